From an optimization exercise on the open Yosys and OpenROAD flow, aimed at small area; shortcuts taken in it are not production practice. RTL that was checked went through simulation tests only; none was proved equivalent to the original. The runs stand in the order in which they began. Some may have run side by side, so a run need not build on the results above it, and the first need not be the original design. Not every run is shown, and edits may drop behaviour that the tests do not exercise. Only the layout flow was run in runs 6 and 7; the RTL was not checked for function there.

$ cat config.mk
export PLATFORM = sky130hd
export DESIGN_NAME = tower_defense_top
export DESIGN_NICKNAME = tower_defense_top
export VERILOG_FILES = /design/flow/design.v
export SDC_FILE = /design/flow/constraint.sdc
export NUM_CORES = 4
export LEC_CHECK = 0
export CAP_MARGIN = 20
export CORE_MARGIN = 2
export CORE_UTILIZATION = 40
export SLEW_MARGIN = 20
$ cat constraint.sdc
create_clock -name core_clock -period 12.0 [get_ports {clk}]
set_input_delay 2.4000 -clock core_clock [delete_from_list [all_inputs] [get_ports {clk}]]
set_output_delay 2.4000 -clock core_clock [all_outputs]
set_load 0.01 [all_outputs]
$ cat design.v
package video_pkg;
    typedef logic [9:0] coord_t;
    typedef logic [4:0] tile_t;
    typedef struct packed {
        logic [3:0] r;
        logic [3:0] g;
        logic [3:0] b;
    } rgb_t;
    localparam int TILE_SIZE = 26;
    localparam rgb_t COL_BLACK      = 12'h000;
    localparam rgb_t COL_WHITE      = 12'hFFF;
    localparam rgb_t COL_BANNER_RED = 12'hF00;
    localparam rgb_t COL_BG         = 12'h111;
    localparam rgb_t COL_GRID       = 12'h222;
    localparam rgb_t COL_PATH       = 12'h532;
    localparam rgb_t COL_ENEMY      = 12'hD22;
    localparam rgb_t COL_CURSOR     = 12'hFF0;
    localparam rgb_t COL_UI         = 12'h222;
endpackage
package game_pkg;
    typedef enum logic [1:0] {
        ST_MENU,
        ST_GAME,
        ST_GAMEOVER
    } game_state_e;
    typedef enum logic [1:0] {
        SW_IDLE,
        SW_ENEMIES,
        SW_SPAWN
    } sweep_e;
    localparam int GRID_W         = 24;
    localparam int GRID_H         = 18;
    localparam int CURSOR_HOME_X  = 12;
    localparam int CURSOR_HOME_Y  = 9;
    localparam int MAX_LIVES      = 10;
    localparam int PATH_END       = 2200;
    localparam int SPAWN_INTERVAL = 31;
    localparam int PATH_C1 = 507;
    localparam int PATH_C2 = 741;
    localparam int PATH_C3 = 1115;
    localparam int PATH_C4 = 1245;
    localparam int PATH_C5 = 1499;
    localparam int PATH_C6 = 1729;
    localparam int PATH_Y0 = 73;
    localparam int PATH_X1 = 507;
    localparam int PATH_Y2 = 307;
    localparam int PATH_X3 = 133;
    localparam int PATH_Y4 = 177;
    localparam int PATH_X5 = 387;
    localparam int PATH_Y6 = 407;
    typedef struct packed {
        logic up;
        logic down;
        logic left;
        logic right;
        logic center;
    } press_t;
    typedef struct packed {
        logic [4:0] x;
        logic [4:0] y;
    } cursor_t;
    typedef struct packed {
        logic        active;
        logic [15:0] progress;
        logic [9:0]  x;
        logic [9:0]  y;
    } enemy_t;
endpackage
module player_input (
    input  logic        clk,
    input  logic        reset_i,
    input  video_pkg::coord_t      x_i,
    input  video_pkg::coord_t      y_i,
    input  logic        btn_up_i,
    input  logic        btn_down_i,
    input  logic        btn_left_i,
    input  logic        btn_right_i,
    input  logic        btn_center_i,
    input  game_pkg::game_state_e state_i,
    input  logic        new_game_i,
    output game_pkg::press_t      press_o,
    output game_pkg::cursor_t     cursor_o
);
    logic    frame_strobe;
    game_pkg::press_t  btn_now;
    game_pkg::press_t  btn_prev_q;
    game_pkg::cursor_t cursor_q;
    assign frame_strobe = (x_i == '0) && (y_i == '0);
    assign btn_now = {btn_up_i, btn_down_i, btn_left_i, btn_right_i, btn_center_i};
    assign press_o = frame_strobe ? game_pkg::press_t'(btn_now & ~btn_prev_q) : '0;
    always_ff @(posedge clk) begin
        if (reset_i) begin
            btn_prev_q <= '0;
        end else if (frame_strobe) begin
            btn_prev_q <= btn_now;
        end
    end
    always_ff @(posedge clk) begin
        if (reset_i || new_game_i) begin
            cursor_q.x <= 5'(game_pkg::CURSOR_HOME_X);
            cursor_q.y <= 5'(game_pkg::CURSOR_HOME_Y);
        end else if (state_i == game_pkg::ST_GAME) begin
            if (press_o.up && cursor_q.y != '0) begin
                cursor_q.y <= cursor_q.y - 1'b1;
            end else if (press_o.down && cursor_q.y != 5'(game_pkg::GRID_H - 1)) begin
                cursor_q.y <= cursor_q.y + 1'b1;
            end
            if (press_o.left && cursor_q.x != '0) begin
                cursor_q.x <= cursor_q.x - 1'b1;
            end else if (press_o.right && cursor_q.x != 5'(game_pkg::GRID_W - 1)) begin
                cursor_q.x <= cursor_q.x + 1'b1;
            end
        end
    end
    assign cursor_o = cursor_q;
endmodule
module game_flow (
    input  logic        clk,
    input  logic        reset_i,
    input  logic        center_i,
    input  logic        escape_i,
    output game_pkg::game_state_e state_o,
    output logic [3:0]  lives_o,
    output logic        new_game_o
);
    game_pkg::game_state_e state_q;
    logic [3:0]  lives_q;
    assign new_game_o = (state_q == game_pkg::ST_MENU) && center_i;
    always_ff @(posedge clk) begin
        if (reset_i) begin
            state_q <= game_pkg::ST_MENU;
            lives_q <= 4'(game_pkg::MAX_LIVES);
        end else begin
            case (state_q)
                game_pkg::ST_MENU: begin
                    if (center_i) begin
                        state_q <= game_pkg::ST_GAME;
                        lives_q <= 4'(game_pkg::MAX_LIVES);
                    end
                end
                game_pkg::ST_GAME: begin
                    if (escape_i && lives_q != '0) begin
                        lives_q <= lives_q - 1'b1;
                        if (lives_q == 4'd1) begin
                            state_q <= game_pkg::ST_GAMEOVER;
                        end
                    end
                end
                game_pkg::ST_GAMEOVER: begin
                    if (center_i) begin
                        state_q <= game_pkg::ST_MENU;
                    end
                end
                default: state_q <= game_pkg::ST_MENU;
            endcase
        end
    end
    assign state_o = state_q;
    assign lives_o = lives_q;
endmodule
module wave_engine #(
    parameter int MAX_ENEMIES = 16,
    parameter int TICK_DIV    = 4
) (
    input  logic                     clk,
    input  logic                     reset_i,
    input  game_pkg::game_state_e              state_i,
    input  logic                     new_game_i,
    output logic [MAX_ENEMIES*37-1:0]       enemies_o,
    output logic                     escape_o
);
    localparam int IDX_W = (MAX_ENEMIES > 1) ? $clog2(MAX_ENEMIES) : 1;
    localparam int DIV_W = (TICK_DIV > 1) ? $clog2(TICK_DIV) : 1;
    localparam int SPN_W = $clog2(game_pkg::SPAWN_INTERVAL);
    logic [MAX_ENEMIES-1:0]   act_q;
    logic [MAX_ENEMIES-1:0][15:0] prog_q;
    logic [MAX_ENEMIES-1:0][9:0]  ex_q;
    logic [MAX_ENEMIES-1:0][9:0]  ey_q;
    logic [DIV_W-1:0]         div_q;
    logic                     tick;
    game_pkg::sweep_e                   sweep_q;
    logic [IDX_W-1:0]         idx_q;
    logic [SPN_W-1:0]         spawn_cnt_q;
    logic                     free_found;
    logic [IDX_W-1:0]         free_idx;
    logic                     cur_active;
    logic [15:0]              cur_progress;
    logic [15:0]              next_prog;
    logic [19:0]              next_xy;
    logic [19:0]              spawn_xy;
    function automatic logic [19:0] path_xy(input logic [15:0] p);
        int pi;
        int ex;
        int ey;
        pi = int'(p);
        if (pi < game_pkg::PATH_C1) begin
            ex = pi;
            ey = game_pkg::PATH_Y0;
        end else if (pi < game_pkg::PATH_C2) begin
            ex = game_pkg::PATH_X1;
            ey = game_pkg::PATH_Y0 + (pi - game_pkg::PATH_C1);
        end else if (pi < game_pkg::PATH_C3) begin
            ex = game_pkg::PATH_X1 - (pi - game_pkg::PATH_C2);
            ey = game_pkg::PATH_Y2;
        end else if (pi < game_pkg::PATH_C4) begin
            ex = game_pkg::PATH_X3;
            ey = game_pkg::PATH_Y2 - (pi - game_pkg::PATH_C3);
        end else if (pi < game_pkg::PATH_C5) begin
            ex = game_pkg::PATH_X3 + (pi - game_pkg::PATH_C4);
            ey = game_pkg::PATH_Y4;
        end else if (pi < game_pkg::PATH_C6) begin
            ex = game_pkg::PATH_X5;
            ey = game_pkg::PATH_Y4 + (pi - game_pkg::PATH_C5);
        end else begin
            ex = game_pkg::PATH_X5 - (pi - game_pkg::PATH_C6);
            ey = game_pkg::PATH_Y6;
        end
        path_xy = {10'(ex), 10'(ey)};
    endfunction
    assign tick = (div_q == '0);
    always_ff @(posedge clk) begin
        if (reset_i || new_game_i || tick) begin
            div_q <= DIV_W'(TICK_DIV - 1);
        end else begin
            div_q <= div_q - 1'b1;
        end
    end
    always_comb begin
        free_found = 1'b0;
        free_idx   = '0;
        for (int i = MAX_ENEMIES - 1; i >= 0; i--) begin
            if (!act_q[i]) begin
                free_found = 1'b1;
                free_idx   = IDX_W'(i);
            end
        end
    end
    assign cur_active   = act_q[idx_q];
    assign cur_progress = prog_q[idx_q];
    assign next_prog    = cur_progress + 16'd1;
    assign next_xy      = path_xy(next_prog);
    assign spawn_xy     = path_xy(16'd0);
    always_ff @(posedge clk) begin
        escape_o <= 1'b0;
        if (reset_i || new_game_i) begin
            sweep_q     <= game_pkg::SW_IDLE;
            idx_q       <= '0;
            spawn_cnt_q <= '0;
            act_q       <= '0;
        end else if (state_i == game_pkg::ST_GAME && tick) begin
            case (sweep_q)
                game_pkg::SW_IDLE: begin
                    sweep_q <= game_pkg::SW_ENEMIES;
                    idx_q   <= '0;
                end
                game_pkg::SW_ENEMIES: begin
                    if (cur_active) begin
                        if (cur_progress > 16'(game_pkg::PATH_END)) begin
                            act_q[idx_q] <= 1'b0;
                            escape_o     <= 1'b1;
                        end else begin
                            prog_q[idx_q] <= next_prog;
                            ex_q[idx_q]   <= next_xy[19:10];
                            ey_q[idx_q]   <= next_xy[9:0];
                        end
                    end
                    if (idx_q == IDX_W'(MAX_ENEMIES - 1)) begin
                        sweep_q <= game_pkg::SW_SPAWN;
                    end else begin
                        idx_q <= idx_q + 1'b1;
                    end
                end
                game_pkg::SW_SPAWN: begin
                    sweep_q <= game_pkg::SW_ENEMIES;
                    idx_q   <= '0;
                    if (spawn_cnt_q == SPN_W'(game_pkg::SPAWN_INTERVAL - 1)) begin
                        spawn_cnt_q <= '0;
                        if (free_found) begin
                            act_q[free_idx]  <= 1'b1;
                            prog_q[free_idx] <= '0;
                            ex_q[free_idx]   <= spawn_xy[19:10];
                            ey_q[free_idx]   <= spawn_xy[9:0];
                        end
                    end else begin
                        spawn_cnt_q <= spawn_cnt_q + 1'b1;
                    end
                end
                default: sweep_q <= game_pkg::SW_IDLE;
            endcase
        end
    end
    for (genvar g = 0; g < MAX_ENEMIES; g++) begin : g_pack
        assign enemies_o[g*37 +: 37] = {act_q[g], prog_q[g], ex_q[g], ey_q[g]};
    end
endmodule
module scene_render #(
    parameter int MAX_ENEMIES = 16
) (
    input  video_pkg::coord_t                   x_i,
    input  video_pkg::coord_t                   y_i,
    input  logic                     visible_i,
    input  game_pkg::game_state_e              state_i,
    input  game_pkg::cursor_t                  cursor_i,
    input  logic [MAX_ENEMIES*37-1:0]       enemies_i,
    output video_pkg::rgb_t                     pixel_o
);
    localparam int PATH_HALF  = video_pkg::TILE_SIZE / 2;
    localparam int ENEMY_HALF = 7;
    localparam int UI_BAR_H   = 25;
    video_pkg::tile_t      grid_x;
    video_pkg::tile_t      grid_y;
    logic [4:0] off_x;
    logic [4:0] off_y;
    logic       on_path;
    logic       on_enemy;
    logic       on_cursor;
    logic       in_menu_banner;
    logic       in_over_banner;
    function automatic logic in_range(input int v, input int lo, input int hi);
        in_range = (v >= lo) && (v <= hi);
    endfunction
    function automatic logic path_hit(input int px, input int py);
        path_hit = (in_range(py, game_pkg::PATH_Y0 - PATH_HALF, game_pkg::PATH_Y0 + PATH_HALF) &&
                in_range(px, 0, game_pkg::PATH_X1 + PATH_HALF)) ||
               (in_range(px, game_pkg::PATH_X1 - PATH_HALF, game_pkg::PATH_X1 + PATH_HALF) &&
                in_range(py, game_pkg::PATH_Y0 - PATH_HALF, game_pkg::PATH_Y2 + PATH_HALF)) ||
               (in_range(py, game_pkg::PATH_Y2 - PATH_HALF, game_pkg::PATH_Y2 + PATH_HALF) &&
                in_range(px, game_pkg::PATH_X3 - PATH_HALF, game_pkg::PATH_X1 + PATH_HALF)) ||
               (in_range(px, game_pkg::PATH_X3 - PATH_HALF, game_pkg::PATH_X3 + PATH_HALF) &&
                in_range(py, game_pkg::PATH_Y4 - PATH_HALF, game_pkg::PATH_Y2 + PATH_HALF)) ||
               (in_range(py, game_pkg::PATH_Y4 - PATH_HALF, game_pkg::PATH_Y4 + PATH_HALF) &&
                in_range(px, game_pkg::PATH_X3 - PATH_HALF, game_pkg::PATH_X5 + PATH_HALF)) ||
               (in_range(px, game_pkg::PATH_X5 - PATH_HALF, game_pkg::PATH_X5 + PATH_HALF) &&
                in_range(py, game_pkg::PATH_Y4 - PATH_HALF, game_pkg::PATH_Y6 + PATH_HALF)) ||
               (in_range(py, game_pkg::PATH_Y6 - PATH_HALF, game_pkg::PATH_Y6 + PATH_HALF) &&
                in_range(px, 0, game_pkg::PATH_X5 + PATH_HALF));
    endfunction
    assign grid_x = video_pkg::tile_t'(x_i / video_pkg::TILE_SIZE);
    assign grid_y = video_pkg::tile_t'(y_i / video_pkg::TILE_SIZE);
    assign off_x  = 5'(x_i % video_pkg::TILE_SIZE);
    assign off_y  = 5'(y_i % video_pkg::TILE_SIZE);
    assign on_path = path_hit(int'(x_i), int'(y_i));
    always_comb begin
        on_enemy = 1'b0;
        for (int i = 0; i < MAX_ENEMIES; i++) begin
            if (enemies_i[i*37+36] &&
                in_range(int'(x_i), int'(enemies_i[i*37+10 +: 10]) - ENEMY_HALF,
                         int'(enemies_i[i*37+10 +: 10]) + ENEMY_HALF) &&
                in_range(int'(y_i), int'(enemies_i[i*37 +: 10]) - ENEMY_HALF,
                         int'(enemies_i[i*37 +: 10]) + ENEMY_HALF)) begin
                on_enemy = 1'b1;
            end
        end
    end
    assign on_cursor = (grid_x == cursor_i.x) && (grid_y == cursor_i.y) &&
                       ((((off_y == 5'd12) || (off_y == 5'd13)) &&
                         in_range(int'(off_x), 7, 18)) ||
                        (((off_x == 5'd12) || (off_x == 5'd13)) &&
                         in_range(int'(off_y), 7, 18)));
    assign in_menu_banner = in_range(int'(x_i), 160, 479) && in_range(int'(y_i), 100, 139);
    assign in_over_banner = in_range(int'(x_i), 200, 439) && in_range(int'(y_i), 180, 219);
    always_comb begin
        pixel_o = video_pkg::COL_BLACK;
        if (visible_i) begin
            case (state_i)
                game_pkg::ST_MENU: begin
                    if (in_menu_banner) begin
                        pixel_o = video_pkg::COL_WHITE;
                    end
                end
                game_pkg::ST_GAME: begin
                    pixel_o = video_pkg::COL_BG;
                    if (off_x == '0 || off_y == '0) begin
                        pixel_o = video_pkg::COL_GRID;
                    end
                    if (on_path) begin
                        pixel_o = video_pkg::COL_PATH;
                    end
                    if (on_enemy) begin
                        pixel_o = video_pkg::COL_ENEMY;
                    end
                    if (on_cursor) begin
                        pixel_o = video_pkg::COL_CURSOR;
                    end
                    if (int'(y_i) < UI_BAR_H) begin
                        pixel_o = video_pkg::COL_UI;
                    end
                end
                game_pkg::ST_GAMEOVER: begin
                    if (in_over_banner) begin
                        pixel_o = video_pkg::COL_BANNER_RED;
                    end
                end
                default: pixel_o = video_pkg::COL_BLACK;
            endcase
        end
    end
endmodule
module tower_defense_top #(
    parameter int MAX_ENEMIES = 16,
    parameter int TICK_DIV    = 4
) (
    input  logic       clk,
    input  logic       reset_i,
    input  logic       visible_i,
    input  video_pkg::coord_t     x_i,
    input  video_pkg::coord_t     y_i,
    input  logic       btn_up_i,
    input  logic       btn_down_i,
    input  logic       btn_left_i,
    input  logic       btn_right_i,
    input  logic       btn_center_i,
    output video_pkg::rgb_t       pixel_o,
    output logic [3:0] lives_o
);
    game_pkg::press_t                   press;
    game_pkg::cursor_t                  cursor;
    game_pkg::game_state_e              state;
    logic                     new_game;
    logic                     escape;
    logic [MAX_ENEMIES*37-1:0]       enemies;   
    player_input player_input_inst (
        .clk          (clk),
        .reset_i      (reset_i),
        .x_i          (x_i),
        .y_i          (y_i),
        .btn_up_i     (btn_up_i),
        .btn_down_i   (btn_down_i),
        .btn_left_i   (btn_left_i),
        .btn_right_i  (btn_right_i),
        .btn_center_i (btn_center_i),
        .state_i      (state),
        .new_game_i   (new_game),
        .press_o      (press),
        .cursor_o     (cursor)
    );
    game_flow game_flow_inst (
        .clk        (clk),
        .reset_i    (reset_i),
        .center_i   (press.center),
        .escape_i   (escape),
        .state_o    (state),
        .lives_o    (lives_o),
        .new_game_o (new_game)
    );
    wave_engine #(
        .MAX_ENEMIES (MAX_ENEMIES),
        .TICK_DIV    (TICK_DIV)
    ) wave_engine_inst (
        .clk        (clk),
        .reset_i    (reset_i),
        .state_i    (state),
        .new_game_i (new_game),
        .enemies_o  (enemies),
        .escape_o   (escape)
    );
    scene_render #(
        .MAX_ENEMIES (MAX_ENEMIES)
    ) scene_render_inst (
        .x_i       (x_i),
        .y_i       (y_i),
        .visible_i (visible_i),
        .state_i   (state),
        .cursor_i  (cursor),
        .enemies_i (enemies),
        .pixel_o   (pixel_o)
    );
endmodule
$ cat run.sh
#!/bin/bash
# synth_recipe.tcl (not shown) runs the flow's synth.tcl, then flattens the netlist and writes it again
# the make line also repeats each setting of config.mk as NAME=value (left out here)
make -C /OpenROAD-flow-scripts/flow DESIGN_CONFIG=/design/flow/config.mk WORK_HOME=/design/flow/orfs CLKGATE_MAP_FILE= SYNTH_SCRIPT=/design/flow/synth_recipe.tcl finish
==> out/summary.txt, run 1 <==
Share of the synthesized area in the top cell type: 0.2522
Post-synth cell types: 122
Slew HR: 0.09870
Worst min path class: flip-flop to flip-flop
Critical Path Sink: pixel_o[1]
Post_cts resized: 0
Fin util: 0.4334
Commonest non-fill, non-tap cells in the layout: nand2_1 (956), ha_1 (723), nor2_1 (624), edfxtp_1 (576), o21ai_0 (483)
Reg2reg end: wave_engine_inst.ey_q[128]
Period utilization: 0.9390
Iter 0 DRT Violations: 9,188
RR Startpoint: wave_engine_inst.idx_q[0]
Routed length per instance: 29.07 um
Biggest area consumer among synthesized cells: edfxtp_1
First-pass DRT Iterations: 8
Vias in the first global route: 62,751
CP cell instances: buf_2 -> nor2b_1 -> ha_1 -> nor2b_1 -> o21ai_1 -> o41a_1 -> or3_1 -> a21boi_0 -> a21o_1 -> a221oi_1 -> buf_4 -> o221ai_1 -> and3b_1 -> a211oi_1 -> nor2_1 -> xnor2_1 -> nor4_1 -> o21ai_1 -> o21ai_1 -> o221ai_1 -> clkdlybuf4s50_1
Post-place setup slack: 0.8239 ns
CP startpoint: y_i[8]
CTS tree: done
Die area: 0.1748 mm2
Endpoint class of the critical path: primary output
Initial antenna violation count: 26
Global route overflow: 0
Outcome: complete, no violations
Hold-fix buffers, CTS: 0
Residual DRC: 0
Area Growth Syn to Fin: 7.340%
Syn_area_per_cell: 8.417 um2
Clk root buf: clkbuf_16
Critical path's slowest cell: o41a_1
Minimum clock period after layout: 11.27 ns
Asr flop ratio synth: 0
Port Buffers: 43
GPL Wtd Cong: 1.069
Top Family by Delay on Critical Path: compound AO/OA/AOI/OAI gates
Synth Net Count: 8,904
Ports: 44
Die extent in x: 418.1 um
Starting Density: 0.4038
Setup bufs post-CTS: 0
Yosys warning count: 4
Max_cap viols: 0
Nets: 8,620
Commonest non-fill, non-tap cell in the layout: nand2_1
Clock transition at the registers of the reported paths: 0.06 ns
WP depth: 21
Final hold vios: 0
Setup CP Type: primary input to primary output
Total wire length: 295.0 mm
Synth Cell Area: 0.06858 mm2
Slew @ Worst Pin: 1.343 ns
Worst Path Arrival: 8.87 ns
Share of layout cells above drive strength 1: 0.07241
Synth Instances: 8,148
Slew Limit Fails: 0
DR vias: 68,101
Clock Sinks: 627
First-pass GRT wire length: 429.0 mm
Total GRT Usage: 0.3261
Core Box Area: 0.1698 mm2
Crit-path max FO: 18
EDFF count, synth: 576
Ranking of synthesized cells by area: edfxtp_1 (25%), ha_1 (13%), nand2_1 (5.2%)
Worst r2r path cells: 20
RSZ-0062 raised after global routing: no
Buffers and inverters on the worst path: 3
CTS max path bufs: 3
Drt via density: 6.709
CP startpoint kind: primary input
Dominant synthesized flop cell: edfxtp_1
Clock latency on the worst-skew pair: 0.74 ns
Cts bufs inserted: 79
Fillcell total: 16,711
Worst Path Required: 9.60 ns
Std cell rows: 151
TNS Setup: 0 ns
Critical Path Most Common Cell: o21ai_1
Final WS setup: 0.7321 ns
HP Start: wave_engine_inst.div_q[0]
Seq/Total Area, Yosys: 0.2671
Die H: 418.1 um
H-tree lvl count: 3
Routed Antenna Nets: 0
Worst Skew: 0.06336 ns
Hpwl dp: 208.8 mm
Reg2reg setup slack: 2.81 ns
Fmax achieved: 88.75 MHz
# setup viols final: 0
Largest net degree at the start of global routing: 141
Max incr delay on CP: 0.56 ns
#FFs+latches synth: 627
[registers in the layout, summed over array words and instances (netlist names), 5 cells and up]
signal and count:
player_input_inst.btn_prev_q 5, wave_engine_inst.ex_q 160, wave_engine_inst.spawn_cnt_q 5, wave_engine_inst.act_q 16, wave_engine_inst.prog_q 256, wave_engine_inst.ey_q 160, player_input_inst.cursor_q 10
[metrics by stage]
step	hold slack [ns]	std cells	instance area, um2
floorplan	0.3579	8148	68580
global placement	0.3640	9998	70900
detailed placement	0.3703	9998	70920
CTS	0.3843	10142	73530
global route	0.3949	10145	73600
finish	0.3822	10150	73610
[cell type report]
| cell class | instances | area (um2) | area share |
|---|---|---|---|
| diodes | 5 | 12.51 | 0.0001700 |
| clock buffers | 100 | 2069 | 0.02811 |
| clock inverters | 44 | 536.8 | 0.007292 |
| inverters | 208 | 783.3 | 0.01064 |
| multi-input cells | 6705 | 47180 | 0.6408 |
| flip-flops and latches | 627 | 18330 | 0.2489 |
| well taps | 2218 | 2775 | 0.03770 |
| repair buffers | 243 | 1936 | 0.02629 |
[routing by layer]
metal / routed length [um] / global-route usage / vias up
met2: 123100 / 0.4841 / 4134
met3: 35220 / 0.09267 / 1093
li1: - / - / 30068
met4: 23010 / 0.2055 / 32
met1: 113500 / 0.4155 / 32774
met5: 207 / 0 / -
[cell families after synthesis]
group                    Yosys count  synth area share
flip-flops                       627            0.2671
adder cells (fa/ha/maj)          730            0.1335
buffers and inverters            816           0.04897
AO/OA/AOI/OAI                   2657            0.2674
AND/OR/NAND/NOR                 2581            0.1708
multiplexers                     138           0.03532
XOR/XNOR                         599           0.07692
[how the worst min path moves through the flow]
| stage | endpoint | cells past startpoint |
|---|---|---|
| 3_3_place_gp | wave_engine_inst.div_q[0] | 1 |
| 6_report | wave_engine_inst.div_q[0] | 1 |
| 5_1_grt | wave_engine_inst.div_q[0] | 1 |
| 3_5_place_dp | wave_engine_inst.div_q[0] | 1 |
| 2_1_floorplan | wave_engine_inst.div_q[0] | 1 |
| 4_1_cts | wave_engine_inst.div_q[0] | 1 |
[synth_stat cells (all sizes together) (64+ instances only)]
cell type,count
nand2,958
ha,724
nor2,649
edfxtp,576
o21ai,542
clkbuf,480
a21oi,447
xnor2,380
a22oi,303
o21a,275
nand3,274
a21o,249
a221oi,219
xor2,218
inv,201
nor3,183
buf,121
nand4,105
a31oi,99
nor4,90
mux4,78
a21boi,72
nor2b,71
and3,64
[worst reg2reg max path, stage by stage, from the launching register on]
cell	delay, ns
dfxtp_4	0.77
buf_4	0.48
mux4_2	0.63
a22oi_1	0.20
nand2_1	0.57
ha_1	0.61
nor2b_1	0.19
inv_1	0.11
a221oi_2	0.08
a22oi_2	0.43
o31ai_1	0.18
a211oi_2	0.54
nand2_2	0.35
nor2_2	0.52
a32oi_1	0.13
o21ai_0	0.78
nand3_1	0.15
a21oi_1	0.80
a211o_1	1.01
a221oi_1	0.28
a21oi_1	0.20
Power of run 1 is not shown: the default activity estimate is doubtful for this run.
==> inputs of run 2 (changes only) <==
--- a/design.v
+++ b/design.v
@@ -158,95 +158,38 @@
     assign state_o = state_q;
     assign lives_o = lives_q;
 endmodule
-module wave_engine #(
-    parameter int MAX_ENEMIES = 16,
-    parameter int TICK_DIV    = 4
-) (
-    input  logic                     clk,
-    input  logic                     reset_i,
-    input  game_pkg::game_state_e              state_i,
-    input  logic                     new_game_i,
-    output logic [MAX_ENEMIES*37-1:0]       enemies_o,
-    output logic                     escape_o
+module wave_engine (
+    input  logic                  clk,
+    input  logic                  reset_i,
+    input  game_pkg::game_state_e state_i,
+    input  logic                  new_game_i,
+    output game_pkg::sweep_e      sweep_o,
+    output logic [3:0]            idx_o,
+    output logic [4:0]            spawn_cnt_o,
+    output logic [6:0]            wrap_o,
+    output logic                  escape_o
 );
-    localparam int IDX_W = (MAX_ENEMIES > 1) ? $clog2(MAX_ENEMIES) : 1;
-    localparam int DIV_W = (TICK_DIV > 1) ? $clog2(TICK_DIV) : 1;
-    localparam int SPN_W = $clog2(game_pkg::SPAWN_INTERVAL);
-    logic [MAX_ENEMIES-1:0]   act_q;
-    logic [MAX_ENEMIES-1:0][15:0] prog_q;
-    logic [MAX_ENEMIES-1:0][9:0]  ex_q;
-    logic [MAX_ENEMIES-1:0][9:0]  ey_q;
-    logic [DIV_W-1:0]         div_q;
-    logic                     tick;
-    game_pkg::sweep_e                   sweep_q;
-    logic [IDX_W-1:0]         idx_q;
-    logic [SPN_W-1:0]         spawn_cnt_q;
-    logic                     free_found;
-    logic [IDX_W-1:0]         free_idx;
-    logic                     cur_active;
-    logic [15:0]              cur_progress;
-    logic [15:0]              next_prog;
-    logic [19:0]              next_xy;
-    logic [19:0]              spawn_xy;
-    function automatic logic [19:0] path_xy(input logic [15:0] p);
-        int pi;
-        int ex;
-        int ey;
-        pi = int'(p);
-        if (pi < game_pkg::PATH_C1) begin
-            ex = pi;
-            ey = game_pkg::PATH_Y0;
-        end else if (pi < game_pkg::PATH_C2) begin
-            ex = game_pkg::PATH_X1;
-            ey = game_pkg::PATH_Y0 + (pi - game_pkg::PATH_C1);
-        end else if (pi < game_pkg::PATH_C3) begin
-            ex = game_pkg::PATH_X1 - (pi - game_pkg::PATH_C2);
-            ey = game_pkg::PATH_Y2;
-        end else if (pi < game_pkg::PATH_C4) begin
-            ex = game_pkg::PATH_X3;
-            ey = game_pkg::PATH_Y2 - (pi - game_pkg::PATH_C3);
-        end else if (pi < game_pkg::PATH_C5) begin
-            ex = game_pkg::PATH_X3 + (pi - game_pkg::PATH_C4);
-            ey = game_pkg::PATH_Y4;
-        end else if (pi < game_pkg::PATH_C6) begin
-            ex = game_pkg::PATH_X5;
-            ey = game_pkg::PATH_Y4 + (pi - game_pkg::PATH_C5);
-        end else begin
-            ex = game_pkg::PATH_X5 - (pi - game_pkg::PATH_C6);
-            ey = game_pkg::PATH_Y6;
-        end
-        path_xy = {10'(ex), 10'(ey)};
-    endfunction
+    logic [1:0]       div_q;
+    logic             tick;
+    game_pkg::sweep_e sweep_q;
+    logic [3:0]       idx_q;
+    logic [4:0]       spawn_cnt_q;
+    logic [6:0]       wrap_q;
     assign tick = (div_q == '0);
     always_ff @(posedge clk) begin
         if (reset_i || new_game_i || tick) begin
-            div_q <= DIV_W'(TICK_DIV - 1);
+            div_q <= 2'd3;
         end else begin
             div_q <= div_q - 1'b1;
         end
     end
-    always_comb begin
-        free_found = 1'b0;
-        free_idx   = '0;
-        for (int i = MAX_ENEMIES - 1; i >= 0; i--) begin
-            if (!act_q[i]) begin
-                free_found = 1'b1;
-                free_idx   = IDX_W'(i);
-            end
-        end
-    end
-    assign cur_active   = act_q[idx_q];
-    assign cur_progress = prog_q[idx_q];
-    assign next_prog    = cur_progress + 16'd1;
-    assign next_xy      = path_xy(next_prog);
-    assign spawn_xy     = path_xy(16'd0);
     always_ff @(posedge clk) begin
         escape_o <= 1'b0;
         if (reset_i || new_game_i) begin
             sweep_q     <= game_pkg::SW_IDLE;
             idx_q       <= '0;
             spawn_cnt_q <= '0;
-            act_q       <= '0;
+            wrap_q      <= '0;
         end else if (state_i == game_pkg::ST_GAME && tick) begin
             case (sweep_q)
                 game_pkg::SW_IDLE: begin
@@ -254,17 +197,10 @@
                     idx_q   <= '0;
                 end
                 game_pkg::SW_ENEMIES: begin
-                    if (cur_active) begin
-                        if (cur_progress > 16'(game_pkg::PATH_END)) begin
-                            act_q[idx_q] <= 1'b0;
-                            escape_o     <= 1'b1;
-                        end else begin
-                            prog_q[idx_q] <= next_prog;
-                            ex_q[idx_q]   <= next_xy[19:10];
-                            ey_q[idx_q]   <= next_xy[9:0];
-                        end
+                    if (spawn_cnt_q == '0 && wrap_q == 7'(idx_q) + 7'd72) begin
+                        escape_o <= 1'b1;
                     end
-                    if (idx_q == IDX_W'(MAX_ENEMIES - 1)) begin
+                    if (idx_q == 4'd15) begin
                         sweep_q <= game_pkg::SW_SPAWN;
                     end else begin
                         idx_q <= idx_q + 1'b1;
@@ -273,14 +209,9 @@
                 game_pkg::SW_SPAWN: begin
                     sweep_q <= game_pkg::SW_ENEMIES;
                     idx_q   <= '0;
-                    if (spawn_cnt_q == SPN_W'(game_pkg::SPAWN_INTERVAL - 1)) begin
+                    if (spawn_cnt_q == 5'd30) begin
                         spawn_cnt_q <= '0;
-                        if (free_found) begin
-                            act_q[free_idx]  <= 1'b1;
-                            prog_q[free_idx] <= '0;
-                            ex_q[free_idx]   <= spawn_xy[19:10];
-                            ey_q[free_idx]   <= spawn_xy[9:0];
-                        end
+                        wrap_q      <= wrap_q + 1'b1;
                     end else begin
                         spawn_cnt_q <= spawn_cnt_q + 1'b1;
                     end
@@ -289,23 +220,100 @@
             endcase
         end
     end
-    for (genvar g = 0; g < MAX_ENEMIES; g++) begin : g_pack
-        assign enemies_o[g*37 +: 37] = {act_q[g], prog_q[g], ex_q[g], ey_q[g]};
-    end
+    assign sweep_o     = sweep_q;
+    assign idx_o       = idx_q;
+    assign spawn_cnt_o = spawn_cnt_q;
+    assign wrap_o      = wrap_q;
 endmodule
-module scene_render #(
-    parameter int MAX_ENEMIES = 16
+module enemy_hit #(
+    parameter bit VERT = 0
 ) (
-    input  video_pkg::coord_t                   x_i,
-    input  video_pkg::coord_t                   y_i,
-    input  logic                     visible_i,
-    input  game_pkg::game_state_e              state_i,
-    input  game_pkg::cursor_t                  cursor_i,
-    input  logic [MAX_ENEMIES*37-1:0]       enemies_i,
-    output video_pkg::rgb_t                     pixel_o
+    input  logic [9:0]            v,
+    input  logic [9:0]            w,
+    input  game_pkg::sweep_e      sweep_i,
+    input  logic [3:0]            idx_i,
+    input  logic [4:0]            spawn_cnt_i,
+    input  logic [6:0]            wrap_i,
+    output logic                  hit_o
+);
+    logic        band;
+    logic        dneg;
+    logic [11:0] pbase;
+    logic [11:0] ps;
+    logic [11:0] pe;
+    logic [11:0] q;
+    logic [12:0] b;
+    logic [7:0]  z;
+    logic [2:0]  q2;
+    logic [4:0]  r;
+    logic [6:0]  t;
+    logic [7:0]  m;
+    logic [3:0]  slot;
+    logic        u;
+    logic [4:0]  e;
+    logic signed [12:0] lowc;
+    logic signed [12:0] highc;
+    logic signed [12:0] es;
+    logic        exists;
+    always_comb begin
+        band = 1'b0; dneg = 1'b0; pbase = '0; ps = '0; pe = '0;
+        if (!VERT) begin
+            if (w >= 10'd66 && w <= 10'd80) begin
+                band = 1'b1; dneg = 1'b0; pbase = 12'd0;    ps = 12'd0;    pe = 12'd506;
+            end else if (w >= 10'd300 && w <= 10'd314) begin
+                band = 1'b1; dneg = 1'b1; pbase = 12'd1248; ps = 12'd741;  pe = 12'd1114;
+            end else if (w >= 10'd170 && w <= 10'd184) begin
+                band = 1'b1; dneg = 1'b0; pbase = 12'd1112; ps = 12'd1245; pe = 12'd1498;
+            end else if (w >= 10'd400 && w <= 10'd414) begin
+                band = 1'b1; dneg = 1'b1; pbase = 12'd2116; ps = 12'd1729; pe = 12'd2116;
+            end
+        end else begin
+            if (w >= 10'd500 && w <= 10'd514) begin
+                band = 1'b1; dneg = 1'b0; pbase = 12'd434;  ps = 12'd507;  pe = 12'd740;
+            end else if (w >= 10'd126 && w <= 10'd140) begin
+                band = 1'b1; dneg = 1'b1; pbase = 12'd1422; ps = 12'd1115; pe = 12'd1244;
+            end else if (w >= 10'd380 && w <= 10'd394) begin
+                band = 1'b1; dneg = 1'b0; pbase = 12'd1322; ps = 12'd1499; pe = 12'd1728;
+            end
+        end
+        q  = dneg ? pbase - 12'(v) : pbase + 12'(v);
+        b  = 13'(q) + 13'd22 - 13'(spawn_cnt_i);
+        z  = 8'(b[11:5]) + 8'(b[4:0]);
+        if (z >= 8'd155)      q2 = 3'd5;
+        else if (z >= 8'd124) q2 = 3'd4;
+        else if (z >= 8'd93)  q2 = 3'd3;
+        else if (z >= 8'd62)  q2 = 3'd2;
+        else if (z >= 8'd31)  q2 = 3'd1;
+        else                  q2 = 3'd0;
+        r  = 5'(z - 8'd31 * 8'(q2));
+        t  = b[11:5] + 7'(q2);
+        m  = 8'(wrap_i) - 8'(t);
+        exists = ((m >= 8'd1) && (m <= 8'd16)) || ((m >= 8'd73) && !m[7]);
+        slot = m[7:0] <= 8'd16 ? 4'(m - 8'd1) : 4'(m - 8'd73);
+        u  = (sweep_i == game_pkg::SW_SPAWN) ||
+             (sweep_i == game_pkg::SW_ENEMIES && slot < idx_i);
+        e  = 5'd30 - r + 5'(u);
+        lowc  = 13'(ps) + 13'd8 - 13'(q);
+        highc = 13'(pe) + 13'd8 - 13'(q);
+        es = {8'd0, e};
+        hit_o = band && !b[12] && (r >= 5'd15) && exists &&
+                (e >= 5'd1) && (e <= 5'd15) &&
+                (lowc <= es) && (highc >= es);
+    end
+endmodule
+module scene_render (
+    input  video_pkg::coord_t     x_i,
+    input  video_pkg::coord_t     y_i,
+    input  logic                  visible_i,
+    input  game_pkg::game_state_e state_i,
+    input  game_pkg::cursor_t     cursor_i,
+    input  game_pkg::sweep_e      sweep_i,
+    input  logic [3:0]            idx_i,
+    input  logic [4:0]            spawn_cnt_i,
+    input  logic [6:0]            wrap_i,
+    output video_pkg::rgb_t       pixel_o
 );
     localparam int PATH_HALF  = video_pkg::TILE_SIZE / 2;
-    localparam int ENEMY_HALF = 7;
     localparam int UI_BAR_H   = 25;
     video_pkg::tile_t      grid_x;
     video_pkg::tile_t      grid_y;
@@ -313,6 +321,8 @@
     logic [4:0] off_y;
     logic       on_path;
     logic       on_enemy;
+    logic       hit_h;
+    logic       hit_v;
     logic       on_cursor;
     logic       in_menu_banner;
     logic       in_over_banner;
@@ -340,18 +350,15 @@
     assign off_x  = 5'(x_i % video_pkg::TILE_SIZE);
     assign off_y  = 5'(y_i % video_pkg::TILE_SIZE);
     assign on_path = path_hit(int'(x_i), int'(y_i));
-    always_comb begin
-        on_enemy = 1'b0;
-        for (int i = 0; i < MAX_ENEMIES; i++) begin
-            if (enemies_i[i*37+36] &&
-                in_range(int'(x_i), int'(enemies_i[i*37+10 +: 10]) - ENEMY_HALF,
-                         int'(enemies_i[i*37+10 +: 10]) + ENEMY_HALF) &&
-                in_range(int'(y_i), int'(enemies_i[i*37 +: 10]) - ENEMY_HALF,
-                         int'(enemies_i[i*37 +: 10]) + ENEMY_HALF)) begin
-                on_enemy = 1'b1;
-            end
-        end
-    end
+    enemy_hit #(.VERT(0)) hit_h_inst (
+        .v (x_i), .w (y_i), .sweep_i (sweep_i), .idx_i (idx_i),
+        .spawn_cnt_i (spawn_cnt_i), .wrap_i (wrap_i), .hit_o (hit_h)
+    );
+    enemy_hit #(.VERT(1)) hit_v_inst (
+        .v (y_i), .w (x_i), .sweep_i (sweep_i), .idx_i (idx_i),
+        .spawn_cnt_i (spawn_cnt_i), .wrap_i (wrap_i), .hit_o (hit_v)
+    );
+    assign on_enemy = hit_h || hit_v;
     assign on_cursor = (grid_x == cursor_i.x) && (grid_y == cursor_i.y) &&
                        ((((off_y == 5'd12) || (off_y == 5'd13)) &&
                          in_range(int'(off_x), 7, 18)) ||
@@ -396,10 +403,7 @@
         end
     end
 endmodule
-module tower_defense_top #(
-    parameter int MAX_ENEMIES = 16,
-    parameter int TICK_DIV    = 4
-) (
+module tower_defense_top (
     input  logic       clk,
     input  logic       reset_i,
     input  logic       visible_i,
@@ -418,7 +422,10 @@
     game_pkg::game_state_e              state;
     logic                     new_game;
     logic                     escape;
-    logic [MAX_ENEMIES*37-1:0]       enemies;   
+    game_pkg::sweep_e         sweep;
+    logic [3:0]               idx;
+    logic [4:0]               spawn_cnt;
+    logic [6:0]               wrap;
     player_input player_input_inst (
         .clk          (clk),
         .reset_i      (reset_i),
@@ -443,26 +450,27 @@
         .lives_o    (lives_o),
         .new_game_o (new_game)
     );
-    wave_engine #(
-        .MAX_ENEMIES (MAX_ENEMIES),
-        .TICK_DIV    (TICK_DIV)
-    ) wave_engine_inst (
-        .clk        (clk),
-        .reset_i    (reset_i),
-        .state_i    (state),
-        .new_game_i (new_game),
-        .enemies_o  (enemies),
-        .escape_o   (escape)
+    wave_engine wave_engine_inst (
+        .clk         (clk),
+        .reset_i     (reset_i),
+        .state_i     (state),
+        .new_game_i  (new_game),
+        .sweep_o     (sweep),
+        .idx_o       (idx),
+        .spawn_cnt_o (spawn_cnt),
+        .wrap_o      (wrap),
+        .escape_o    (escape)
     );
-    scene_render #(
-        .MAX_ENEMIES (MAX_ENEMIES)
-    ) scene_render_inst (
-        .x_i       (x_i),
-        .y_i       (y_i),
-        .visible_i (visible_i),
-        .state_i   (state),
-        .cursor_i  (cursor),
-        .enemies_i (enemies),
-        .pixel_o   (pixel_o)
+    scene_render scene_render_inst (
+        .x_i         (x_i),
+        .y_i         (y_i),
+        .visible_i   (visible_i),
+        .state_i     (state),
+        .cursor_i    (cursor),
+        .sweep_i     (sweep),
+        .idx_i       (idx),
+        .spawn_cnt_i (spawn_cnt),
+        .wrap_i      (wrap),
+        .pixel_o     (pixel_o)
     );
 endmodule
--- a/config.mk
+++ b/config.mk
@@ -5,6 +5,7 @@
 export SDC_FILE = /design/flow/constraint.sdc
 export NUM_CORES = 4
 export LEC_CHECK = 0
+export ABC_AREA = 1
 export CAP_MARGIN = 20
 export CORE_MARGIN = 2
 export CORE_UTILIZATION = 40
==> run 2 against run 1 <==
Sequential cell count is 585 lower. Hold slack better by 0.028 ns. Global-route usage decreased by 8.1 points. The layout now fails its checks (negative setup slack). Via count down 79%. First-iteration DRC count fell by 92%. Sequential share of layout area decreased by 20 points. Utilization is 17 points higher. Clock skew shrank 0.054 ns. Maximum frequency fell by 29%. Worst setup slack got worse by 4.5 ns. Final cell count down 71%.
==> out/summary.txt, run 2 <==
Asr flop ratio synth: 0 (unchanged)
Core Box Area: 0.03139 mm2 (-82%)
SO Viols: negative setup slack
Routed Antenna Nets: 0 (unchanged)
Routed length per instance: 14.54 um (-50%)
Yosys warning count: 6 (+2)
Largest register FFs: 10 (-96%)
Cts bufs inserted: 5 (-94%)
Commonest non-fill, non-tap cell in the layout: buf_4
Ports: 44 (unchanged)
CTS tree: done
Register with the most flip-flops: player_input_inst.cursor_q
Period utilization: 1.316 (+0.3765)
Clk root buf: clkbuf_16
Worst min path class: flip-flop to flip-flop
Seq/Total Area, Yosys: 0.06644 (-0.2007)
Hold-fix buffers, CTS: 0 (unchanged)
Residual DRC: 0 (unchanged)
Std cell rows: 65 (-57%)
Largest family of logic cells by synthesized area: simple AND/OR/NAND/NOR gates
Critical Path Most Common Cell: buf_4
Biggest area consumer among synthesized cells: ha_1
Max_cap viols: 0 (unchanged)
Adder-cell share of the synthesized area: 0.2446 (+0.1110)
Die H: 181.9 um (-56%)
Vias in the first global route: 14,128 (-77%)
XOR/XNOR share of the synthesized area: 0.1037 (+0.02679)
Global route overflow: 0 (unchanged)
Outcome: failed layout checks
Post-synthesis mux area share: 0 (-0.03532)
Commonest cells post-synth: nand2_1 (389), inv_1 (359), ha_1 (217)
Clock latency on the worst-skew pair: 0.30 ns (-0.44 ns)
Dominant synthesized flop cell: dfxtp_1
GPL Wtd Cong: 0.9797 (-8.4%)
Multi-input logic area: 0.01178 mm2 (-75%)
Final hold vios: 0 (unchanged)
EDFF count, synth: 0 (-100%)
Drt via density: 5.034 (-25%)
# setup viols final: 8 (+8)
Die area: 0.03308 mm2 (-81%)
Largest regs: player_input_inst.cursor_q (10), wave_engine_inst.wrap_q (7)
Buffers and inverters on the worst path: 29 (+26)
Synth Cell Area: 0.01266 mm2 (-82%)
Simple-gate share of the synthesized area: 0.3087 (+0.1380)
Clock transition at the registers of the reported paths: 0.06 ns (about the same)
Synth Instances: 1,986 (-76%)
CTS max path bufs: 2 (-1)
Synth Net Count: 2,250 (-75%)
CP startpoint kind: primary input
Endpoint class of the critical path: primary output
Most frequent cell after synthesis: nand2_1
Antenna Cells: 0 (-5)
Design area: 0.01888 mm2 (-74%)
Largest net degree at the start of global routing: 23 (-84%)
Worst Skew: 0.009294 ns (-0.05407 ns)
Worst Path Required: 9.60 ns (about the same)
Slew Limit Fails: 0 (unchanged)
Share of the synthesized area in the top cell type: 0.2145 (-0.03767)
Hpwl dp: 33.83 mm (-84%)
Fillcell total: 2,920 (-83%)
Port Buffers: 43 (unchanged)
H-tree lvl count: 2 (-1)
Fin util: 0.6016 (+0.1681)
Initial antenna violation count: 0 (-100%)
Iter 0 DRT Violations: 772 (-92%)
Total GRT Usage: 0.2451 (-0.08102)
Fmax achieved: 63.35 MHz (-29%)
Clock Sinks: 42 (-93%)
Syn_area_per_cell: 6.373 um2 (-24%)
Commonest non-fill, non-tap cells in the layout: buf_4 (463), nand2_1 (336), inv_1 (327), ha_1 (185), nor2_1 (104)
Nets: 2,768 (-68%)
#FFs+latches synth: 42 (-93%)
Die extent in x: 181.9 um (-56%)
First-pass GRT wire length: 66.52 mm (-84%)
Final WS setup: -3.786 ns (-4.518 ns)
Setup CP Type: primary input to primary output
Total wire length: 42.26 mm (-86%)
Minimum clock period after layout: 15.79 ns (+4.518 ns)
Reg area: 840.8 um2 (-95%)
Slew @ Worst Pin: 0.9490 ns (-0.3940 ns)
Critical path's slowest cell: fa_2
Worst Path Arrival: 13.39 ns (+4.52 ns)
Max incr delay on CP: 0.41 ns (-0.15 ns)
Top Family by Delay on Critical Path: buffers and inverters
Share of layout cells above drive strength 1: 0.3614 (+0.2890)
Area Growth Syn to Fin: 49.21%
Starting Density: 0.4031 (-0.0006259)
Crit-path max FO: 7 (-11)
RSZ-0062 raised after global routing: yes
Ranking of synthesized cells by area: ha_1 (21%), nand2_1 (12%), inv_1 (11%)
Post-synth cell types: 65 (-47%)
Compound-gate portion of the synthesized area: 0.1531 (-0.1142)
First-pass DRT Iterations: 7 (-1)
DR vias: 14,628 (-79%)
Slew HR: 0.3658 (+0.2671)
Area after DPL: 0.01655 mm2 (-77%)
## run 2: cell types whose count changed after synthesis, sizes merged, moves of 335 or more
cell    delta
clkbuf   -475
nand2    -527
xnor2    -335
edfxtp   -576
o21ai    -451
ha       -507
nor2     -487
## run 2: layout make-up
| cell class | count | share of cell area |
|---|---|---|
| multi-input combinational | 1540 | 0.6237 |
| tap | 402 | 0.02663 |
| timing repair buffer | 531 | 0.2209 |
| inverter | 384 | 0.07725 |
| sequential | 42 | 0.04452 |
| clock buffer | 7 | 0.007023 |
## run 2: worst paths after layout
kind	start	endpoint	slack [ns]	depth (start not counted)
max	y_i[6]	pixel_o[1]	-3.79	82
min	wave_engine_inst.div_q[0]	wave_engine_inst.div_q[0]	0.41	1
max reg2reg	game_flow_inst.state_q[0]	wave_engine_inst.wrap_q[6]	9.38	11
min reg2reg	wave_engine_inst.div_q[0]	wave_engine_inst.div_q[0]	0.41	1
## run 2: cell families (layout without fill, tap and decap cells)
family	after synthesis	after routing
AND/OR/NAND/NOR	829	829
adder cells (fa/ha/maj)	236	236
flip-flops	42	42
buffers and inverters	404	922
XOR/XNOR	149	149
AO/OA/AOI/OAI	326	326
## run 2: timing repair
item / CTS / global route
pin swaps: 109 / 180
endpoints found under the setup margin: 8 / 8
gates resized for setup: 245 / 209
setup buffers: 76 / 39
hold endpoints to repair: 0 / 0
## run 2: per-layer routing
layer	track usage	wire, um	vias up
li1	-	-	7546
met1	0.2960	18250	6672
met2	0.4421	20790	316
met3	0.03089	1655	94
met4	0.09387	1559	0
met5	0	0	-
## run 2: through the flow
stage               setup WS, ns  std cells  hold slack, ns  TNS [ns]
floorplan                 -2.983       1986          0.3651    -22.85
global placement          -5.424       2785          0.3732    -42.43
detailed placement        -5.453       2785          0.3932    -42.73
CTS                       -3.792       2868          0.4088    -29.82
global route              -4.444       2906          0.4191    -34.81
finish                    -3.786       2906          0.4100    -29.58
Power of run 2 is not shown: default switching activity piles up to over one toggle a cycle in this logic, so the estimate is an artifact.
==> inputs of run 3 (changes only) <==
--- a/design.v
+++ b/design.v
@@ -65,6 +65,24 @@
         logic [9:0]  x;
         logic [9:0]  y;
     } enemy_t;
+    function automatic logic [12:0] radd(input logic [11:0] a, input logic [11:0] b,
+                                         input logic ci);
+        logic c;
+        c = ci;
+        for (int i = 0; i < 12; i++) begin
+            radd[i] = a[i] ^ b[i] ^ c;
+            c = (a[i] & b[i]) | (c & (a[i] ^ b[i]));
+        end
+        radd[12] = c;
+    endfunction
+    function automatic logic rge(input logic [11:0] a, input logic [11:0] b);
+        logic g;
+        g = 1'b1;
+        for (int i = 0; i < 12; i++) begin
+            g = (a[i] & ~b[i]) | (~(a[i] ^ b[i]) & g);
+        end
+        rge = g;
+    endfunction
 endpackage
 module player_input (
     input  logic        clk,
@@ -230,75 +248,114 @@
 ) (
     input  logic [9:0]            v,
     input  logic [9:0]            w,
-    input  game_pkg::sweep_e      sweep_i,
+    input  logic                  spawn_i,       
+    input  logic                  enemies_i,     
     input  logic [3:0]            idx_i,
-    input  logic [4:0]            spawn_cnt_i,
     input  logic [6:0]            wrap_i,
+    input  logic [19:0]           ar_i,
+    input  logic [3:0]            borrow_i,
     output logic                  hit_o
 );
     logic        band;
+    logic        first;
     logic        dneg;
-    logic [11:0] pbase;
-    logic [11:0] ps;
-    logic [11:0] pe;
-    logic [11:0] q;
-    logic [12:0] b;
-    logic [7:0]  z;
-    logic [2:0]  q2;
+    logic [1:0]  ksel;
+    logic [7:0]  csel;
+    logic [10:0] chi;
+    logic [10:0] clo;
+    logic [4:0]  ar;
+    logic        borrow;
+    logic [4:0]  a5;
+    logic [5:0]  za;
+    logic [5:0]  zb;
+    logic [4:0]  xr;
+    logic [5:0]  xq;
+    logic [4:0]  xr2;
+    logic [5:0]  sum0;
+    logic [5:0]  sum1;
+    logic        cy;
     logic [4:0]  r;
-    logic [6:0]  t;
-    logic [7:0]  m;
-    logic [3:0]  slot;
-    logic        u;
-    logic [4:0]  e;
-    logic signed [12:0] lowc;
-    logic signed [12:0] highc;
-    logic signed [12:0] es;
-    logic        exists;
+    logic [7:0]  pp;
+    logic [7:0]  xq2;
+    logic [7:0]  mma;
+    logic [7:0]  mmb;
+    logic        exa, exb, ua, ub;
+    logic        tneg;
+    logic signed [11:0] ehi;
+    logic signed [11:0] elo;
+    logic [5:0]  lo0;
+    logic signed [6:0] hi0;
+    logic        h0, h1;
+    logic signed [6:0] rs;
+    function automatic logic exists_f(input logic [7:0] mm);
+        exists_f = (mm[7:4] == 4'b0000) || (mm[7:3] == 5'b01001) || (mm[7:3] == 5'b01010);
+    endfunction
+    function automatic logic moved_f(input logic [7:0] mm, input logic [3:0] idx,
+                                     input logic spawn, input logic enemies);
+        logic [3:0] slot;
+        slot = {mm[3] ^ mm[6], mm[2:0]};
+        moved_f = spawn || (enemies && (slot < idx));
+    endfunction
     always_comb begin
-        band = 1'b0; dneg = 1'b0; pbase = '0; ps = '0; pe = '0;
+        band = 1'b0; first = 1'b0; dneg = 1'b0; ksel = 2'd0; csel = '0; chi = '0; clo = '0;
         if (!VERT) begin
             if (w >= 10'd66 && w <= 10'd80) begin
-                band = 1'b1; dneg = 1'b0; pbase = 12'd0;    ps = 12'd0;    pe = 12'd506;
+                band = 1'b1; first = 1'b1; ksel = 2'd0; csel = 8'd255; chi = 11'd484; clo = 11'd0;
             end else if (w >= 10'd300 && w <= 10'd314) begin
-                band = 1'b1; dneg = 1'b1; pbase = 12'd1248; ps = 12'd741;  pe = 12'd1114;
+                band = 1'b1; dneg = 1'b1; ksel = 2'd1; csel = 8'd215; chi = 11'd156; clo = 11'd529;
             end else if (w >= 10'd170 && w <= 10'd184) begin
-                band = 1'b1; dneg = 1'b0; pbase = 12'd1112; ps = 12'd1245; pe = 12'd1498;
+                band = 1'b1; ksel = 2'd2; csel = 8'd219; chi = 11'd364; clo = 11'd111;
             end else if (w >= 10'd400 && w <= 10'd414) begin
-                band = 1'b1; dneg = 1'b1; pbase = 12'd2116; ps = 12'd1729; pe = 12'd2116;
+                band = 1'b1; dneg = 1'b1; ksel = 2'd1; csel = 8'd187; chi = 11'd22; clo = 11'd409;
             end
         end else begin
             if (w >= 10'd500 && w <= 10'd514) begin
-                band = 1'b1; dneg = 1'b0; pbase = 12'd434;  ps = 12'd507;  pe = 12'd740;
+                band = 1'b1; ksel = 2'd0; csel = 8'd241; chi = 11'd284; clo = 11'd51;
             end else if (w >= 10'd126 && w <= 10'd140) begin
-                band = 1'b1; dneg = 1'b1; pbase = 12'd1422; ps = 12'd1115; pe = 12'd1244;
+                band = 1'b1; dneg = 1'b1; ksel = 2'd2; csel = 8'd209; chi = 11'd200; clo = 11'd329;
             end else if (w >= 10'd380 && w <= 10'd394) begin
-                band = 1'b1; dneg = 1'b0; pbase = 12'd1322; ps = 12'd1499; pe = 12'd1728;
+                band = 1'b1; ksel = 2'd3; csel = 8'd212; chi = 11'd384; clo = 11'd155;
             end
         end
-        q  = dneg ? pbase - 12'(v) : pbase + 12'(v);
-        b  = 13'(q) + 13'd22 - 13'(spawn_cnt_i);
-        z  = 8'(b[11:5]) + 8'(b[4:0]);
-        if (z >= 8'd155)      q2 = 3'd5;
-        else if (z >= 8'd124) q2 = 3'd4;
-        else if (z >= 8'd93)  q2 = 3'd3;
-        else if (z >= 8'd62)  q2 = 3'd2;
-        else if (z >= 8'd31)  q2 = 3'd1;
-        else                  q2 = 3'd0;
-        r  = 5'(z - 8'd31 * 8'(q2));
-        t  = b[11:5] + 7'(q2);
-        m  = 8'(wrap_i) - 8'(t);
-        exists = ((m >= 8'd1) && (m <= 8'd16)) || ((m >= 8'd73) && !m[7]);
-        slot = m[7:0] <= 8'd16 ? 4'(m - 8'd1) : 4'(m - 8'd73);
-        u  = (sweep_i == game_pkg::SW_SPAWN) ||
-             (sweep_i == game_pkg::SW_ENEMIES && slot < idx_i);
-        e  = 5'd30 - r + 5'(u);
-        lowc  = 13'(ps) + 13'd8 - 13'(q);
-        highc = 13'(pe) + 13'd8 - 13'(q);
-        es = {8'd0, e};
-        hit_o = band && !b[12] && (r >= 5'd15) && exists &&
-                (e >= 5'd1) && (e <= 5'd15) &&
-                (lowc <= es) && (highc >= es);
+        ar     = ar_i[ksel*5 +: 5];
+        borrow = borrow_i[ksel];
+        a5 = v[9:5];
+        za = {1'b0, a5} + {1'b0, v[4:0]};
+        zb = {1'b0, a5} + {1'b0, v[4:0]} + 6'd1;
+        xr = zb[5] ? zb[4:0] : za[4:0];
+        xq = {1'b0, a5} + {5'd0, zb[5]};
+        xr2  = dneg ? ~xr : xr;
+        sum0 = {1'b0, ar} + {1'b0, xr2};
+        sum1 = {1'b0, ar} + {1'b0, xr2} + 6'd1;
+        cy   = sum1[5];
+        r    = cy ? sum1[4:0] : sum0[4:0];
+        pp  = {1'b0, wrap_i} + csel + {7'd0, borrow};
+        xq2 = dneg ? {2'b00, xq} : ~{2'b00, xq};
+        mma = pp + xq2;
+        mmb = pp + xq2 + 8'd1;
+        exa = exists_f(mma);
+        exb = exists_f(mmb);
+        ua  = moved_f(mma, idx_i, spawn_i, enemies_i);
+        ub  = moved_f(mmb, idx_i, spawn_i, enemies_i);
+        tneg = first && borrow && (xq == 6'd0) && !cy;
+        if (dneg) begin
+            ehi = 12'(chi) - 12'(v);
+            elo = 12'(clo) - 12'(v);
+        end else begin
+            ehi = 12'(v) - 12'(chi);
+            elo = first ? 12'sd29 : 12'(v) - 12'(clo);
+        end
+        if (ehi < 12'sd15)      lo0 = 6'd15;
+        else if (ehi > 12'sd31) lo0 = 6'd32;
+        else                    lo0 = ehi[5:0];
+        if (elo > 12'sd29)      hi0 = 7'sd29;
+        else if (elo < -12'sd2) hi0 = -7'sd2;
+        else                    hi0 = elo[6:0];
+        rs = {2'b00, r};
+        h0 = ({1'b0, r} >= lo0) && (rs <= hi0);
+        h1 = ({1'b0, r} > lo0) && (rs <= hi0 + 7'sd1);
+        hit_o = band && !tneg &&
+                (cy ? (exa && (ua ? h1 : h0)) : (exb && (ub ? h1 : h0)));
     end
 endmodule
 module scene_render (
@@ -350,13 +407,26 @@
     assign off_x  = 5'(x_i % video_pkg::TILE_SIZE);
     assign off_y  = 5'(y_i % video_pkg::TILE_SIZE);
     assign on_path = path_hit(int'(x_i), int'(y_i));
+    logic [19:0]     ar;
+    logic [3:0]      borrow;
+    logic            spawn_st;
+    logic            enemies_st;
+    localparam logic [19:0] KR = {5'd11, 5'd18, 5'd30, 5'd22};
+    always_comb begin
+        for (int k = 0; k < 4; k++) begin
+            borrow[k]     = spawn_cnt_i > KR[k*5 +: 5];
+            ar[k*5 +: 5]  = borrow[k] ? 5'(KR[k*5 +: 5] + 5'd31 - spawn_cnt_i) : 5'(KR[k*5 +: 5] - spawn_cnt_i);
+        end
+    end
+    assign spawn_st   = (sweep_i == game_pkg::SW_SPAWN);
+    assign enemies_st = (sweep_i == game_pkg::SW_ENEMIES);
     enemy_hit #(.VERT(0)) hit_h_inst (
-        .v (x_i), .w (y_i), .sweep_i (sweep_i), .idx_i (idx_i),
-        .spawn_cnt_i (spawn_cnt_i), .wrap_i (wrap_i), .hit_o (hit_h)
+        .v (x_i), .w (y_i), .spawn_i (spawn_st), .enemies_i (enemies_st), .idx_i (idx_i),
+        .wrap_i (wrap_i), .ar_i (ar), .borrow_i (borrow), .hit_o (hit_h)
     );
     enemy_hit #(.VERT(1)) hit_v_inst (
-        .v (y_i), .w (x_i), .sweep_i (sweep_i), .idx_i (idx_i),
-        .spawn_cnt_i (spawn_cnt_i), .wrap_i (wrap_i), .hit_o (hit_v)
+        .v (y_i), .w (x_i), .spawn_i (spawn_st), .enemies_i (enemies_st), .idx_i (idx_i),
+        .wrap_i (wrap_i), .ar_i (ar), .borrow_i (borrow), .hit_o (hit_v)
     );
     assign on_enemy = hit_h || hit_v;
     assign on_cursor = (grid_x == cursor_i.x) && (grid_y == cursor_i.y) &&
==> run 3 against run 2 <==
Now clean on timing, DRC and antenna. Final cell count decreased by 2.9%. Non-clock buffer count decreased by 288. Clock skew decreased by 0.0028 ns. Die area increased by 4.6%. Critical path depth decreased by 35. Synthesized cell count increased by 9.8%. Highest routed layer unchanged. Critical endpoint unchanged. Worst setup slack improved by 4.3 ns. Hold slack got worse by 0.013 ns. First-iteration DRC count increased by 34%. Routed wire length increased by 3.3%. Via count increased by 2.6%. Register-to-register slack got worse by 0.08 ns.
==> out/summary.txt, run 3 <==
Placed instance count: 2,803 (+0.65%)
Ports: 44 (unchanged)
Largest register FFs: 10 (unchanged)
Most frequent cell after synthesis: nand2_1
Worst min path class: flip-flop to flip-flop
Clk root buf: clkbuf_16
Slew HR: 0.4024 (+0.03659)
Final hold vios: 0 (unchanged)
Clock transition at the registers of the reported paths: 0.06 ns (about the same)
Biggest area consumer among synthesized cells: ha_1
DR vias: 15,012 (+2.6%)
Buffers and inverters on the worst path: 10 (-66%)
Dominant synthesized flop cell: dfxtp_1
Max_cap viols: 0 (unchanged)
Max incr delay on CP: 0.44 ns (+0.03 ns)
Routed Antenna Nets: 0 (unchanged)
Yosys warning count: 6 (unchanged)
Clock latency on the worst-skew pair: 0.30 ns (about the same)
Period utilization: 0.9558 (-0.3597)
Post-synth cell types: 66 (+1.5%)
Drt via density: 5.318 (+5.6%)
Slew @ Worst Pin: 0.8942 ns (-0.05475 ns)
Synth Net Count: 2,414 (+7.3%)
Outcome: complete, no violations
Routed length per instance: 15.47 um (+6.4%)
Core Box Area: 0.03254 mm2 (+3.6%)
CTS max path bufs: 2 (unchanged)
Area after DPL: 0.01543 mm2 (-6.7%)
Syn_area_per_cell: 6.073 um2 (-4.7%)
Minimum clock period after layout: 11.47 ns (-4.317 ns)
Iter 0 DRT Violations: 1,036 (+34%)
Initial antenna violation count: 0 (unchanged)
Design area: 0.01593 mm2 (-16%)
Die extent in x: 186.0 um (+2.3%)
Hold-fix buffers, CTS: 0 (unchanged)
Std cell rows: 66 (+1.5%)
Worst Skew: 0.006529 ns (-0.002765 ns)
First-pass DRT Iterations: 5 (-2)
Slew Limit Fails: 0 (unchanged)
Non-Filler Instances: 2,823 (-2.9%)
Crit-path max FO: 15 (+8)
Port Buffers: 43 (unchanged)
Register with the most flip-flops: player_input_inst.cursor_q
EDFF count, synth: 0 (unchanged)
Largest regs: player_input_inst.cursor_q (10), wave_engine_inst.wrap_q (7)
Cts bufs inserted: 5 (unchanged)
CTS tree: done
Top Family by Delay on Critical Path: simple AND/OR/NAND/NOR gates
Synth Cell Area: 0.01325 mm2 (+4.7%)
Hold_ws: 0.3968 ns (-0.01322 ns)
Die H: 186.0 um (+2.3%)
Commonest non-fill, non-tap cell in the layout: nand2_1
Reg2reg setup slack: 9.30 ns (-0.08 ns)
H-tree lvl count: 2 (unchanged)
# setup viols final: 0 (-8)
Critical path's slowest cell: clkdlybuf4s50_1
Total wire length: 43.67 mm (+3.3%)
Synth Instances: 2,181 (+9.8%)
GPL Wtd Cong: 0.9885 (+0.90%)
Largest net degree at the start of global routing: 25 (+8.7%)
Seq/Total Area, Yosys: 0.06348 (-0.002956)
Total GRT Usage: 0.2532 (+0.008081)
Share of layout cells above drive strength 1: 0.1432 (-0.2182)
Clock Sinks: 42 (unchanged)
Ranking of synthesized cells by area: ha_1 (17%), nand2_1 (14%), inv_1 (8.9%)
Worst Path Required: 9.60 ns (about the same)
Residual DRC: 0 (unchanged)
Commonest non-fill, non-tap cells in the layout: nand2_1 (470), inv_1 (313), buf_4 (195), nor2_1 (186), ha_1 (171)
Asr flop ratio synth: 0 (unchanged)
Nets: 2,613 (-5.6%)
Endpoint class of the critical path: primary output
Die area: 0.03458 mm2 (+4.6%)
Commonest cells post-synth: nand2_1 (478), inv_1 (314), nor2_1 (194)
CP startpoint kind: primary input
Setup CP Type: primary input to primary output
Vias in the first global route: 14,196 (+0.48%)
Global route overflow: 0 (unchanged)
Starting Density: 0.4071 (+0.003943)
#FFs+latches synth: 42 (unchanged)
Fin util: 0.4897 (-0.1119)
Antenna Cells: 0 (unchanged)
Fmax achieved: 87.19 MHz (+38%)
Share of the synthesized area in the top cell type: 0.1672 (-0.04733)
Critical Path Most Common Cell: nand2_1
Worst Path Arrival: 9.07 ns (-4.32 ns)
Area Growth Syn to Fin: 20.28%
Hpwl dp: 36.44 mm (+7.7%)
First-pass GRT wire length: 70.43 mm (+5.9%)
## run 3: worst paths after layout
kind / endpoint / cells past startpoint / startpoint
worst min-delay path: wave_engine_inst.div_q[0] / 1 / wave_engine_inst.div_q[0]
worst max-delay path: pixel_o[1] / 47 / y_i[0]
worst max register to register: wave_engine_inst.wrap_q[6] / 13 / game_flow_inst.state_q[0]
worst min register to register: wave_engine_inst.div_q[0] / 1 / wave_engine_inst.div_q[0]
## run 3: through the flow
step | setup TNS, ns | worst slack [ns]
after floorplan | 0 | 0.9992
after global placement | -0.08598 | -0.04572
after detailed placement | -0.5254 | -0.1399
after CTS | 0 | 0.006836
after global routing | -0.07160 | -0.04558
final | 0 | 0.5306
## run 3: final cells by class
cell class | instances | area (um2)
Inverter | 331 | 1249
Fill cell | 3456 | 16600
Clock buffer | 7 | 132.6
Timing Repair Buffer | 243 | 1979
Tap cell | 442 | 553.0
Clock inverter | 1 | 30.03
Sequential cell | 42 | 840.8
Multi-Input combinational cell | 1757 | 11150
## run 3: per-layer routing
layer	up-vias	part of all wire	GRT usage
li1	7627	-	-
met1	6928	0.47	0.3453
met2	397	0.46	0.4327
met3	60	0.046	0.01487
met4	0	0.022	0.06646
met5	-	0	0
## run 3: timing repair
action | in CTS | in global routing
setup buffers | 2 | 10
pin swaps | 6 | 17
gates resized for setup | 16 | 67
setup endpoints to repair | 7 | 8
cloned | 0 | 0
## run 3: kinds of logic after synthesis
kind of cell | synth area share
buffers and inverters | 0.1114
AOI/OAI and AO/OA | 0.1795
adders and majority gates | 0.2095
xor gates and xnor gates | 0.09456
and+or+nand+nor | 0.3393
DFF | 0.06348
muxes | 0.002267
Power of run 3 is not shown: the default activity estimate is doubtful for this run.
==> inputs of run 4 (changes only) <==
--- a/design.v
+++ b/design.v
@@ -71,7 +71,7 @@
         c = ci;
         for (int i = 0; i < 12; i++) begin
             radd[i] = a[i] ^ b[i] ^ c;
-            c = (a[i] & b[i]) | (c & (a[i] ^ b[i]));
+            c = (a[i] & b[i]) | (a[i] & c) | (b[i] & c);
         end
         radd[12] = c;
     endfunction
@@ -79,7 +79,7 @@
         logic g;
         g = 1'b1;
         for (int i = 0; i < 12; i++) begin
-            g = (a[i] & ~b[i]) | (~(a[i] ^ b[i]) & g);
+            g = (a[i] & ~b[i]) | ((a[i] | ~b[i]) & g);
         end
         rge = g;
     endfunction
@@ -261,101 +261,100 @@
     logic        dneg;
     logic [1:0]  ksel;
     logic [7:0]  csel;
-    logic [10:0] chi;
-    logic [10:0] clo;
+    logic [4:0]  lo_b;
+    logic [4:0]  hi_b;
     logic [4:0]  ar;
     logic        borrow;
-    logic [4:0]  a5;
     logic [5:0]  za;
-    logic [5:0]  zb;
+    logic        zc;
     logic [4:0]  xr;
     logic [5:0]  xq;
     logic [4:0]  xr2;
     logic [5:0]  sum0;
-    logic [5:0]  sum1;
     logic        cy;
     logic [4:0]  r;
     logic [7:0]  pp;
     logic [7:0]  xq2;
-    logic [7:0]  mma;
-    logic [7:0]  mmb;
-    logic        exa, exb, ua, ub;
+    logic [7:0]  mm;
+    logic [3:0]  slot;
+    logic        ex, moved;
     logic        tneg;
-    logic signed [11:0] ehi;
-    logic signed [11:0] elo;
-    logic [5:0]  lo0;
-    logic signed [6:0] hi0;
     logic        h0, h1;
-    logic signed [6:0] rs;
-    function automatic logic exists_f(input logic [7:0] mm);
-        exists_f = (mm[7:4] == 4'b0000) || (mm[7:3] == 5'b01001) || (mm[7:3] == 5'b01010);
+    function automatic logic ge(input logic [9:0] a, input logic [9:0] b);
+        ge = game_pkg::rge(12'(a), 12'(b));
     endfunction
-    function automatic logic moved_f(input logic [7:0] mm, input logic [3:0] idx,
-                                     input logic spawn, input logic enemies);
-        logic [3:0] slot;
-        slot = {mm[3] ^ mm[6], mm[2:0]};
-        moved_f = spawn || (enemies && (slot < idx));
+    function automatic logic inr(input logic [9:0] x, input logic [9:0] lo, input logic [9:0] hi);
+        inr = ge(x, lo) && ge(hi, x);
     endfunction
+    function automatic logic [4:0] lin(input logic [9:0] v, input logic [4:0] c, input logic neg);
+        lin = neg ? 5'(game_pkg::radd(12'(c), ~(12'(v[4:0])), 1'b1))
+                  : 5'(game_pkg::radd(12'(v[4:0]), ~(12'(c)), 1'b1));
+    endfunction
+    logic        lo_free, lo_none, hi_free, hi_none;
+    logic [4:0]  klo, khi;
+    logic [4:0]  vx;
+    logic [5:0]  dlo, dhi;
     always_comb begin
-        band = 1'b0; first = 1'b0; dneg = 1'b0; ksel = 2'd0; csel = '0; chi = '0; clo = '0;
+        band = 1'b0; first = 1'b0; dneg = 1'b0; ksel = 2'd0; csel = '0;
+        lo_free = 1'b1; lo_none = 1'b0; hi_free = 1'b1; hi_none = 1'b0;
+        klo = '0; khi = '0;
         if (!VERT) begin
-            if (w >= 10'd66 && w <= 10'd80) begin
-                band = 1'b1; first = 1'b1; ksel = 2'd0; csel = 8'd255; chi = 11'd484; clo = 11'd0;
-            end else if (w >= 10'd300 && w <= 10'd314) begin
-                band = 1'b1; dneg = 1'b1; ksel = 2'd1; csel = 8'd215; chi = 11'd156; clo = 11'd529;
-            end else if (w >= 10'd170 && w <= 10'd184) begin
-                band = 1'b1; ksel = 2'd2; csel = 8'd219; chi = 11'd364; clo = 11'd111;
-            end else if (w >= 10'd400 && w <= 10'd414) begin
-                band = 1'b1; dneg = 1'b1; ksel = 2'd1; csel = 8'd187; chi = 11'd22; clo = 11'd409;
+            if (inr(w, 10'd66, 10'd80)) begin
+                band = 1'b1; first = 1'b1; ksel = 2'd0; csel = 8'd255;
+                lo_free = !ge(v, 10'd500); lo_none = ge(v, 10'd514); klo = 5'(-484);
+            end else if (inr(w, 10'd300, 10'd314)) begin
+                band = 1'b1; dneg = 1'b1; ksel = 2'd1; csel = 8'd215;
+                lo_none = !ge(v, 10'd127); lo_free = ge(v, 10'd141); klo = 5'(156 + 1);
+                hi_free = !ge(v, 10'd501); hi_none = ge(v, 10'd515); khi = 5'(529 + 1);
+            end else if (inr(w, 10'd170, 10'd184)) begin
+                band = 1'b1; ksel = 2'd2; csel = 8'd219;
+                lo_free = !ge(v, 10'd380); lo_none = ge(v, 10'd394); klo = 5'(-364);
+                hi_none = !ge(v, 10'd126); hi_free = ge(v, 10'd140); khi = 5'(-111);
+            end else if (inr(w, 10'd400, 10'd414)) begin
+                band = 1'b1; dneg = 1'b1; ksel = 2'd1; csel = 8'd187;
+                lo_free = ge(v, 10'd7); klo = 5'(22 + 1);
+                hi_free = !ge(v, 10'd381); hi_none = ge(v, 10'd395); khi = 5'(409 + 1);
             end
         end else begin
-            if (w >= 10'd500 && w <= 10'd514) begin
-                band = 1'b1; ksel = 2'd0; csel = 8'd241; chi = 11'd284; clo = 11'd51;
-            end else if (w >= 10'd126 && w <= 10'd140) begin
-                band = 1'b1; dneg = 1'b1; ksel = 2'd2; csel = 8'd209; chi = 11'd200; clo = 11'd329;
-            end else if (w >= 10'd380 && w <= 10'd394) begin
-                band = 1'b1; ksel = 2'd3; csel = 8'd212; chi = 11'd384; clo = 11'd155;
+            if (inr(w, 10'd500, 10'd514)) begin
+                band = 1'b1; ksel = 2'd0; csel = 8'd241;
+                lo_free = !ge(v, 10'd300); lo_none = ge(v, 10'd314); klo = 5'(-284);
+                hi_none = !ge(v, 10'd66); hi_free = ge(v, 10'd80); khi = 5'(-51);
+            end else if (inr(w, 10'd126, 10'd140)) begin
+                band = 1'b1; dneg = 1'b1; ksel = 2'd2; csel = 8'd209;
+                lo_none = !ge(v, 10'd171); lo_free = ge(v, 10'd185); klo = 5'(200 + 1);
+                hi_free = !ge(v, 10'd301); hi_none = ge(v, 10'd315); khi = 5'(329 + 1);
+            end else if (inr(w, 10'd380, 10'd394)) begin
+                band = 1'b1; ksel = 2'd3; csel = 8'd212;
+                lo_free = !ge(v, 10'd400); lo_none = ge(v, 10'd414); klo = 5'(-384);
+                hi_none = !ge(v, 10'd170); hi_free = ge(v, 10'd184); khi = 5'(-155);
             end
         end
+        vx   = dneg ? ~v[4:0] : v[4:0];
+        lo_b = lo_none ? 5'd31 : lo_free ? 5'd15 : 5'(game_pkg::radd(12'(vx), 12'(klo), 1'b0));
+        hi_b = hi_none ? 5'd0  : hi_free ? 5'd29 : 5'(game_pkg::radd(12'(vx), 12'(khi), 1'b0));
         ar     = ar_i[ksel*5 +: 5];
         borrow = borrow_i[ksel];
-        a5 = v[9:5];
-        za = {1'b0, a5} + {1'b0, v[4:0]};
-        zb = {1'b0, a5} + {1'b0, v[4:0]} + 6'd1;
-        xr = zb[5] ? zb[4:0] : za[4:0];
-        xq = {1'b0, a5} + {5'd0, zb[5]};
+        za = {1'b0, v[9:5]} + {1'b0, v[4:0]};
+        zc = za[5] || (za[4:0] == 5'd31);
+        xr = zc ? 5'(game_pkg::radd(12'(za[4:0]), 12'd1, 1'b0)) : za[4:0];
+        xq = 6'(game_pkg::radd(12'(v[9:5]), 12'd0, zc));
         xr2  = dneg ? ~xr : xr;
         sum0 = {1'b0, ar} + {1'b0, xr2};
-        sum1 = {1'b0, ar} + {1'b0, xr2} + 6'd1;
-        cy   = sum1[5];
-        r    = cy ? sum1[4:0] : sum0[4:0];
-        pp  = {1'b0, wrap_i} + csel + {7'd0, borrow};
+        cy   = sum0[5] || (sum0[4:0] == 5'd31);
+        r    = cy ? 5'(game_pkg::radd(12'(sum0[4:0]), 12'd1, 1'b0)) : sum0[4:0];
+        pp  = 8'(game_pkg::radd(12'(wrap_i), 12'(csel), borrow));
         xq2 = dneg ? {2'b00, xq} : ~{2'b00, xq};
-        mma = pp + xq2;
-        mmb = pp + xq2 + 8'd1;
-        exa = exists_f(mma);
-        exb = exists_f(mmb);
-        ua  = moved_f(mma, idx_i, spawn_i, enemies_i);
-        ub  = moved_f(mmb, idx_i, spawn_i, enemies_i);
-        tneg = first && borrow && (xq == 6'd0) && !cy;
-        if (dneg) begin
-            ehi = 12'(chi) - 12'(v);
-            elo = 12'(clo) - 12'(v);
-        end else begin
-            ehi = 12'(v) - 12'(chi);
-            elo = first ? 12'sd29 : 12'(v) - 12'(clo);
-        end
-        if (ehi < 12'sd15)      lo0 = 6'd15;
-        else if (ehi > 12'sd31) lo0 = 6'd32;
-        else                    lo0 = ehi[5:0];
-        if (elo > 12'sd29)      hi0 = 7'sd29;
-        else if (elo < -12'sd2) hi0 = -7'sd2;
-        else                    hi0 = elo[6:0];
-        rs = {2'b00, r};
-        h0 = ({1'b0, r} >= lo0) && (rs <= hi0);
-        h1 = ({1'b0, r} > lo0) && (rs <= hi0 + 7'sd1);
-        hit_o = band && !tneg &&
-                (cy ? (exa && (ua ? h1 : h0)) : (exb && (ub ? h1 : h0)));
+        mm  = pp + xq2 + {7'd0, !cy};
+        ex    = (mm[7:4] == 4'b0000) || (mm[7:3] == 5'b01001) || (mm[7:3] == 5'b01010);
+        slot  = {mm[3] ^ mm[6], mm[2:0]};
+        moved = spawn_i || (enemies_i && !game_pkg::rge(12'(slot), 12'(idx_i)));
+        tneg  = first && borrow && (xq == 6'd0) && !cy;
+        dlo = 6'(game_pkg::radd(12'(r), ~(12'(lo_b)), 1'b1));
+        dhi = 6'(game_pkg::radd(12'(hi_b), ~(12'(r)), 1'b1));
+        h0 = !dlo[5] && !dhi[5];
+        h1 = !dlo[5] && (dlo[4:0] != 5'd0) && (!dhi[5] || dhi == 6'h3f);
+        hit_o = band && !tneg && ex && (moved ? h1 : h0);
     end
 endmodule
 module scene_render (
@@ -370,12 +369,7 @@
     input  logic [6:0]            wrap_i,
     output video_pkg::rgb_t       pixel_o
 );
-    localparam int PATH_HALF  = video_pkg::TILE_SIZE / 2;
-    localparam int UI_BAR_H   = 25;
-    video_pkg::tile_t      grid_x;
-    video_pkg::tile_t      grid_y;
-    logic [4:0] off_x;
-    logic [4:0] off_y;
+    logic       on_grid;
     logic       on_path;
     logic       on_enemy;
     logic       hit_h;
@@ -383,30 +377,45 @@
     logic       on_cursor;
     logic       in_menu_banner;
     logic       in_over_banner;
-    function automatic logic in_range(input int v, input int lo, input int hi);
-        in_range = (v >= lo) && (v <= hi);
+    logic       in_ui_bar;
+    logic [9:0] cx7;
+    logic [9:0] cy7;
+    logic [9:0] dx;
+    logic [9:0] dy;
+    function automatic logic ge(input logic [9:0] a, input logic [9:0] b);
+        ge = game_pkg::rge(12'(a), 12'(b));
     endfunction
-    function automatic logic path_hit(input int px, input int py);
-        path_hit = (in_range(py, game_pkg::PATH_Y0 - PATH_HALF, game_pkg::PATH_Y0 + PATH_HALF) &&
-                in_range(px, 0, game_pkg::PATH_X1 + PATH_HALF)) ||
-               (in_range(px, game_pkg::PATH_X1 - PATH_HALF, game_pkg::PATH_X1 + PATH_HALF) &&
-                in_range(py, game_pkg::PATH_Y0 - PATH_HALF, game_pkg::PATH_Y2 + PATH_HALF)) ||
-               (in_range(py, game_pkg::PATH_Y2 - PATH_HALF, game_pkg::PATH_Y2 + PATH_HALF) &&
-                in_range(px, game_pkg::PATH_X3 - PATH_HALF, game_pkg::PATH_X1 + PATH_HALF)) ||
-               (in_range(px, game_pkg::PATH_X3 - PATH_HALF, game_pkg::PATH_X3 + PATH_HALF) &&
-                in_range(py, game_pkg::PATH_Y4 - PATH_HALF, game_pkg::PATH_Y2 + PATH_HALF)) ||
-               (in_range(py, game_pkg::PATH_Y4 - PATH_HALF, game_pkg::PATH_Y4 + PATH_HALF) &&
-                in_range(px, game_pkg::PATH_X3 - PATH_HALF, game_pkg::PATH_X5 + PATH_HALF)) ||
-               (in_range(px, game_pkg::PATH_X5 - PATH_HALF, game_pkg::PATH_X5 + PATH_HALF) &&
-                in_range(py, game_pkg::PATH_Y4 - PATH_HALF, game_pkg::PATH_Y6 + PATH_HALF)) ||
-               (in_range(py, game_pkg::PATH_Y6 - PATH_HALF, game_pkg::PATH_Y6 + PATH_HALF) &&
-                in_range(px, 0, game_pkg::PATH_X5 + PATH_HALF));
+    function automatic logic inr(input logic [9:0] x, input logic [9:0] lo, input logic [9:0] hi);
+        inr = ge(x, lo) && ge(hi, x);
+    endfunction
+    function automatic logic path_hit(input logic [9:0] px, input logic [9:0] py);
+        path_hit = (inr(py, 10'd60,  10'd86)  && inr(px, 10'd0,   10'd520)) ||
+                   (inr(px, 10'd494, 10'd520) && inr(py, 10'd60,  10'd320)) ||
+                   (inr(py, 10'd294, 10'd320) && inr(px, 10'd120, 10'd520)) ||
+                   (inr(px, 10'd120, 10'd146) && inr(py, 10'd164, 10'd320)) ||
+                   (inr(py, 10'd164, 10'd190) && inr(px, 10'd120, 10'd400)) ||
+                   (inr(px, 10'd374, 10'd400) && inr(py, 10'd164, 10'd420)) ||
+                   (inr(py, 10'd394, 10'd420) && inr(px, 10'd0,   10'd400));
+    endfunction
+    function automatic logic mult26(input logic [9:0] c);
+        mult26 = 1'b0;
+        for (int k = 0; k < 25; k++) begin
+            if (c == 10'(26 * k)) mult26 = 1'b1;
+        end
     endfunction
-    assign grid_x = video_pkg::tile_t'(x_i / video_pkg::TILE_SIZE);
-    assign grid_y = video_pkg::tile_t'(y_i / video_pkg::TILE_SIZE);
-    assign off_x  = 5'(x_i % video_pkg::TILE_SIZE);
-    assign off_y  = 5'(y_i % video_pkg::TILE_SIZE);
-    assign on_path = path_hit(int'(x_i), int'(y_i));
+    assign on_grid = mult26(x_i) || mult26(y_i);
+    assign on_path = path_hit(x_i, y_i);
+    assign cx7 = 10'(game_pkg::radd(12'({cursor_i.x, 4'b0}) + 12'({cursor_i.x, 3'b0}),
+                                    12'({cursor_i.x, 1'b0}), 1'b0)) + 10'd7;
+    assign cy7 = 10'(game_pkg::radd(12'({cursor_i.y, 4'b0}) + 12'({cursor_i.y, 3'b0}),
+                                    12'({cursor_i.y, 1'b0}), 1'b0)) + 10'd7;
+    assign dx  = 10'(game_pkg::radd(12'(x_i), ~(12'(cx7)), 1'b1));
+    assign dy  = 10'(game_pkg::radd(12'(y_i), ~(12'(cy7)), 1'b1));
+    assign on_cursor = ((dy == 10'd5 || dy == 10'd6) && !ge(dx, 10'd12)) ||
+                       ((dx == 10'd5 || dx == 10'd6) && !ge(dy, 10'd12));
+    assign in_menu_banner = inr(x_i, 10'd160, 10'd479) && inr(y_i, 10'd100, 10'd139);
+    assign in_over_banner = inr(x_i, 10'd200, 10'd439) && inr(y_i, 10'd180, 10'd219);
+    assign in_ui_bar      = !ge(y_i, 10'd25);
     logic [19:0]     ar;
     logic [3:0]      borrow;
     logic            spawn_st;
@@ -414,8 +423,8 @@
     localparam logic [19:0] KR = {5'd11, 5'd18, 5'd30, 5'd22};
     always_comb begin
         for (int k = 0; k < 4; k++) begin
-            borrow[k]     = spawn_cnt_i > KR[k*5 +: 5];
-            ar[k*5 +: 5]  = borrow[k] ? 5'(KR[k*5 +: 5] + 5'd31 - spawn_cnt_i) : 5'(KR[k*5 +: 5] - spawn_cnt_i);
+            borrow[k]    = !game_pkg::rge(12'(KR[k*5 +: 5]), 12'(spawn_cnt_i));
+            ar[k*5 +: 5] = 5'(game_pkg::radd(12'(KR[k*5 +: 5]), ~(12'(spawn_cnt_i)), !borrow[k]));
         end
     end
     assign spawn_st   = (sweep_i == game_pkg::SW_SPAWN);
@@ -429,13 +438,6 @@
         .wrap_i (wrap_i), .ar_i (ar), .borrow_i (borrow), .hit_o (hit_v)
     );
     assign on_enemy = hit_h || hit_v;
-    assign on_cursor = (grid_x == cursor_i.x) && (grid_y == cursor_i.y) &&
-                       ((((off_y == 5'd12) || (off_y == 5'd13)) &&
-                         in_range(int'(off_x), 7, 18)) ||
-                        (((off_x == 5'd12) || (off_x == 5'd13)) &&
-                         in_range(int'(off_y), 7, 18)));
-    assign in_menu_banner = in_range(int'(x_i), 160, 479) && in_range(int'(y_i), 100, 139);
-    assign in_over_banner = in_range(int'(x_i), 200, 439) && in_range(int'(y_i), 180, 219);
     always_comb begin
         pixel_o = video_pkg::COL_BLACK;
         if (visible_i) begin
@@ -447,7 +449,7 @@
                 end
                 game_pkg::ST_GAME: begin
                     pixel_o = video_pkg::COL_BG;
-                    if (off_x == '0 || off_y == '0) begin
+                    if (on_grid) begin
                         pixel_o = video_pkg::COL_GRID;
                     end
                     if (on_path) begin
@@ -459,7 +461,7 @@
                     if (on_cursor) begin
                         pixel_o = video_pkg::COL_CURSOR;
                     end
-                    if (int'(y_i) < UI_BAR_H) begin
+                    if (in_ui_bar) begin
                         pixel_o = video_pkg::COL_UI;
                     end
                 end
--- a/config.mk
+++ b/config.mk
@@ -9,4 +9,5 @@
 export CAP_MARGIN = 20
 export CORE_MARGIN = 2
 export CORE_UTILIZATION = 40
+export SETUP_SLACK_MARGIN = 0.4
 export SLEW_MARGIN = 20
==> run 4 against run 3 <==
First-iteration DRC count shrank 34%. Still clean on timing, DRC and antenna. Worst setup slack improved by 0.16 ns. Global-route usage is 2.2 points lower. Hold slack got worse by 0.0022 ns. Register-to-register slack lost 0.02 ns. Maximum frequency grew 1.4%. Utilization fell by 1.2 points. Synthesized area down 24%. Clock skew hardly changed. Highest routed layer unchanged. Sequential cell count is the same. Routed wire length shrank 31%.
==> out/summary.txt, run 4 <==
DR vias: 9,840 (-34%)
RSZ-0062 raised after global routing: no
Critical Path Most Common Cell: nand2_1
Largest register FFs: 10 (unchanged)
Nets: 1,791 (-31%)
Area Growth Syn to Fin: 16.39%
Post-synth cell types: 62 (-6.1%)
Clock latency on the worst-skew pair: 0.29 ns (about the same)
Period utilization: 0.9427 (-0.01312)
Die area: 0.02635 mm2 (-24%)
Port Buffers: 43 (unchanged)
Core Box Area: 0.02446 mm2 (-25%)
Commonest cells post-synth: nand2_1 (295), inv_1 (233), ha_1 (128)
Worst min-delay path endpoint: wave_engine_inst.div_q[0]
Cts bufs inserted: 5 (unchanged)
Antenna Cells: 0 (unchanged)
Synth Net Count: 1,692 (-30%)
Worst Path Arrival: 8.91 ns (-0.16 ns)
CTS tree: done
Largest regs: player_input_inst.cursor_q (10), wave_engine_inst.wrap_q (7)
Vias in the first global route: 9,794 (-31%)
#FFs+latches synth: 42 (unchanged)
Register with the most flip-flops: player_input_inst.cursor_q
Outcome: complete, no violations
HP Start: wave_engine_inst.div_q[0]
Iter 0 DRT Violations: 686 (-34%)
Setup CP Type: primary input to primary output
Worst min path class: flip-flop to flip-flop
GPL Wtd Cong: 0.9806 (-0.80%)
Clock transition at the registers of the reported paths: 0.06 ns (about the same)
First-pass DRT Iterations: 5 (unchanged)
CP startpoint kind: primary input
Syn_area_per_cell: 6.822 um2 (+12%)
Total GRT Usage: 0.2313 (-0.02192)
Worst Path Required: 9.60 ns (about the same)
Biggest area consumer among synthesized cells: ha_1
Commonest non-fill, non-tap cells in the layout: nand2_1 (289), inv_1 (229), ha_1 (119), nor2_1 (101), nand3_1 (86)
Endpoint class of the critical path: primary output
Ports: 44 (unchanged)
Yosys warning count: 6 (unchanged)
Multi-input logic area: 0.008280 mm2 (-26%)
Crit-path max FO: 4 (-11)
Max_cap viols: 0 (unchanged)
Worst hold stages: 1 (unchanged)
Std cell rows: 57 (-14%)
Starting Density: 0.4100 (+0.002862)
Routed length per instance: 15.92 um (+2.9%)
Share of layout cells above drive strength 1: 0.1395 (-0.003727)
Slew Limit Fails: 0 (unchanged)
Share of the synthesized area in the top cell type: 0.1597 (-0.007501)
Synth Cell Area: 0.01003 mm2 (-24%)
Reg2reg end: player_input_inst.cursor_q[9]
Most frequent cell after synthesis: nand2_1
RR Startpoint: player_input_inst.cursor_q[5]
Hpwl dp: 25.51 mm (-30%)
Final hold vios: 0 (unchanged)
H-tree lvl count: 2 (unchanged)
EDFF count, synth: 0 (unchanged)
Asr flop ratio synth: 0 (unchanged)
# setup viols final: 0 (unchanged)
Fin util: 0.4772 (-0.01249)
Initial antenna violation count: 0 (unchanged)
Commonest non-fill, non-tap cell in the layout: nand2_1
Worst Skew: 0.006043 ns (-0.0004867 ns)
Reg2reg setup slack: 9.28 ns (-0.02 ns)
Routed Antenna Nets: 0 (unchanged)
Critical path's slowest cell: fa_1
Fmax achieved: 88.40 MHz (+1.4%)
Worst r2r path cells: 12 (-1)
Global route overflow: 0 (unchanged)
Fillcell total: 2,517 (-27%)
Slew HR: 0.5422 (+0.1397)
Residual DRC: 0 (unchanged)
Dominant synthesized flop cell: dfxtp_1
Hold_ws: 0.3946 ns (-0.002246 ns)
Seq/Total Area, Yosys: 0.08384 (+0.02036)
Clk root buf: clkbuf_16
Clock Sinks: 42 (unchanged)
Synth Instances: 1,470 (-33%)
First-pass GRT wire length: 49.12 mm (-30%)
Die extent in x: 162.3 um (-13%)
Reg area: 840.8 um2 (unchanged)
Drt via density: 5.195 (-2.3%)
Total wire length: 30.16 mm (-31%)
Ranking of synthesized cells by area: ha_1 (16%), fa_1 (13%), nand2_1 (11%)
Die H: 162.3 um (-13%)
CTS max path bufs: 2 (unchanged)
Max incr delay on CP: 0.54 ns (+0.10 ns)
Largest net degree at the start of global routing: 20 (-20%)
TNS Setup: 0 ns (unchanged)
Minimum clock period after layout: 11.31 ns (-0.1574 ns)
Slew @ Worst Pin: 0.6805 ns (-0.2137 ns)
==> run 4: changes by cell type in the layout (fill, tap and decap cells not counted), sizes merged, moves of 30 or more <==
cell | previous run | this run
nand2 | 509 | 313
buf | 202 | 78
nor2 | 207 | 123
inv | 325 | 249
a21oi | 146 | 90
nand3 | 140 | 90
ha | 177 | 128
o21ai | 142 | 96
fa | 28 | 66
xor2 | 103 | 68
nand4 | 61 | 31
==> run 4: worst max-delay path by stage <==
stage           start         end  slack, ns  depth (start not counted)
6_report       y_i[5]  pixel_o[1]       0.69                         36
5_1_grt        x_i[4]  pixel_o[1]       0.35                         38
3_3_place_gp   y_i[0]  pixel_o[1]       0.06                         37
4_1_cts        x_i[0]  pixel_o[1]       0.40                         35
3_5_place_dp   y_i[0]  pixel_o[1]      -0.05                         37
2_1_floorplan  x_i[0]  pixel_o[1]       1.17                         33
==> run 4: timing repair <==
action	CTS	global route
hold buffers	0	0
gates cloned	0	0
setup buffers	4	3
pin swaps	7	27
gates resized for setup	29	78
endpoints found under the setup margin	8	8
==> run 4: area by class of cell <==
cell class | count | share of cell area
well taps | 324 | 0.03473
repair buffers | 119 | 0.08683
clock buffers | 5 | 0.01072
flip-flops and latches | 42 | 0.07203
inverters | 253 | 0.08211
multi-input cells | 1148 | 0.7094
clock inverters | 3 | 0.004181
==> run 4: per-stage QoR <==
step	setup slack [ns]	std cells	instance area (um2)
detailed placement	-0.04612	1879	11200
floorplan	1.173	1470	10030
global placement	0.05543	1879	11200
finish	0.6880	1894	11670
CTS	0.4035	1891	11450
global route	0.3483	1894	11670
==> run 4: cells by family (layout without fill, tap and decap cells) <==
| kind of cell | after synthesis | after routing | synth area share |
|---|---|---|---|
| compound gates | 233 | 233 | 0.1301 |
| xor+xnor | 99 | 99 | 0.08721 |
| fa+ha+maj | 194 | 194 | 0.2915 |
| flops | 42 | 42 | 0.08384 |
| simple gates | 619 | 619 | 0.2910 |
| buf+inv | 280 | 380 | 0.1133 |
| mux | 3 | 3 | 0.003119 |
==> run 4: critical path: cells and delay by family <==
family | cells | cell delay [ns]
xor+xnor | 3 | 0.44
buf+inv | 6 | 0.89
compound gates | 4 | 0.50
fa+ha+maj | 10 | 3.22
simple gates | 13 | 1.45
==> run 4: metal layers <==
metal / part of all wire / up-vias / track usage
met5: 0 / - / 0
met4: 0.027 / 0 / 0.06879
met3: 0.053 / 50 / 0.02852
met2: 0.46 / 274 / 0.3884
met1: 0.46 / 4526 / 0.3118
li1: - / 4990 / -
Power of run 4 is not shown: the default activity estimate is doubtful for this run.
==> inputs of run 5 (changes only) <==
--- a/config.mk
+++ b/config.mk
@@ -8,6 +8,6 @@
 export ABC_AREA = 1
 export CAP_MARGIN = 20
 export CORE_MARGIN = 2
-export CORE_UTILIZATION = 40
+export CORE_UTILIZATION = 60
 export SETUP_SLACK_MARGIN = 0.4
 export SLEW_MARGIN = 20
==> run 5 against run 4 <==
Non-clock buffer count is 9 lower. Highest routed layer unchanged. Still clean. Synthesized area stayed put. Critical path depth is 1 higher. Via count is 1.8% higher. Critical path type unchanged. Routed wire length is 6.4% lower.
==> out/summary.txt, run 5 <==
Outcome: complete, no violations
Initial antenna violation count: 0 (unchanged)
Total wire length: 28.23 mm (-6.4%)
Reg2reg setup slack: 8.75 ns (-0.53 ns)
Worst r2r path cells: 11 (-1)
Die H: 133.3 um (-18%)
Critical Path Most Common Cell: nand2_1
CTS max path bufs: 2 (unchanged)
Clock Sinks: 42 (unchanged)
Simple-gate share of the synthesized area: 0.2910 (unchanged)
Hpwl dp: 23.33 mm (-8.6%)
Cts bufs inserted: 5 (unchanged)
Endpoint class of the critical path: primary output
Drt via density: 5.627 (+8.3%)
Residual DRC: 0 (unchanged)
Slew Limit Fails: 0 (unchanged)
Slew HR: 0.3377 (-0.2045)
Seq/Total Area, Yosys: 0.08384 (unchanged)
Multi-input logic area: 0.008290 mm2 (+0.12%)
Starting Density: 0.6090 (+0.1991)
Placed instance count: 1,764 (-6.1%)
Nets: 1,782 (-0.50%)
Routed length per instance: 15.85 um (-0.47%)
HP Start: wave_engine_inst.div_q[0]
Largest register FFs: 10 (unchanged)
Reg2reg end: wave_engine_inst.wrap_q[6]
Vias in the first global route: 9,377 (-4.3%)
Share of the synthesized area in the top cell type: 0.1597 (unchanged)
Minimum clock period after layout: 11.47 ns (+0.1580 ns)
Die extent in x: 133.3 um (-18%)
Synth Net Count: 1,692 (unchanged)
Post-synthesis mux area share: 0.003119 (unchanged)
RSZ-0062 raised after global routing: yes
Max incr delay on CP: 0.54 ns (about the same)
Dominant synthesized flop cell: dfxtp_1
Fin util: 0.6953 (+0.2181)
First-pass GRT wire length: 45.31 mm (-7.8%)
Share of layout cells above drive strength 1: 0.1320 (-0.007524)
RR Startpoint: game_flow_inst.state_q[0]
Setup CP Type: primary input to primary output
Met3 Use GR: 0.03957 (+0.01105)
Antenna Cells: 0 (unchanged)
Hold-fix buffers, CTS: 0 (unchanged)
Clock latency on the worst-skew pair: 0.29 ns (about the same)
Iter 0 DRT Violations: 704 (+2.6%)
CP startpoint kind: primary input
Port Buffers: 43 (unchanged)
Area Growth Syn to Fin: 14.16%
Worst Skew: 0.004582 ns (-0.001460 ns)
Core Box Area: 0.01647 mm2 (-33%)
M1 GR Usage: 0.4131 (+0.1014)
Synth Cell Area: 0.01003 mm2 (unchanged)
Largest regs: player_input_inst.cursor_q (10), wave_engine_inst.wrap_q (7)
First-pass DRT Iterations: 5 (unchanged)
Busiest grt layer: met2
Critical path's slowest cell: fa_2
EDFF count, synth: 0 (unchanged)
Met2 Resource Use GR: 0.5435 (+0.1551)
Register with the most flip-flops: player_input_inst.cursor_q
CTS tree: done
Compound-gate portion of the synthesized area: 0.1301 (unchanged)
Non-Filler Instances: 1,781 (-6.0%)
Slew @ Worst Pin: 0.9898 ns (+0.3093 ns)
Clk root buf: clkbuf_16
Synth Instances: 1,470 (unchanged)
Ports: 44 (unchanged)
Commonest cells post-synth: nand2_1 (295), inv_1 (233), ha_1 (128)
Reg area: 840.8 um2 (unchanged)
Asr flop ratio synth: 0 (unchanged)
Adder-cell share of the synthesized area: 0.2915 (unchanged)
XOR/XNOR share of the synthesized area: 0.08721 (unchanged)
H-tree lvl count: 2 (unchanged)
Final hold vios: 0 (unchanged)
Most frequent cell after synthesis: nand2_1
Std cell rows: 47 (-18%)
Worst min path class: flip-flop to flip-flop
Commonest non-fill, non-tap cell in the layout: nand2_1
Die area: 0.01776 mm2 (-33%)
Fillcell total: 1,485 (-41%)
Syn_area_per_cell: 6.822 um2 (unchanged)
#FFs+latches synth: 42 (unchanged)
Global route overflow: 0 (unchanged)
Crit-path max FO: 4 (unchanged)
DR vias: 10,021 (+1.8%)
Routed Antenna Nets: 0 (unchanged)
Commonest non-fill, non-tap cells in the layout: nand2_1 (288), inv_1 (231), ha_1 (124), nor2_1 (101), nand3_1 (85)
TNS Setup: 0 ns (unchanged)
Total GRT Usage: 0.3130 (+0.08169)
Biggest area consumer among synthesized cells: ha_1
GPL Wtd Cong: 1.011 (+3.1%)
Max_cap viols: 0 (unchanged)
# setup viols final: 0 (unchanged)
Worst Path Required: 9.60 ns (about the same)
Ranking of synthesized cells by area: ha_1 (16%), fa_1 (13%), nand2_1 (11%)
Worst min-delay path endpoint: wave_engine_inst.div_q[0]
Period utilization: 0.9558 (+0.01316)
Fmax achieved: 87.18 MHz (-1.4%)
Worst hold stages: 1 (unchanged)
Yosys warning count: 6 (unchanged)
Post-synth cell types: 62 (unchanged)
Largest family of logic cells by synthesized area: adder cells
Largest net degree at the start of global routing: 20 (unchanged)
Worst Path Arrival: 9.07 ns (+0.16 ns)
Clock transition at the registers of the reported paths: 0.06 ns (about the same)
## run 5: cell counts after synthesis
No cell type changed its count.
## run 5: what timing repair did
action                     4_1_cts  5_1_grt
setup buffers                    2        7
setup endpoints to repair        8        8
gates resized for setup         16       70
pin swaps                        5       14
## run 5: cell families after synthesis
family / Yosys count
adder cells (fa/ha/maj): 194
buffers and inverters: 280
AND/OR/NAND/NOR: 619
flip-flops: 42
multiplexers: 3
XOR/XNOR: 99
AO/OA/AOI/OAI: 233
## run 5: area by class of cell
class,count,area share
clock buffer,6,0.01126
clock inverter,2,0.001202
inverter,253,0.08372
multi-input combinational,1148,0.7242
sequential,42,0.07344
tap,220,0.02404
timing repair buffer,110,0.08219
## run 5: routing by layer
layer,part of all wire,routed length (um),vias up
met5,0,0,-
met3,0.063,1774,45
li1,-,-,4976
met1,0.43,12070,4680
met4,0.020,565,0
met2,0.49,13820,320
## run 5: how the worst max path moves through the flow
stage / from / endpoint / slack (ns) / cells past startpoint
6_report: x_i[0] / pixel_o[1] / 0.53 / 37
4_1_cts: y_i[0] / pixel_o[1] / 0.29 / 38
3_5_place_dp: y_i[0] / pixel_o[1] / -0.16 / 38
5_1_grt: x_i[0] / pixel_o[1] / 0.22 / 38
2_1_floorplan: x_i[0] / pixel_o[1] / 1.17 / 33
3_3_place_gp: y_i[0] / pixel_o[1] / 0.06 / 37
## run 5: worst max-delay path: cells and delay by family
family | cells | cell delay, ns
multiplexers | 1 | 0.23
AO/OA/AOI/OAI | 5 | 0.88
AND/OR/NAND/NOR | 14 | 1.33
adder cells (fa/ha/maj) | 9 | 2.91
XOR/XNOR | 2 | 0.32
buffers and inverters | 6 | 1.00
## run 5: metrics by stage
stage / hold WS, ns / cell area (um2) / setup slack [ns]
floorplan: 0.3651 / 10030 / 1.173
global placement: 0.3751 / 11000 / 0.05787
detailed placement: 0.3940 / 11000 / -0.1578
CTS: 0.4085 / 11180 / 0.2919
global route: 0.4262 / 11450 / 0.2180
finish: 0.4111 / 11450 / 0.5300
Power of run 5 is not shown: the default activity estimate is doubtful for this run.
==> inputs of run 6 (changes only) <==
--- a/design.v
+++ b/design.v
@@ -181,92 +181,77 @@
     input  logic                  reset_i,
     input  game_pkg::game_state_e state_i,
     input  logic                  new_game_i,
-    output game_pkg::sweep_e      sweep_o,
-    output logic [3:0]            idx_o,
+    output logic [4:0]            pos_o,
     output logic [4:0]            spawn_cnt_o,
     output logic [6:0]            wrap_o,
     output logic                  escape_o
 );
     logic [1:0]       div_q;
     logic             tick;
-    game_pkg::sweep_e sweep_q;
-    logic [3:0]       idx_q;
+    logic [4:0]       pos_q;
     logic [4:0]       spawn_cnt_q;
     logic [6:0]       wrap_q;
-    assign tick = (div_q == '0);
+    logic             spawn_step;
+    logic             wrap_step;
+    assign tick       = (div_q == 2'd0);
+    assign spawn_step = pos_q[4] && !pos_q[0];
+    assign wrap_step  = (spawn_cnt_q == 5'd30);
     always_ff @(posedge clk) begin
         if (reset_i || new_game_i || tick) begin
             div_q <= 2'd3;
         end else begin
-            div_q <= div_q - 1'b1;
+            div_q <= 2'(game_pkg::radd(12'(div_q), 12'hfff, 1'b0));
         end
     end
     always_ff @(posedge clk) begin
-        escape_o <= 1'b0;
         if (reset_i || new_game_i) begin
-            sweep_q     <= game_pkg::SW_IDLE;
-            idx_q       <= '0;
+            pos_q       <= 5'd31;
             spawn_cnt_q <= '0;
             wrap_q      <= '0;
         end else if (state_i == game_pkg::ST_GAME && tick) begin
-            case (sweep_q)
-                game_pkg::SW_IDLE: begin
-                    sweep_q <= game_pkg::SW_ENEMIES;
-                    idx_q   <= '0;
+            pos_q <= spawn_step ? 5'd0 : 5'(game_pkg::radd(12'(pos_q), 12'd1, 1'b0));
+            if (spawn_step) begin
+                spawn_cnt_q <= wrap_step ? 5'd0 : 5'(game_pkg::radd(12'(spawn_cnt_q), 12'd1, 1'b0));
+                if (wrap_step) begin
+                    wrap_q <= 7'(game_pkg::radd(12'(wrap_q), 12'd1, 1'b0));
                 end
-                game_pkg::SW_ENEMIES: begin
-                    if (spawn_cnt_q == '0 && wrap_q == 7'(idx_q) + 7'd72) begin
-                        escape_o <= 1'b1;
-                    end
-                    if (idx_q == 4'd15) begin
-                        sweep_q <= game_pkg::SW_SPAWN;
-                    end else begin
-                        idx_q <= idx_q + 1'b1;
-                    end
-                end
-                game_pkg::SW_SPAWN: begin
-                    sweep_q <= game_pkg::SW_ENEMIES;
-                    idx_q   <= '0;
-                    if (spawn_cnt_q == 5'd30) begin
-                        spawn_cnt_q <= '0;
-                        wrap_q      <= wrap_q + 1'b1;
-                    end else begin
-                        spawn_cnt_q <= spawn_cnt_q + 1'b1;
-                    end
-                end
-                default: sweep_q <= game_pkg::SW_IDLE;
-            endcase
+            end
         end
     end
-    assign sweep_o     = sweep_q;
-    assign idx_o       = idx_q;
+    assign escape_o = (div_q == 2'd3) && !pos_q[4] && (pos_q != 5'd0) &&
+                      (spawn_cnt_q == 5'd0) && (wrap_q == 7'(game_pkg::radd(12'(pos_q), 12'd71, 1'b0)));
+    assign pos_o       = pos_q;
     assign spawn_cnt_o = spawn_cnt_q;
     assign wrap_o      = wrap_q;
 endmodule
-module enemy_hit #(
-    parameter bit VERT = 0
-) (
-    input  logic [9:0]            v,
-    input  logic [9:0]            w,
-    input  logic                  spawn_i,       
-    input  logic                  enemies_i,     
-    input  logic [3:0]            idx_i,
+module enemy_hit (
+    input  logic [9:0]            x_i,
+    input  logic [9:0]            y_i,
+    input  logic [4:0]            pos_i,         
     input  logic [6:0]            wrap_i,
     input  logic [19:0]           ar_i,
     input  logic [3:0]            borrow_i,
     output logic                  hit_o
 );
-    logic        band;
+    logic        hb0, hb2, hb4, hb6, vb1, vb3, vb5;
+    logic        valid;
     logic        first;
+    logic        vert;
     logic        dneg;
     logic [1:0]  ksel;
     logic [7:0]  csel;
-    logic [4:0]  lo_b;
-    logic [4:0]  hi_b;
+    logic        corner;
+    logic        sx, sy;
+    logic [4:0]  khb;
+    logic        seg6end;
+    logic [4:0]  hb;
+    logic [4:0]  hx, hy;
     logic [4:0]  ar;
     logic        borrow;
-    logic [5:0]  za;
-    logic        zc;
+    logic [5:0]  zax, zay;
+    logic        zcx, zcy;
+    logic [4:0]  xrx, xry;
+    logic [5:0]  xqx, xqy;
     logic [4:0]  xr;
     logic [5:0]  xq;
     logic [4:0]  xr2;
@@ -279,66 +264,76 @@
     logic [3:0]  slot;
     logic        ex, moved;
     logic        tneg;
-    logic        h0, h1;
+    logic [5:0]  dlo;
     function automatic logic ge(input logic [9:0] a, input logic [9:0] b);
         ge = game_pkg::rge(12'(a), 12'(b));
     endfunction
     function automatic logic inr(input logic [9:0] x, input logic [9:0] lo, input logic [9:0] hi);
         inr = ge(x, lo) && ge(hi, x);
     endfunction
-    function automatic logic [4:0] lin(input logic [9:0] v, input logic [4:0] c, input logic neg);
-        lin = neg ? 5'(game_pkg::radd(12'(c), ~(12'(v[4:0])), 1'b1))
-                  : 5'(game_pkg::radd(12'(v[4:0]), ~(12'(c)), 1'b1));
-    endfunction
-    logic        lo_free, lo_none, hi_free, hi_none;
-    logic [4:0]  klo, khi;
-    logic [4:0]  vx;
-    logic [5:0]  dlo, dhi;
+    task automatic seg(input int k);
+        valid = 1'b1;
+        case (k)
+            0: begin vert = 1'b0; dneg = 1'b0; ksel = 2'd0; csel = 8'd255; first = 1'b1; end
+            1: begin vert = 1'b1; dneg = 1'b0; ksel = 2'd0; csel = 8'd241; end
+            2: begin vert = 1'b0; dneg = 1'b1; ksel = 2'd1; csel = 8'd215; end
+            3: begin vert = 1'b1; dneg = 1'b1; ksel = 2'd2; csel = 8'd209; end
+            4: begin vert = 1'b0; dneg = 1'b0; ksel = 2'd2; csel = 8'd219; end
+            5: begin vert = 1'b1; dneg = 1'b0; ksel = 2'd3; csel = 8'd212; end
+            default: begin vert = 1'b0; dneg = 1'b1; ksel = 2'd1; csel = 8'd187; end
+        endcase
+    endtask
+    task automatic crn(input int k, input int cxv, input int cyv, input bit nx, input bit ny);
+        seg(k);
+        corner = 1'b1;
+        sx = nx;
+        sy = ny;
+        khb = 5'(15 - (nx ? -cxv : cxv) - (ny ? -cyv : cyv) + (nx ? 1 : 0) + (ny ? 1 : 0));
+    endtask
     always_comb begin
-        band = 1'b0; first = 1'b0; dneg = 1'b0; ksel = 2'd0; csel = '0;
-        lo_free = 1'b1; lo_none = 1'b0; hi_free = 1'b1; hi_none = 1'b0;
-        klo = '0; khi = '0;
-        if (!VERT) begin
-            if (inr(w, 10'd66, 10'd80)) begin
-                band = 1'b1; first = 1'b1; ksel = 2'd0; csel = 8'd255;
-                lo_free = !ge(v, 10'd500); lo_none = ge(v, 10'd514); klo = 5'(-484);
-            end else if (inr(w, 10'd300, 10'd314)) begin
-                band = 1'b1; dneg = 1'b1; ksel = 2'd1; csel = 8'd215;
-                lo_none = !ge(v, 10'd127); lo_free = ge(v, 10'd141); klo = 5'(156 + 1);
-                hi_free = !ge(v, 10'd501); hi_none = ge(v, 10'd515); khi = 5'(529 + 1);
-            end else if (inr(w, 10'd170, 10'd184)) begin
-                band = 1'b1; ksel = 2'd2; csel = 8'd219;
-                lo_free = !ge(v, 10'd380); lo_none = ge(v, 10'd394); klo = 5'(-364);
-                hi_none = !ge(v, 10'd126); hi_free = ge(v, 10'd140); khi = 5'(-111);
-            end else if (inr(w, 10'd400, 10'd414)) begin
-                band = 1'b1; dneg = 1'b1; ksel = 2'd1; csel = 8'd187;
-                lo_free = ge(v, 10'd7); klo = 5'(22 + 1);
-                hi_free = !ge(v, 10'd381); hi_none = ge(v, 10'd395); khi = 5'(409 + 1);
-            end
-        end else begin
-            if (inr(w, 10'd500, 10'd514)) begin
-                band = 1'b1; ksel = 2'd0; csel = 8'd241;
-                lo_free = !ge(v, 10'd300); lo_none = ge(v, 10'd314); klo = 5'(-284);
-                hi_none = !ge(v, 10'd66); hi_free = ge(v, 10'd80); khi = 5'(-51);
-            end else if (inr(w, 10'd126, 10'd140)) begin
-                band = 1'b1; dneg = 1'b1; ksel = 2'd2; csel = 8'd209;
-                lo_none = !ge(v, 10'd171); lo_free = ge(v, 10'd185); klo = 5'(200 + 1);
-                hi_free = !ge(v, 10'd301); hi_none = ge(v, 10'd315); khi = 5'(329 + 1);
-            end else if (inr(w, 10'd380, 10'd394)) begin
-                band = 1'b1; ksel = 2'd3; csel = 8'd212;
-                lo_free = !ge(v, 10'd400); lo_none = ge(v, 10'd414); klo = 5'(-384);
-                hi_none = !ge(v, 10'd170); hi_free = ge(v, 10'd184); khi = 5'(-155);
-            end
+        hb0 = inr(y_i, 10'd66, 10'd80);
+        hb2 = inr(y_i, 10'd300, 10'd314);
+        hb4 = inr(y_i, 10'd170, 10'd184);
+        hb6 = inr(y_i, 10'd400, 10'd414);
+        vb1 = inr(x_i, 10'd500, 10'd514);
+        vb3 = inr(x_i, 10'd126, 10'd140);
+        vb5 = inr(x_i, 10'd380, 10'd394);
+        valid = 1'b0; first = 1'b0; vert = 1'b0; dneg = 1'b0; ksel = 2'd0; csel = '0;
+        corner = 1'b0; sx = 1'b0; sy = 1'b0; khb = 5'd15; seg6end = 1'b0;
+        if (vb1 && hb0)      crn(0, 507, 73,  1'b0, 1'b1);
+        else if (vb1 && hb2) crn(1, 507, 307, 1'b0, 1'b0);
+        else if (vb3 && hb2) crn(2, 133, 307, 1'b1, 1'b0);
+        else if (vb3 && hb4) crn(3, 133, 177, 1'b1, 1'b1);
+        else if (vb5 && hb4) crn(4, 387, 177, 1'b0, 1'b1);
+        else if (vb5 && hb6) crn(5, 387, 407, 1'b0, 1'b0);
+        else if (vb5 && hb2) seg(ge(10'(wrap_i), 10'd49) ? 5 : 2);
+        else if (hb0 && !ge(x_i, 10'd507))                     seg(0);
+        else if (vb1 && inr(y_i, 10'd73, 10'd306))            seg(1);
+        else if (hb2 && inr(x_i, 10'd134, 10'd507))           seg(2);
+        else if (vb3 && inr(y_i, 10'd178, 10'd307))           seg(3);
+        else if (hb4 && inr(x_i, 10'd133, 10'd386))           seg(4);
+        else if (vb5 && inr(y_i, 10'd177, 10'd406))           seg(5);
+        else if (hb6 && !ge(x_i, 10'd388)) begin
+            seg(6);
+            seg6end = !ge(x_i, 10'd7);
         end
-        vx   = dneg ? ~v[4:0] : v[4:0];
-        lo_b = lo_none ? 5'd31 : lo_free ? 5'd15 : 5'(game_pkg::radd(12'(vx), 12'(klo), 1'b0));
-        hi_b = hi_none ? 5'd0  : hi_free ? 5'd29 : 5'(game_pkg::radd(12'(vx), 12'(khi), 1'b0));
+        hx = 5'(sx ? ~x_i[4:0] : x_i[4:0]);
+        hy = 5'(sy ? ~y_i[4:0] : y_i[4:0]);
+        if (corner)       hb = 5'(game_pkg::radd(12'(game_pkg::radd(12'(hx), 12'(hy), 1'b0)), 12'(khb), 1'b0));
+        else if (seg6end) hb = 5'(game_pkg::radd(12'(~x_i[4:0]), 12'd23, 1'b0));    
+        else              hb = 5'd15;
         ar     = ar_i[ksel*5 +: 5];
         borrow = borrow_i[ksel];
-        za = {1'b0, v[9:5]} + {1'b0, v[4:0]};
-        zc = za[5] || (za[4:0] == 5'd31);
-        xr = zc ? 5'(game_pkg::radd(12'(za[4:0]), 12'd1, 1'b0)) : za[4:0];
-        xq = 6'(game_pkg::radd(12'(v[9:5]), 12'd0, zc));
+        zax = {1'b0, x_i[9:5]} + {1'b0, x_i[4:0]};
+        zcx = zax[5] || (zax[4:0] == 5'd31);
+        xrx = zcx ? 5'(game_pkg::radd(12'(zax[4:0]), 12'd1, 1'b0)) : zax[4:0];
+        xqx = 6'(game_pkg::radd(12'(x_i[9:5]), 12'd0, zcx));
+        zay = {1'b0, y_i[9:5]} + {1'b0, y_i[4:0]};
+        zcy = zay[5] || (zay[4:0] == 5'd31);
+        xry = zcy ? 5'(game_pkg::radd(12'(zay[4:0]), 12'd1, 1'b0)) : zay[4:0];
+        xqy = 6'(game_pkg::radd(12'(y_i[9:5]), 12'd0, zcy));
+        xr  = vert ? xry : xrx;
+        xq  = vert ? xqy : xqx;
         xr2  = dneg ? ~xr : xr;
         sum0 = {1'b0, ar} + {1'b0, xr2};
         cy   = sum0[5] || (sum0[4:0] == 5'd31);
@@ -348,13 +343,11 @@
         mm  = pp + xq2 + {7'd0, !cy};
         ex    = (mm[7:4] == 4'b0000) || (mm[7:3] == 5'b01001) || (mm[7:3] == 5'b01010);
         slot  = {mm[3] ^ mm[6], mm[2:0]};
-        moved = spawn_i || (enemies_i && !game_pkg::rge(12'(slot), 12'(idx_i)));
+        moved = !game_pkg::rge(12'(slot), 12'(pos_i));
         tneg  = first && borrow && (xq == 6'd0) && !cy;
-        dlo = 6'(game_pkg::radd(12'(r), ~(12'(lo_b)), 1'b1));
-        dhi = 6'(game_pkg::radd(12'(hi_b), ~(12'(r)), 1'b1));
-        h0 = !dlo[5] && !dhi[5];
-        h1 = !dlo[5] && (dlo[4:0] != 5'd0) && (!dhi[5] || dhi == 6'h3f);
-        hit_o = band && !tneg && ex && (moved ? h1 : h0);
+        dlo = 6'(game_pkg::radd(12'(r), ~(12'(hb)), 1'b1));
+        hit_o = valid && !tneg && ex &&
+                (moved ? (!dlo[5] && dlo != 6'd0) : (!dlo[5] && r != 5'd30));
     end
 endmodule
 module scene_render (
@@ -363,8 +356,7 @@
     input  logic                  visible_i,
     input  game_pkg::game_state_e state_i,
     input  game_pkg::cursor_t     cursor_i,
-    input  game_pkg::sweep_e      sweep_i,
-    input  logic [3:0]            idx_i,
+    input  logic [4:0]            pos_i,
     input  logic [4:0]            spawn_cnt_i,
     input  logic [6:0]            wrap_i,
     output video_pkg::rgb_t       pixel_o
@@ -372,8 +364,6 @@
     logic       on_grid;
     logic       on_path;
     logic       on_enemy;
-    logic       hit_h;
-    logic       hit_v;
     logic       on_cursor;
     logic       in_menu_banner;
     logic       in_over_banner;
@@ -418,8 +408,6 @@
     assign in_ui_bar      = !ge(y_i, 10'd25);
     logic [19:0]     ar;
     logic [3:0]      borrow;
-    logic            spawn_st;
-    logic            enemies_st;
     localparam logic [19:0] KR = {5'd11, 5'd18, 5'd30, 5'd22};
     always_comb begin
         for (int k = 0; k < 4; k++) begin
@@ -427,17 +415,10 @@
             ar[k*5 +: 5] = 5'(game_pkg::radd(12'(KR[k*5 +: 5]), ~(12'(spawn_cnt_i)), !borrow[k]));
         end
     end
-    assign spawn_st   = (sweep_i == game_pkg::SW_SPAWN);
-    assign enemies_st = (sweep_i == game_pkg::SW_ENEMIES);
-    enemy_hit #(.VERT(0)) hit_h_inst (
-        .v (x_i), .w (y_i), .spawn_i (spawn_st), .enemies_i (enemies_st), .idx_i (idx_i),
-        .wrap_i (wrap_i), .ar_i (ar), .borrow_i (borrow), .hit_o (hit_h)
-    );
-    enemy_hit #(.VERT(1)) hit_v_inst (
-        .v (y_i), .w (x_i), .spawn_i (spawn_st), .enemies_i (enemies_st), .idx_i (idx_i),
-        .wrap_i (wrap_i), .ar_i (ar), .borrow_i (borrow), .hit_o (hit_v)
+    enemy_hit enemy_hit_inst (
+        .x_i (x_i), .y_i (y_i), .pos_i (pos_i), .wrap_i (wrap_i),
+        .ar_i (ar), .borrow_i (borrow), .hit_o (on_enemy)
     );
-    assign on_enemy = hit_h || hit_v;
     always_comb begin
         pixel_o = video_pkg::COL_BLACK;
         if (visible_i) begin
@@ -494,8 +475,7 @@
     game_pkg::game_state_e              state;
     logic                     new_game;
     logic                     escape;
-    game_pkg::sweep_e         sweep;
-    logic [3:0]               idx;
+    logic [4:0]               pos;
     logic [4:0]               spawn_cnt;
     logic [6:0]               wrap;
     player_input player_input_inst (
@@ -527,8 +507,7 @@
         .reset_i     (reset_i),
         .state_i     (state),
         .new_game_i  (new_game),
-        .sweep_o     (sweep),
-        .idx_o       (idx),
+        .pos_o       (pos),
         .spawn_cnt_o (spawn_cnt),
         .wrap_o      (wrap),
         .escape_o    (escape)
@@ -539,8 +518,7 @@
         .visible_i   (visible_i),
         .state_i     (state),
         .cursor_i    (cursor),
-        .sweep_i     (sweep),
-        .idx_i       (idx),
+        .pos_i       (pos),
         .spawn_cnt_i (spawn_cnt),
         .wrap_i      (wrap),
         .pixel_o     (pixel_o)
--- a/config.mk
+++ b/config.mk
@@ -9,5 +9,6 @@
 export CAP_MARGIN = 20
 export CORE_MARGIN = 2
 export CORE_UTILIZATION = 60
+export GPL_TIMING_DRIVEN = 0
 export SETUP_SLACK_MARGIN = 0.4
 export SLEW_MARGIN = 20
==> run 6 against run 5 <==
Critical path depth increased by 6. Routed wire length down 5.2%. Sequential share of layout area up 0.31 points. First-iteration DRC count rose by 4.3%. Hold slack better by 0.0048 ns. Clock skew is 0.0021 ns higher. Global-route usage rose by 1.4 points. Non-clock buffer count down 12. Critical path type unchanged.
==> out/summary.txt, run 6 <==
Commonest cells post-synth: nand2_1 (280), inv_1 (205), ha_1 (123)
Clk root buf: clkbuf_16
EDFF count, synth: 0 (unchanged)
Fmax achieved: 88.02 MHz (+0.96%)
Ranking of synthesized cells by area: ha_1 (17%), nand2_1 (12%), fa_1 (9.7%)
CTS max path bufs: 2 (unchanged)
Area Growth Syn to Fin: 15.26%
Biggest area consumer among synthesized cells: ha_1
GPL Wtd Cong: 0.9995 (-1.1%)
Post-place setup slack: -0.9152 ns (-0.7574 ns)
Area after DPL: 0.009724 mm2 (-12%)
Synth Net Count: 1,559 (-7.9%)
Asr flop ratio synth: 0 (unchanged)
Worst Path Arrival: 8.96 ns (-0.11 ns)
Slew HR: 0.3102 (-0.02754)
Core Box Area: 0.01464 mm2 (-11%)
Cts bufs inserted: 5 (unchanged)
Hpwl dp: 21.41 mm (-8.2%)
Die H: 127.0 um (-4.7%)
Std cell rows: 44 (-6.4%)
Port Buffers: 42 (-2.3%)
Hold-fix buffers, CTS: 0 (unchanged)
CP startpoint kind: primary input
DR vias: 9,481 (-5.4%)
CTS tree: done
First-pass GRT wire length: 43.06 mm (-5.0%)
Design area: 0.01046 mm2 (-8.6%)
Max_cap viols: 0 (unchanged)
Antenna Cells: 0 (unchanged)
Most frequent cell after synthesis: nand2_1
Commonest non-fill, non-tap cells in the layout: nand2_1 (267), inv_1 (194), ha_1 (118), nor2_1 (99), nand3_1 (93)
Largest register FFs: 10 (unchanged)
Non-Filler Instances: 1,633 (-8.3%)
Commonest non-fill, non-tap cell in the layout: nand2_1
Seq/Total Area, Yosys: 0.08825 (+0.004409)
Final hold vios: 0 (unchanged)
Final WS setup: 0.6392 ns (+0.1092 ns)
Share of layout cells above drive strength 1: 0.1539 (+0.02193)
Worst min path class: flip-flop to flip-flop
Clock latency on the worst-skew pair: 0.29 ns (about the same)
Setup CP Type: primary input to primary output
Clock Sinks: 40 (-4.8%)
Initial antenna violation count: 0 (unchanged)
Endpoint class of the critical path: primary output
Ports: 44 (unchanged)
Critical path's slowest cell: fa_2
Die area: 0.01612 mm2 (-9.2%)
Total wire length: 26.77 mm (-5.2%)
Placed instance count: 1,590 (-9.9%)
Minimum clock period after layout: 11.36 ns (-0.1092 ns)
Global route overflow: 0 (unchanged)
Outcome: complete, no violations
Dominant synthesized flop cell: dfxtp_1
Synth Cell Area: 0.009074 mm2 (-9.5%)
Post-synth cell types: 56 (-9.7%)
Routed Antenna Nets: 0 (unchanged)
Syn_area_per_cell: 6.652 um2 (-2.5%)
Vias in the first global route: 8,974 (-4.3%)
Residual DRC: 0 (unchanged)
Yosys warning count: 5 (-1)
Clock transition at the registers of the reported paths: 0.06 ns (about the same)
Share of the synthesized area in the top cell type: 0.1696 (+0.009908)
Period utilization: 0.9467 (-0.009100)
First-pass DRT Iterations: 6 (+1)
Slew Limit Fails: 0 (unchanged)
RSZ-0062 raised after global routing: no
Iter 0 DRT Violations: 734 (+4.3%)
Crit-path max FO: 10 (+6)
Routed length per instance: 16.39 um (+3.4%)
Fillcell total: 1,286 (-13%)
Slew @ Worst Pin: 1.022 ns (+0.03200 ns)
Die extent in x: 127.0 um (-4.7%)
# setup viols final: 0 (unchanged)
Worst Path Required: 9.60 ns (about the same)
#FFs+latches synth: 40 (-4.8%)
Max incr delay on CP: 0.52 ns (-0.02 ns)
Total GRT Usage: 0.3270 (+0.01398)
Drt via density: 5.806 (+3.2%)
Largest net degree at the start of global routing: 15 (-25%)
Register with the most flip-flops: player_input_inst.cursor_q
Fin util: 0.7142 (+0.01891)
H-tree lvl count: 2 (unchanged)
Worst Skew: 0.006709 ns (+0.002126 ns)
Starting Density: 0.6196 (+0.01057)
Nets: 1,643 (-7.8%)
Largest regs: player_input_inst.cursor_q (10), wave_engine_inst.wrap_q (7)
Critical Path Most Common Cell: nand2_1
Synth Instances: 1,364 (-7.2%)
-- run 6: cell count changes after synthesis, sizes merged, moves of 6 or more --
cell	before	now
inv	248	224
o21ai	96	73
fa	66	44
nand2	313	298
xor2	68	56
nor3	30	41
a21oi	90	80
nand3	90	99
nor2	123	131
buf	23	16
xnor2	31	25
-- run 6: final timing paths --
check                            start                         to  slack, ns  depth (start not counted)
min          wave_engine_inst.div_q[0]  wave_engine_inst.div_q[0]       0.42                          1
max reg2reg  wave_engine_inst.pos_q[0]  game_flow_inst.lives_q[1]       8.93                         15
max                             y_i[2]                 pixel_o[4]       0.64                         43
min reg2reg  wave_engine_inst.div_q[0]  wave_engine_inst.div_q[0]       0.42                          1
-- run 6: layout make-up --
cell class                      instances  area, um2  share of cell area
Multi-Input combinational cell       1077       7561              0.7229
Inverter                              226      870.8             0.08326
Sequential cell                        40      800.8             0.07656
Timing Repair Buffer                   77      633.1             0.06053
Tap cell                              184      230.2             0.02201
Buffer                                 21      191.4             0.01830
Clock buffer                            5      125.1             0.01196
Clock inverter                          3      46.29            0.004426
-- run 6: timing repair --
item,in CTS,in global routing
setup endpoints to repair,2,2
resized for setup,114,91
pin swaps,11,31
setup buffers,14,21
-- run 6: logic make-up (layout without fill, tap and decap cells) --
logic type      after synthesis  in the layout  synth area share
xor+xnor                     81             81           0.07819
compound gates              198            198            0.1234
buf+inv                     247            332            0.1109
fa+ha+maj                   168            168            0.2678
flops                        40             40           0.08825
mux                           5              5          0.005791
simple gates                625            625            0.3257
-- run 6: critical path: cells and delay by family --
kind,cells,cell delay (ns)
buffers and inverters,10,1.26
XOR/XNOR,2,0.41
AO/OA/AOI/OAI,2,0.28
AND/OR/NAND/NOR,22,2.23
adder cells (fa/ha/maj),7,2.38
-- run 6: metal layers --
layer  global-route usage  up-vias  share of wire  wire length (um)
met5                    0        -              0                 0
met2               0.5370      417           0.45             12090
met4              0.08403        0          0.028               737
met1               0.4364     4375           0.43             11530
li1                     -     4639              -                 -
met3              0.07538       50          0.090              2420
-- run 6: through the flow --
step	hold slack, ns	TNS (ns)
global route	0.4458	0
CTS	0.4153	0
finish	0.4159	0
detailed placement	0.4006	-1.824
global placement	0.3968	-1.728
floorplan	0.3824	0
Power of run 6 is not shown: the default activity estimate is doubtful for this run.
==> inputs of run 7 (changes only) <==
--- a/config.mk
+++ b/config.mk
@@ -9,6 +9,5 @@
 export CAP_MARGIN = 20
 export CORE_MARGIN = 2
 export CORE_UTILIZATION = 60
-export GPL_TIMING_DRIVEN = 0
 export SETUP_SLACK_MARGIN = 0.4
 export SLEW_MARGIN = 20
==> run 7 against run 6 <==
Critical endpoint unchanged. Via count rose by 3.8%. Routed wire length rose by 9.8%. First-iteration DRC count increased by 15%. Sequential cell count unchanged. Worst setup slack gained 0.15 ns. Final cell count increased by 4.2%. Synthesized cell count is the same.
==> out/summary.txt, run 7 <==
Compound-gate portion of the synthesized area: 0.1234 (unchanged)
Outcome: complete, no violations
Clock latency on the worst-skew pair: 0.29 ns (about the same)
Biggest area consumer among synthesized cells: ha_1
Routed length per instance: 17.29 um (+5.4%)
Nets: 1,711 (+4.1%)
Largest net degree at the start of global routing: 17 (+2)
Initial antenna violation count: 0 (unchanged)
Slew @ Worst Pin: 0.9397 ns (-0.08214 ns)
GPL Wtd Cong: 1.005 (+0.56%)
# setup viols final: 0 (unchanged)
Commonest non-fill, non-tap cell in the layout: nand2_1
Worst min path class: flip-flop to flip-flop
Setup CP Type: primary input to primary output
Cts bufs inserted: 5 (unchanged)
Largest register FFs: 10 (unchanged)
CTS tree: done
Share of layout cells above drive strength 1: 0.1872 (+0.03331)
Register with the most flip-flops: player_input_inst.cursor_q
Worst Skew: 0.008010 ns (+0.001301 ns)
Global route overflow: 0 (unchanged)
Hpwl dp: 23.31 mm (+8.9%)
First-pass GRT wire length: 46.17 mm (+7.2%)
Die H: 127.0 um (unchanged)
Port Buffers: 43 (+2.4%)
Max incr delay on CP: 0.55 ns (+0.03 ns)
Dominant synthesized flop cell: dfxtp_1
Post-synthesis mux area share: 0.005792 (unchanged)
Total wire length: 29.40 mm (+9.8%)
Max_cap viols: 0 (unchanged)
RSZ-0062 raised after global routing: no
Seq/Total Area, Yosys: 0.08825 (unchanged)
Syn_area_per_cell: 6.652 um2 (unchanged)
Routed Antenna Nets: 0 (unchanged)
Asr flop ratio synth: 0 (unchanged)
Period utilization: 0.9343 (-0.01244)
Adder-cell share of the synthesized area: 0.2678 (unchanged)
Die area: 0.01612 mm2 (unchanged)
Fmax achieved: 89.19 MHz (+1.3%)
Ranking of synthesized cells by area: ha_1 (17%), nand2_1 (12%), fa_1 (9.7%)
Commonest non-fill, non-tap cells in the layout: nand2_1 (266), inv_1 (200), ha_1 (116), buf_4 (115), nor2_1 (97)
Critical path's slowest cell: clkdlybuf4s50_1
Post-synth cell types: 56 (unchanged)
Clock Sinks: 40 (unchanged)
Yosys warning count: 5 (unchanged)
Die extent in x: 127.0 um (unchanged)
Ports: 44 (unchanged)
#FFs+latches synth: 40 (unchanged)
Area Growth Syn to Fin: 21.36%
Iter 0 DRT Violations: 841 (+15%)
Share of the synthesized area in the top cell type: 0.1696 (unchanged)
First-pass DRT Iterations: 5 (-1)
XOR/XNOR share of the synthesized area: 0.07819 (unchanged)
CTS max path bufs: 2 (unchanged)
Commonest cells post-synth: nand2_1 (280), inv_1 (205), ha_1 (123)
Drt via density: 5.783 (-0.39%)
Simple-gate share of the synthesized area: 0.3257 (unchanged)
Total GRT Usage: 0.3541 (+0.02710)
EDFF count, synth: 0 (unchanged)
Starting Density: 0.6196 (unchanged)
Final hold vios: 0 (unchanged)
Minimum clock period after layout: 11.21 ns (-0.1492 ns)
Synth Cell Area: 0.009074 mm2 (unchanged)
Synth Net Count: 1,559 (unchanged)
Most frequent cell after synthesis: nand2_1
Slew HR: 0.3656 (+0.05545)
Largest family of logic cells by synthesized area: simple AND/OR/NAND/NOR gates
CP startpoint kind: primary input
Synth Instances: 1,364 (unchanged)
Hold_ws: 0.4125 ns (-0.003345 ns)
Core Box Area: 0.01464 mm2 (unchanged)
Worst Path Arrival: 8.81 ns (-0.15 ns)
DR vias: 9,837 (+3.8%)
H-tree lvl count: 2 (unchanged)
Std cell rows: 44 (unchanged)
Antenna Cells: 0 (unchanged)
Worst Path Required: 9.60 ns (about the same)
Endpoint class of the critical path: primary output
Residual DRC: 0 (unchanged)
Clock transition at the registers of the reported paths: 0.06 ns (about the same)
Hold-fix buffers, CTS: 0 (unchanged)
Vias in the first global route: 9,576 (+6.7%)
Crit-path max FO: 5 (-5)
Largest regs: player_input_inst.cursor_q (10), wave_engine_inst.wrap_q (7)
Slew Limit Fails: 0 (unchanged)
Clk root buf: clkbuf_16
## run 7: cell counts after synthesis
Identical to the previous run, type by type.
## run 7: final cells by class
class	instances	area [um2]
repair buffers	166	1396
well taps	184	230.2
clock buffers	5	125.1
fillers	1137	3632
inverters	226	863.3
flip-flops and latches	40	800.8
multi-input cells	1077	7553
clock inverters	3	42.54
## run 7: critical path: cells and delay by family
| family | cells | cell delay, ns |
|---|---|---|
| AO/OA/AOI/OAI | 2 | 0.34 |
| adder cells (fa/ha/maj) | 8 | 3.10 |
| AND/OR/NAND/NOR | 18 | 1.70 |
| buffers and inverters | 7 | 1.24 |
## run 7: layer usage
layer  part of all wire  vias to the layer above  GRT usage
met5                  0                        -          0
met4              0.034                        0     0.1008
met3              0.082                       80    0.06365
met2               0.48                      423     0.6237
met1               0.41                     4561     0.4448
li1                   -                     4773          -
## run 7: stage by stage
step	TNS (ns)	setup WS [ns]	util	cell area [um2]	std cells
finish	0	0.7885	0.7520	11010	1701
global route	0	0.3748	0.7520	11010	1701
CTS	0	0.4090	0.7193	10530	1674
detailed placement	-0.02026	-0.02026	0.7039	10310	1665
global placement	0	0.1292	0.7039	10310	1665
floorplan	0	1.366	-	9074	1364
## run 7: cells by family (layout without fill, tap and decap cells)
family,count (synthesis),in the layout
simple gates,625,625
mux,5,5
buf+inv,247,400
flops,40,40
fa+ha+maj,168,168
xor+xnor,81,81
compound gates,198,198
## run 7: final timing paths
| check | slack (ns) | end | depth (start not counted) | startpoint |
|---|---|---|---|---|
| max | 0.79 | pixel_o[4] | 35 | x_i[8] |
| min | 0.41 | wave_engine_inst.div_q[0] | 1 | wave_engine_inst.div_q[0] |
| max reg2reg | 8.96 | game_flow_inst.lives_q[1] | 15 | wave_engine_inst.pos_q[0] |
| min reg2reg | 0.41 | wave_engine_inst.div_q[0] | 1 | wave_engine_inst.div_q[0] |
## run 7: what timing repair did
| action | in CTS | in global routing |
|---|---|---|
| resized for setup | 25 | 108 |
| endpoints found under the hold margin | 0 | 0 |
| setup endpoints to repair | 2 | 2 |
| setup buffers | 1 | 26 |
| gates cloned | 0 | 1 |
| pin swaps | 6 | 43 |
Power of run 7 is not shown: the default activity estimate is doubtful for this run.
==> inputs of run 8 (changes only) <==
--- a/design.v
+++ b/design.v
@@ -97,12 +97,15 @@
     input  game_pkg::game_state_e state_i,
     input  logic        new_game_i,
     output game_pkg::press_t      press_o,
-    output game_pkg::cursor_t     cursor_o
+    output logic [9:0]  cur_x_o,
+    output logic [9:0]  cur_y_o
 );
     logic    frame_strobe;
     game_pkg::press_t  btn_now;
     game_pkg::press_t  btn_prev_q;
-    game_pkg::cursor_t cursor_q;
+    logic [9:0] cx_q;
+    logic [9:0] cy_q;
+    logic       mv_x, mv_y, dec_x, dec_y;
     assign frame_strobe = (x_i == '0) && (y_i == '0);
     assign btn_now = {btn_up_i, btn_down_i, btn_left_i, btn_right_i, btn_center_i};
     assign press_o = frame_strobe ? game_pkg::press_t'(btn_now & ~btn_prev_q) : '0;
@@ -113,24 +116,25 @@
             btn_prev_q <= btn_now;
         end
     end
+    assign dec_y = press_o.up && cy_q != 10'd7;
+    assign dec_x = press_o.left && cx_q != 10'd7;
+    assign mv_y  = dec_y || (press_o.down && cy_q != 10'd449);
+    assign mv_x  = dec_x || (press_o.right && cx_q != 10'd605);
     always_ff @(posedge clk) begin
         if (reset_i || new_game_i) begin
-            cursor_q.x <= 5'(game_pkg::CURSOR_HOME_X);
-            cursor_q.y <= 5'(game_pkg::CURSOR_HOME_Y);
+            cx_q <= 10'd319;
+            cy_q <= 10'd241;
         end else if (state_i == game_pkg::ST_GAME) begin
-            if (press_o.up && cursor_q.y != '0) begin
-                cursor_q.y <= cursor_q.y - 1'b1;
-            end else if (press_o.down && cursor_q.y != 5'(game_pkg::GRID_H - 1)) begin
-                cursor_q.y <= cursor_q.y + 1'b1;
+            if (mv_y) begin
+                cy_q <= 10'(game_pkg::radd(12'(cy_q), dec_y ? 12'hfe6 : 12'd26, 1'b0));
             end
-            if (press_o.left && cursor_q.x != '0) begin
-                cursor_q.x <= cursor_q.x - 1'b1;
-            end else if (press_o.right && cursor_q.x != 5'(game_pkg::GRID_W - 1)) begin
-                cursor_q.x <= cursor_q.x + 1'b1;
+            if (mv_x) begin
+                cx_q <= 10'(game_pkg::radd(12'(cx_q), dec_x ? 12'hfe6 : 12'd26, 1'b0));
             end
         end
     end
-    assign cursor_o = cursor_q;
+    assign cur_x_o = cx_q;
+    assign cur_y_o = cy_q;
 endmodule
 module game_flow (
     input  logic        clk,
@@ -355,7 +359,8 @@
     input  video_pkg::coord_t     y_i,
     input  logic                  visible_i,
     input  game_pkg::game_state_e state_i,
-    input  game_pkg::cursor_t     cursor_i,
+    input  logic [9:0]            cur_x_i,
+    input  logic [9:0]            cur_y_i,
     input  logic [4:0]            pos_i,
     input  logic [4:0]            spawn_cnt_i,
     input  logic [6:0]            wrap_i,
@@ -395,10 +400,8 @@
     endfunction
     assign on_grid = mult26(x_i) || mult26(y_i);
     assign on_path = path_hit(x_i, y_i);
-    assign cx7 = 10'(game_pkg::radd(12'({cursor_i.x, 4'b0}) + 12'({cursor_i.x, 3'b0}),
-                                    12'({cursor_i.x, 1'b0}), 1'b0)) + 10'd7;
-    assign cy7 = 10'(game_pkg::radd(12'({cursor_i.y, 4'b0}) + 12'({cursor_i.y, 3'b0}),
-                                    12'({cursor_i.y, 1'b0}), 1'b0)) + 10'd7;
+    assign cx7 = cur_x_i;
+    assign cy7 = cur_y_i;
     assign dx  = 10'(game_pkg::radd(12'(x_i), ~(12'(cx7)), 1'b1));
     assign dy  = 10'(game_pkg::radd(12'(y_i), ~(12'(cy7)), 1'b1));
     assign on_cursor = ((dy == 10'd5 || dy == 10'd6) && !ge(dx, 10'd12)) ||
@@ -471,7 +474,8 @@
     output logic [3:0] lives_o
 );
     game_pkg::press_t                   press;
-    game_pkg::cursor_t                  cursor;
+    logic [9:0]               cur_x;
+    logic [9:0]               cur_y;
     game_pkg::game_state_e              state;
     logic                     new_game;
     logic                     escape;
@@ -491,7 +495,8 @@
         .state_i      (state),
         .new_game_i   (new_game),
         .press_o      (press),
-        .cursor_o     (cursor)
+        .cur_x_o      (cur_x),
+        .cur_y_o      (cur_y)
     );
     game_flow game_flow_inst (
         .clk        (clk),
@@ -517,7 +522,8 @@
         .y_i         (y_i),
         .visible_i   (visible_i),
         .state_i     (state),
-        .cursor_i    (cursor),
+        .cur_x_i     (cur_x),
+        .cur_y_i     (cur_y),
         .pos_i       (pos),
         .spawn_cnt_i (spawn_cnt),
         .wrap_i      (wrap),
--- a/config.mk
+++ b/config.mk
@@ -8,6 +8,7 @@
 export ABC_AREA = 1
 export CAP_MARGIN = 20
 export CORE_MARGIN = 2
-export CORE_UTILIZATION = 60
-export SETUP_SLACK_MARGIN = 0.4
+export CORE_UTILIZATION = 75
+export GPL_TIMING_DRIVEN = 0
+export SETUP_SLACK_MARGIN = 0.2
 export SLEW_MARGIN = 20
==> run 8 against run 7 <==
The run now fails in global routing (5_1_grt). Synthesized area fell by 6.8%. Synthesized cell count fell by 6.7%.
==> out/summary.txt, run 8 <==
Synth Cell Area: 0.008454 mm2 (-6.8%)
Std cell rows: 38 (-14%)
Clock Sinks: 48 (+20%)
Synth Instances: 1,272 (-6.7%)
Share of the synthesized area in the top cell type: 0.1406 (-0.02901)
Hpwl dp: 19.84 mm (-15%)
#FFs+latches synth: 48 (+20%)
Global route overflow: 74
Commonest cells post-synth: nand2_1 (300), inv_1 (169), nor2_1 (103)
Post-GRT worst EP: pixel_o[11]
Post-place setup slack: -0.9237 ns (-0.9035 ns)
Clk root buf: clkbuf_16
Synth Net Count: 1,445 (-7.3%)
Outcome: did not finish
EDFF count, synth: 0 (unchanged)
Dominant synthesized flop cell: dfxtp_1
Biggest area consumer among synthesized cells: ha_1
Exit stage: global routing (5_1_grt)
Ports: 44 (unchanged)
Log Error: [ERROR GRT-0232] Routing congestion too high. Check the congestion heatmap in the GUI.
Largest net degree at the start of global routing: 14
Total GRT Usage: 0.8185
Die H: 110.2 um (-13%)
Syn_area_per_cell: 6.647 um2 (about the same)
GPL Wtd Cong: 1.016 (+1.1%)
H-tree lvl count: 2 (unchanged)
Worst endpoint pin kind: output port
Asr flop ratio synth: 0 (unchanged)
Post-synth cell types: 64 (+14%)
CTS max path bufs: 2 (unchanged)
Die extent in x: 110.2 um (-13%)
Seq/Total Area, Yosys: 0.1137 (+0.02541)
Starting Density: 0.7731 (+0.1535)
Yosys warning count: 5 (unchanged)
Ranking of synthesized cells by area: ha_1 (14%), nand2_1 (13%), fa_1 (12%)
Cts bufs inserted: 5 (unchanged)
Most frequent cell after synthesis: nand2_1
Area after DPL: 0.009050 mm2 (-12%)
Port Buffers: 42 (-2.3%)
-- run 8: changes by cell type after synthesis, moves of 7 or more --
| cell | previous run | this run |
|---|---|---|
| nand2_1 | 280 | 300 |
| inv_2 | 17 | 32 |
| dfxtp_1 | 40 | 48 |
| xnor2_1 | 25 | 16 |
| o21ai_0 | 64 | 53 |
| xor2_1 | 56 | 38 |
| nor3_1 | 37 | 22 |
| nand3b_1 | 11 | 4 |
| a21oi_1 | 78 | 69 |
| inv_1 | 205 | 169 |
| ha_1 | 123 | 95 |
-- run 8: worst min-delay path by stage --
stage / from / to
detailed placement: wave_engine_inst.div_q[0] / wave_engine_inst.div_q[0]
global placement: wave_engine_inst.div_q[0] / wave_engine_inst.div_q[0]
floorplan: wave_engine_inst.div_q[0] / wave_engine_inst.div_q[0]
CTS: wave_engine_inst.div_q[0] / wave_engine_inst.div_q[0]
-- run 8: stage by stage --
stage | util | instances | setup TNS (ns) | hold WS (ns)
after CTS | 0.8676 | 1482 | 0 | 0.4430
after floorplan | - | 1272 | 0 | 0.3824
after detailed placement | 0.8276 | 1454 | -1.808 | 0.4018
after global placement | 0.8276 | 1454 | -1.348 | 0.4000
-- run 8: per-layer routing --
metal | GRT overflow | global-route usage
met5 | 0 | 0.4509
met4 | 28 | 0.8161
met3 | 0 | 0.7284
met2 | 43 | 0.9597
met1 | 3 | 0.7874
-- run 8: repair_timing --
item,CTS
setup buffers,21
resized for setup,78
hold buffers,0
setup endpoints to repair,2
pin swaps,15
-- run 8: logic make-up after synthesis --
| group | share of synthesized area |
|---|---|
| xor+xnor | 0.05594 |
| buf+inv | 0.1071 |
| flops | 0.1137 |
| fa+ha+maj | 0.2602 |
| mux | 0.005032 |
| simple gates | 0.3275 |
| compound gates | 0.1305 |
==> inputs of run 9 (changes only) <==
--- a/config.mk
+++ b/config.mk
@@ -8,7 +8,7 @@
 export ABC_AREA = 1
 export CAP_MARGIN = 20
 export CORE_MARGIN = 2
-export CORE_UTILIZATION = 75
+export CORE_UTILIZATION = 62
 export GPL_TIMING_DRIVEN = 0
-export SETUP_SLACK_MARGIN = 0.2
+export SETUP_SLACK_MARGIN = 0.4
 export SLEW_MARGIN = 20
==> run 9 against run 8 <==
Synthesized area stayed put. Synthesized cell count stayed put. The run now finishes clean.
==> out/summary.txt, run 9 <==
Fillcell total: 1,040
Hold-fix buffers, CTS: 0 (unchanged)
Clock transition at the registers of the reported paths: 0.06 ns
Yosys warning count: 5 (unchanged)
Setup CP Type: primary input to primary output
Outcome: complete, no violations
Port Buffers: 42 (unchanged)
Die H: 120.8 um (+9.6%)
Routed Antenna Nets: 0
Global route overflow: 0
Slew Limit Fails: 0
Core Box Area: 0.01330 mm2
Iter 0 DRT Violations: 771
Residual DRC: 0
Clk root buf: clkbuf_16
RSZ-0062 raised after global routing: no
Commonest non-fill, non-tap cell in the layout: nand2_1
Worst Skew: 0.004112 ns
Share of the synthesized area in the top cell type: 0.1406 (unchanged)
Hold_ws: 0.4174 ns
CTS tree: done
Most frequent cell after synthesis: nand2_1
Vias in the first global route: 8,555
Largest net degree at the start of global routing: 15
Commonest non-fill, non-tap cells in the layout: nand2_1 (280), inv_1 (164), nor2_1 (92), ha_1 (86), nand3_1 (84)
Std cell rows: 42 (+11%)
Synth Instances: 1,272 (unchanged)
Endpoint class of the critical path: primary output
Biggest area consumer among synthesized cells: ha_1
Area Growth Syn to Fin: 20.81%
DR vias: 9,136
Period utilization: 0.9422
Cts bufs inserted: 5 (unchanged)
Die area: 0.01459 mm2
Fmax achieved: 88.45 MHz
Final hold vios: 0
Largest regs: player_input_inst.cx_q (9), player_input_inst.cy_q (9), wave_engine_inst.wrap_q (7)
Worst Path Arrival: 8.91 ns
Worst min path class: flip-flop to flip-flop
#FFs+latches synth: 48 (unchanged)
First-pass DRT Iterations: 7
First-pass GRT wire length: 40.81 mm
Antenna Cells: 0
H-tree lvl count: 2 (unchanged)
Post-synth cell types: 64 (unchanged)
Starting Density: 0.6359 (-0.1372)
Seq/Total Area, Yosys: 0.1137 (unchanged)
Busiest grt layer: met2
Total GRT Usage: 0.3463
M1 GR Usage: 0.4446
Max_cap viols: 0
Ports: 44 (unchanged)
# setup viols final: 0
Asr flop ratio synth: 0 (unchanged)
GPL Wtd Cong: 0.9776 (-3.8%)
Slew HR: 0.4319
Routed length per instance: 16.65 um
Die extent in x: 120.8 um (+9.6%)
Hpwl dp: 19.32 mm (-2.6%)
Critical Path Most Common Cell: nand2_1
Clock latency on the worst-skew pair: 0.29 ns
TNS Setup: 0 ns
Met3 Use GR: 0.05755
Worst Path Required: 9.60 ns
Commonest cells post-synth: nand2_1 (300), inv_1 (169), nor2_1 (103)
Share of layout cells above drive strength 1: 0.1931
Met2 Resource Use GR: 0.5893
CTS max path bufs: 2 (unchanged)
Initial antenna violation count: 0
Dominant synthesized flop cell: dfxtp_1
Crit-path max FO: 7
Synth Net Count: 1,445 (unchanged)
Max incr delay on CP: 0.41 ns
Synth Cell Area: 0.008454 mm2 (unchanged)
Drt via density: 5.860
Ranking of synthesized cells by area: ha_1 (14%), nand2_1 (13%), fa_1 (12%)
Slew @ Worst Pin: 0.8475 ns
Minimum clock period after layout: 11.31 ns
EDFF count, synth: 0 (unchanged)
Critical path's slowest cell: fa_1
Total wire length: 25.95 mm
Syn_area_per_cell: 6.647 um2 (unchanged)
CP startpoint kind: primary input
Clock Sinks: 48 (unchanged)
Nets: 1,555
run 9: cell counts after synthesis:
Identical to the previous run, type by type.
run 9: kinds of logic (layout without fill, tap and decap cells):
group           after synthesis  in the layout  synth area share
simple gates                608            608            0.3275
buf+inv                     225            336            0.1071
flops                        48             48            0.1137
fa+ha+maj                   146            146            0.2602
compound gates              187            187            0.1305
mux                           4              4          0.005032
xor+xnor                     54             54           0.05594
run 9: layout make-up:
class,count,area [um2],share of cell area
repair buffers,103,847.1,0.08294
well taps,176,220.2,0.02156
plain buffers,23,205.2,0.02009
clock inverters,1,30.03,0.002940
multi-input cells,999,6999,0.6853
flip-flops and latches,48,960.9,0.09408
inverters,202,798.3,0.07816
clock buffers,7,152.6,0.01495
run 9: worst paths after layout:
path | from | end | slack, ns | cells past startpoint
max | x_i[1] | pixel_o[4] | 0.69 | 45
min reg2reg | wave_engine_inst.div_q[0] | wave_engine_inst.div_q[0] | 0.42 | 1
max reg2reg | player_input_inst.cx_q[1] | player_input_inst.cx_q[9] | 7.86 | 16
min | wave_engine_inst.div_q[0] | wave_engine_inst.div_q[0] | 0.42 | 1
run 9: metrics by stage:
step                setup WS [ns]  utilization  instances  instance area [um2]
finish                     0.6937       0.7682       1559                10210
global route               0.3393       0.7682       1559                10210
CTS                        0.4262       0.7344       1531                 9764
detailed placement        -0.8553       0.6841       1490                 9095
global placement          -0.7671       0.6841       1490                 9095
floorplan                   1.397            -       1272                 8454
run 9: timing repair:
item,in CTS,in global routing
gates resized for setup,113,123
setup buffers,33,28
setup endpoints to repair,2,2
pin swaps,21,54
run 9: worst max-delay path: cells and delay by family:
family	cells	cell delay [ns]
AOI/OAI and AO/OA	2	0.32
xor gates and xnor gates	3	0.66
adders and majority gates	9	2.75
buffers and inverters	8	0.62
and+or+nand+nor	23	2.10
run 9: routing by layer:
layer  share of wire  wire, um  vias to the layer above
li1                -         -                     4392
met1            0.41     10670                     4216
met2            0.47     12190                      423
met3           0.078      2036                      105
met4           0.041      1054                        0
met5               0         0                        -
Power of run 9 is not shown: the default activity estimate is doubtful for this run.
==> inputs of run 10 (changes only) <==
--- a/config.mk
+++ b/config.mk
@@ -6,9 +6,9 @@
 export NUM_CORES = 4
 export LEC_CHECK = 0
 export ABC_AREA = 1
-export CAP_MARGIN = 20
+export CAP_MARGIN = 0
 export CORE_MARGIN = 2
 export CORE_UTILIZATION = 62
 export GPL_TIMING_DRIVEN = 0
-export SETUP_SLACK_MARGIN = 0.4
-export SLEW_MARGIN = 20
+export SETUP_SLACK_MARGIN = 0.2
+export SLEW_MARGIN = 0
==> run 10 against run 9 <==
Hold slack got worse by 0.00083 ns. Register-to-register slack about the same. Worst setup slack got worse by 0.19 ns. Synthesized area did not move. Utilization decreased by 2.1 points. Via count shrank 2.2%. Clock skew fell by 0.00079 ns. Final cell count fell by 0.90%. Global-route usage fell by 0.38 points. Sequential cell count unchanged. Critical endpoint unchanged. Largest cell class unchanged. Highest routed layer unchanged.
==> out/summary.txt, run 10 <==
Slew @ Worst Pin: 0.8509 ns (+0.003393 ns)
Worst min path class: flip-flop to flip-flop
Commonest non-fill, non-tap cells in the layout: nand2_1 (288), inv_1 (166), nor2_1 (92), ha_1 (91), nand3_1 (88)
Final hold vios: 0 (unchanged)
Largest net degree at the start of global routing: 15 (unchanged)
Routed length per instance: 16.26 um (-2.3%)
GPL Wtd Cong: 0.9776 (unchanged)
First-pass GRT wire length: 40.45 mm (-0.86%)
Worst Skew: 0.003317 ns (-0.0007947 ns)
Crit-path max FO: 6 (-1)
Post-synth cell types: 64 (unchanged)
Die H: 120.8 um (unchanged)
Max incr delay on CP: 0.57 ns (+0.16 ns)
Ranking of synthesized cells by area: ha_1 (14%), nand2_1 (13%), fa_1 (12%)
Synth Cell Area: 0.008454 mm2 (unchanged)
Setup CP Type: primary input to primary output
Drt via density: 5.781 (-1.4%)
Port Buffers: 42 (unchanged)
Slew Limit Fails: 0 (unchanged)
Biggest area consumer among synthesized cells: ha_1
Synth Net Count: 1,445 (unchanged)
Max_cap viols: 0 (unchanged)
Clock latency on the worst-skew pair: 0.28 ns (about the same)
Hold_ws: 0.4165 ns (-0.0008320 ns)
Top Family by Delay on Critical Path: adder cells
Cts bufs inserted: 5 (unchanged)
Outcome: complete, no violations
Yosys warning count: 5 (unchanged)
# setup viols final: 0 (unchanged)
Ports: 44 (unchanged)
Hpwl dp: 19.32 mm (unchanged)
Seq/Total Area, Yosys: 0.1137 (unchanged)
Area Growth Syn to Fin: 17.52%
Vias in the first global route: 8,429 (-1.5%)
Endpoint class of the critical path: primary output
Die extent in x: 120.8 um (unchanged)
Fmax achieved: 86.97 MHz (-1.7%)
Syn_area_per_cell: 6.647 um2 (unchanged)
Total GRT Usage: 0.3425 (-0.003771)
CP startpoint kind: primary input
Residual DRC: 0 (unchanged)
Slew HR: 0.4296 (-0.002274)
Clock transition at the registers of the reported paths: 0.06 ns (about the same)
H-tree lvl count: 2 (unchanged)
Nets: 1,541 (-0.90%)
Hold-fix buffers, CTS: 0 (unchanged)
Commonest cells post-synth: nand2_1 (300), inv_1 (169), nor2_1 (103)
Std cell rows: 42 (unchanged)
Dominant synthesized flop cell: dfxtp_1
Core Box Area: 0.01330 mm2 (unchanged)
Buffers and inverters on the worst path: 10 (+2)
Fin util: 0.7473 (-0.02089)
EDFF count, synth: 0 (unchanged)
First-pass DRT Iterations: 5 (-2)
Minimum clock period after layout: 11.50 ns (+0.1915 ns)
Die area: 0.01459 mm2 (unchanged)
Antenna Cells: 0 (unchanged)
Starting Density: 0.6359 (unchanged)
Worst Path Required: 9.60 ns (about the same)
Fillcell total: 1,100 (+5.8%)
Share of the synthesized area in the top cell type: 0.1406 (unchanged)
Clk root buf: clkbuf_16
Clock Sinks: 48 (unchanged)
Routed Antenna Nets: 0 (unchanged)
CTS tree: done
Initial antenna violation count: 0 (unchanged)
CTS max path bufs: 2 (unchanged)
Period utilization: 0.9582 (+0.01596)
Critical Path Most Common Cell: nand2_1
Iter 0 DRT Violations: 756 (-1.9%)
Most frequent cell after synthesis: nand2_1
Largest regs: player_input_inst.cx_q (9), player_input_inst.cy_q (9), wave_engine_inst.wrap_q (7)
#FFs+latches synth: 48 (unchanged)
Commonest non-fill, non-tap cell in the layout: nand2_1
Total wire length: 25.12 mm (-3.2%)
Global route overflow: 0 (unchanged)
Asr flop ratio synth: 0 (unchanged)
Synth Instances: 1,272 (unchanged)
Share of layout cells above drive strength 1: 0.1651 (-0.02797)
Worst Path Arrival: 9.10 ns (+0.19 ns)
RSZ-0062 raised after global routing: no
DR vias: 8,931 (-2.2%)
Critical path's slowest cell: fa_1
-- run 10: cell counts after synthesis --
Identical to the previous run, type by type.
-- run 10: repair_timing --
item / CTS / global route
pin swaps: 14 / 31
setup endpoints to repair: 2 / 2
resized for setup: 91 / 84
setup buffers: 26 / 21
-- run 10: layout make-up --
cell class,count,area (um2),share of cell area
plain buffers,23,193.9,0.01952
clock buffers,7,152.6,0.01536
clock inverters,1,30.03,0.003022
inverters,202,785.8,0.07908
multi-input cells,999,6858,0.6902
flip-flops and latches,48,960.9,0.09671
well taps,176,220.2,0.02216
repair buffers,89,734.5,0.07392
-- run 10: path summary, 6_finish.rpt --
path / from / endpoint / slack [ns] / cells after the start
setup / recovery: y_i[9] / pixel_o[4] / 0.50 / 36
setup reg to reg: player_input_inst.cx_q[1] / player_input_inst.cx_q[9] / 7.85 / 16
hold / removal: wave_engine_inst.div_q[0] / wave_engine_inst.div_q[0] / 0.42 / 1
hold reg to reg: wave_engine_inst.div_q[0] / wave_engine_inst.div_q[0] / 0.42 / 1
-- run 10: logic make-up (layout without fill, tap and decap cells) --
group | Yosys count | count (layout) | share of synthesized area
xor gates and xnor gates | 54 | 54 | 0.05594
DFF | 48 | 48 | 0.1137
adders and majority gates | 146 | 146 | 0.2602
AOI/OAI and AO/OA | 187 | 187 | 0.1305
buffers and inverters | 225 | 322 | 0.1071
and+or+nand+nor | 608 | 608 | 0.3275
muxes | 4 | 4 | 0.005032
-- run 10: metal layers --
layer  share of wire  up-vias  routed length (um)  global-route usage
met5               0        -                   0                   0
met4           0.032        0                 811              0.1003
met3           0.076       78                1906             0.04953
met2            0.47      383               11850              0.5847
met1            0.42     4108               10550              0.4495
li1                -     4362                   -                   -
-- run 10: through the flow --
step           setup TNS, ns  instance area, um2  std cells  worst slack (ns)
2_1_floorplan              0                8454       1272             1.397
3_3_place_gp          -1.486                9095       1490           -0.7671
3_5_place_dp          -1.666                9095       1490           -0.8553
4_1_cts                    0                9647       1524            0.3315
5_1_grt                    0                9936       1545            0.1901
6_report                   0                9936       1545            0.5022
Power of run 10 is not shown: the default activity estimate is doubtful for this run.
==> inputs of run 11 (changes only) <==
--- a/config.mk
+++ b/config.mk
@@ -10,5 +10,5 @@
 export CORE_MARGIN = 2
 export CORE_UTILIZATION = 62
 export GPL_TIMING_DRIVEN = 0
-export SETUP_SLACK_MARGIN = 0.2
+export SETUP_SLACK_MARGIN = 0.0
 export SLEW_MARGIN = 0
==> run 11 against run 10 <==
Still clean on timing, DRC and antenna. Count of clock-buffer cells in the layout is the same. Global-route usage shrank 0.75 points. Hold slack is essentially flat. Critical path depth grew 2. Final cell count shrank 0.58%. Synthesized area is the same. Critical path type unchanged. Largest cell class unchanged.
==> out/summary.txt, run 11 <==
Syn_area_per_cell: 6.647 um2 (unchanged)
Worst Path Required: 9.60 ns (about the same)
Synth Cell Area: 0.008454 mm2 (unchanged)
Clock transition at the registers of the reported paths: 0.06 ns (about the same)
First-pass DRT Iterations: 5 (unchanged)
Critical Path Most Common Cell: nand2_1
Antenna Cells: 0 (unchanged)
M1 GR Usage: 0.4401 (-0.009326)
Most frequent cell after synthesis: nand2_1
DR vias: 8,815 (-1.3%)
Worst hold stages: 1 (unchanged)
Post-place setup slack: -0.8553 ns (unchanged)
Clk root buf: clkbuf_16
Total GRT Usage: 0.3351 (-0.007478)
Commonest non-fill, non-tap cells in the layout: nand2_1 (287), inv_1 (167), nor2_1 (96), ha_1 (91), nand3_1 (89)
Core Box Area: 0.01330 mm2 (unchanged)
Max incr delay on CP: 0.57 ns (about the same)
Busiest grt layer: met2
H-tree lvl count: 2 (unchanged)
Outcome: complete, no violations
HP Start: wave_engine_inst.div_q[0]
Drt via density: 5.739 (-0.72%)
Routed length per instance: 16.10 um (-0.96%)
Worst r2r path cells: 16 (unchanged)
Std cell rows: 42 (unchanged)
Clock Sinks: 48 (unchanged)
Die area: 0.01459 mm2 (unchanged)
RR Startpoint: player_input_inst.cx_q[1]
Residual DRC: 0 (unchanged)
Hold_ws: 0.4167 ns (+0.0001630 ns)
Synth Net Count: 1,445 (unchanged)
Share of the synthesized area in the top cell type: 0.1406 (unchanged)
Critical path's slowest cell: fa_1
Max_cap viols: 0 (unchanged)
Share of layout cells above drive strength 1: 0.1500 (-0.01508)
Slew Limit Fails: 0 (unchanged)
Largest net degree at the start of global routing: 15 (unchanged)
Asr flop ratio synth: 0 (unchanged)
First-pass GRT wire length: 39.49 mm (-2.4%)
Worst min path class: flip-flop to flip-flop
Reg2reg end: player_input_inst.cx_q[9]
Crit-path max FO: 7 (+1)
Endpoint class of the critical path: primary output
Starting Density: 0.6359 (unchanged)
Final WS setup: 0.3699 ns (-0.1323 ns)
GPL Wtd Cong: 0.9776 (unchanged)
Ports: 44 (unchanged)
Buffers and inverters on the worst path: 7 (-3)
Worst Path Arrival: 9.23 ns (+0.13 ns)
Port Buffers: 42 (unchanged)
Area Growth Syn to Fin: 15.98%
Clock latency on the worst-skew pair: 0.28 ns (about the same)
Initial antenna violation count: 0 (unchanged)
CTS max path bufs: 2 (unchanged)
Vias in the first global route: 8,253 (-2.1%)
Reg2reg setup slack: 7.86 ns (about the same)
CP startpoint kind: primary input
Worst min-delay path endpoint: wave_engine_inst.div_q[0]
Post-synth cell types: 64 (unchanged)
Die extent in x: 120.8 um (unchanged)
# setup viols final: 0 (unchanged)
Met2 Resource Use GR: 0.5727 (-0.01201)
Slew @ Worst Pin: 0.8581 ns (+0.007177 ns)
Ranking of synthesized cells by area: ha_1 (14%), nand2_1 (13%), fa_1 (12%)
Commonest non-fill, non-tap cell in the layout: nand2_1
WP depth: 38 (+5.6%)
Commonest cells post-synth: nand2_1 (300), inv_1 (169), nor2_1 (103)
Final hold vios: 0 (unchanged)
Largest regs: player_input_inst.cx_q (9), player_input_inst.cy_q (9), wave_engine_inst.wrap_q (7)
Biggest area consumer among synthesized cells: ha_1
Cts bufs inserted: 5 (unchanged)
Period utilization: 0.9692 (+0.01103)
#FFs+latches synth: 48 (unchanged)
Total wire length: 24.74 mm (-1.5%)
Top Family by Delay on Critical Path: adder cells
Minimum clock period after layout: 11.63 ns (+0.1323 ns)
Synth Instances: 1,272 (unchanged)
Nets: 1,532 (-0.58%)
Seq/Total Area, Yosys: 0.1137 (unchanged)
Routed Antenna Nets: 0 (unchanged)
Worst Skew: 0.003255 ns (-0.00006220 ns)
Iter 0 DRT Violations: 741 (-2.0%)
Dominant synthesized flop cell: dfxtp_1
Fmax achieved: 85.98 MHz (-1.1%)
Yosys warning count: 5 (unchanged)
Global route overflow: 0 (unchanged)
Setup CP Type: primary input to primary output
Slew HR: 0.4248 (-0.004811)
Hpwl dp: 19.32 mm (unchanged)
CTS tree: done
Fillcell total: 1,124 (+2.2%)
Met3 Use GR: 0.05000 (+0.0004717)
EDFF count, synth: 0 (unchanged)
Die H: 120.8 um (unchanged)
==> run 11: worst max path at each step <==
stage	slack [ns]	from	endpoint
global placement	-0.77	x_i[1]	pixel_o[11]
detailed placement	-0.86	x_i[1]	pixel_o[11]
finish	0.37	y_i[8]	pixel_o[11]
CTS	0.005	x_i[4]	pixel_o[4]
floorplan	1.40	y_i[0]	pixel_o[4]
global route	-0.05	y_i[7]	pixel_o[11]
==> run 11: through the flow <==
step	setup TNS (ns)	cells	cell area, um2	util
after detailed placement	-1.666	1490	9095	0.6841
after CTS	0	1511	9460	0.7116
after global placement	-1.486	1490	9095	0.6841
final	0	1536	9806	0.7375
after floorplan	0	1272	8454	-
after global routing	-0.04731	1536	9806	0.7375
==> run 11: area by class of cell <==
cell class              instances  area [um2]  area share
flip-flops and latches         48       960.9     0.09800
clock buffers                   7       152.6     0.01557
multi-input cells             999        6819      0.6954
plain buffers                  23       182.7     0.01863
clock inverters                 1       30.03    0.003062
inverters                     202       770.7     0.07860
repair buffers                 80       669.4     0.06827
well taps                     176       220.2     0.02246
==> run 11: what timing repair did <==
| action | in CTS | in global routing |
|---|---|---|
| endpoints found under the setup margin | 2 | 2 |
| hold buffers | 0 | 0 |
| setup buffers | 13 | 24 |
| pin swaps | 6 | 19 |
| gates cloned | 0 | 1 |
| gates resized for setup | 58 | 70 |
==> run 11: per-layer routing <==
layer  part of all wire  vias up  wire [um]
li1                   -     4340          -
met1               0.43     4051      10620
met5                  0        -          0
met3              0.073       59       1816
met2               0.47      365      11610
met4              0.028        0        695
==> run 11: cell families after synthesis <==
group	after synthesis	share of synthesized area
xor gates and xnor gates	54	0.05594
AOI/OAI and AO/OA	187	0.1305
muxes	4	0.005032
buffers and inverters	225	0.1071
and+or+nand+nor	608	0.3275
adders and majority gates	146	0.2602
DFF	48	0.1137
Power of run 11 is not shown: the default activity estimate is doubtful for this run.
==> inputs of run 12 (changes only) <==
--- a/design.v
+++ b/design.v
@@ -103,8 +103,8 @@
     logic    frame_strobe;
     game_pkg::press_t  btn_now;
     game_pkg::press_t  btn_prev_q;
-    logic [9:0] cx_q;
-    logic [9:0] cy_q;
+    logic [8:0] cx_q;    
+    logic [8:0] cy_q;
     logic       mv_x, mv_y, dec_x, dec_y;
     assign frame_strobe = (x_i == '0) && (y_i == '0);
     assign btn_now = {btn_up_i, btn_down_i, btn_left_i, btn_right_i, btn_center_i};
@@ -116,25 +116,25 @@
             btn_prev_q <= btn_now;
         end
     end
-    assign dec_y = press_o.up && cy_q != 10'd7;
-    assign dec_x = press_o.left && cx_q != 10'd7;
-    assign mv_y  = dec_y || (press_o.down && cy_q != 10'd449);
-    assign mv_x  = dec_x || (press_o.right && cx_q != 10'd605);
+    assign dec_y = press_o.up && cy_q != 9'd3;
+    assign dec_x = press_o.left && cx_q != 9'd3;
+    assign mv_y  = dec_y || (press_o.down && cy_q != 9'd224);
+    assign mv_x  = dec_x || (press_o.right && cx_q != 9'd302);
     always_ff @(posedge clk) begin
         if (reset_i || new_game_i) begin
-            cx_q <= 10'd319;
-            cy_q <= 10'd241;
+            cx_q <= 9'd159;
+            cy_q <= 9'd120;
         end else if (state_i == game_pkg::ST_GAME) begin
             if (mv_y) begin
-                cy_q <= 10'(game_pkg::radd(12'(cy_q), dec_y ? 12'hfe6 : 12'd26, 1'b0));
+                cy_q <= 9'(game_pkg::radd(12'(cy_q), dec_y ? 12'hff3 : 12'd13, 1'b0));
             end
             if (mv_x) begin
-                cx_q <= 10'(game_pkg::radd(12'(cx_q), dec_x ? 12'hfe6 : 12'd26, 1'b0));
+                cx_q <= 9'(game_pkg::radd(12'(cx_q), dec_x ? 12'hff3 : 12'd13, 1'b0));
             end
         end
     end
-    assign cur_x_o = cx_q;
-    assign cur_y_o = cy_q;
+    assign cur_x_o = {cx_q, 1'b1};
+    assign cur_y_o = {cy_q, 1'b1};
 endmodule
 module game_flow (
     input  logic        clk,
@@ -239,6 +239,7 @@
 );
     logic        hb0, hb2, hb4, hb6, vb1, vb3, vb5;
     logic        valid;
+    logic [2:0]  sin;
     logic        first;
     logic        vert;
     logic        dneg;
@@ -275,25 +276,6 @@
     function automatic logic inr(input logic [9:0] x, input logic [9:0] lo, input logic [9:0] hi);
         inr = ge(x, lo) && ge(hi, x);
     endfunction
-    task automatic seg(input int k);
-        valid = 1'b1;
-        case (k)
-            0: begin vert = 1'b0; dneg = 1'b0; ksel = 2'd0; csel = 8'd255; first = 1'b1; end
-            1: begin vert = 1'b1; dneg = 1'b0; ksel = 2'd0; csel = 8'd241; end
-            2: begin vert = 1'b0; dneg = 1'b1; ksel = 2'd1; csel = 8'd215; end
-            3: begin vert = 1'b1; dneg = 1'b1; ksel = 2'd2; csel = 8'd209; end
-            4: begin vert = 1'b0; dneg = 1'b0; ksel = 2'd2; csel = 8'd219; end
-            5: begin vert = 1'b1; dneg = 1'b0; ksel = 2'd3; csel = 8'd212; end
-            default: begin vert = 1'b0; dneg = 1'b1; ksel = 2'd1; csel = 8'd187; end
-        endcase
-    endtask
-    task automatic crn(input int k, input int cxv, input int cyv, input bit nx, input bit ny);
-        seg(k);
-        corner = 1'b1;
-        sx = nx;
-        sy = ny;
-        khb = 5'(15 - (nx ? -cxv : cxv) - (ny ? -cyv : cyv) + (nx ? 1 : 0) + (ny ? 1 : 0));
-    endtask
     always_comb begin
         hb0 = inr(y_i, 10'd66, 10'd80);
         hb2 = inr(y_i, 10'd300, 10'd314);
@@ -302,25 +284,44 @@
         vb1 = inr(x_i, 10'd500, 10'd514);
         vb3 = inr(x_i, 10'd126, 10'd140);
         vb5 = inr(x_i, 10'd380, 10'd394);
-        valid = 1'b0; first = 1'b0; vert = 1'b0; dneg = 1'b0; ksel = 2'd0; csel = '0;
-        corner = 1'b0; sx = 1'b0; sy = 1'b0; khb = 5'd15; seg6end = 1'b0;
-        if (vb1 && hb0)      crn(0, 507, 73,  1'b0, 1'b1);
-        else if (vb1 && hb2) crn(1, 507, 307, 1'b0, 1'b0);
-        else if (vb3 && hb2) crn(2, 133, 307, 1'b1, 1'b0);
-        else if (vb3 && hb4) crn(3, 133, 177, 1'b1, 1'b1);
-        else if (vb5 && hb4) crn(4, 387, 177, 1'b0, 1'b1);
-        else if (vb5 && hb6) crn(5, 387, 407, 1'b0, 1'b0);
-        else if (vb5 && hb2) seg(ge(10'(wrap_i), 10'd49) ? 5 : 2);
-        else if (hb0 && !ge(x_i, 10'd507))                     seg(0);
-        else if (vb1 && inr(y_i, 10'd73, 10'd306))            seg(1);
-        else if (hb2 && inr(x_i, 10'd134, 10'd507))           seg(2);
-        else if (vb3 && inr(y_i, 10'd178, 10'd307))           seg(3);
-        else if (hb4 && inr(x_i, 10'd133, 10'd386))           seg(4);
-        else if (vb5 && inr(y_i, 10'd177, 10'd406))           seg(5);
+        valid = 1'b1; corner = 1'b0; seg6end = 1'b0; sin = 3'd0;
+        if (vb1 && hb0)      begin corner = 1'b1; sin = 3'd0; end
+        else if (vb1 && hb2) begin corner = 1'b1; sin = 3'd1; end
+        else if (vb3 && hb2) begin corner = 1'b1; sin = 3'd2; end
+        else if (vb3 && hb4) begin corner = 1'b1; sin = 3'd3; end
+        else if (vb5 && hb4) begin corner = 1'b1; sin = 3'd4; end
+        else if (vb5 && hb6) begin corner = 1'b1; sin = 3'd5; end
+        else if (vb5 && hb2) sin = ge(10'(wrap_i), 10'd49) ? 3'd5 : 3'd2;
+        else if (hb0 && !ge(x_i, 10'd507))                     sin = 3'd0;
+        else if (vb1 && inr(y_i, 10'd73, 10'd306))            sin = 3'd1;
+        else if (hb2 && inr(x_i, 10'd134, 10'd507))           sin = 3'd2;
+        else if (vb3 && inr(y_i, 10'd178, 10'd307))           sin = 3'd3;
+        else if (hb4 && inr(x_i, 10'd133, 10'd386))           sin = 3'd4;
+        else if (vb5 && inr(y_i, 10'd177, 10'd406))           sin = 3'd5;
         else if (hb6 && !ge(x_i, 10'd388)) begin
-            seg(6);
+            sin = 3'd6;
             seg6end = !ge(x_i, 10'd7);
-        end
+        end else valid = 1'b0;
+        first = (sin == 3'd0);
+        vert  = sin[0];
+        dneg  = (sin == 3'd2) || (sin == 3'd3) || (sin == 3'd6);
+        case (sin)
+            3'd0: begin ksel = 2'd0; csel = 8'd255; end
+            3'd1: begin ksel = 2'd0; csel = 8'd241; end
+            3'd2: begin ksel = 2'd1; csel = 8'd215; end
+            3'd3: begin ksel = 2'd2; csel = 8'd209; end
+            3'd4: begin ksel = 2'd2; csel = 8'd219; end
+            3'd5: begin ksel = 2'd3; csel = 8'd212; end
+            default: begin ksel = 2'd1; csel = 8'd187; end
+        endcase
+        case (sin)
+            3'd0: begin sx = 1'b0; sy = 1'b1; khb = 5'(15 - 507 + 73 + 1); end
+            3'd1: begin sx = 1'b0; sy = 1'b0; khb = 5'(15 - 507 - 307); end
+            3'd2: begin sx = 1'b1; sy = 1'b0; khb = 5'(15 + 133 - 307 + 1); end
+            3'd3: begin sx = 1'b1; sy = 1'b1; khb = 5'(15 + 133 + 177 + 2); end
+            3'd4: begin sx = 1'b0; sy = 1'b1; khb = 5'(15 - 387 + 177 + 1); end
+            default: begin sx = 1'b0; sy = 1'b0; khb = 5'(15 - 387 - 407); end
+        endcase
         hx = 5'(sx ? ~x_i[4:0] : x_i[4:0]);
         hy = 5'(sy ? ~y_i[4:0] : y_i[4:0]);
         if (corner)       hb = 5'(game_pkg::radd(12'(game_pkg::radd(12'(hx), 12'(hy), 1'b0)), 12'(khb), 1'b0));
==> run 12 against run 11 <==
Still clean on timing, DRC and antenna. Sequential share of layout area grew 0.58 points. Non-clock buffer count decreased by 15. Utilization shrank 0.96 points. Clock skew grew 0.0016 ns. Register-to-register slack got worse by 0.04 ns. Via count shrank 5.9%. Die area shrank 3.8%. Synthesized cell count down 6.4%. Final cell count shrank 6.4%. First-iteration DRC count grew 2.0%. Synthesized area is 3.9% lower.
==> out/summary.txt, run 12 <==
H-tree lvl count: 2 (unchanged)
Routed Antenna Nets: 0 (unchanged)
Total wire length: 22.94 mm (-7.3%)
Slew Limit Fails: 0 (unchanged)
Reg2reg end: player_input_inst.cy_q[8]
Clock transition at the registers of the reported paths: 0.07 ns (about the same)
Synth Cell Area: 0.008127 mm2 (-3.9%)
CTS max path bufs: 2 (unchanged)
Fmax achieved: 85.39 MHz (-0.70%)
Commonest cells post-synth: nand2_1 (247), inv_1 (177), nor2_1 (102)
Clk root buf: clkbuf_16
CP startpoint: y_i[4]
Biggest area consumer among synthesized cells: ha_1
Worst Path Arrival: 9.31 ns (+0.08 ns)
Total GRT Usage: 0.3249 (-0.01019)
Slew @ Worst Pin: 0.8458 ns (-0.01233 ns)
Period utilization: 0.9760 (+0.006788)
Starting Density: 0.6388 (+0.002876)
Worst min path class: flip-flop to flip-flop
Largest regs: player_input_inst.cx_q (9), player_input_inst.cy_q (9), wave_engine_inst.wrap_q (7)
Non-Filler Instances: 1,437 (-6.4%)
Cts bufs inserted: 5 (unchanged)
Std cell rows: 41 (-2.4%)
Hold-fix buffers, CTS: 0 (unchanged)
Worst hold stages: 1 (unchanged)
Final WS setup: 0.2884 ns (-0.08145 ns)
GPL Wtd Cong: 0.9869 (+0.95%)
Initial antenna violation count: 0 (unchanged)
Max incr delay on CP: 0.62 ns (+0.05 ns)
EDFF count, synth: 0 (unchanged)
Synth Net Count: 1,363 (-5.7%)
#FFs+latches synth: 48 (unchanged)
Worst r2r path cells: 17 (+1)
Post-synth cell types: 62 (-3.1%)
Clock latency on the worst-skew pair: 0.29 ns (about the same)
Die H: 118.5 um (-1.9%)
First-pass GRT wire length: 37.32 mm (-5.5%)
Clock Sinks: 48 (unchanged)
Largest net degree at the start of global routing: 20 (+5)
WP depth: 40 (+5.3%)
# setup viols final: 0 (unchanged)
Die area: 0.01404 mm2 (-3.8%)
Seq/Total Area, Yosys: 0.1182 (+0.004585)
Outcome: complete, no violations
Ports: 44 (unchanged)
Worst min-delay path endpoint: wave_engine_inst.div_q[0]
Post-place setup slack: -1.077 ns (-0.2218 ns)
Share of layout cells above drive strength 1: 0.1146 (-0.03538)
Share of the synthesized area in the top cell type: 0.1478 (+0.007211)
DR vias: 8,291 (-5.9%)
Commonest non-fill, non-tap cell in the layout: nand2_1
HP Start: wave_engine_inst.div_q[0]
Die extent in x: 118.5 um (-1.9%)
Endpoint class of the critical path: primary output
Worst Skew: 0.004857 ns (+0.001602 ns)
Placed instance count: 1,405 (-5.7%)
Yosys warning count: 5 (unchanged)
Asr flop ratio synth: 0 (unchanged)
Minimum clock period after layout: 11.71 ns (+0.08145 ns)
Max_cap viols: 0 (unchanged)
Area Growth Syn to Fin: 13.96%
Vias in the first global route: 7,748 (-6.1%)
Hpwl dp: 18.35 mm (-5.0%)
Dominant synthesized flop cell: dfxtp_1
Setup CP Type: primary input to primary output
Final hold vios: 0 (unchanged)
Commonest non-fill, non-tap cells in the layout: nand2_1 (239), inv_1 (173), nor2_1 (99), ha_1 (94)
Crit-path max FO: 10 (+3)
Routed length per instance: 15.97 um (-0.86%)
Drt via density: 5.770 (+0.54%)
Reg2reg setup slack: 7.82 ns (-0.04 ns)
Worst Path Required: 9.60 ns (about the same)
Critical Path Most Common Cell: nand4_1
Global route overflow: 0 (unchanged)
Iter 0 DRT Violations: 756 (+2.0%)
Slew HR: 0.4331 (+0.008266)
Nets: 1,437 (-6.2%)
Critical path's slowest cell: clkdlybuf4s50_1
Residual DRC: 0 (unchanged)
CTS tree: done
Synth Instances: 1,190 (-6.4%)
Port Buffers: 42 (unchanged)
RR Startpoint: player_input_inst.cy_q[5]
First-pass DRT Iterations: 5 (unchanged)
Top Family by Delay on Critical Path: simple AND/OR/NAND/NOR gates
Buffers and inverters on the worst path: 9 (+2)
Ranking of synthesized cells by area: ha_1 (15%), fa_1 (12%), dfxtp_1 (12%)
CP startpoint kind: primary input
Antenna Cells: 0 (unchanged)
Most frequent cell after synthesis: nand2_1
Core Box Area: 0.01272 mm2 (-4.3%)
Syn_area_per_cell: 6.829 um2 (+2.7%)
-- run 12: cell count changes in the layout (fill, tap and decap cells not counted), sizes merged, moves of 4 or more --
cell     change
buf         -18
inv          -5
nor2        -10
a221oi       +4
nand3       -23
or2          -4
o2111ai      +5
mux2i        +4
nand2       -51
-- run 12: cell type report --
class                           instances  area [um2]
Tap cell                              172       215.2
Multi-Input combinational cell        923        6420
Sequential cell                        48       960.9
Buffer                                 20       167.7
Timing Repair Buffer                   68       579.3
Clock inverter                          2       17.52
Clock buffer                            6       138.9
Inverter                              198       762.0
Fill cell                            1068        3461
-- run 12: worst reg2reg max path: stages (launching register included) --
cell,delay (ns)
dfxtp_1,0.48
nor3_1,0.10
nand3_1,0.12
inv_1,0.06
nor3_2,0.68
inv_1,0.18
fa_1,0.43
fa_1,0.39
fa_1,0.37
inv_1,0.07
fa_1,0.17
fa_1,0.19
fa_1,0.19
fa_1,0.19
xnor2_1,0.07
nor2_1,0.18
a21oi_1,0.09
o21a_1,0.12
-- run 12: per-stage QoR --
| step | hold WS (ns) | setup TNS, ns | instance area (um2) | util |
|---|---|---|---|---|
| after floorplan | 0.3824 | 0 | 8127 | - |
| after global placement | 0.3981 | -3.916 | 8762 | 0.6887 |
| after detailed placement | 0.4012 | -4.195 | 8772 | 0.6895 |
| after CTS | 0.4192 | 0 | 9089 | 0.7144 |
| after global routing | 0.4400 | -0.1203 | 9261 | 0.7280 |
| final | 0.4117 | 0 | 9261 | 0.7280 |
-- run 12: logic make-up after synthesis --
| group | after synthesis | share of synthesized area |
|---|---|---|
| xor+xnor | 56 | 0.06035 |
| flops | 48 | 0.1182 |
| buf+inv | 219 | 0.1065 |
| mux | 6 | 0.007391 |
| compound gates | 198 | 0.1481 |
| fa+ha+maj | 146 | 0.2697 |
| simple gates | 517 | 0.2896 |
-- run 12: how the worst max path moves through the flow --
| stage | slack, ns | endpoint |
|---|---|---|
| floorplan | 1.21 | pixel_o[10] |
| global placement | -1.00 | pixel_o[10] |
| detailed placement | -1.08 | pixel_o[8] |
| CTS | 0.01 | pixel_o[4] |
| global route | -0.04 | pixel_o[11] |
| finish | 0.29 | pixel_o[10] |
-- run 12: repair_timing --
action	in CTS	in global routing
endpoints found under the setup margin	4	4
gates cloned	0	0
gates resized for setup	56	54
setup buffers	11	14
pin swaps	7	10
-- run 12: per-layer routing --
layer | up-vias | part of all wire | track usage
li1 | 4091 | - | -
met1 | 3783 | 0.45 | 0.4601
met2 | 373 | 0.44 | 0.5004
met3 | 44 | 0.086 | 0.05695
met4 | 0 | 0.026 | 0.1086
met5 | - | 0 | 0
Power of run 12 is not shown: the default activity estimate is doubtful for this run.
==> inputs of run 13 (changes only) <==
--- a/config.mk
+++ b/config.mk
@@ -9,6 +9,7 @@
 export CAP_MARGIN = 0
 export CORE_MARGIN = 2
 export CORE_UTILIZATION = 62
+export CTS_BUF_LIST = sky130_fd_sc_hd__clkbuf_8
 export GPL_TIMING_DRIVEN = 0
 export SETUP_SLACK_MARGIN = 0.0
 export SLEW_MARGIN = 0
==> run 13 against run 12 <==
Still clean. Non-clock buffer count is the same. Global-route usage is essentially flat. Utilization decreased by 0.47 points. Sequential cell count did not move. Synthesized area unchanged. Via count barely moved. Register-to-register slack got worse by 0.03 ns. Final cell count unchanged. First-iteration DRC count is 1.3% higher. Routed wire length fell by 0.63%. Synthesized cell count unchanged. Design area down 0.65%.
==> out/summary.txt, run 13 <==
Outcome: complete, no violations
GPL Wtd Cong: 0.9869 (unchanged)
Max incr delay on CP: 0.61 ns (about the same)
Slew Limit Fails: 0 (unchanged)
Std cell rows: 41 (unchanged)
Largest net degree at the start of global routing: 20 (unchanged)
Die area: 0.01404 mm2 (unchanged)
Most frequent cell after synthesis: nand2_1
Critical path's slowest cell: clkdlybuf4s50_1
Total GRT Usage: 0.3252 (about the same)
Global route overflow: 0 (unchanged)
Share of the synthesized area in the top cell type: 0.1478 (unchanged)
Fillcell total: 1,086 (+1.7%)
Starting Density: 0.6388 (unchanged)
Worst r2r path cells: 17 (unchanged)
Post-synth cell types: 62 (unchanged)
Area after DPL: 0.008772 mm2 (unchanged)
Synth Net Count: 1,363 (unchanged)
Vias in the first global route: 7,756 (+0.10%)
Worst Path Arrival: 9.29 ns (-0.02 ns)
Iter 0 DRT Violations: 766 (+1.3%)
Commonest non-fill, non-tap cell in the layout: nand2_1
CP startpoint kind: primary input
Syn_area_per_cell: 6.829 um2 (unchanged)
Hold-fix buffers, CTS: 0 (unchanged)
Max_cap viols: 0 (unchanged)
Design area: 0.009201 mm2 (-0.65%)
Clk root buf: clkbuf_8
CP startpoint: y_i[4]
First-pass GRT wire length: 37.26 mm (-0.17%)
Fin util: 0.7232 (-0.004721)
Reg2reg setup slack: 7.79 ns (-0.03 ns)
Multi-input logic area: 0.006416 mm2 (about the same)
Minimum clock period after layout: 11.69 ns (-0.02196 ns)
Drt via density: 5.775 (about the same)
#FFs+latches synth: 48 (unchanged)
Nets: 1,437 (unchanged)
Fmax achieved: 85.55 MHz (+0.19%)
Die H: 118.5 um (unchanged)
Antenna Cells: 0 (unchanged)
Ranking of synthesized cells by area: ha_1 (15%), fa_1 (12%), dfxtp_1 (12%)
Critical Path Sink: pixel_o[10]
Placed instance count: 1,405 (unchanged)
Biggest area consumer among synthesized cells: ha_1
Routed Antenna Nets: 0 (unchanged)
Yosys warning count: 5 (unchanged)
Hpwl dp: 18.35 mm (unchanged)
DR vias: 8,299 (+0.096%)
# setup viols final: 0 (unchanged)
Synth Cell Area: 0.008127 mm2 (unchanged)
Commonest non-fill, non-tap cells in the layout: nand2_1 (239), inv_1 (173), nor2_1 (99), ha_1 (94), a21oi_1 (68)
Routed length per instance: 15.86 um (-0.63%)
Cts bufs inserted: 5 (unchanged)
CTS max path bufs: 2 (unchanged)
Area Growth Syn to Fin: 13.23%
Initial antenna violation count: 0 (unchanged)
Worst Path Required: 9.60 ns (about the same)
Non-Filler Instances: 1,437 (unchanged)
Synth Instances: 1,190 (unchanged)
Seq/Total Area, Yosys: 0.1182 (unchanged)
H-tree lvl count: 2 (unchanged)
Dominant synthesized flop cell: dfxtp_1
Clock latency on the worst-skew pair: 0.31 ns (+0.02 ns)
Clock transition at the registers of the reported paths: 0.10 ns (+0.03 ns)
Period utilization: 0.9741 (-0.001830)
Slew @ Worst Pin: 0.8546 ns (+0.008786 ns)
Residual DRC: 0 (unchanged)
First-pass DRT Iterations: 6 (+1)
Slew HR: 0.4272 (-0.005889)
Crit-path max FO: 10 (unchanged)
Endpoint class of the critical path: primary output
EDFF count, synth: 0 (unchanged)
Reg2reg end: player_input_inst.cy_q[8]
Die extent in x: 118.5 um (unchanged)
Largest regs: player_input_inst.cx_q (9), player_input_inst.cy_q (9), wave_engine_inst.wrap_q (7)
Port Buffers: 42 (unchanged)
Clock Sinks: 48 (unchanged)
Final hold vios: 0 (unchanged)
Reg area: 960.9 um2 (unchanged)
HP Start: wave_engine_inst.div_q[0]
Total wire length: 22.80 mm (-0.63%)
Commonest cells post-synth: nand2_1 (247), inv_1 (177), nor2_1 (102)
Setup CP Type: primary input to primary output
Worst min path class: flip-flop to flip-flop
Worst Skew: 0.006690 ns (+0.001833 ns)
Ports: 44 (unchanged)
CTS tree: done
Core Box Area: 0.01272 mm2 (unchanged)
Share of layout cells above drive strength 1: 0.1138 (-0.0007905)
Asr flop ratio synth: 0 (unchanged)
RR Startpoint: player_input_inst.cy_q[5]
TNS Setup: 0 ns (unchanged)
[run 13: cell count changes in the layout (fill, tap and decap cells not counted)]
cell       delta
clkbuf_16     -5
clkbuf_8      +5
a21oi_1       +1
a21oi_2       -1
[run 13: layout make-up]
| type | count | share of cell area |
|---|---|---|
| clock buffer | 6 | 0.008975 |
| inverter | 198 | 0.08281 |
| clock inverter | 2 | 0.001904 |
| tap | 172 | 0.02339 |
| timing repair buffer | 68 | 0.06296 |
| multi-input combinational | 923 | 0.6973 |
| buffer | 20 | 0.01822 |
| sequential | 48 | 0.1044 |
[run 13: kinds of logic after synthesis]
logic type | count (synthesis) | synth area share
xor+xnor | 56 | 0.06035
simple gates | 517 | 0.2896
fa+ha+maj | 146 | 0.2697
flops | 48 | 0.1182
buf+inv | 219 | 0.1065
compound gates | 198 | 0.1481
mux | 6 | 0.007391
[run 13: worst max-delay path, delay by kind of cell]
family,cells,cell delay [ns]
adders and majority gates,7,2.30
buffers and inverters,6,1.33
and+or+nand+nor,16,1.99
xor gates and xnor gates,2,0.35
AOI/OAI and AO/OA,6,0.89
[run 13: stage by stage]
step / hold WS [ns] / worst slack, ns
after detailed placement: 0.4012 / -1.077
final: 0.4196 / 0.3104
after floorplan: 0.3824 / 1.212
after CTS: 0.4265 / 0.009540
after global routing: 0.4479 / -0.04772
after global placement: 0.3981 / -1.005
[run 13: timing repair]
item,in CTS,in global routing
pin swaps,7,10
endpoints found under the hold margin,0,0
setup buffers,11,14
gates resized for setup,56,53
setup endpoints to repair,4,4
[run 13: layer usage]
layer	global-route usage	vias to the layer above	share of wire
met5	0	-	0
met4	0.1198	0	0.027
met3	0.06129	50	0.092
met2	0.4978	374	0.44
met1	0.4558	3791	0.44
li1	-	4084	-
[run 13: worst min path at each step]
stage,endpoint,slack (ns),cells after the start
after global placement,wave_engine_inst.div_q[0],0.40,1
after CTS,wave_engine_inst.div_q[0],0.43,1
after detailed placement,wave_engine_inst.div_q[0],0.40,1
after global routing,wave_engine_inst.div_q[0],0.45,1
after floorplan,wave_engine_inst.div_q[0],0.38,1
final,wave_engine_inst.div_q[0],0.42,1
Power of run 13 is not shown: the default activity estimate is doubtful for this run.
==> inputs of run 14 (changes only) <==
==> flow/run.sh (new file) <==
#!/bin/bash
# Standard layout, with the smallest buffer on every input and output port
# instead of the delay cell buffer_ports picks by default.
set -euo pipefail
bash standard.sh 'BUFFER_PORTS_ARGS=-buffer_cell sky130_fd_sc_hd__buf_1' finish > standard_flow.log 2>&1
==> standard.sh (new file) <==
#!/bin/bash
# synth_recipe.tcl (not shown) runs the flow's synth.tcl, then flattens the netlist and writes it again
# the make line also repeats each setting of config.mk as NAME=value (left out here)
make -C /OpenROAD-flow-scripts/flow DESIGN_CONFIG=/design/flow/config.mk WORK_HOME=/design/flow/orfs CLKGATE_MAP_FILE= SYNTH_SCRIPT=/design/flow/synth_recipe.tcl "${@:-finish}"
removed: run.sh
==> run 14 against run 13 <==
Sequential cell count is the same. Die area did not move. Design area shrank 4.0%.
==> out/summary.txt, run 14 <==
Max incr delay on CP: 0.41 ns (-0.20 ns)
Largest regs: player_input_inst.cx_q (9), player_input_inst.cy_q (9), wave_engine_inst.wrap_q (7)
Design area: 0.008835 mm2 (-4.0%)
Routed Antenna Nets: 0 (unchanged)
# setup viols final: 0 (unchanged)
Fillcell total: 1,209 (+11%)
Compound-gate portion of the synthesized area: 0.1481 (unchanged)
Synth Cell Area: 0.008127 mm2 (unchanged)
Non-Filler Instances: 1,427 (-0.70%)
Routed length per instance: 15.83 um (-0.20%)
Crit-path max FO: 10 (unchanged)
Total GRT Usage: 0.3283 (+0.003135)
Final hold vios: 0 (unchanged)
Placed instance count: 1,405 (unchanged)
Setup CP Type: primary input to primary output
Period utilization: 0.9698 (-0.004315)
Top Family by Delay on Critical Path: simple AND/OR/NAND/NOR gates
Simple-gate share of the synthesized area: 0.2896 (unchanged)
RR Startpoint: player_input_inst.cx_q[6]
Slew Limit Fails: 0 (unchanged)
Share of the synthesized area in the top cell type: 0.1478 (unchanged)
Commonest cells post-synth: nand2_1 (247), inv_1 (177), nor2_1 (102)
Die area: 0.01404 mm2 (unchanged)
Critical path's slowest cell: fa_1
Post-synthesis mux area share: 0.007390 (unchanged)
Asr flop ratio synth: 0 (unchanged)
Hpwl dp: 18.47 mm (+0.60%)
Final WS setup: 0.3622 ns (+0.05178 ns)
Core Box Area: 0.01272 mm2 (unchanged)
H-tree lvl count: 2 (unchanged)
Area after DPL: 0.008512 mm2 (-3.0%)
Endpoint class of the critical path: primary output
DR vias: 8,212 (-1.0%)
Most frequent cell after synthesis: nand2_1
Synth Net Count: 1,363 (unchanged)
Outcome: complete, no violations
Slew @ Worst Pin: 0.8890 ns (+0.03444 ns)
Starting Density: 0.6388 (unchanged)
HP Start: wave_engine_inst.div_q[0]
Global route overflow: 0 (unchanged)
Yosys warning count: 5 (unchanged)
Commonest non-fill, non-tap cell in the layout: nand2_1
Area Growth Syn to Fin: 8.714%
Worst r2r path cells: 17 (unchanged)
CP startpoint kind: primary input
Clock transition at the registers of the reported paths: 0.09 ns (about the same)
Fmax achieved: 85.93 MHz (+0.44%)
GPL Wtd Cong: 1.015 (+2.9%)
Std cell rows: 41 (unchanged)
Buffers and inverters on the worst path: 8 (+2)
CTS max path bufs: 2 (unchanged)
Post-synth cell types: 62 (unchanged)
First-pass GRT wire length: 37.58 mm (+0.87%)
Port Buffers: 42 (unchanged)
Ranking of synthesized cells by area: ha_1 (15%), fa_1 (12%), dfxtp_1 (12%)
Cts bufs inserted: 5 (unchanged)
Worst Skew: 0.008343 ns (+0.001653 ns)
Adder-cell share of the synthesized area: 0.2697 (unchanged)
Largest family of logic cells by synthesized area: simple AND/OR/NAND/NOR gates
Post-place setup slack: -0.2099 ns (+0.8672 ns)
Worst hold stages: 1 (unchanged)
EDFF count, synth: 0 (unchanged)
Worst min-delay path endpoint: wave_engine_inst.div_q[0]
Max_cap viols: 0 (unchanged)
Dominant synthesized flop cell: dfxtp_1
Die extent in x: 118.5 um (unchanged)
Clock latency on the worst-skew pair: 0.32 ns (about the same)
Nets: 1,427 (-0.70%)
Commonest non-fill, non-tap cells in the layout: nand2_1 (245), inv_1 (175), nor2_1 (100), ha_1 (94)
Share of layout cells above drive strength 1: 0.09801 (-0.01583)
Minimum clock period after layout: 11.64 ns (-0.05178 ns)
Clk root buf: clkbuf_8
CTS tree: done
Residual DRC: 0 (unchanged)
CP startpoint: y_i[4]
Reg2reg setup slack: 7.78 ns (about the same)
Antenna Cells: 0 (unchanged)
Biggest area consumer among synthesized cells: ha_1
#FFs+latches synth: 48 (unchanged)
First-pass DRT Iterations: 6 (unchanged)
Initial antenna violation count: 0 (unchanged)
XOR/XNOR share of the synthesized area: 0.06035 (unchanged)
Worst Path Arrival: 9.24 ns (-0.05 ns)
Total wire length: 22.60 mm (-0.89%)
Largest net degree at the start of global routing: 16 (-20%)
Slew HR: 0.4041 (-0.02308)
Seq/Total Area, Yosys: 0.1182 (unchanged)
Vias in the first global route: 7,643 (-1.5%)
Iter 0 DRT Violations: 763 (-0.39%)
Die H: 118.5 um (unchanged)
Worst min path class: flip-flop to flip-flop
Synth Instances: 1,190 (unchanged)
Reg2reg end: player_input_inst.cx_q[8]
Syn_area_per_cell: 6.829 um2 (unchanged)
Clock Sinks: 48 (unchanged)
Ports: 44 (unchanged)
Drt via density: 5.755 (-0.35%)
Worst Path Required: 9.60 ns (about the same)
[run 14: worst max path at each step]
stage               depth (start not counted)  slack, ns     endpoint
global placement                           43      -0.15   pixel_o[8]
global route                               48      -0.07   pixel_o[4]
detailed placement                         47      -0.21   pixel_o[8]
CTS                                        41      0.004   pixel_o[8]
finish                                     40       0.36   pixel_o[8]
floorplan                                  41       1.21  pixel_o[10]
[run 14: final cells by class]
type | count | area, um2 | area share
buffer | 20 | 118.9 | 0.01345
clock buffer | 5 | 68.82 | 0.007789
clock inverter | 3 | 42.54 | 0.004815
inverter | 198 | 759.5 | 0.08597
multi-input combinational | 923 | 6374 | 0.7214
sequential | 48 | 960.9 | 0.1088
tap | 172 | 215.2 | 0.02436
timing repair buffer | 58 | 295.3 | 0.03342
[run 14: worst register-to-register path: stages, from the launching register on]
cell and delay, ns:
dfxtp_1 0.45, nor2_1 0.11, nand3_1 0.08, nor3_1 0.07, nor3_2 0.73, inv_1 0.18
fa_1 0.44, fa_1 0.40, fa_1 0.36, inv_1 0.08, fa_1 0.18, fa_1 0.20
fa_1 0.19, fa_1 0.20, xnor2_1 0.09, nor2_1 0.16, a21oi_1 0.08, o21a_1 0.12
[run 14: through the flow]
stage                       util  hold WS (ns)  setup TNS, ns
final                     0.6944        0.4106              0
after global routing      0.6944        0.4382        -0.2593
after CTS                 0.6785        0.4171              0
after detailed placement  0.6691        0.3931        -0.7679
after global placement    0.6681        0.3977        -0.5390
after floorplan                -        0.3824              0
[run 14: kinds of logic after synthesis]
logic type / count (synthesis)
AO/OA/AOI/OAI: 198
XOR/XNOR: 56
adder cells (fa/ha/maj): 146
buffers and inverters: 219
flip-flops: 48
multiplexers: 6
AND/OR/NAND/NOR: 517
[run 14: what timing repair did]
action	4_1_cts	5_1_grt
endpoints found under the setup margin	4	4
setup buffers	0	15
hold buffers	0	0
pin swaps	0	6
resized for setup	4	37
[run 14: metal layers]
metal | up-vias | wire, um | track usage
met4 | 0 | 612 | 0.1027
met1 | 3778 | 10490 | 0.4774
met5 | - | 0 | 0
met2 | 335 | 9615 | 0.5018
li1 | 4048 | - | -
met3 | 51 | 1881 | 0.04778
Power of run 14 is not shown: the default activity estimate is doubtful for this run.
==> inputs of run 15 (changes only) <==
--- a/design.v
+++ b/design.v
@@ -393,13 +393,13 @@
                    (inr(px, 10'd374, 10'd400) && inr(py, 10'd164, 10'd420)) ||
                    (inr(py, 10'd394, 10'd420) && inr(px, 10'd0,   10'd400));
     endfunction
-    function automatic logic mult26(input logic [9:0] c);
+    function automatic logic mult26(input logic [9:0] c, input int n);
         mult26 = 1'b0;
-        for (int k = 0; k < 25; k++) begin
+        for (int k = 0; k < n; k++) begin
             if (c == 10'(26 * k)) mult26 = 1'b1;
         end
     endfunction
-    assign on_grid = mult26(x_i) || mult26(y_i);
+    assign on_grid = mult26(x_i, 25) || mult26(y_i, 19);
     assign on_path = path_hit(x_i, y_i);
     assign cx7 = cur_x_i;
     assign cy7 = cur_y_i;
==> flow/run.sh (replaced) <==
#!/bin/bash
# Standard layout, with the smallest buffer on every input and output port
# instead of the delay cell buffer_ports picks by default, and gates on
# paths with slack to spare sized down after global routing.
set -euo pipefail
bash standard.sh 'BUFFER_PORTS_ARGS=-buffer_cell sky130_fd_sc_hd__buf_1' 'RECOVER_POWER=100' finish > standard_flow.log 2>&1
==> run 15 against run 14 <==
Worst setup slack better by 0.067 ns. Count of clock-buffer cells in the layout rose by 1. Via count barely moved. Register-to-register slack better by 0.11 ns. Synthesized area decreased by 0.40%. Still clean. Routed wire length decreased by 1.3%. Critical path type unchanged. Die area shrank 0.39%.
==> out/summary.txt, run 15 <==
Outcome: complete, no violations
Total wire length: 22.31 mm (-1.3%)
HP Start: wave_engine_inst.div_q[0]
Asr flop ratio synth: 0 (unchanged)
Most frequent cell after synthesis: nand2_1
Largest regs: player_input_inst.cx_q (9), player_input_inst.cy_q (9), wave_engine_inst.wrap_q (7)
Seq/Total Area, Yosys: 0.1187 (+0.0004752)
Minimum clock period after layout: 11.57 ns (-0.06696 ns)
Worst r2r path cells: 17 (unchanged)
Routed length per instance: 15.44 um (-2.5%)
Biggest area consumer among synthesized cells: ha_1
Std cell rows: 41 (unchanged)
Commonest non-fill, non-tap cell in the layout: nand2_1
CP startpoint kind: primary input
Dominant synthesized flop cell: dfxtp_1
Nets: 1,445 (+1.3%)
Simple-gate share of the synthesized area: 0.2914 (+0.001782)
Clk root buf: clkbuf_8
Adder-cell share of the synthesized area: 0.2696 (about the same)
Vias in the first global route: 7,495 (-1.9%)
RSZ-0062 raised after global routing: no
Crit-path max FO: 10 (unchanged)
Worst min-delay path endpoint: wave_engine_inst.div_q[0]
Die H: 118.3 um (-0.19%)
Largest net degree at the start of global routing: 16 (unchanged)
Total GRT Usage: 0.3160 (-0.01236)
Core Box Area: 0.01267 mm2 (-0.40%)
Reg2reg setup slack: 7.89 ns (+0.11 ns)
RR Startpoint: player_input_inst.cy_q[1]
Die area: 0.01398 mm2 (-0.39%)
CTS tree: done
Cts bufs inserted: 5 (unchanged)
Area after DPL: 0.008467 mm2 (-0.53%)
Slew HR: 0.3779 (-0.02618)
Synth Cell Area: 0.008094 mm2 (-0.40%)
Clock Sinks: 48 (unchanged)
Top Family by Delay on Critical Path: adder cells
Worst hold stages: 1 (unchanged)
Commonest cells post-synth: nand2_1 (252), inv_1 (192), nor2_1 (112)
Slew @ Worst Pin: 0.9246 ns (+0.03559 ns)
Max incr delay on CP: 0.39 ns (-0.02 ns)
Initial antenna violation count: 0 (unchanged)
Fmax achieved: 86.42 MHz (+0.58%)
# setup viols final: 0 (unchanged)
Iter 0 DRT Violations: 692 (-9.3%)
Worst Path Arrival: 9.17 ns (-0.07 ns)
Routed Antenna Nets: 0 (unchanged)
Yosys warning count: 5 (unchanged)
Hpwl dp: 18.26 mm (-1.1%)
Buffers and inverters on the worst path: 9 (+1)
Endpoint class of the critical path: primary output
Compound-gate portion of the synthesized area: 0.1410 (-0.007134)
Critical Path Most Common Cell: nand2_1
Synth Net Count: 1,387 (+1.8%)
GPL Wtd Cong: 1.012 (-0.27%)
Max_cap viols: 0 (unchanged)
Setup CP Type: primary input to primary output
First-pass GRT wire length: 36.27 mm (-3.5%)
Slew Limit Fails: 0 (unchanged)
Design area: 0.008757 mm2 (-0.88%)
Syn_area_per_cell: 6.667 um2 (-2.4%)
Commonest non-fill, non-tap cells in the layout: nand2_1 (250), inv_1 (191), nor2_1 (109), ha_1 (95), nand3_1 (78)
Reg2reg end: player_input_inst.cy_q[8]
Antenna Cells: 0 (unchanged)
Worst Path Required: 9.60 ns (about the same)
Share of layout cells above drive strength 1: 0.08877 (-0.009241)
CTS max path bufs: 2 (unchanged)
Hold-fix buffers, CTS: 0 (unchanged)
XOR/XNOR share of the synthesized area: 0.06168 (+0.001325)
Starting Density: 0.6388 (about the same)
Final hold vios: 0 (unchanged)
Ports: 44 (unchanged)
#FFs+latches synth: 48 (unchanged)
DR vias: 8,215 (+0.037%)
First-pass DRT Iterations: 5 (-1)
Drt via density: 5.685 (-1.2%)
Share of the synthesized area in the top cell type: 0.1484 (+0.0005941)
Port Buffers: 42 (unchanged)
Global route overflow: 0 (unchanged)
Post-synthesis mux area share: 0.003710 (-0.003680)
Critical path's slowest cell: fa_1
Die extent in x: 118.3 um (-0.19%)
Worst min path class: flip-flop to flip-flop
Worst Skew: 0.01125 ns (+0.002910 ns)
Period utilization: 0.9642 (-0.005580)
Residual DRC: 0 (unchanged)
Ranking of synthesized cells by area: ha_1 (15%), fa_1 (12%), dfxtp_1 (12%)
Clock transition at the registers of the reported paths: 0.09 ns (about the same)
H-tree lvl count: 2 (unchanged)
Synth Instances: 1,214 (+2.0%)
Fillcell total: 1,215 (+0.50%)
Area Growth Syn to Fin: 8.193%
Clock latency on the worst-skew pair: 0.31 ns (about the same)
Largest family of logic cells by synthesized area: simple AND/OR/NAND/NOR gates
Post-synth cell types: 58 (-6.5%)
EDFF count, synth: 0 (unchanged)
## run 15: changes by cell type after synthesis, moves of 4 or more
| cell | change |
|---|---|
| nand2_1 | +5 |
| nor4_1 | +4 |
| nor2_2 | +5 |
| nor2_1 | +10 |
| inv_1 | +15 |
| nand3_1 | +10 |
| o2111ai_1 | -8 |
| nand3b_1 | -4 |
| xor2_1 | +4 |
## run 15: per-layer routing
metal	part of all wire	routed length, um	GRT usage
met2	0.44	9837	0.4892
met4	0.015	335	0.08057
met3	0.082	1834	0.04295
met1	0.46	10300	0.4626
met5	0	0	0
## run 15: logic make-up (layout without fill, tap and decap cells)
| kind of cell | after synthesis | count (layout) |
|---|---|---|
| simple gates | 536 | 536 |
| buf+inv | 234 | 293 |
| compound gates | 191 | 191 |
| fa+ha+maj | 145 | 145 |
| xor+xnor | 57 | 57 |
| flops | 48 | 48 |
| mux | 3 | 3 |
## run 15: worst max-delay path by stage
stage	start	to	slack, ns	depth (start not counted)
global route	x_i[1]	pixel_o[4]	0.003	48
global placement	y_i[6]	pixel_o[11]	0.06	40
CTS	y_i[8]	pixel_o[11]	0.002	39
floorplan	x_i[0]	pixel_o[4]	1.34	46
detailed placement	x_i[1]	pixel_o[11]	-0.07	41
finish	x_i[1]	pixel_o[11]	0.43	47
## run 15: per-stage QoR
step | cells | TNS (ns) | utilization | hold WS (ns) | worst slack [ns]
3_5_place_dp | 1428 | -0.1060 | 0.6682 | 0.3961 | -0.06684
6_report | 1445 | 0 | 0.6911 | 0.4154 | 0.4291
2_1_floorplan | 1214 | 0 | - | 0.3824 | 1.340
3_3_place_gp | 1428 | 0 | 0.6682 | 0.3928 | 0.06133
5_1_grt | 1445 | 0 | 0.6911 | 0.4411 | 0.003245
4_1_cts | 1436 | 0 | 0.6782 | 0.4184 | 0.001677
## run 15: area by class of cell
type | count | area (um2) | share of cell area
repair buffers | 51 | 244.0 | 0.02786
flip-flops and latches | 48 | 960.9 | 0.1097
plain buffers | 22 | 135.1 | 0.01543
inverters | 212 | 802.0 | 0.09158
well taps | 172 | 215.2 | 0.02457
multi-input cells | 932 | 6279 | 0.7170
clock inverters | 2 | 38.79 | 0.004429
clock buffers | 6 | 82.58 | 0.009430
## run 15: timing repair
item                       CTS  global route
setup buffers                0             9
setup endpoints to repair    2             2
pin swaps                    0             6
resized for setup            4            36
Power of run 15 is not shown: the default activity estimate is doubtful for this run.
==> inputs of run 16 (changes only) <==
==> flow/run.sh (replaced) <==
#!/bin/bash
# Standard layout, with the smallest buffer on every input and output port
# instead of the delay cell buffer_ports picks by default.
set -euo pipefail
bash standard.sh 'BUFFER_PORTS_ARGS=-buffer_cell sky130_fd_sc_hd__buf_1' finish > standard_flow.log 2>&1
==> run 16 against run 15 <==
Still clean. Sequential share of layout area about the same. Clock skew down 0.0019 ns. Synthesized area unchanged. Critical path depth unchanged. Count of clock-buffer cells in the layout unchanged. Design area about the same. Final cell count unchanged. Utilization about the same. Routed wire length up 0.55%. Critical endpoint unchanged.
==> out/summary.txt, run 16 <==
RSZ-0062 raised after global routing: no
Fillcell total: 1,213 (-0.16%)
Std cell rows: 41 (unchanged)
Largest net degree at the start of global routing: 16 (unchanged)
Max incr delay on CP: 0.40 ns (about the same)
Cts bufs inserted: 5 (unchanged)
EDFF count, synth: 0 (unchanged)
Seq/Total Area, Yosys: 0.1187 (unchanged)
Worst Path Arrival: 9.19 ns (+0.02 ns)
#FFs+latches synth: 48 (unchanged)
Minimum clock period after layout: 11.59 ns (+0.02091 ns)
Total wire length: 22.43 mm (+0.55%)
Total GRT Usage: 0.3160 (unchanged)
DR WL met2: 9.829 mm (about the same)
Global route overflow: 0 (unchanged)
Commonest non-fill, non-tap cell in the layout: nand2_1
Post-synthesis mux area share: 0.003710 (unchanged)
Crit-path max FO: 10 (unchanged)
CP startpoint kind: primary input
Share of the synthesized area in the top cell type: 0.1484 (unchanged)
Area Growth Syn to Fin: 8.239% (about the same)
Commonest cells post-synth: nand2_1 (252), inv_1 (192), nor2_1 (112)
Synth Net Count: 1,387 (unchanged)
Wl on met1: 10.30 mm (about the same)
Hpwl dp: 18.26 mm (unchanged)
Compound-gate portion of the synthesized area: 0.1410 (unchanged)
Clk root buf: clkbuf_8
TNS Setup: 0 ns (unchanged)
Port Buffers: 42 (unchanged)
Antenna Cells: 0 (unchanged)
Core Box Area: 0.01267 mm2 (unchanged)
Residual DRC: 0 (unchanged)
Dominant synthesized flop cell: dfxtp_1
Adder-cell share of the synthesized area: 0.2696 (unchanged)
DR vias: 8,254 (+0.47%)
Endpoint class of the critical path: primary output
Biggest area consumer among synthesized cells: ha_1
Die H: 118.3 um (unchanged)
Syn_area_per_cell: 6.667 um2 (unchanged)
Ports: 44 (unchanged)
Share of layout cells above drive strength 1: 0.09034 (+0.001571)
H-tree lvl count: 2 (unchanged)
Slew Limit Fails: 0 (unchanged)
Slew HR: 0.3671 (-0.01080)
Worst Path Required: 9.60 ns (about the same)
Post-synth cell types: 58 (unchanged)
Clock Sinks: 48 (unchanged)
Commonest non-fill, non-tap cells in the layout: nand2_1 (250), inv_1 (190), nor2_1 (109), ha_1 (95), nand3_1 (78)
Final WS setup: 0.4082 ns (-0.02091 ns)
XOR/XNOR share of the synthesized area: 0.06168 (unchanged)
Critical Path Most Common Cell: nand2_1
Slew @ Worst Pin: 0.9406 ns (+0.01605 ns)
Synth Cell Area: 0.008094 mm2 (unchanged)
Worst min path class: flip-flop to flip-flop
Final hold vios: 0 (unchanged)
Simple-gate share of the synthesized area: 0.2914 (unchanged)
Asr flop ratio synth: 0 (unchanged)
Fmax achieved: 86.27 MHz (-0.18%)
Period utilization: 0.9660 (+0.001742)
Starting Density: 0.6388 (unchanged)
Die extent in x: 118.3 um (unchanged)
Initial antenna violation count: 0 (unchanged)
Largest family of logic cells by synthesized area: simple AND/OR/NAND/NOR gates
GPL Wtd Cong: 1.012 (unchanged)
Yosys warning count: 5 (unchanged)
Hold_ws: 0.4155 ns (+0.00007200 ns)
Routed Antenna Nets: 0 (unchanged)
Die area: 0.01398 mm2 (unchanged)
Synth Instances: 1,214 (unchanged)
Clock transition at the registers of the reported paths: 0.09 ns (about the same)
CTS max path bufs: 2 (unchanged)
# setup viols final: 0 (unchanged)
Nets: 1,445 (unchanged)
Drt via density: 5.712 (+0.47%)
Critical path's slowest cell: fa_1
Iter 0 DRT Violations: 699 (+1.0%)
Ranking of synthesized cells by area: ha_1 (15%), fa_1 (12%), dfxtp_1 (12%)
Setup CP Type: primary input to primary output
Largest regs: player_input_inst.cx_q (9), player_input_inst.cy_q (9), wave_engine_inst.wrap_q (7)
Vias in the first global route: 7,495 (unchanged)
Routed length per instance: 15.52 um (+0.55%)
Max_cap viols: 0 (unchanged)
Reg2reg setup slack: 7.92 ns (+0.03 ns)
Worst Skew: 0.009379 ns (-0.001874 ns)
Outcome: complete, no violations
First-pass DRT Iterations: 5 (unchanged)
Post-place setup slack: -0.06684 ns (unchanged)
Highest routed metal layer: met4
Clock latency on the worst-skew pair: 0.31 ns (about the same)
CTS tree: done
Fin util: 0.6914 (about the same)
Met3 layer wire length in the routed design: 1.950 mm (+6.3%)
Most frequent cell after synthesis: nand2_1
First-pass GRT wire length: 36.27 mm (unchanged)
run 16: changes by cell type in the layout (fill, tap and decap cells not counted), sizes merged:
cell and delta:
clkbuf -2, buf +2
run 16: layer usage:
layer / global-route usage / vias up
li1: - / 4082
met1: 0.4626 / 3818
met2: 0.4892 / 317
met3: 0.04295 / 37
met4: 0.08057 / 0
met5: 0 / -
run 16: through the flow:
stage,area (um2),std cells
3_5_place_dp,8467,1428
2_1_floorplan,8094,1214
6_report,8761,1445
4_1_cts,8593,1436
3_3_place_gp,8467,1428
5_1_grt,8761,1445
run 16: final cells by class:
cell class | count | area, um2 | area share
clock inverters | 2 | 38.79 | 0.004427
multi-input cells | 932 | 6279 | 0.7167
plain buffers | 22 | 135.1 | 0.01542
well taps | 172 | 215.2 | 0.02456
inverters | 212 | 802.0 | 0.09155
repair buffers | 51 | 247.7 | 0.02828
clock buffers | 6 | 82.58 | 0.009426
flip-flops and latches | 48 | 960.9 | 0.1097
run 16: worst max-delay path: cells and delay by family:
| family | cells | cell delay, ns |
|---|---|---|
| compound gates | 6 | 0.74 |
| xor+xnor | 2 | 0.30 |
| simple gates | 21 | 2.20 |
| buf+inv | 9 | 0.91 |
| fa+ha+maj | 9 | 2.62 |
run 16: what timing repair did:
action / in CTS / in global routing
gates resized for setup: 4 / 36
pin swaps: 0 / 6
setup endpoints to repair: 2 / 2
hold buffers: 0 / 0
setup buffers: 0 / 9
run 16: kinds of logic after synthesis:
| logic type | after synthesis |
|---|---|
| buf+inv | 234 |
| simple gates | 536 |
| fa+ha+maj | 145 |
| compound gates | 191 |
| xor+xnor | 57 |
| flops | 48 |
| mux | 3 |
run 16: path summary, 6_finish.rpt:
| kind | startpoint | end | cells past startpoint |
|---|---|---|---|
| hold reg to reg | wave_engine_inst.div_q[0] | wave_engine_inst.div_q[0] | 1 |
| setup / recovery | x_i[1] | pixel_o[11] | 47 |
| setup reg to reg | player_input_inst.cy_q[1] | player_input_inst.cy_q[8] | 17 |
| hold / removal | wave_engine_inst.div_q[0] | wave_engine_inst.div_q[0] | 1 |
Power of run 16 is not shown: the default activity estimate is doubtful for this run.
==> inputs of run 17 (changes only) <==
==> run.sh (new file) <==
#!/bin/bash
# synth_recipe.tcl (not shown) runs the flow's synth.tcl, then flattens the netlist and writes it again
# the make line also repeats each setting of config.mk as NAME=value (left out here)
make -C /OpenROAD-flow-scripts/flow DESIGN_CONFIG=/design/flow/config.mk WORK_HOME=/design/flow/orfs CLKGATE_MAP_FILE= SYNTH_SCRIPT=/design/flow/synth_recipe.tcl finish
removed: flow/run.sh
removed: standard.sh
==> run 17 against run 16 <==
Utilization is 4.1 points higher. Hold slack better by 0.0065 ns. Still clean on timing, DRC and antenna. Maximum frequency is 0.94% lower.
==> out/summary.txt, run 17 <==
Outcome: complete, no violations
Minimum clock period after layout: 11.70 ns (+0.1099 ns)
RR Startpoint: player_input_inst.cy_q[1]
# setup viols final: 0 (unchanged)
Worst hold stages: 1 (unchanged)
First-pass GRT wire length: 38.04 mm (+4.9%)
Placed instance count: 1,428 (unchanged)
Initial antenna violation count: 1 (+1)
Slew @ Worst Pin: 1.117 ns (+0.1762 ns)
Reg area: 960.9 um2 (unchanged)
Final WS setup: 0.2983 ns (-0.1099 ns)
CP startpoint kind: primary input
Crit-path max FO: 8 (-2)
Clock transition at the registers of the reported paths: 0.10 ns (about the same)
Nets: 1,463 (+1.2%)
Reg2reg setup slack: 7.93 ns (about the same)
Share of the synthesized area in the top cell type: 0.1484 (unchanged)
First-pass DRT Iterations: 5 (unchanged)
CTS max path bufs: 2 (unchanged)
Die H: 118.3 um (unchanged)
Cts bufs inserted: 5 (unchanged)
Setup CP Type: primary input to primary output
Biggest area consumer among synthesized cells: ha_1
Drt via density: 5.814 (+1.8%)
HP Start: wave_engine_inst.div_q[0]
Commonest non-fill, non-tap cells in the layout: nand2_1 (240), inv_1 (188), nor2_1 (105), ha_1 (93), nand3_1 (77)
CTS tree: done
Iter 0 DRT Violations: 674 (-3.6%)
Dominant synthesized flop cell: dfxtp_1
Share of layout cells above drive strength 1: 0.1193 (+0.02895)
Fillcell total: 1,086 (-10%)
Endpoint class of the critical path: primary output
Total GRT Usage: 0.3323 (+0.01635)
Synth Net Count: 1,387 (unchanged)
Reg2reg end: player_input_inst.cy_q[8]
GPL Wtd Cong: 1.001 (-1.1%)
Global route overflow: 0 (unchanged)
Clk root buf: clkbuf_8
Fmax achieved: 85.46 MHz (-0.94%)
Area Growth Syn to Fin: 14.72%
Total wire length: 23.29 mm (+3.8%)
Hpwl dp: 18.61 mm (+1.9%)
Port Buffers: 42 (unchanged)
Max_cap viols: 0 (unchanged)
Commonest non-fill, non-tap cell in the layout: nand2_1
Routed Antenna Nets: 0 (unchanged)
H-tree lvl count: 2 (unchanged)
Commonest cells post-synth: nand2_1 (252), inv_1 (192), nor2_1 (112)
Synth Instances: 1,214 (unchanged)
Residual DRC: 0 (unchanged)
#FFs+latches synth: 48 (unchanged)
Seq/Total Area, Yosys: 0.1187 (unchanged)
Worst r2r path cells: 17 (unchanged)
Hold_ws: 0.4220 ns (+0.006512 ns)
Worst min path class: flip-flop to flip-flop
Die area: 0.01398 mm2 (unchanged)
TNS Setup: 0 ns (unchanged)
Most frequent cell after synthesis: nand2_1
Max incr delay on CP: 0.51 ns (+0.11 ns)
Clock latency on the worst-skew pair: 0.31 ns (about the same)
Yosys warning count: 5 (unchanged)
Starting Density: 0.6388 (unchanged)
Worst Path Required: 9.60 ns (about the same)
Critical path's slowest cell: clkdlybuf4s50_1
Asr flop ratio synth: 0 (unchanged)
Std cell rows: 41 (unchanged)
DR vias: 8,512 (+3.1%)
Synth Cell Area: 0.008094 mm2 (unchanged)
Post-synth cell types: 58 (unchanged)
Routed length per instance: 15.91 um (+2.5%)
Largest regs: player_input_inst.cx_q (9), player_input_inst.cy_q (9), wave_engine_inst.wrap_q (7)
Slew HR: 0.2486 (-0.1185)
Final hold vios: 0 (unchanged)
EDFF count, synth: 0 (unchanged)
Vias in the first global route: 7,850 (+4.7%)
Period utilization: 0.9751 (+0.009157)
Syn_area_per_cell: 6.667 um2 (unchanged)
Multi-input logic area: 0.006447 mm2 (+2.7%)
Non-Filler Instances: 1,464 (+1.3%)
Largest net degree at the start of global routing: 17 (+1)
Ranking of synthesized cells by area: ha_1 (15%), fa_1 (12%), dfxtp_1 (12%)
Post-place setup slack: -0.7264 ns (-0.6596 ns)
Die extent in x: 118.3 um (unchanged)
Slew Limit Fails: 0 (unchanged)
Worst Path Arrival: 9.30 ns (+0.11 ns)
Ports: 44 (unchanged)
Core Box Area: 0.01267 mm2 (unchanged)
Clock Sinks: 48 (unchanged)
Worst min-delay path endpoint: wave_engine_inst.div_q[0]
Worst Skew: 0.01027 ns (+0.0008871 ns)
-- run 17: cell type report --
class	instances	area share
Buffer	22	0.01617
Antenna cell	1	0.0002695
Multi-Input combinational cell	932	0.6944
Clock inverter	3	0.002291
Sequential cell	48	0.1035
Clock buffer	5	0.007411
Tap cell	172	0.02318
Timing Repair Buffer	69	0.06401
Inverter	212	0.08880
-- run 17: repair_timing --
| item | in CTS | in global routing |
|---|---|---|
| hold buffers | 0 | 0 |
| endpoints found under the setup margin | 2 | 2 |
| pin swaps | 9 | 22 |
| resized for setup | 56 | 59 |
| setup buffers | 11 | 16 |
-- run 17: logic make-up after synthesis --
family | synth area share
xor gates and xnor gates | 0.06168
adders and majority gates | 0.2696
AOI/OAI and AO/OA | 0.1410
muxes | 0.003710
and+or+nand+nor | 0.2914
DFF | 0.1187
buffers and inverters | 0.1139
-- run 17: worst max-delay path, delay by kind of cell --
kind | cells | cell delay, ns
compound gates | 7 | 0.93
xor+xnor | 2 | 0.28
fa+ha+maj | 7 | 2.20
buf+inv | 9 | 1.48
simple gates | 17 | 1.99
-- run 17: how the worst max path moves through the flow --
| stage | from | slack (ns) | cells after the start | end |
|---|---|---|---|---|
| floorplan | x_i[0] | 1.34 | 46 | pixel_o[4] |
| global placement | x_i[1] | -0.71 | 43 | pixel_o[11] |
| detailed placement | x_i[1] | -0.73 | 42 | pixel_o[11] |
| CTS | x_i[4] | 0.15 | 49 | pixel_o[4] |
| global route | x_i[4] | -0.12 | 47 | pixel_o[4] |
| finish | x_i[4] | 0.30 | 42 | pixel_o[11] |
-- run 17: per-layer routing --
metal	track usage	vias to the layer above	wire length (um)
li1	-	4122	-
met1	0.4751	3909	10240
met2	0.5105	426	10230
met3	0.05454	55	2199
met4	0.1062	0	621
met5	0	-	0
-- run 17: metrics by stage --
stage / util / instance area [um2]
6_report: 0.7328 / 9285
5_1_grt: 0.7326 / 9283
4_1_cts: 0.7099 / 8995
3_5_place_dp: 0.6890 / 8730
3_3_place_gp: 0.6890 / 8730
2_1_floorplan: - / 8094
Power of run 17 is not shown: the default activity estimate is doubtful for this run.
==> inputs of run 18 (changes only) <==
--- a/design.v
+++ b/design.v
@@ -249,7 +249,7 @@
     logic        sx, sy;
     logic [4:0]  khb;
     logic        seg6end;
-    logic [4:0]  hb;
+    logic [4:0]  nhb;
     logic [4:0]  hx, hy;
     logic [4:0]  ar;
     logic        borrow;
@@ -322,11 +322,11 @@
             3'd4: begin sx = 1'b0; sy = 1'b1; khb = 5'(15 - 387 + 177 + 1); end
             default: begin sx = 1'b0; sy = 1'b0; khb = 5'(15 - 387 - 407); end
         endcase
-        hx = 5'(sx ? ~x_i[4:0] : x_i[4:0]);
-        hy = 5'(sy ? ~y_i[4:0] : y_i[4:0]);
-        if (corner)       hb = 5'(game_pkg::radd(12'(game_pkg::radd(12'(hx), 12'(hy), 1'b0)), 12'(khb), 1'b0));
-        else if (seg6end) hb = 5'(game_pkg::radd(12'(~x_i[4:0]), 12'd23, 1'b0));    
-        else              hb = 5'd15;
+        hx = 5'(sx ? x_i[4:0] : ~x_i[4:0]);
+        hy = 5'(sy ? y_i[4:0] : ~y_i[4:0]);
+        if (corner)       nhb = 5'(game_pkg::radd(12'(game_pkg::radd(12'(hx), 12'(hy), 1'b0)), 12'(5'(33 - khb)), 1'b0));
+        else if (seg6end) nhb = 5'(game_pkg::radd(12'(x_i[4:0]), 12'd9, 1'b0));    
+        else              nhb = ~5'd15;
         ar     = ar_i[ksel*5 +: 5];
         borrow = borrow_i[ksel];
         zax = {1'b0, x_i[9:5]} + {1'b0, x_i[4:0]};
@@ -350,9 +350,9 @@
         slot  = {mm[3] ^ mm[6], mm[2:0]};
         moved = !game_pkg::rge(12'(slot), 12'(pos_i));
         tneg  = first && borrow && (xq == 6'd0) && !cy;
-        dlo = 6'(game_pkg::radd(12'(r), ~(12'(hb)), 1'b1));
+        dlo = 6'(game_pkg::radd(12'(r), 12'(nhb), 1'b1));
         hit_o = valid && !tneg && ex &&
-                (moved ? (!dlo[5] && dlo != 6'd0) : (!dlo[5] && r != 5'd30));
+                (moved ? (dlo[5] && dlo[4:0] != 5'd0) : (dlo[5] && r != 5'd30));
     end
 endmodule
 module scene_render (
@@ -360,7 +360,7 @@
     input  video_pkg::coord_t     y_i,
     input  logic                  visible_i,
     input  game_pkg::game_state_e state_i,
-    input  logic [9:0]            cur_x_i,
+    input  logic [9:0]            cur_x_i,    
     input  logic [9:0]            cur_y_i,
     input  logic [4:0]            pos_i,
     input  logic [4:0]            spawn_cnt_i,
==> flow/run.sh (new file) <==
#!/bin/bash
# Standard layout, with the smallest buffer on every input and output port
# instead of the delay cell buffer_ports picks by default.
set -euo pipefail
bash standard.sh 'BUFFER_PORTS_ARGS=-buffer_cell sky130_fd_sc_hd__buf_1' finish > standard_flow.log 2>&1
==> standard.sh (new file) <==
#!/bin/bash
# synth_recipe.tcl (not shown) runs the flow's synth.tcl, then flattens the netlist and writes it again
# the make line also repeats each setting of config.mk as NAME=value (left out here)
make -C /OpenROAD-flow-scripts/flow DESIGN_CONFIG=/design/flow/config.mk WORK_HOME=/design/flow/orfs CLKGATE_MAP_FILE= SYNTH_SCRIPT=/design/flow/synth_recipe.tcl "${@:-finish}"
removed: run.sh
==> run 18 against run 17 <==
Design area fell by 5.8%. Register-to-register slack got worse by 0.09 ns. Die area fell by 1.0%. Sequential share of layout area rose by 0.64 points. Clock skew rose by 0.0042 ns. Synthesized cell count fell by 1.8%. Hold slack got worse by 0.0013 ns. Synthesized area fell by 1.1%. Sequential cell count did not move. Critical path type unchanged.
==> out/summary.txt, run 18 <==
Adder-cell share of the synthesized area: 0.2738 (+0.004157)
Starting Density: 0.6345 (-0.004244)
Hpwl dp: 18.31 mm (-1.6%)
Max_cap viols: 0 (unchanged)
Fin util: 0.6931 (-0.03965)
Final hold vios: 0 (unchanged)
Endpoint class of the critical path: primary output
Core Box Area: 0.01262 mm2 (-0.40%)
DR vias: 8,247 (-3.1%)
Biggest area consumer among synthesized cells: ha_1
Max incr delay on CP: 0.52 ns (about the same)
Cts bufs inserted: 5 (unchanged)
Port Buffers: 42 (unchanged)
Ports: 44 (unchanged)
Period utilization: 0.9663 (-0.008821)
Die H: 117.6 um (-0.52%)
Initial antenna violation count: 0 (-1)
Critical Path Most Common Cell: nand2_1
Clock transition at the registers of the reported paths: 0.10 ns (about the same)
Slew Limit Fails: 0 (unchanged)
Clock latency on the worst-skew pair: 0.32 ns (about the same)
Largest net degree at the start of global routing: 16 (-1)
EDFF count, synth: 0 (unchanged)
Top Family by Delay on Critical Path: adder cells
#FFs+latches synth: 48 (unchanged)
Worst Path Required: 9.60 ns (about the same)
Slew HR: 0.3096 (+0.06102)
First-pass DRT Iterations: 5 (unchanged)
Global route overflow: 0 (unchanged)
Area Growth Syn to Fin: 9.234%
Seq/Total Area, Yosys: 0.1200 (+0.001280)
H-tree lvl count: 2 (unchanged)
Total wire length: 22.48 mm (-3.5%)
Routed Antenna Nets: 0 (unchanged)
Worst Path Arrival: 9.20 ns (-0.10 ns)
Dominant synthesized flop cell: dfxtp_1
Post-synthesis mux area share: 0.003750 (+0.00004000)
GPL Wtd Cong: 1.070 (+6.8%)
Clk root buf: clkbuf_8
Antenna Cells: 0 (-1)
Clock Sinks: 48 (unchanged)
Post-place setup slack: -0.4165 ns (+0.3099 ns)
Yosys warning count: 5 (unchanged)
Setup CP Type: primary input to primary output
Vias in the first global route: 7,513 (-4.3%)
Std cell rows: 41 (unchanged)
XOR/XNOR share of the synthesized area: 0.05687 (-0.004804)
Nets: 1,421 (-2.9%)
Commonest non-fill, non-tap cells in the layout: nand2_1 (262), inv_1 (181), ha_1 (93), nor2_1 (92), a21oi_1 (68)
CP startpoint kind: primary input
Die area: 0.01384 mm2 (-1.0%)
Most frequent cell after synthesis: nand2_1
Buffers and inverters on the worst path: 9 (unchanged)
Share of layout cells above drive strength 1: 0.09848 (-0.02081)
First-pass GRT wire length: 36.42 mm (-4.3%)
Minimum clock period after layout: 11.60 ns (-0.1058 ns)
# setup viols final: 0 (unchanged)
Final WS setup: 0.4042 ns (+0.1058 ns)
Drt via density: 5.804 (-0.18%)
Synth Instances: 1,192 (-1.8%)
CTS max path bufs: 2 (unchanged)
Ranking of synthesized cells by area: ha_1 (15%), nand2_1 (12%), fa_1 (12%)
Share of the synthesized area in the top cell type: 0.1500 (+0.001600)
Syn_area_per_cell: 6.718 um2 (+0.76%)
Slew @ Worst Pin: 1.026 ns (-0.09069 ns)
Crit-path max FO: 10 (+2)
Residual DRC: 0 (unchanged)
Synth Cell Area: 0.008008 mm2 (-1.1%)
Post-synth cell types: 59 (+1.7%)
Commonest cells post-synth: nand2_1 (265), inv_1 (188), nor2_1 (99)
Iter 0 DRT Violations: 915 (+36%)
Worst Skew: 0.01446 ns (+0.004192 ns)
Routed length per instance: 15.82 um (-0.56%)
Worst min path class: flip-flop to flip-flop
CTS tree: done
Synth Net Count: 1,365 (-1.6%)
Die extent in x: 117.6 um (-0.52%)
Compound-gate portion of the synthesized area: 0.1519 (+0.01089)
Simple-gate share of the synthesized area: 0.2847 (-0.006702)
Critical path's slowest cell: fa_2
Largest family of logic cells by synthesized area: simple AND/OR/NAND/NOR gates
Total GRT Usage: 0.3193 (-0.01304)
Largest regs: player_input_inst.cx_q (9), player_input_inst.cy_q (9), wave_engine_inst.wrap_q (7)
Commonest non-fill, non-tap cell in the layout: nand2_1
Outcome: complete, no violations
Asr flop ratio synth: 0 (unchanged)
Fmax achieved: 86.24 MHz (+0.91%)
[run 18: cell types whose count changed after synthesis, sizes merged, moves of 5 or more]
cell,previous run,this run
nor2,124,108
nand3,79,66
inv,212,202
o21ai,63,72
nand2,267,275
xor2,43,37
a21oi,74,69
or2,0,5
[run 18: final timing paths]
path | start | endpoint | slack, ns | cells past startpoint
min reg2reg | wave_engine_inst.div_q[0] | wave_engine_inst.div_q[0] | 0.42 | 1
min | wave_engine_inst.div_q[0] | wave_engine_inst.div_q[0] | 0.42 | 1
max reg2reg | player_input_inst.cy_q[0] | player_input_inst.cy_q[8] | 7.84 | 17
max | y_i[2] | pixel_o[11] | 0.40 | 46
[run 18: cell families (layout without fill, tap and decap cells)]
logic type / after synthesis / count (layout)
muxes: 3 / 3
xor gates and xnor gates: 52 / 52
adders and majority gates: 146 / 146
AOI/OAI and AO/OA: 201 / 201
DFF: 48 / 48
and+or+nand+nor: 520 / 520
buffers and inverters: 222 / 279
[run 18: worst reg2reg max path: stages (launching register included)]
cell and delay, ns:
dfxtp_1 0.32, inv_1 0.14, nor4_1 0.27, a31oi_1 0.12
and3_1 0.32, inv_1 0.17, fa_1 0.20, fa_1 0.20
fa_1 0.17, inv_1 0.05, fa_1 0.38, fa_1 0.38
fa_1 0.38, fa_1 0.39, xnor2_1 0.15, nor2_1 0.22
a21oi_1 0.10, o21a_1 0.11
[run 18: stage by stage]
step | instances | area [um2] | hold WS (ns) | TNS [ns]
after floorplan | 1192 | 8008 | 0.3824 | 0
after global placement | 1406 | 8381 | 0.3957 | -0.8723
after detailed placement | 1406 | 8381 | 0.3972 | -0.7656
after CTS | 1414 | 8494 | 0.4207 | 0
after global routing | 1421 | 8747 | 0.4513 | -0.02651
final | 1421 | 8747 | 0.4207 | 0
[run 18: layout make-up]
class / instances / area (um2)
Buffer: 18 / 125.1
Clock buffer: 6 / 82.58
Clock inverter: 2 / 13.76
Fill cell: 1162 / 3872
Inverter: 204 / 782.0
Multi-Input combinational cell: 922 / 6316
Sequential cell: 48 / 960.9
Tap cell: 172 / 215.2
Timing Repair Buffer: 49 / 251.5
[run 18: repair_timing]
item,4_1_cts,5_1_grt
setup buffers,0,7
pin swaps,0,8
hold buffers,0,0
gates resized for setup,4,80
setup endpoints to repair,2,2
[run 18: routing by layer]
layer | part of all wire | GRT usage | up-vias
met1 | 0.44 | 0.4475 | 3825
li1 | - | - | 4036
met3 | 0.086 | 0.05184 | 44
met4 | 0.019 | 0.07605 | 0
met2 | 0.45 | 0.5160 | 342
met5 | 0 | 0 | -
Power of run 18 is not shown: the default activity estimate is doubtful for this run.
==> inputs of run 19 (changes only) <==
--- a/config.mk
+++ b/config.mk
@@ -9,7 +9,9 @@
 export CAP_MARGIN = 0
 export CORE_MARGIN = 2
 export CORE_UTILIZATION = 62
-export CTS_BUF_LIST = sky130_fd_sc_hd__clkbuf_8
+export CTS_BUF_LIST = sky130_fd_sc_hd__clkbuf_16
+export CTS_CLUSTER_DIAMETER = 300
+export CTS_CLUSTER_SIZE = 50
 export GPL_TIMING_DRIVEN = 0
 export SETUP_SLACK_MARGIN = 0.0
 export SLEW_MARGIN = 0
==> run 19 against run 18 <==
Critical path type unchanged. Count of clock-buffer cells in the layout decreased by 1. Routed wire length rose by 0.36%. Highest routed layer unchanged. Maximum frequency rose by 0.17%. Via count fell by 0.11%. Critical path depth is the same. Sequential cell count is the same. Utilization rose by 0.37 points. Still clean on timing, DRC and antenna. Register-to-register slack barely moved.
==> out/summary.txt, run 19 <==
Outcome: complete, no violations
Critical Path Most Common Cell: nand2_1
Worst min path class: flip-flop to flip-flop
Routed length per instance: 15.87 um (+0.36%)
Drt via density: 5.797 (-0.11%)
CP startpoint kind: primary input
#FFs+latches synth: 48 (unchanged)
Final hold vios: 0 (unchanged)
HP Start: wave_engine_inst.div_q[0]
Slew Limit Fails: 0 (unchanged)
# setup viols final: 0 (unchanged)
Worst Skew: 0.006895 ns (-0.007563 ns)
Synth Net Count: 1,365 (unchanged)
Crit-path max FO: 10 (unchanged)
CTS max path bufs: 2 (unchanged)
Ports: 44 (unchanged)
Worst r2r path cells: 17 (unchanged)
Biggest area consumer among synthesized cells: ha_1
Worst hold stages: 1 (unchanged)
Synth Cell Area: 0.008008 mm2 (unchanged)
Max_cap viols: 0 (unchanged)
Minimum clock period after layout: 11.58 ns (-0.01990 ns)
Max incr delay on CP: 0.52 ns (about the same)
Total wire length: 22.56 mm (+0.36%)
Reg2reg end: player_input_inst.cy_q[8]
Slew HR: 0.2976 (-0.01202)
Post-synth cell types: 59 (unchanged)
Period utilization: 0.9647 (-0.001658)
Asr flop ratio synth: 0 (unchanged)
Syn_area_per_cell: 6.718 um2 (unchanged)
Share of layout cells above drive strength 1: 0.09768 (-0.0008006)
Clock transition at the registers of the reported paths: 0.07 ns (-0.03 ns)
Die extent in x: 117.6 um (unchanged)
Port Buffers: 42 (unchanged)
Worst Path Arrival: 9.18 ns (-0.02 ns)
Yosys warning count: 5 (unchanged)
EDFF count, synth: 0 (unchanged)
Cts bufs inserted: 5 (unchanged)
GPL Wtd Cong: 1.070 (unchanged)
Total GRT Usage: 0.3215 (+0.002269)
CP startpoint: y_i[3]
Clock latency on the worst-skew pair: 0.30 ns (-0.02 ns)
Placed instance count: 1,406 (unchanged)
Largest regs: player_input_inst.cx_q (9), player_input_inst.cy_q (9), wave_engine_inst.wrap_q (7)
Starting Density: 0.6345 (unchanged)
Clk root buf: clkbuf_16
First-pass GRT wire length: 36.65 mm (+0.64%)
Synth Instances: 1,192 (unchanged)
Hpwl dp: 18.31 mm (unchanged)
Die H: 117.6 um (unchanged)
RR Startpoint: player_input_inst.cy_q[0]
DR vias: 8,238 (-0.11%)
Non-Filler Instances: 1,421 (unchanged)
Commonest non-fill, non-tap cell in the layout: nand2_1
Reg2reg setup slack: 7.84 ns (about the same)
Seq/Total Area, Yosys: 0.1200 (unchanged)
Endpoint class of the critical path: primary output
Critical path's slowest cell: fa_2
Iter 0 DRT Violations: 841 (-8.1%)
Std cell rows: 41 (unchanged)
Commonest cells post-synth: nand2_1 (265), inv_1 (188), nor2_1 (99)
Worst min-delay path endpoint: wave_engine_inst.div_q[0]
Share of the synthesized area in the top cell type: 0.1500 (unchanged)
Most frequent cell after synthesis: nand2_1
Commonest non-fill, non-tap cells in the layout: nand2_1 (262), inv_1 (181), ha_1 (93), nor2_1 (92), a21oi_1 (68)
Largest net degree at the start of global routing: 16 (unchanged)
Antenna Cells: 0 (unchanged)
Area Growth Syn to Fin: 9.812%
Routed Antenna Nets: 0 (unchanged)
H-tree lvl count: 2 (unchanged)
Residual DRC: 0 (unchanged)
CTS tree: done
Die area: 0.01384 mm2 (unchanged)
Ranking of synthesized cells by area: ha_1 (15%), nand2_1 (12%), fa_1 (12%)
Slew @ Worst Pin: 1.044 ns (+0.01786 ns)
Nets: 1,421 (unchanged)
Dominant synthesized flop cell: dfxtp_1
First-pass DRT Iterations: 6 (+1)
Core Box Area: 0.01262 mm2 (unchanged)
Worst Path Required: 9.60 ns (about the same)
Initial antenna violation count: 0 (unchanged)
Fmax achieved: 86.39 MHz (+0.17%)
Vias in the first global route: 7,540 (+0.36%)
Setup CP Type: primary input to primary output
Fillcell total: 1,156 (-0.52%)
Clock Sinks: 48 (unchanged)
Global route overflow: 0 (unchanged)
## run 19: how the worst max path moves through the flow
stage | to | slack [ns]
after floorplan | pixel_o[11] | 1.25
after global placement | pixel_o[11] | -0.48
after detailed placement | pixel_o[11] | -0.42
after CTS | pixel_o[11] | 0.03
after global routing | pixel_o[11] | -0.03
final | pixel_o[11] | 0.42
## run 19: final cells by class
cell class | instances | area (um2) | area share
multi-input combinational | 922 | 6316 | 0.7183
sequential | 48 | 960.9 | 0.1093
inverter | 204 | 782.0 | 0.08893
timing repair buffer | 49 | 251.5 | 0.02860
tap | 172 | 215.2 | 0.02447
clock buffer | 5 | 125.1 | 0.01423
buffer | 18 | 125.1 | 0.01423
clock inverter | 3 | 17.52 | 0.001992
## run 19: cell families (layout without fill, tap and decap cells)
group,Yosys count,count (layout),synth area share
muxes,3,3,0.003750
xor gates and xnor gates,52,52,0.05688
DFF,48,48,0.1200
AOI/OAI and AO/OA,201,201,0.1519
buffers and inverters,222,279,0.1091
and+or+nand+nor,520,520,0.2847
adders and majority gates,146,146,0.2737
## run 19: stage by stage
| step | setup WS (ns) | utilization | TNS, ns | hold slack (ns) | cell area (um2) |
|---|---|---|---|---|---|
| finish | 0.4241 | 0.6968 | 0 | 0.4110 | 8793 |
| global route | -0.02726 | 0.6968 | -0.02726 | 0.4437 | 8793 |
| CTS | 0.02707 | 0.6768 | 0 | 0.4135 | 8541 |
| detailed placement | -0.4165 | 0.6641 | -0.7656 | 0.3972 | 8381 |
| global placement | -0.4810 | 0.6641 | -0.8723 | 0.3957 | 8381 |
| floorplan | 1.245 | - | 0 | 0.3824 | 8008 |
## run 19: worst max-delay path: cells and delay by family
kind                     cells  cell delay (ns)
buffers and inverters        9             1.01
XOR/XNOR                     1             0.20
AND/OR/NAND/NOR             24             2.48
AO/OA/AOI/OAI                4             0.47
adder cells (fa/ha/maj)      8             2.60
## run 19: repair_timing
item / 4_1_cts / 5_1_grt
gates resized for setup: 4 / 80
hold buffers: 0 / 0
endpoints found under the setup margin: 2 / 2
pin swaps: 0 / 8
setup buffers: 0 / 7
## run 19: routing by layer
layer	track usage	vias up	routed length [um]
met5	0	-	0
met4	0.08057	0	484
met3	0.05329	42	2049
met2	0.5193	356	10200
met1	0.4487	3800	9822
li1	-	4040	-
Power of run 19 is not shown: the default activity estimate is doubtful for this run.
==> inputs of run 20 (changes only) <==
--- a/config.mk
+++ b/config.mk
@@ -9,9 +9,7 @@
 export CAP_MARGIN = 0
 export CORE_MARGIN = 2
 export CORE_UTILIZATION = 62
-export CTS_BUF_LIST = sky130_fd_sc_hd__clkbuf_16
-export CTS_CLUSTER_DIAMETER = 300
-export CTS_CLUSTER_SIZE = 50
+export CTS_BUF_LIST = sky130_fd_sc_hd__clkbuf_8
 export GPL_TIMING_DRIVEN = 0
-export SETUP_SLACK_MARGIN = 0.0
+export SETUP_SLACK_MARGIN = -0.25
 export SLEW_MARGIN = 0
==> run 20 against run 19 <==
Non-clock buffer count shrank 5. Largest cell class unchanged. Maximum frequency shrank 1.3%. First-iteration DRC count grew 4.0%. Routed wire length shrank 1.7%. Register-to-register slack is essentially flat. Critical endpoint unchanged. Sequential cell count is the same. Critical path type unchanged. Synthesized area is the same. Highest routed layer unchanged.
==> out/summary.txt, run 20 <==
Fmax achieved: 85.24 MHz (-1.3%)
CTS max path bufs: 2 (unchanged)
Antenna Cells: 0 (unchanged)
Slew @ Worst Pin: 1.035 ns (-0.009154 ns)
Ports: 44 (unchanged)
Compound-gate portion of the synthesized area: 0.1519 (unchanged)
Initial antenna violation count: 0 (unchanged)
Post-synthesis mux area share: 0.003750 (unchanged)
Reg2reg setup slack: 7.84 ns (about the same)
Asr flop ratio synth: 0 (unchanged)
Slew HR: 0.3038 (+0.006159)
Worst Path Required: 9.60 ns (about the same)
Crit-path max FO: 19 (+9)
First-pass GRT wire length: 36.36 mm (-0.81%)
Drt via density: 5.802 (about the same)
TNS Setup: 0 ns (unchanged)
Worst min-delay path endpoint: wave_engine_inst.div_q[0]
Core Box Area: 0.01262 mm2 (unchanged)
Largest net degree at the start of global routing: 16 (unchanged)
Largest family of logic cells by synthesized area: simple AND/OR/NAND/NOR gates
Area Growth Syn to Fin: 7.547%
Synth Instances: 1,192 (unchanged)
Die H: 117.6 um (unchanged)
Iter 0 DRT Violations: 875 (+4.0%)
Worst Skew: 0.01516 ns (+0.008265 ns)
Commonest non-fill, non-tap cell in the layout: nand2_1
Vias in the first global route: 7,486 (-0.72%)
Commonest non-fill, non-tap cells in the layout: nand2_1 (264), inv_1 (183), nor2_1 (97), ha_1 (94), a21oi_1 (68)
Residual DRC: 0 (unchanged)
Final hold vios: 0 (unchanged)
Outcome: complete, no violations
Design area: 0.008612 mm2 (-2.1%)
Area after DPL: 0.008381 mm2 (unchanged)
Slew Limit Fails: 0 (unchanged)
Total wire length: 22.17 mm (-1.7%)
Die extent in x: 117.6 um (unchanged)
Endpoint class of the critical path: primary output
Std cell rows: 41 (unchanged)
Routed length per instance: 15.66 um (-1.4%)
Fillcell total: 1,180 (+2.1%)
H-tree lvl count: 2 (unchanged)
Starting Density: 0.6345 (unchanged)
Total GRT Usage: 0.3189 (-0.002682)
Global route overflow: 0 (unchanged)
Period utilization: 0.9776 (+0.01297)
Placed instance count: 1,406 (unchanged)
Clk root buf: clkbuf_8
Max incr delay on CP: 0.40 ns (-0.12 ns)
Worst r2r path cells: 17 (unchanged)
GPL Wtd Cong: 1.070 (unchanged)
HP Start: wave_engine_inst.div_q[0]
Worst Path Arrival: 9.33 ns (+0.15 ns)
Critical Path Most Common Cell: nand2_1
Clock transition at the registers of the reported paths: 0.10 ns (+0.03 ns)
Ranking of synthesized cells by area: ha_1 (15%), nand2_1 (12%), fa_1 (12%)
Biggest area consumer among synthesized cells: ha_1
Syn_area_per_cell: 6.718 um2 (unchanged)
Nets: 1,416 (-0.35%)
Largest regs: player_input_inst.cx_q (9), player_input_inst.cy_q (9), wave_engine_inst.wrap_q (7)
Synth Cell Area: 0.008008 mm2 (unchanged)
Share of layout cells above drive strength 1: 0.07878 (-0.01890)
XOR/XNOR share of the synthesized area: 0.05687 (unchanged)
Setup CP Type: primary input to primary output
RR Startpoint: player_input_inst.cy_q[0]
First-pass DRT Iterations: 7 (+1)
CTS tree: done
# setup viols final: 0 (unchanged)
Dominant synthesized flop cell: dfxtp_1
Worst min path class: flip-flop to flip-flop
Cts bufs inserted: 5 (unchanged)
Non-Filler Instances: 1,416 (-0.35%)
Clock latency on the worst-skew pair: 0.32 ns (+0.02 ns)
#FFs+latches synth: 48 (unchanged)
Reg2reg end: player_input_inst.cy_q[8]
Worst hold stages: 1 (unchanged)
Most frequent cell after synthesis: nand2_1
Minimum clock period after layout: 11.73 ns (+0.1556 ns)
Share of the synthesized area in the top cell type: 0.1500 (unchanged)
Critical path's slowest cell: fa_1
EDFF count, synth: 0 (unchanged)
Clock Sinks: 48 (unchanged)
Routed Antenna Nets: 0 (unchanged)
Max_cap viols: 0 (unchanged)
Post-synth cell types: 59 (unchanged)
Hpwl dp: 18.31 mm (unchanged)
Synth Net Count: 1,365 (unchanged)
Yosys warning count: 5 (unchanged)
Hold_ws: 0.4186 ns (+0.007536 ns)
Commonest cells post-synth: nand2_1 (265), inv_1 (188), nor2_1 (99)
Port Buffers: 42 (unchanged)
CP startpoint kind: primary input
Simple-gate share of the synthesized area: 0.2847 (unchanged)
Seq/Total Area, Yosys: 0.1200 (unchanged)
Adder-cell share of the synthesized area: 0.2738 (unchanged)
DR vias: 8,216 (-0.27%)
Die area: 0.01384 mm2 (unchanged)
run 20: cells by family (layout without fill, tap and decap cells):
kind of cell | count (synthesis) | count (layout)
DFF | 48 | 48
AOI/OAI and AO/OA | 201 | 201
muxes | 3 | 3
xor gates and xnor gates | 52 | 52
buffers and inverters | 222 | 274
and+or+nand+nor | 520 | 520
adders and majority gates | 146 | 146
run 20: how the worst max path moves through the flow:
| stage | start | end | depth (start not counted) |
|---|---|---|---|
| floorplan | x_i[0] | pixel_o[11] | 42 |
| global placement | x_i[2] | pixel_o[11] | 51 |
| detailed placement | x_i[2] | pixel_o[11] | 51 |
| CTS | x_i[1] | pixel_o[11] | 52 |
| global route | x_i[1] | pixel_o[11] | 44 |
| finish | y_i[5] | pixel_o[11] | 45 |
run 20: timing repair:
action | CTS | global route
setup endpoints to repair | 2 | 2
pin swaps | 0 | 2
setup buffers | 0 | 3
gates resized for setup | 2 | 42
hold buffers | 0 | 0
hold endpoints to repair | 0 | 0
run 20: cell type report:
type / instances / area [um2] / share of cell area
Multi-Input combinational cell: 922 / 6254 / 0.7261
Sequential cell: 48 / 960.9 / 0.1116
Inverter: 204 / 774.5 / 0.08993
Tap cell: 172 / 215.2 / 0.02499
Timing Repair Buffer: 45 / 205.2 / 0.02383
Buffer: 17 / 106.4 / 0.01235
Clock buffer: 6 / 82.58 / 0.009589
Clock inverter: 2 / 13.76 / 0.001598
run 20: critical path, delay by kind of cell:
kind / cells / cell delay [ns]
AND/OR/NAND/NOR: 21 / 2.40
adder cells (fa/ha/maj): 7 / 2.28
buffers and inverters: 9 / 1.05
AO/OA/AOI/OAI: 6 / 0.88
XOR/XNOR: 2 / 0.30
run 20: metrics by stage:
stage,setup slack [ns],utilization
final,0.2685,0.6824
after global routing,-0.2678,0.6824
after CTS,-0.1632,0.6723
after detailed placement,-0.4165,0.6641
after global placement,-0.4810,0.6641
after floorplan,1.245,-
run 20: layer usage:
metal / track usage / up-vias / share of wire
met5: 0 / - / 0
met4: 0.07605 / 0 / 0.019
met3: 0.05184 / 45 / 0.093
met2: 0.5142 / 368 / 0.45
met1: 0.4478 / 3776 / 0.44
li1: - / 4027 / -
Power of run 20 is not shown: the default activity estimate is doubtful for this run.
==> inputs of run 21 (changes only) <==
--- a/config.mk
+++ b/config.mk
@@ -11,5 +11,5 @@
 export CORE_UTILIZATION = 62
 export CTS_BUF_LIST = sky130_fd_sc_hd__clkbuf_8
 export GPL_TIMING_DRIVEN = 0
-export SETUP_SLACK_MARGIN = -0.25
+export SETUP_SLACK_MARGIN = -0.1
 export SLEW_MARGIN = 0
==> run 21 against run 20 <==
Worst setup slack better by 0.040 ns. Critical path depth down 5. Global-route usage unchanged. Largest cell class unchanged. Maximum frequency up 0.35%. Still clean on timing, DRC and antenna.
==> out/summary.txt, run 21 <==
Critical path's slowest cell: fa_2
Total wire length: 22.40 mm (+1.0%)
Hpwl dp: 18.31 mm (unchanged)
Slew @ Worst Pin: 1.022 ns (-0.01286 ns)
#FFs+latches synth: 48 (unchanged)
Syn_area_per_cell: 6.718 um2 (unchanged)
Commonest cells post-synth: nand2_1 (265), inv_1 (188), nor2_1 (99)
Residual DRC: 0 (unchanged)
# setup viols final: 0 (unchanged)
Largest regs: player_input_inst.cx_q (9), player_input_inst.cy_q (9), wave_engine_inst.wrap_q (7)
Starting Density: 0.6345 (unchanged)
GPL Wtd Cong: 1.070 (unchanged)
Port Buffers: 42 (unchanged)
Area Growth Syn to Fin: 7.938%
DR vias: 8,136 (-0.97%)
Synth Instances: 1,192 (unchanged)
First-pass DRT Iterations: 6 (-1)
Initial antenna violation count: 0 (unchanged)
Share of layout cells above drive strength 1: 0.08500 (+0.006226)
Worst r2r path cells: 17 (unchanged)
Commonest non-fill, non-tap cells in the layout: nand2_1 (264), inv_1 (183), nor2_1 (96), ha_1 (94), a21oi_1 (68)
Vias in the first global route: 7,486 (unchanged)
Worst Skew: 0.01539 ns (+0.0002275 ns)
Cts bufs inserted: 5 (unchanged)
H-tree lvl count: 2 (unchanged)
Period utilization: 0.9743 (-0.003369)
Biggest area consumer among synthesized cells: ha_1
TNS Setup: 0 ns (unchanged)
Routed Antenna Nets: 0 (unchanged)
Clock Sinks: 48 (unchanged)
Global route overflow: 0 (unchanged)
Antenna Cells: 0 (unchanged)
Drt via density: 5.734 (-1.2%)
Total GRT Usage: 0.3189 (unchanged)
Max incr delay on CP: 0.52 ns (+0.12 ns)
Top Family by Delay on Critical Path: adder cells
Clk root buf: clkbuf_8
Endpoint class of the critical path: primary output
Worst Path Required: 9.60 ns (about the same)
Slew HR: 0.3124 (+0.008654)
CTS max path bufs: 2 (unchanged)
Die extent in x: 117.6 um (unchanged)
Synth Net Count: 1,365 (unchanged)
Ranking of synthesized cells by area: ha_1 (15%), nand2_1 (12%), fa_1 (12%)
Die area: 0.01384 mm2 (unchanged)
Most frequent cell after synthesis: nand2_1
Buffers and inverters on the worst path: 9 (unchanged)
Core Box Area: 0.01262 mm2 (unchanged)
Iter 0 DRT Violations: 872 (-0.34%)
HP Start: wave_engine_inst.div_q[0]
Dominant synthesized flop cell: dfxtp_1
Fillcell total: 1,180 (unchanged)
Slew Limit Fails: 0 (unchanged)
Routed length per instance: 15.79 um (+0.82%)
Clock latency on the worst-skew pair: 0.32 ns (about the same)
EDFF count, synth: 0 (unchanged)
Reg2reg end: player_input_inst.cy_q[8]
Setup CP Type: primary input to primary output
Ports: 44 (unchanged)
Std cell rows: 41 (unchanged)
Worst hold stages: 1 (unchanged)
Max_cap viols: 0 (unchanged)
Share of the synthesized area in the top cell type: 0.1500 (unchanged)
CTS tree: done
Crit-path max FO: 9 (-10)
Asr flop ratio synth: 0 (unchanged)
Seq/Total Area, Yosys: 0.1200 (unchanged)
Hold-fix buffers, CTS: 0 (unchanged)
Worst min path class: flip-flop to flip-flop
Die H: 117.6 um (unchanged)
Reg2reg setup slack: 7.84 ns (about the same)
Minimum clock period after layout: 11.69 ns (-0.04043 ns)
Clock transition at the registers of the reported paths: 0.10 ns (about the same)
RR Startpoint: player_input_inst.cy_q[0]
Synth Cell Area: 0.008008 mm2 (unchanged)
Worst Path Arrival: 9.29 ns (-0.04 ns)
Yosys warning count: 5 (unchanged)
Worst min-delay path endpoint: wave_engine_inst.div_q[0]
Nets: 1,419 (+0.21%)
CP startpoint kind: primary input
Largest net degree at the start of global routing: 16 (unchanged)
Commonest non-fill, non-tap cell in the layout: nand2_1
Post-synth cell types: 59 (unchanged)
Outcome: complete, no violations
First-pass GRT wire length: 36.36 mm (unchanged)
Final hold vios: 0 (unchanged)
Fmax achieved: 85.54 MHz (+0.35%)
## run 21: cell counts after synthesis
No cell type changed its count.
## run 21: cell families (layout without fill, tap and decap cells)
family | count (synthesis) | after routing | share of synthesized area
and+or+nand+nor | 520 | 520 | 0.2847
muxes | 3 | 3 | 0.003750
adders and majority gates | 146 | 146 | 0.2737
xor gates and xnor gates | 52 | 52 | 0.05688
DFF | 48 | 48 | 0.1200
AOI/OAI and AO/OA | 201 | 201 | 0.1519
buffers and inverters | 222 | 277 | 0.1091
## run 21: worst max-delay path by stage
stage | start | endpoint | slack, ns | cells past startpoint
2_1_floorplan | x_i[0] | pixel_o[11] | 1.25 | 42
3_3_place_gp | x_i[2] | pixel_o[11] | -0.48 | 51
3_5_place_dp | x_i[2] | pixel_o[11] | -0.42 | 51
4_1_cts | x_i[0] | pixel_o[11] | -0.04 | 46
5_1_grt | x_i[0] | pixel_o[11] | -0.13 | 46
6_report | y_i[5] | pixel_o[11] | 0.31 | 40
## run 21: per-stage QoR
stage	hold WS, ns	worst slack (ns)	utilization	std cells	cell area [um2]
after global routing	0.4513	-0.1251	0.6849	1419	8643
after CTS	0.4207	-0.03888	0.6724	1414	8486
after detailed placement	0.3972	-0.4165	0.6641	1406	8381
after floorplan	0.3824	1.245	-	1192	8008
after global placement	0.3957	-0.4810	0.6641	1406	8381
final	0.4183	0.3089	0.6849	1419	8643
## run 21: cell type report
type                    count  area [um2]  area share
flip-flops and latches     48       960.9      0.1112
multi-input cells         922        6261      0.7244
inverters                 204       774.5     0.08961
plain buffers              18       113.9     0.01317
clock buffers               6       82.58    0.009554
repair buffers             47       221.5     0.02562
well taps                 172       215.2     0.02490
clock inverters             2       13.76    0.001592
## run 21: routing by layer
layer | global-route usage | vias to the layer above | share of wire
met5 | 0 | - | 0
met4 | 0.07605 | 0 | 0.014
met3 | 0.05184 | 31 | 0.086
met2 | 0.5142 | 329 | 0.46
met1 | 0.4478 | 3743 | 0.44
li1 | - | 4033 | -
## run 21: timing repair
| action | CTS | global route |
|---|---|---|
| setup buffers | 0 | 5 |
| resized for setup | 3 | 46 |
| pin swaps | 0 | 4 |
| endpoints found under the setup margin | 2 | 2 |
Power of run 21 is not shown: the default activity estimate is doubtful for this run.
==> inputs of run 22 (changes only) <==
==> run.sh (new file) <==
#!/bin/bash
# synth_recipe.tcl (not shown) runs the flow's synth.tcl, then flattens the netlist and writes it again
# the make line also repeats each setting of config.mk as NAME=value (left out here)
make -C /OpenROAD-flow-scripts/flow DESIGN_CONFIG=/design/flow/config.mk WORK_HOME=/design/flow/orfs CLKGATE_MAP_FILE= SYNTH_SCRIPT=/design/flow/synth_recipe.tcl finish
--- a/config.mk
+++ b/config.mk
@@ -11,5 +11,5 @@
 export CORE_UTILIZATION = 62
 export CTS_BUF_LIST = sky130_fd_sc_hd__clkbuf_8
 export GPL_TIMING_DRIVEN = 0
-export SETUP_SLACK_MARGIN = -0.1
+export SETUP_SLACK_MARGIN = -0.25
 export SLEW_MARGIN = 0
removed: flow/run.sh
removed: standard.sh
==> run 22 against run 21 <==
Critical path depth grew 1. Register-to-register slack gained 0.04 ns. Largest cell class unchanged. Routed wire length grew 4.0%. Design area grew 2.5%. Maximum frequency shrank 1.2%. Global-route usage grew 1.1 points. Still clean. Non-clock buffer count shrank 4. Critical path type unchanged.
==> out/summary.txt, run 22 <==
Setup CP Type: primary input to primary output
Worst r2r path cells: 17 (unchanged)
Global route overflow: 0 (unchanged)
Max_cap viols: 0 (unchanged)
Syn_area_per_cell: 6.718 um2 (unchanged)
Clock latency on the worst-skew pair: 0.32 ns (about the same)
Worst Path Arrival: 9.43 ns (+0.14 ns)
Die H: 117.6 um (unchanged)
H-tree lvl count: 2 (unchanged)
Ranking of synthesized cells by area: ha_1 (15%), nand2_1 (12%), fa_1 (12%)
Top Family by Delay on Critical Path: adder cells
Iter 0 DRT Violations: 858 (-1.6%)
Minimum clock period after layout: 11.83 ns (+0.1369 ns)
DR vias: 8,321 (+2.3%)
#FFs+latches synth: 48 (unchanged)
Commonest cells post-synth: nand2_1 (265), inv_1 (188), nor2_1 (99)
Worst hold stages: 1 (unchanged)
Routed length per instance: 16.47 um (+4.3%)
CTS tree: done
Synth Net Count: 1,365 (unchanged)
EDFF count, synth: 0 (unchanged)
Nets: 1,415 (-0.28%)
Core Box Area: 0.01262 mm2 (unchanged)
First-pass DRT Iterations: 8 (+2)
Endpoint class of the critical path: primary output
Seq/Total Area, Yosys: 0.1200 (unchanged)
Starting Density: 0.6345 (unchanged)
Commonest non-fill, non-tap cells in the layout: nand2_1 (262), inv_1 (181), nor2_1 (95), ha_1 (94), a21oi_1 (68)
Slew HR: 0.4033 (+0.09089)
Crit-path max FO: 10 (+1)
CP startpoint kind: primary input
Slew @ Worst Pin: 0.8869 ns (-0.1351 ns)
First-pass GRT wire length: 37.65 mm (+3.5%)
Max incr delay on CP: 0.53 ns (about the same)
Post-synth cell types: 59 (unchanged)
Buffers and inverters on the worst path: 9 (unchanged)
Cts bufs inserted: 5 (unchanged)
Residual DRC: 0 (unchanged)
Biggest area consumer among synthesized cells: ha_1
CTS max path bufs: 2 (unchanged)
Final hold vios: 0 (unchanged)
Fmax achieved: 84.55 MHz (-1.2%)
Initial antenna violation count: 0 (unchanged)
Area Growth Syn to Fin: 10.63%
Critical Path Most Common Cell: nand2_1
Largest regs: player_input_inst.cx_q (9), player_input_inst.cy_q (9), wave_engine_inst.wrap_q (7)
Hold_ws: 0.4189 ns (+0.0005750 ns)
Worst Skew: 0.01133 ns (-0.004056 ns)
Total GRT Usage: 0.3299 (+0.01104)
GPL Wtd Cong: 0.9936 (-7.1%)
Die extent in x: 117.6 um (unchanged)
Fin util: 0.7020 (+0.01705)
Dominant synthesized flop cell: dfxtp_1
Std cell rows: 41 (unchanged)
Ports: 44 (unchanged)
Largest net degree at the start of global routing: 17 (+1)
Design area: 0.008859 mm2 (+2.5%)
Clock Sinks: 48 (unchanged)
Slew Limit Fails: 0 (unchanged)
Antenna Cells: 0 (unchanged)
Worst Path Required: 9.60 ns (about the same)
Clock transition at the registers of the reported paths: 0.10 ns (about the same)
Vias in the first global route: 7,782 (+4.0%)
Area after DPL: 0.008643 mm2 (+3.1%)
Die area: 0.01384 mm2 (unchanged)
Outcome: complete, no violations
Yosys warning count: 5 (unchanged)
Placed instance count: 1,406 (unchanged)
Non-Filler Instances: 1,415 (-0.28%)
Commonest non-fill, non-tap cell in the layout: nand2_1
Routed Antenna Nets: 0 (unchanged)
Period utilization: 0.9857 (+0.01141)
Synth Cell Area: 0.008008 mm2 (unchanged)
Total wire length: 23.30 mm (+4.0%)
WP depth: 41 (+2.5%)
Port Buffers: 42 (unchanged)
Critical path's slowest cell: dlygate4sd2_1
Synth Instances: 1,192 (unchanged)
Most frequent cell after synthesis: nand2_1
Share of layout cells above drive strength 1: 0.08126 (-0.003749)
Clk root buf: clkbuf_8
Share of the synthesized area in the top cell type: 0.1500 (unchanged)
Hpwl dp: 18.88 mm (+3.1%)
Drt via density: 5.881 (+2.6%)
Asr flop ratio synth: 0 (unchanged)
Worst min path class: flip-flop to flip-flop
# setup viols final: 0 (unchanged)
[run 22: cell types whose count changed in the layout (fill, tap and decap cells not counted), moves of 4 or more]
cell / change
clkbuf_2: -7
dlygate4sd2_1: +8
buf_1: -27
clkdlybuf4s50_1: +21
clkbuf_4: -4
clkdlybuf4s15_2: +5
[run 22: layout make-up]
class                           instances  area [um2]
Sequential cell                        48       960.9
Clock buffer                            5       68.82
Tap cell                              172       215.2
Inverter                              204       772.0
Multi-Input combinational cell        922        6255
Buffer                                 16       103.9
Clock inverter                          3       68.82
Timing Repair Buffer                   45       414.1
Fill cell                            1115        3761
[run 22: worst reg2reg max path: cells and delay by family (launching register included)]
family,cells,cell delay [ns]
adders and majority gates,7,2.15
and+or+nand+nor,3,0.75
buffers and inverters,3,0.33
AOI/OAI and AO/OA,3,0.33
DFF,1,0.32
xor gates and xnor gates,1,0.14
[run 22: stage by stage]
stage | TNS [ns] | worst slack (ns)
final | 0 | 0.1720
after CTS | -0.3488 | -0.2348
after global routing | -0.5540 | -0.2884
after global placement | -2.180 | -1.147
after floorplan | 0 | 1.245
after detailed placement | -2.085 | -1.096
[run 22: worst paths after layout]
path / start / to / slack, ns
setup / recovery: y_i[6] / pixel_o[4] / 0.17
hold / removal: wave_engine_inst.div_q[0] / wave_engine_inst.div_q[0] / 0.42
setup reg to reg: player_input_inst.cy_q[0] / player_input_inst.cy_q[8] / 7.88
hold reg to reg: wave_engine_inst.div_q[0] / wave_engine_inst.div_q[0] / 0.42
[run 22: what timing repair did]
| action | 4_1_cts | 5_1_grt |
|---|---|---|
| endpoints found under the setup margin | 2 | 2 |
| pin swaps | 1 | 3 |
| gates cloned | 0 | 0 |
| setup buffers | 0 | 3 |
| gates resized for setup | 57 | 25 |
| hold buffers | 0 | 0 |
[run 22: routing by layer]
layer	GRT usage	vias up	part of all wire
met1	0.4503	3833	0.44
met5	0	-	0
met4	0.1054	0	0.026
met3	0.05378	59	0.085
li1	-	4023	-
met2	0.5345	406	0.45
[run 22: kinds of logic (layout without fill, tap and decap cells)]
| family | Yosys count | in the layout | share of synthesized area |
|---|---|---|---|
| adders and majority gates | 146 | 146 | 0.2737 |
| muxes | 3 | 3 | 0.003750 |
| buffers and inverters | 222 | 273 | 0.1091 |
| AOI/OAI and AO/OA | 201 | 201 | 0.1519 |
| xor gates and xnor gates | 52 | 52 | 0.05688 |
| DFF | 48 | 48 | 0.1200 |
| and+or+nand+nor | 520 | 520 | 0.2847 |
Power of run 22 is not shown: the default activity estimate is doubtful for this run.

-- re-timing with driven ports --
Ports are ideal in the flow. The routed layouts listed here were re-timed in OpenROAD.
Step 1 sets driving cells, clkbuf_16 on the clock port and buf_2 on the other inputs (assumed; they add their load-dependent delay and slew).
Step 2 times the ports against the registers' clock, not the clock port: input delays grow and output delays shrink by t, the midpoint of the rising clock arrivals with the driver on.
Three values: no drivers, after step 1, after step 2; two values: the first two.
run	shift t [ns]	slack for setup (ns)	worst data-port slew with drivers (ns)
run 1	0.791	0.732 / 0.709 / 0.709	0.04
run 2	0.345	-3.786 / -3.836 / -3.836	0.06
run 3	0.342	0.531 / 0.510 / 0.510	0.04
run 4	0.331	0.688 / 0.660 / 0.660	0.05
run 5	0.322	0.530 / 0.503 / 0.503	0.04
run 6	0.318	0.639 / 0.619 / 0.619	0.05
run 7	0.320	0.788 / 0.762 / 0.762	0.05
run 9	0.319	0.694 / 0.662 / 0.662	0.04
run 10	0.314	0.502 / 0.480 / 0.480	0.04
run 11	0.316	0.370 / 0.353 / 0.353	0.03
run 12	0.330	0.288 / 0.258 / 0.258	0.06
run 13	0.344	0.310 / 0.280 / 0.280	0.05
run 14	0.346	0.362 / 0.338 / 0.338	0.06
run 15	0.342	0.429 / 0.408 / 0.408	0.04
run 16	0.342	0.408 / 0.386 / 0.386	0.04
run 17	0.338	0.298 / 0.264 / 0.264	0.04
run 18	0.352	0.404 / 0.381 / 0.381	0.04
run 19	0.334	0.424 / 0.399 / 0.399	0.04
run 20	0.351	0.268 / 0.248 / 0.248	0.04
run 21	0.354	0.309 / 0.286 / 0.286	0.04
run 22	0.348	0.172 / 0.154 / 0.154	0.04
For run 2, which loses most, drivers alone change the setup slack by -0.050 ns; drivers and shift together by -0.050 ns.
